What follows belongs to an exercise in optimizing a design on an open flow for small area and a short achievable clock period; a production flow would make more cautious choices.
RTL that was checked went through simulation tests only; none was proved equivalent to the original.
Runs are listed by start time; runs that overlapped did not see each other's results, and the first one shown may already differ from the original design.
Not every run is shown, and edits may drop behaviour that the tests do not exercise.
No functional check of the RTL was part of runs 2 and 5.
No driver is modelled on the clock port, so clocking that relies on it looks cheaper here than on a real chip.
Power figures rest on the tool's default switching activity, not on a simulated workload.

$ cat flow/design.v
package pci_master_pkg;
   localparam int ADDR_W = 32;
   localparam int DATA_W = 32;
   localparam int FIFO_AW = 5;
   localparam int LEN_W = 6;
   localparam int CSR_W = 40;
   localparam int CSR_MABORT = 39;
   localparam int CSR_TABORT = 38;
   typedef enum logic [2:0] {
      ST_IDLE  = 3'd0,
      ST_REQ   = 3'd1,
      ST_READ  = 3'd2,
      ST_WRITE = 3'd3,
      ST_DEAD  = 3'd4,
      ST_DISC  = 3'd5
   } master_state_e;
   typedef enum logic [3:0] {
      CMD_MEM_READ  = 4'd6,
      CMD_MEM_WRITE = 4'd7
   } pci_cmd_e;
endpackage
`timescale 1ns/1ps
module master_fsm (
   input  logic                                CLK,
   input  logic                                reset,
   input  logic                                cmd_req,
   input  logic                                cmd_dir,
   input  logic                                m_data,
   input  logic                                m_data_vld,
   input  logic                                m_src_en,
   input  logic [pci_master_pkg::CSR_W-1:0]    csr,
   input  logic                                last_beat,
   output logic                                cmd_ack,
   output logic                                sts_fatal,
   output logic                                start,
   output logic                                dir,
   output pci_master_pkg::master_state_e       state,
   output logic                                data_fell,
   output logic                                bus_push,
   output logic                                bus_pop,
   output logic                                request,
   output logic                                m_ready
);
   pci_master_pkg::master_state_e state_nxt;
   logic m_data_q;
   logic abort;
   logic burst_full;
   logic in_data;
   assign abort = csr[pci_master_pkg::CSR_MABORT] | csr[pci_master_pkg::CSR_TABORT];
   assign in_data = (state == pci_master_pkg::ST_READ) || (state == pci_master_pkg::ST_WRITE);
   assign start = (state == pci_master_pkg::ST_IDLE) && cmd_req && !cmd_ack;
   assign data_fell = m_data_q & ~m_data;
   assign bus_push = (state == pci_master_pkg::ST_READ) && m_data_vld && !burst_full;
   assign bus_pop = (state == pci_master_pkg::ST_WRITE) && m_src_en && !burst_full;
   always_comb begin
      state_nxt = state;
      case (state)
         pci_master_pkg::ST_IDLE: begin
            if (start)
               state_nxt = pci_master_pkg::ST_REQ;
         end
         pci_master_pkg::ST_REQ: begin
            state_nxt = dir ? pci_master_pkg::ST_WRITE : pci_master_pkg::ST_READ;
         end
         pci_master_pkg::ST_READ, pci_master_pkg::ST_WRITE: begin
            if (data_fell)
               state_nxt = sts_fatal ? pci_master_pkg::ST_DEAD : pci_master_pkg::ST_DISC;
         end
         pci_master_pkg::ST_DEAD, pci_master_pkg::ST_DISC: begin
            if (cmd_ack && !cmd_req)
               state_nxt = pci_master_pkg::ST_IDLE;
         end
         default: state_nxt = pci_master_pkg::ST_IDLE;
      endcase
   end
   always_ff @(posedge CLK or posedge reset) begin
      if (reset) begin
         state <= pci_master_pkg::ST_IDLE;
         m_data_q <= 1'b0;
         request <= 1'b0;
         m_ready <= 1'b0;
         dir <= 1'b0;
      end else begin
         state <= state_nxt;
         m_data_q <= m_data;
         request <= start;
         m_ready <= 1'b1;
         if (start)
            dir <= cmd_dir;
      end
   end
   always_ff @(posedge CLK or posedge reset) begin
      if (reset)
         sts_fatal <= 1'b0;
      else if (start)
         sts_fatal <= 1'b0;
      else if (m_data && abort)
         sts_fatal <= 1'b1;
   end
   always_ff @(posedge CLK or posedge reset) begin
      if (reset)
         burst_full <= 1'b0;
      else if (start)
         burst_full <= 1'b0;
      else if (in_data && m_data_vld && last_beat)
         burst_full <= 1'b1;
   end
   always_ff @(posedge CLK or posedge reset) begin
      if (reset)
         cmd_ack <= 1'b0;
      else if (!cmd_req)
         cmd_ack <= 1'b0;
      else if (state == pci_master_pkg::ST_DEAD || state == pci_master_pkg::ST_DISC)
         cmd_ack <= 1'b1;
   end
endmodule
`timescale 1ns/1ps
module beat_counter (
   input  logic                                CLK,
   input  logic                                reset,
   input  logic                                start,
   input  logic [pci_master_pkg::LEN_W-1:0]    cmd_len,
   input  logic                                m_data_vld,
   input  pci_master_pkg::master_state_e       state,
   output logic                                last_beat,
   output logic                                complete,
   output logic [pci_master_pkg::LEN_W-1:0]    sts_beats
);
   logic [pci_master_pkg::LEN_W-1:0] remaining;
   logic in_data;
   logic beat;
   assign in_data = (state == pci_master_pkg::ST_READ) || (state == pci_master_pkg::ST_WRITE);
   assign beat = in_data && m_data_vld && (remaining != '0);
   always_ff @(posedge CLK or posedge reset) begin
      if (reset) begin
         remaining <= '0;
         sts_beats <= '0;
      end else if (start) begin
         remaining <= cmd_len;
         sts_beats <= '0;
      end else if (beat) begin
         remaining <= remaining - 1'b1;
         sts_beats <= sts_beats + 1'b1;
      end
   end
   assign last_beat = (remaining == 1);
   assign complete = in_data && (remaining <= 1);
endmodule
`timescale 1ns/1ps
module data_fifo (
   input  logic                                CLK,
   input  logic                                reset,
   input  logic                                wr_req,
   input  logic [pci_master_pkg::DATA_W-1:0]   wr_data,
   input  logic                                rd_req,
   input  logic                                bus_push,
   input  logic [pci_master_pkg::DATA_W-1:0]   bus_data,
   input  logic                                bus_pop,
   output logic                                wr_ack,
   output logic                                rd_ack,
   output logic [pci_master_pkg::DATA_W-1:0]   rd_data,
   output logic [pci_master_pkg::DATA_W-1:0]   head_data
);
   localparam int DEPTH = 1 << pci_master_pkg::FIFO_AW;
   logic [pci_master_pkg::DATA_W-1:0] mem [DEPTH];
   logic [pci_master_pkg::FIFO_AW-1:0] wptr;
   logic [pci_master_pkg::FIFO_AW-1:0] rptr;
   logic [pci_master_pkg::FIFO_AW:0] count;
   logic full;
   logic empty;
   logic user_wr;
   logic user_rd;
   logic push;
   logic pop;
   logic [pci_master_pkg::DATA_W-1:0] push_data;
   assign full = (count == DEPTH);
   assign empty = (count == '0);
   assign user_wr = wr_req && !wr_ack && !full && !bus_push;
   assign user_rd = rd_req && !rd_ack && !empty && !bus_pop;
   assign push = bus_push || user_wr;
   assign pop = bus_pop || user_rd;
   assign push_data = bus_push ? bus_data : wr_data;
   assign head_data = mem[rptr];
   always_ff @(posedge CLK) begin
      if (push)
         mem[wptr] <= push_data;
   end
   always_ff @(posedge CLK or posedge reset) begin
      if (reset) begin
         wptr <= '0;
         rptr <= '0;
         count <= '0;
      end else begin
         if (push)
            wptr <= wptr + 1'b1;
         if (pop)
            rptr <= rptr + 1'b1;
         case ({push, pop})
            2'b10: count <= count + 1'b1;
            2'b01: count <= count - 1'b1;
            default: count <= count;
         endcase
      end
   end
   always_ff @(posedge CLK or posedge reset) begin
      if (reset)
         wr_ack <= 1'b0;
      else if (!wr_req)
         wr_ack <= 1'b0;
      else if (user_wr)
         wr_ack <= 1'b1;
   end
   always_ff @(posedge CLK or posedge reset) begin
      if (reset)
         rd_ack <= 1'b0;
      else if (!rd_req)
         rd_ack <= 1'b0;
      else if (user_rd)
         rd_ack <= 1'b1;
   end
   always_ff @(posedge CLK) begin
      if (user_rd)
         rd_data <= mem[rptr];
   end
endmodule
`timescale 1ns/1ps
module bus_driver (
   input  logic                                CLK,
   input  logic                                reset,
   input  logic                                start,
   input  logic [pci_master_pkg::ADDR_W-1:0]   cmd_addr,
   input  logic                                dir,
   input  pci_master_pkg::master_state_e       state,
   input  logic                                m_addr_n,
   input  logic                                m_data,
   input  logic                                m_data_vld,
   input  logic [pci_master_pkg::DATA_W-1:0]   head_data,
   output logic [pci_master_pkg::DATA_W-1:0]   adio_in,
   output logic [3:0] m_cbe,
   output logic                                m_wrdn
);
   logic [pci_master_pkg::ADDR_W-1:2] address;
   pci_master_pkg::pci_cmd_e command;
   logic in_data;
   logic drive_wdata;
   assign in_data = (state == pci_master_pkg::ST_READ) || (state == pci_master_pkg::ST_WRITE);
   assign drive_wdata = (state == pci_master_pkg::ST_WRITE) && m_data;
   always_ff @(posedge CLK or posedge reset) begin
      if (reset)
         address <= '0;
      else if (start)
         address <= cmd_addr[pci_master_pkg::ADDR_W-1:2];
      else if (in_data && m_data_vld)
         address <= address + 1'b1;
   end
   assign command = dir ? pci_master_pkg::CMD_MEM_WRITE : pci_master_pkg::CMD_MEM_READ;
   assign m_cbe = !m_addr_n ? command : '0;
   assign m_wrdn = dir;
   always_comb begin
      if (!m_addr_n)
         adio_in = {address, 2'b00};
      else if (drive_wdata)
         adio_in = head_data;
      else
         adio_in = '0;
   end
endmodule
`timescale 1ns/1ps
module pci_master (
   input  logic                                CLK,
   input  logic                                reset,
   input  logic                                cmd_req,
   input  logic                                cmd_dir,
   input  logic [pci_master_pkg::ADDR_W-1:0]   cmd_addr,
   input  logic [pci_master_pkg::LEN_W-1:0]    cmd_len,
   output logic                                cmd_ack,
   output logic                                sts_fatal,
   output logic [pci_master_pkg::LEN_W-1:0]    sts_beats,
   input  logic                                wr_req,
   input  logic [pci_master_pkg::DATA_W-1:0]   wr_data,
   output logic                                wr_ack,
   input  logic                                rd_req,
   output logic                                rd_ack,
   output logic [pci_master_pkg::DATA_W-1:0]   rd_data,
   input  logic [pci_master_pkg::DATA_W-1:0]   adio_out,
   input  logic                                m_data,
   input  logic                                m_data_vld,
   input  logic                                m_addr_n,
   input  logic                                m_src_en,
   input  logic [pci_master_pkg::CSR_W-1:0]    csr,
   output logic [pci_master_pkg::DATA_W-1:0]   adio_in,
   output logic [3:0] m_cbe,
   output logic                                m_wrdn,
   output logic                                request,
   output logic                                complete,
   output logic                                m_ready
);
   logic start;
   logic dir;
   pci_master_pkg::master_state_e state;
   logic last_beat;
   logic bus_push;
   logic bus_pop;
   logic [pci_master_pkg::DATA_W-1:0] head_data;
   master_fsm master_fsm_inst (
      .CLK        (CLK),
      .reset      (reset),
      .cmd_req    (cmd_req),
      .cmd_dir    (cmd_dir),
      .m_data     (m_data),
      .m_data_vld (m_data_vld),
      .m_src_en   (m_src_en),
      .csr        (csr),
      .last_beat  (last_beat),
      .cmd_ack    (cmd_ack),
      .sts_fatal  (sts_fatal),
      .start      (start),
      .dir        (dir),
      .state      (state),
      .data_fell  (),
      .bus_push   (bus_push),
      .bus_pop    (bus_pop),
      .request    (request),
      .m_ready    (m_ready)
   );
   beat_counter beat_counter_inst (
      .CLK        (CLK),
      .reset      (reset),
      .start      (start),
      .cmd_len    (cmd_len),
      .m_data_vld (m_data_vld),
      .state      (state),
      .last_beat  (last_beat),
      .complete   (complete),
      .sts_beats  (sts_beats)
   );
   data_fifo data_fifo_inst (
      .CLK        (CLK),
      .reset      (reset),
      .wr_req     (wr_req),
      .wr_data    (wr_data),
      .rd_req     (rd_req),
      .bus_push   (bus_push),
      .bus_data   (adio_out),
      .bus_pop    (bus_pop),
      .wr_ack     (wr_ack),
      .rd_ack     (rd_ack),
      .rd_data    (rd_data),
      .head_data  (head_data)
   );
   bus_driver bus_driver_inst (
      .CLK        (CLK),
      .reset      (reset),
      .start      (start),
      .cmd_addr   (cmd_addr),
      .dir        (dir),
      .state      (state),
      .m_addr_n   (m_addr_n),
      .m_data     (m_data),
      .m_data_vld (m_data_vld),
      .head_data  (head_data),
      .adio_in    (adio_in),
      .m_cbe      (m_cbe),
      .m_wrdn     (m_wrdn)
   );
endmodule
$ cat flow/run.sh
#!/bin/bash
# synth_recipe.tcl (not shown) runs the flow's synth.tcl, then flattens the netlist and writes it again
# the make line also repeats each setting of config.mk as NAME=value (left out here)
make -C /OpenROAD-flow-scripts/flow DESIGN_CONFIG=/design/flow/config.mk WORK_HOME=/design/flow/orfs CLKGATE_MAP_FILE= SYNTH_SCRIPT=/design/flow/synth_recipe.tcl finish
$ cat flow/config.mk
export PLATFORM = sky130hd
export DESIGN_NAME = pci_master
export DESIGN_NICKNAME = pci_master
export VERILOG_FILES = /design/flow/design.v
export SDC_FILE = /design/flow/constraint.sdc
export NUM_CORES = 4
export LEC_CHECK = 0
export CAP_MARGIN = 20
export CORE_MARGIN = 2
export CORE_UTILIZATION = 40
export SETUP_SLACK_MARGIN = 2.5
export SLEW_MARGIN = 20
$ cat flow/constraint.sdc
create_clock -name core_clock -period 6.0 [get_ports {CLK}]
set_input_delay 1.2000 -clock core_clock [delete_from_list [all_inputs] [get_ports {CLK}]]
set_output_delay 1.2000 -clock core_clock [all_outputs]
set_load 0.01 [all_outputs]
==> impl_metrics.env, run 1 <==
export IMPL_synth_fa_ha_area_share_pct=0.436
export IMPL_yosys_area_top_type="edfxtp_1"
export IMPL_clock_fmax_ghz=0.226
export IMPL_start_util_pct=40.4
export IMPL_crit_family="compound AO/OA/AOI/OAI gates"
export IMPL_grt_max_degree=71
export IMPL_hold_viol_final=0
export IMPL_final_util_pct=49.8
export IMPL_pin_count=234
export IMPL_dpl_hpwl_um=67400
export IMPL_synth_xor_area_share_pct=0.958
export IMPL_cts_tree="built"
export IMPL_fillCellCount=8977
export IMPL_synth_most_common_cell="edfxtp_1"
export IMPL_yosys_area_share_simple_pct=3.64
export IMPL_die_width_um=339
export IMPL_clk_pin_slew_worst_paths_ps=60
export IMPL_yosysSeqAreaShare_pct=74.7
export IMPL_core_rowCount=122
export IMPL_cts_buffers=112
export IMPL_slew_limit_headroom_pct=49.2
export IMPL_critPathLaunchType="flip-flop"
export IMPL_avgSynthCellArea_sq_um=19.3
export IMPL_synth_compound_area_share_pct=4.28
export IMPL_wirelength_um=120000
export IMPL_drc=0
export IMPL_worstSetupPathType="flip-flop to output pin"
export IMPL_end_kind="output pin"
export IMPL_netlist_instances=2325
export IMPL_min_from="data_fifo_inst.rd_ack$_DFFE_PP0P_"
export IMPL_tightest_slew_ps=758
export IMPL_antenna_found_initial=1
export IMPL_path_cells="buf_12 > buf_12 > buf_6 > mux4_2 > a22o_1 > a211oi_2 > a41o_1 > o22ai_2 > buf_2"
export IMPL_grtUsageTotal_pct=20.8
export IMPL_synth_mux_area_share_pct=13.7
export IMPL_min_path_type="flip-flop to flip-flop"
export IMPL_die_area_sq_um=115000
export IMPL_slowest_stage="mux4_2"
export IMPL_core_area_sq_um=111000
export IMPL_grt_pass1_wl_um=173000
export IMPL_synth_area_sq_um=44800
export IMPL_fin_nets=2909
export IMPL_startpoint="data_fifo_inst.rptr[0]$_DFFE_PP0P_"
export IMPL_r2r_start="data_fifo_inst.count[0]$_DFFE_PP0P_"
export IMPL_drive_gt1_share_pct=29.2
export IMPL_p_leak_uw=0.0185
export IMPL_routabilityCongestion=0.816
export IMPL_finClkSkew_ps=33.2
export IMPL_cts_htree_levels=3
export IMPL_grt_overflow=0
export IMPL_ys_types=67
export IMPL_yosysWarningCount=4
export IMPL_cp_max_fo=7
export IMPL_cts_sinks=1126
export IMPL_wl_per_cell_um=27.9
export IMPL_firstDrtPassIters=8
export IMPL_cts_root_buf="clkbuf_16"
export IMPL_drt_iter0_markers=2213
export IMPL_area_delta_synth_final_pct=23.2
export IMPL_critPathBufInv=4
export IMPL_vias=24318
export IMPL_period_needed_ps=4430
export IMPL_syn_nets=2492
export IMPL_synth_edff_count=1056
export IMPL_setup_tns_ps=0
export IMPL_synthTopCellsByCount="1056 x edfxtp_1, 196 x mux4_2, 138 x nand2_1"
export IMPL_finalCritPeriodShare_pct=73.8
export IMPL_clock_latency_ps=710
export IMPL_cp_slowest_stage_delay_ps=500
export IMPL_ir_drop_mv=0.290
export IMPL_power_density_nw_per_um2=489
export IMPL_critPathRequiredTime_ps=4800
export IMPL_status="timing/DRC/antenna clean"
export IMPL_slew_viol_final=0
export IMPL_cts_hold_buffers_added=0
export IMPL_synthArstFlopShare_pct=6.22
export IMPL_drv_cap=0
export IMPL_final_setup_viol_count=0
export IMPL_synth_area_leaders="edfxtp_1 71%, mux4_2 9.9%, dfrtp_1 3.9%"
export IMPL_rsz0062_at_grt="yes"
export IMPL_critPathMostFrequentCell="buf_12"
export IMPL_critPathArrivalTime_ps=3230
export IMPL_synth_comb_area_leader="multiplexers"
export IMPL_first_global_vias=24696
export IMPL_viasPerCell=5.63
export IMPL_postRouteAntennaNets=0
export IMPL_num_antenna_cells=0
export IMPL_cts_buffer_depth=3
export IMPL_synth_top_area_share_pct=70.8
export IMPL_port_buffers=192
export IMPL_die_height_um=339
export IMPL_synth_top_flop_cell="edfxtp_1"
export IMPL_ys_ff_latch=1126
metrics by stage:
stage / area (sq um) / std cells / worst slack (ps) / power, uW / hold slack, ps
2_1_floorplan: 44900 / 2325 / 2020 / 15300 / 472
3_3_place_gp: 49000 / 3963 / 1100 / 18100 / 505
3_5_place_dp: 49000 / 3963 / 1010 / 18300 / 514
4_1_cts: 54800 / 4297 / 1570 / 26800 / 529
5_1_grt: 55200 / 4317 / 1530 / 28000 / 561
6_report: 55200 / 4317 / 1570 / 27000 / 526
what timing repair did:
item | CTS | global route
setup endpoints to repair | 766 | 73
hold endpoints to repair | 0 | 0
cloned | 19 | 1
resized for setup | 289 | 54
setup buffers | 114 | 18
pin swaps | 71 | 34
cells by family (layout without fill, tap and decap cells):
family,after synthesis,count (layout)
compound gates,244,244
xor+xnor,49,49
fa+ha+maj,15,15
buf+inv,184,688
flops,1126,1126
mux,360,360
other cells,2,2
simple gates,345,345
power by group:
group | total, uW | internal [uW] | switching, uW
clock network | 6580 | 3650 | 2930
logic | 10200 | 4710 | 5490
registers | 10200 | 9760 | 441
total | 27000 | 18100 | 8860
layout make-up:
class | count | area (sq um) | area share (%)
clock buffers | 139 | 2900 | 5.26
clock inverters | 62 | 515 | 0.934
inverters | 55 | 210 | 0.381
multi-input cells | 1015 | 11300 | 20.5
flip-flops and latches | 1126 | 33500 | 60.7
well taps | 1488 | 1860 | 3.37
repair buffers | 431 | 4890 | 8.85
repair inverters | 1 | 5.00 | 0.00907
cells in the final DEF (no fill, tap or decap), types with 20 or more instances in the layout:
master	synthesis	layout
nand2_1	138	135
buf_16	0	22
clkbuf_16	0	113
mux2_2	44	45
buf_4	8	142
clkinv_2	0	23
edfxtp_1	1056	1056
nand4_1	20	20
buf_2	36	26
clkdlybuf4s50_1	0	159
nor2_1	80	47
a22o_1	27	26
inv_1	54	52
mux2i_1	116	112
clkinv_1	1	24
nor2_4	0	33
buf_12	6	50
xnor2_1	35	35
mux4_2	196	196
clkbuf_1	55	27
o21ai_0	39	39
dfrtp_1	70	63
o22ai_1	33	28
o221ai_1	30	24
path summary, 6_finish.rpt:
check / endpoint / cells after the start / slack (ps)
max: adio_in[14] / 9 / 1570
min: data_fifo_inst.rd_ack$_DFFE_PP0P_ / 1 / 530
max reg2reg: data_fifo_inst.count[5]$_DFFE_PP0P_ / 10 / 2780
min reg2reg: data_fifo_inst.rd_ack$_DFFE_PP0P_ / 1 / 530
max in group asynchronous: data_fifo_inst.rptr[3]$_DFFE_PP0P_ / 3 / 3980
min in group asynchronous: data_fifo_inst.wptr[2]$_DFFE_PP0P_ / 2 / 940
per-layer routing:
layer	global-route usage, %	up-vias	part of all wire [%]
met4	5.56	0	2.4
li1	-	10254	-
met2	34.9	959	49
met1	28.0	12933	41
met5	0	-	0
met3	3.74	172	7.3
worst reg2reg max path, stage by stage, from the launching register on:
cell and delay [ps]:
dfrtp_1 420, or4_1 610, o311ai_2 400, nand2_2 240
ha_1 360, ha_1 300, a21o_1 190, a21oi_2 180
nand4b_1 130, nand4_1 110, xor2_1 160
flip-flops by register name, summed over array words and instances, names as in the netlist, 3 cells and up:
signal and flops:
beat_counter_inst.remaining 6, beat_counter_inst.sts_beats 6, bus_driver_inst.address 30, data_fifo_inst.count 6
data_fifo_inst.mem 1024, data_fifo_inst.rd_data 32, data_fifo_inst.rptr 5, data_fifo_inst.wptr 5
master_fsm_inst.state 3
==> run 2, diff against run 1 <==
--- a/flow/design.v
+++ b/flow/design.v
@@ -162,9 +162,16 @@
    output logic [pci_master_pkg::DATA_W-1:0]   head_data
 );
-   localparam int DEPTH = 1 << pci_master_pkg::FIFO_AW;
-   logic [pci_master_pkg::DATA_W-1:0] mem [DEPTH];
-   logic [pci_master_pkg::FIFO_AW-1:0] wptr;
-   logic [pci_master_pkg::FIFO_AW-1:0] rptr;
-   logic [pci_master_pkg::FIFO_AW:0] count;
+   localparam int AW = pci_master_pkg::FIFO_AW;
+   localparam int SDEPTH = (1 << AW) - 1;
+   localparam int DW = pci_master_pkg::DATA_W;
+   logic [DW-1:0] mem [SDEPTH];
+   logic [DW-1:0] head;
+   logic head_vld;
+   logic [AW-1:0] wptr;
+   logic [AW-1:0] rptr;
+   logic wwrap;
+   logic rwrap;
+   logic st_same;
+   logic st_empty;
    logic full;
    logic empty;
@@ -173,7 +180,15 @@
    logic push;
    logic pop;
-   logic [pci_master_pkg::DATA_W-1:0] push_data;
-   assign full = (count == DEPTH);
-   assign empty = (count == '0);
+   logic st_wr;
+   logic st_rd;
+   logic head_from_push;
+   logic [DW-1:0] push_data;
+   logic [DW-1:0] st_data;
+   logic [SDEPTH-1:0] wsel;
+   logic [SDEPTH-1:0] rsel;
+   assign st_same = (wptr == rptr);
+   assign st_empty = st_same && (wwrap == rwrap);
+   assign full = head_vld && st_same && (wwrap != rwrap);
+   assign empty = !head_vld;
    assign user_wr = wr_req && !wr_ack && !full && !bus_push;
    assign user_rd = rd_req && !rd_ack && !empty && !bus_pop;
@@ -181,24 +196,59 @@
    assign pop = bus_pop || user_rd;
    assign push_data = bus_push ? bus_data : wr_data;
-   assign head_data = mem[rptr];
+   assign head_from_push = push && (!head_vld || (pop && st_empty));
+   assign st_wr = push && head_vld && !(pop && st_empty);
+   assign st_rd = pop && !st_empty;
+   always_comb begin
+      for (int i = 0; i < SDEPTH; i++) begin
+         wsel[i] = (wptr == i[AW-1:0]);
+         rsel[i] = (rptr == i[AW-1:0]);
+      end
+   end
+   always_comb begin
+      st_data = '0;
+      for (int i = 0; i < SDEPTH; i++)
+         st_data = st_data | (mem[i] & {DW{rsel[i]}});
+   end
+   for (genvar i = 0; i < SDEPTH; i++) begin : g_word
+      always_ff @(posedge CLK) begin
+         if (st_wr && wsel[i])
+            mem[i] <= push_data;
+      end
+   end
    always_ff @(posedge CLK) begin
-      if (push)
-         mem[wptr] <= push_data;
+      if (st_rd)
+         head <= st_data;
+      else if (head_from_push)
+         head <= push_data;
    end
+   assign head_data = head;
    always_ff @(posedge CLK or posedge reset) begin
       if (reset) begin
          wptr <= '0;
          rptr <= '0;
-         count <= '0;
+         wwrap <= 1'b0;
+         rwrap <= 1'b0;
+         head_vld <= 1'b0;
       end else begin
-         if (push)
-            wptr <= wptr + 1'b1;
-         if (pop)
-            rptr <= rptr + 1'b1;
-         case ({push, pop})
-            2'b10: count <= count + 1'b1;
-            2'b01: count <= count - 1'b1;
-            default: count <= count;
-         endcase
+         if (st_wr) begin
+            if (wptr == AW'(SDEPTH - 1)) begin
+               wptr <= '0;
+               wwrap <= ~wwrap;
+            end else begin
+               wptr <= wptr + 1'b1;
+            end
+         end
+         if (st_rd) begin
+            if (rptr == AW'(SDEPTH - 1)) begin
+               rptr <= '0;
+               rwrap <= ~rwrap;
+            end else begin
+               rptr <= rptr + 1'b1;
+            end
+         end
+         if (push && !head_vld)
+            head_vld <= 1'b1;
+         else if (pop && !push && st_empty)
+            head_vld <= 1'b0;
       end
    end
@@ -221,5 +271,5 @@
    always_ff @(posedge CLK) begin
       if (user_rd)
-         rd_data <= mem[rptr];
+         rd_data <= head;
    end
 endmodule
==> run 2 against run 1 <==
  * Synthesized cell count is 14% higher
  * Highest routed layer is now met5
  * Clock power grew 4.6%
  * Sequential cell count fell by 3
  * Total power shrank 9.2%
  * Largest cell class unchanged
  * Count of clock-buffer cells in the layout fell by 8
  * Utilization shrank 1.3 points
  * Via count up 20%
  * Die area shrank 2.6%
  * Maximum frequency up 25%
  * Still clean
  * Combinational power decreased by 29%
  * Critical path type is now flip-flop to flip-flop
==> impl_metrics.env, run 2 <==
export IMPL_status="timing/DRC/antenna clean"
export IMPL_final_setup_viol_count=0
export IMPL_wl_per_cell_um=36.7
export IMPL_ys_types=77
export IMPL_fillCellCount=8970
export IMPL_die_height_um=334
export IMPL_avgSynthCellArea_sq_um=16.5
export IMPL_core_rowCount=121
export IMPL_synthTopCellsByCount="1056 x edfxtp_1, 211 x a22oi_1, 124 x nor2_1"
export IMPL_yosys_area_top_type="edfxtp_1"
export IMPL_min_path_type="flip-flop to flip-flop"
export IMPL_drc=0
export IMPL_start_util_pct=40.2
export IMPL_p_total_uw=24500
export IMPL_final_cell_mix="1056 x edfxtp_1, 211 x a22oi_1, 158 x clkdlybuf4s50_1, 125 x buf_4, 119 x nand2_1"
export IMPL_cts_root_buf="clkbuf_16"
export IMPL_clk_pin_slew_worst_paths_ps=60
export IMPL_top_register="data_fifo_inst.mem"
export IMPL_ys_ff_latch=1123
export IMPL_drive_gt1_share_pct=17.4
export IMPL_end_kind="flip-flop"
export IMPL_synth_area_sq_um=43600
export IMPL_pin_count=234
export IMPL_synth_area_leaders="edfxtp_1 73%, dfrtp_1 3.8%, a22oi_1 3.6%"
export IMPL_clock_fmax_ghz=0.282
export IMPL_cts_htree_levels=3
export IMPL_cts_buffer_depth=3
export IMPL_synth_edff_count=1056
export IMPL_critPathLaunchType="flip-flop"
export IMPL_antenna_found_initial=6
export IMPL_finalCritPeriodShare_pct=59.0
export IMPL_synth_top_flop_cell="edfxtp_1"
export IMPL_largest_register_ffs=992
export IMPL_grt_max_degree=72
export IMPL_p_int_uw=16000
export IMPL_syn_nets=2812
export IMPL_p_leak_uw=0.0171
export IMPL_drv_cap=0
export IMPL_core_area_sq_um=109000
export IMPL_yosysSeqAreaShare_pct=76.6
export IMPL_seqPwrFrac_pct=42.4
export IMPL_multiInputGateArea_sq_um=10300
export IMPL_grt_pass1_wl_um=224000
export IMPL_crit_reg2reg_capture="data_fifo_inst.head[14]$_DFFE_PP_"
export IMPL_cts_buffers=111
export IMPL_cp_max_fo=14
export IMPL_layout_cells_most_common="edfxtp_1"
export IMPL_port_buffers=192
export IMPL_fin_nets=3122
export IMPL_synth_top_area_share_pct=72.7
export IMPL_ir_drop_mv=0.270
export IMPL_die_width_um=334
export IMPL_critPathRequiredTime_ps=6420
export IMPL_synthArstFlopShare_pct=5.97
export IMPL_critPathMostFrequentCell="buf_4"
export IMPL_routabilityCongestion=0.904
export IMPL_grt_busiest_layer="met2"
export IMPL_regArea_sq_um=33400
export IMPL_switching_power_uw=8540
export IMPL_r2r_start="data_fifo_inst.rptr[2]$_DFFE_PP0P_"
export IMPL_crit_end="data_fifo_inst.head[14]$_DFFE_PP_"
export IMPL_hold_viol_final=0
export IMPL_slowest_stage="nor2b_2"
export IMPL_finClkSkew_ps=28.5
export IMPL_grt_overflow=0
export IMPL_tightest_slew_ps=1220
export IMPL_use_met2_pct=44.9
export IMPL_path_cells="buf_4 > nor2b_2 > buf_4 > a22o_1 > nand2_1 > o2111ai_1 > nor4_1 > a31oi_1"
export IMPL_worstSetupPathType="flip-flop to flip-flop"
export IMPL_cp_slowest_stage_delay_ps=1020
export IMPL_reg2reg_slack_ps=2460
export IMPL_slew_viol_final=0
export IMPL_startpoint="data_fifo_inst.rptr[2]$_DFFE_PP0P_"
export IMPL_cts_tree="built"
export IMPL_grt_util_met3_pct=7.52
export IMPL_rr_worst_depth=8
export IMPL_drt_iter0_markers=4338
export IMPL_dpl_hpwl_um=95300
export IMPL_rsz0062_at_grt="yes"
export IMPL_cts_sinks=1123
export IMPL_viasPerCell=6.55
export IMPL_yosysWarningCount=5
export IMPL_clkPwrFrac_pct=28.1
export IMPL_grtUsageTotal_pct=29.0
export IMPL_swShare_pct=34.8
export IMPL_synth_most_common_cell="edfxtp_1"
export IMPL_die_area_sq_um=112000
export IMPL_power_density_nw_per_um2=466
export IMPL_wirelength_um=164000
export IMPL_postRouteAntennaNets=0
export IMPL_critPathArrivalTime_ps=3970
export IMPL_reg_top3="data_fifo_inst.mem (992), data_fifo_inst.head (32), data_fifo_inst.rd_data (32)"
export IMPL_firstDrtPassIters=6
export IMPL_vias=29256
export IMPL_use_met1_pct=37.6
export IMPL_p_comb_share_pct=29.5
export IMPL_netlist_instances=2646
export IMPL_area_delta_synth_final_pct=20.7
export IMPL_setup_tns_ps=0
export IMPL_clock_latency_ps=690
export IMPL_slew_limit_headroom_pct=18.4
export IMPL_period_needed_ps=3540
export IMPL_first_global_vias=27584
==> run 2: cell types whose count changed in the layout (fill, tap and decap cells not counted), sizes merged, moves of 33 or more <==
cell	delta
a21oi	+33
o21ai	+37
buf	-86
a221oi	+34
inv	-34
nor3	+41
a22o	+64
nor2	+44
mux4	-190
a22oi	+202
==> run 2: power by group through the flow <==
stage | Clock (uW) | Sequential (uW) | Combinational (uW)
after floorplan | 0 | 10300 | 3310
after global placement | 0 | 10600 | 6410
after detailed placement | 0 | 10600 | 6510
after CTS | 6910 | 10400 | 6830
after global routing | 7220 | 10400 | 7390
final | 6880 | 10400 | 7230
==> run 2: cells by family (layout without fill, tap and decap cells) <==
family	Yosys count	count (layout)	share of synthesized area [%]
muxes	148	148	3.71
buffers and inverters	186	586	1.72
adders and majority gates	14	14	0.402
DFF	1123	1123	76.6
xor gates and xnor gates	44	44	0.884
other	2	11	0.0172
and+or+nand+nor	473	473	5.37
AOI/OAI and AO/OA	656	656	11.3
==> run 2: stage by stage <==
step                util [%]  instances  cell area (sq um)  worst slack, ps  hold slack, ps
CTS                     48.4       4457              52500             2450             466
global route            48.5       4460              52600             2450             483
detailed placement      44.5       4226              48300             1080             458
floorplan                  -       2646              43800             2180             417
global placement        44.5       4226              48300             1180             453
finish                  48.5       4469              52600             2460             468
==> run 2: worst min-delay path by stage <==
stage	from	cells after the start	end	slack, ps
floorplan	data_fifo_inst.head[0]$_DFFE_PP_	0	data_fifo_inst.rd_data[0]$_DFFE_PP_	420
global placement	data_fifo_inst.head[11]$_DFFE_PP_	0	data_fifo_inst.rd_data[11]$_DFFE_PP_	450
detailed placement	data_fifo_inst.head[11]$_DFFE_PP_	0	data_fifo_inst.rd_data[11]$_DFFE_PP_	460
CTS	data_fifo_inst.head[11]$_DFFE_PP_	0	data_fifo_inst.rd_data[11]$_DFFE_PP_	470
global route	data_fifo_inst.head[26]$_DFFE_PP_	0	data_fifo_inst.rd_data[26]$_DFFE_PP_	480
finish	data_fifo_inst.head[11]$_DFFE_PP_	0	data_fifo_inst.rd_data[11]$_DFFE_PP_	470
==> run 2: worst max-delay path, delay by kind of cell (launching register included) <==
kind            cells  cell delay [ps]
buf+inv             2              710
flops               1              680
compound gates      3              700
simple gates        3             1160
==> run 2: area by class of cell <==
class / instances / share of cell area, %
Antenna cell: 9 / 0.0428
Clock buffer: 131 / 5.58
Clock inverter: 72 / 1.21
Inverter: 26 / 0.195
Multi-Input combinational cell: 1337 / 19.6
Sequential cell: 1123 / 63.5
Tap cell: 1414 / 3.36
Timing Repair Buffer: 357 / 6.51
==> run 2: routing by layer <==
layer	share of wire (%)	routed length, um	vias to the layer above
met4	6.1	10100	4
met2	45	73200	2523
met5	0.020	33	-
met3	14	22700	489
met1	35	57900	14825
li1	-	-	11415
==> run 2: timing repair <==
| action | CTS | global route |
|---|---|---|
| setup buffers | 25 | 2 |
| gates resized for setup | 170 | 49 |
| setup endpoints to repair | 1005 | 149 |
| pin swaps | 10 | 4 |
| gates cloned | 3 | 0 |
| hold buffers | 0 | 0 |
==> run 3, diff against run 2 <==
--- a/flow/design.v
+++ b/flow/design.v
@@ -35,6 +35,6 @@
    output logic                                start,
    output logic                                dir,
-   output pci_master_pkg::master_state_e       state,
-   output logic                                data_fell,
+   output logic                                st_read,
+   output logic                                st_write,
    output logic                                bus_push,
    output logic                                bus_pop,
@@ -42,47 +42,33 @@
    output logic                                m_ready
 );
-   pci_master_pkg::master_state_e state_nxt;
+   logic st_finish;
+   logic idle;
+   logic in_data;
    logic m_data_q;
+   logic data_fell;
    logic abort;
    logic burst_full;
-   logic in_data;
    assign abort = csr[pci_master_pkg::CSR_MABORT] | csr[pci_master_pkg::CSR_TABORT];
-   assign in_data = (state == pci_master_pkg::ST_READ) || (state == pci_master_pkg::ST_WRITE);
-   assign start = (state == pci_master_pkg::ST_IDLE) && cmd_req && !cmd_ack;
+   assign idle = !(request || st_read || st_write || st_finish);
+   assign in_data = st_read || st_write;
+   assign start = idle && cmd_req && !cmd_ack;
    assign data_fell = m_data_q & ~m_data;
-   assign bus_push = (state == pci_master_pkg::ST_READ) && m_data_vld && !burst_full;
-   assign bus_pop = (state == pci_master_pkg::ST_WRITE) && m_src_en && !burst_full;
-   always_comb begin
-      state_nxt = state;
-      case (state)
-         pci_master_pkg::ST_IDLE: begin
-            if (start)
-               state_nxt = pci_master_pkg::ST_REQ;
-         end
-         pci_master_pkg::ST_REQ: begin
-            state_nxt = dir ? pci_master_pkg::ST_WRITE : pci_master_pkg::ST_READ;
-         end
-         pci_master_pkg::ST_READ, pci_master_pkg::ST_WRITE: begin
-            if (data_fell)
-               state_nxt = sts_fatal ? pci_master_pkg::ST_DEAD : pci_master_pkg::ST_DISC;
-         end
-         pci_master_pkg::ST_DEAD, pci_master_pkg::ST_DISC: begin
-            if (cmd_ack && !cmd_req)
-               state_nxt = pci_master_pkg::ST_IDLE;
-         end
-         default: state_nxt = pci_master_pkg::ST_IDLE;
-      endcase
-   end
+   assign bus_push = st_read && m_data_vld && !burst_full;
+   assign bus_pop = st_write && m_src_en && !burst_full;
    always_ff @(posedge CLK or posedge reset) begin
       if (reset) begin
-         state <= pci_master_pkg::ST_IDLE;
-         m_data_q <= 1'b0;
          request <= 1'b0;
+         st_read <= 1'b0;
+         st_write <= 1'b0;
+         st_finish <= 1'b0;
+         m_data_q <= 1'b0;
          m_ready <= 1'b0;
          dir <= 1'b0;
       end else begin
-         state <= state_nxt;
-         m_data_q <= m_data;
          request <= start;
+         st_read <= (request && !dir) || (st_read && !data_fell);
+         st_write <= (request && dir) || (st_write && !data_fell);
+         st_finish <= (in_data && data_fell) || (st_finish && !(cmd_ack && !cmd_req));
+         m_data_q <= m_data;
          m_ready <= 1'b1;
          if (start)
@@ -111,5 +97,5 @@
       else if (!cmd_req)
          cmd_ack <= 1'b0;
-      else if (state == pci_master_pkg::ST_DEAD || state == pci_master_pkg::ST_DISC)
+      else if (st_finish)
          cmd_ack <= 1'b1;
    end
@@ -122,5 +108,5 @@
    input  logic [pci_master_pkg::LEN_W-1:0]    cmd_len,
    input  logic                                m_data_vld,
-   input  pci_master_pkg::master_state_e       state,
+   input  logic                                in_data,
    output logic                                last_beat,
    output logic                                complete,
@@ -128,7 +114,5 @@
 );
    logic [pci_master_pkg::LEN_W-1:0] remaining;
-   logic in_data;
    logic beat;
-   assign in_data = (state == pci_master_pkg::ST_READ) || (state == pci_master_pkg::ST_WRITE);
    assign beat = in_data && m_data_vld && (remaining != '0);
    always_ff @(posedge CLK or posedge reset) begin
@@ -200,8 +184,12 @@
    assign st_rd = pop && !st_empty;
    always_comb begin
-      for (int i = 0; i < SDEPTH; i++) begin
+      for (int i = 0; i < SDEPTH; i++)
          wsel[i] = (wptr == i[AW-1:0]);
-         rsel[i] = (rptr == i[AW-1:0]);
-      end
+   end
+   always_ff @(posedge CLK or posedge reset) begin
+      if (reset)
+         rsel <= SDEPTH'(1);
+      else if (st_rd)
+         rsel <= {rsel[SDEPTH-2:0], rsel[SDEPTH-1]};
    end
    always_comb begin
@@ -281,5 +269,6 @@
    input  logic [pci_master_pkg::ADDR_W-1:0]   cmd_addr,
    input  logic                                dir,
-   input  pci_master_pkg::master_state_e       state,
+   input  logic                                in_data,
+   input  logic                                st_write,
    input  logic                                m_addr_n,
    input  logic                                m_data,
@@ -292,8 +281,4 @@
    logic [pci_master_pkg::ADDR_W-1:2] address;
    pci_master_pkg::pci_cmd_e command;
-   logic in_data;
-   logic drive_wdata;
-   assign in_data = (state == pci_master_pkg::ST_READ) || (state == pci_master_pkg::ST_WRITE);
-   assign drive_wdata = (state == pci_master_pkg::ST_WRITE) && m_data;
    always_ff @(posedge CLK or posedge reset) begin
       if (reset)
@@ -310,5 +295,5 @@
       if (!m_addr_n)
          adio_in = {address, 2'b00};
-      else if (drive_wdata)
+      else if (st_write && m_data)
          adio_in = head_data;
       else
@@ -348,5 +333,6 @@
    logic start;
    logic dir;
-   pci_master_pkg::master_state_e state;
+   logic st_read;
+   logic st_write;
    logic last_beat;
    logic bus_push;
@@ -367,6 +353,6 @@
       .start      (start),
       .dir        (dir),
-      .state      (state),
-      .data_fell  (),
+      .st_read    (st_read),
+      .st_write   (st_write),
       .bus_push   (bus_push),
       .bus_pop    (bus_pop),
@@ -380,5 +366,5 @@
       .cmd_len    (cmd_len),
       .m_data_vld (m_data_vld),
-      .state      (state),
+      .in_data    (st_read || st_write),
       .last_beat  (last_beat),
       .complete   (complete),
@@ -405,5 +391,6 @@
       .cmd_addr   (cmd_addr),
       .dir        (dir),
-      .state      (state),
+      .in_data    (st_read || st_write),
+      .st_write   (st_write),
       .m_addr_n   (m_addr_n),
       .m_data     (m_data),
--- a/flow/config.mk
+++ b/flow/config.mk
@@ -8,5 +8,8 @@
 export CAP_MARGIN = 20
 export CORE_MARGIN = 2
-export CORE_UTILIZATION = 40
-export SETUP_SLACK_MARGIN = 2.5
+export CORE_UTILIZATION = 50
+export CTS_BUF_LIST = sky130_fd_sc_hd__clkbuf_16
+export CTS_CLUSTER_DIAMETER = 60
+export CTS_CLUSTER_SIZE = 30
+export SETUP_SLACK_MARGIN = 2.9
 export SLEW_MARGIN = 20
==> run 3 against run 2 <==
  * Combinational power down 51%
  * Clock skew increased by 4.6 ps
  * Count of clock-buffer cells in the layout is 56 lower
  * First-iteration DRC count shrank 5.6%
  * Synthesized area decreased by 1.5%
  * Sequential cell count increased by 31
  * Still clean
==> impl_metrics.env, run 3 <==
export IMPL_status="timing/DRC/antenna clean"
export IMPL_viasPerCell=6.77
export IMPL_grt_pass1_wl_um=202000
export IMPL_p_total_uw=19700
export IMPL_grt_max_degree=67
export IMPL_slew_viol_final=0
export IMPL_wirelength_um=145000
export IMPL_finalCritPeriodShare_pct=54.6
export IMPL_postRouteAntennaNets=0
export IMPL_synth_area_sq_um=43000
export IMPL_path_cells="buf_12 > and3_4 > buf_12 > buf_6 > a22o_1 > buf_2"
export IMPL_wl_per_cell_um=36.4
export IMPL_critPathRequiredTime_ps=4800
export IMPL_critPathBufInv=4
export IMPL_fin_nets=2941
export IMPL_end_kind="output pin"
export IMPL_synth_comb_area_leader="compound AO/OA/AOI/OAI gates"
export IMPL_start_util_pct=50.4
export IMPL_area_delta_synth_final_pct=17.2
export IMPL_grtUsageTotal_pct=32.7
export IMPL_drive_gt1_share_pct=16.2
export IMPL_synth_top_area_share_pct=73.8
export IMPL_crit_family="buffers and inverters"
export IMPL_synth_area_leaders="edfxtp_1 74%, dfrtp_1 5.7%, a22oi_1 4.7%"
export IMPL_synth_most_common_cell="edfxtp_1"
export IMPL_vias=26992
export IMPL_die_width_um=297
export IMPL_synthTopCellsByCount="1056 x edfxtp_1, 270 x a22oi_1, 168 x nand2_1"
export IMPL_core_rowCount=107
export IMPL_die_area_sq_um=88300
export IMPL_p_leak_uw=0.0166
export IMPL_drv_cap=0
export IMPL_yosys_area_share_simple_pct=5.34
export IMPL_cts_buffers=74
export IMPL_synth_fa_ha_area_share_pct=0.320
export IMPL_cts_root_buf="clkbuf_16"
export IMPL_synth_compound_area_share_pct=11.1
export IMPL_drc=0
export IMPL_dpl_hpwl_um=74100
export IMPL_slew_limit_headroom_pct=27.1
export IMPL_worstSetupPathType="primary input to output pin"
export IMPL_cts_tree="built"
export IMPL_synth_top_flop_cell="edfxtp_1"
export IMPL_netlist_instances=2529
export IMPL_critPathLaunchType="primary input"
export IMPL_setup_tns_ps=0
export IMPL_slowest_stage="and3_4"
export IMPL_avgSynthCellArea_sq_um=17.0
export IMPL_routabilityCongestion=0.855
export IMPL_tightest_slew_ps=1090
export IMPL_critPathMostFrequentCell="buf_12"
export IMPL_ys_types=57
export IMPL_drt_iter0_markers=4093
export IMPL_pin_count=234
export IMPL_core_area_sq_um=85100
export IMPL_port_buffers=192
export IMPL_power_density_nw_per_um2=390
export IMPL_grt_overflow=0
export IMPL_period_needed_ps=3280
export IMPL_largest_register_ffs=992
export IMPL_synth_mux_area_share_pct=0.888
export IMPL_cts_htree_levels=3
export IMPL_rsz0062_at_grt="yes"
export IMPL_die_height_um=297
export IMPL_cts_hold_buffers_added=0
export IMPL_min_path_type="flip-flop to flip-flop"
export IMPL_syn_nets=2692
export IMPL_reg_top3="data_fifo_inst.mem (992), data_fifo_inst.head (32), data_fifo_inst.rd_data (32)"
export IMPL_cts_sinks=1154
export IMPL_cp_slowest_stage_delay_ps=210
export IMPL_first_global_vias=25854
export IMPL_yosysWarningCount=5
export IMPL_hold_viol_final=0
export IMPL_finClkSkew_ps=33.1
export IMPL_top_register="data_fifo_inst.mem"
export IMPL_critPathArrivalTime_ps=2080
export IMPL_final_setup_viol_count=0
export IMPL_ys_ff_latch=1154
export IMPL_ir_drop_mv=0.249
export IMPL_yosys_area_top_type="edfxtp_1"
export IMPL_synthArstFlopShare_pct=8.49
export IMPL_synth_edff_count=1056
export IMPL_clock_fmax_ghz=0.305
export IMPL_antenna_found_initial=5
export IMPL_cts_buffer_depth=3
export IMPL_clk_pin_slew_worst_paths_ps=70
export IMPL_clock_latency_ps=670
export IMPL_cp_max_fo=8
export IMPL_final_cell_mix="1056 x edfxtp_1, 270 x a22oi_1, 160 x nand2_1, 152 x clkdlybuf4s50_1, 113 x a22o_1"
export IMPL_firstDrtPassIters=6
export IMPL_synth_xor_area_share_pct=0.897
export IMPL_layout_cells_most_common="edfxtp_1"
export IMPL_yosysSeqAreaShare_pct=79.5
## run 3: cell types whose count changed in the layout (fill, tap and decap cells not counted), sizes merged, moves of 22 or more
| cell | change |
|---|---|
| nand2 | +45 |
| o21ai | -30 |
| o22ai | -35 |
| clkbuf | -64 |
| nor2 | -39 |
| nand4 | +69 |
| a22o | +22 |
| a22oi | +59 |
| a221oi | +48 |
| mux2i | -91 |
| inv | +31 |
| clkinv | -39 |
| dfrtp | +30 |
## run 3: worst register-to-register path, stage by stage (launching register included)
cell and delay (ps):
dfrtp_1 520, xor2_1 210, or3_1 590, o31ai_4 170, or4_4 500, buf_12 170, buf_4 130, nor2_4 90
buf_12 170, buf_12 180
## run 3: cells by family after synthesis
family,Yosys count
AO/OA/AOI/OAI,616
XOR/XNOR,44
adder cells (fa/ha/maj),11
buffers and inverters,193
flip-flops,1154
multiplexers,34
other,2
AND/OR/NAND/NOR,475
## run 3: final cells by class
type	count	area, sq um
Inverter	24	97.6
Timing Repair inverter	1	7.51
Multi-Input combinational cell	1189	8550
Fill cell	6360	34800
Sequential cell	1154	34200
Clock buffer	75	1880
Timing Repair Buffer	334	3390
Antenna cell	2	5.00
Tap cell	1144	1430
Clock inverter	63	774
## run 3: where the power goes
part	switching, uW	internal (uW)
clock	3040	2630
combinational	2480	1040
sequential	494	9960
## run 3: per-layer routing
metal  wire length [um]  track usage (%)  share of wire (%)  vias up
met5                 34                0              0.023        -
li1                   -                -                  -    10793
met2              68100             52.8                 47     1958
met3              17600             7.41                 12      400
met1              51600             43.0                 36    13837
met4               7810             14.4                5.4        4
## run 3: worst paths after layout
kind,startpoint,to,slack [ps],cells after the start
setup / recovery,m_addr_n,adio_in[11],2720,6
hold / removal,data_fifo_inst.rsel[29]$_DFFE_PP0P_,data_fifo_inst.rsel[30]$_DFFE_PP0P_,480,2
setup reg to reg,data_fifo_inst.wptr[3]$_DFFE_PP0P_,data_fifo_inst.mem[25][3]$_DFFE_PP_,2960,9
hold reg to reg,data_fifo_inst.rsel[29]$_DFFE_PP0P_,data_fifo_inst.rsel[30]$_DFFE_PP0P_,480,2
max in group asynchronous,reset,master_fsm_inst.st_write$_DFF_PP0_,4100,3
min in group asynchronous,reset,beat_counter_inst.sts_beats[5]$_DFFE_PP0P_,1020,3
## run 3: repair_timing
action | in CTS | in global routing
pin swaps | 14 | 12
endpoints found under the setup margin | 1073 | 814
gates resized for setup | 225 | 41
cloned | 14 | 1
setup buffers | 39 | 13
## run 3: per-stage QoR
step                hold WS (ps)  util (%)  setup WS, ps  cell area (sq um)  std cells
CTS                          477      58.8          2720              50100       3970
floorplan                    426         -          2360              43400       2529
finish                       479      59.1          2720              50300       3986
detailed placement           459      54.9          1240              46700       3779
global route                 500      59.1          2720              50300       3984
global placement             459      54.9          1280              46700       3779
==> run 4, diff against run 3 <==
--- a/flow/config.mk
+++ b/flow/config.mk
@@ -8,8 +8,8 @@
 export CAP_MARGIN = 20
 export CORE_MARGIN = 2
-export CORE_UTILIZATION = 50
+export CORE_UTILIZATION = 45
 export CTS_BUF_LIST = sky130_fd_sc_hd__clkbuf_16
-export CTS_CLUSTER_DIAMETER = 60
+export CTS_CLUSTER_DIAMETER = 150
 export CTS_CLUSTER_SIZE = 30
-export SETUP_SLACK_MARGIN = 2.9
+export SETUP_SLACK_MARGIN = 2.8
 export SLEW_MARGIN = 20
==> run 4 against run 3 <==
  * Worst setup slack worse by 140 ps
  * Clock skew decreased by 4.0 ps
  * Critical path depth increased by 1
  * First-iteration DRC count increased by 0.42%
  * Largest power group unchanged
==> impl_metrics.env, run 4 <==
export IMPL_status="timing/DRC/antenna clean"
export IMPL_fin_nets=2911
export IMPL_die_height_um=313
export IMPL_path_cells="buf_6 > buf_6 > and3_4 > buf_12 > buf_12 > a22o_1 > buf_2"
export IMPL_setup_tns_ps=0
export IMPL_vias=26359
export IMPL_postRouteAntennaNets=0
export IMPL_r2r_start="data_fifo_inst.wptr[3]$_DFFE_PP0P_"
export IMPL_drive_gt1_share_pct=13.4
export IMPL_slew_viol_final=0
export IMPL_num_antenna_cells=0
export IMPL_area_delta_synth_final_pct=14.0
export IMPL_rsz0062_at_grt="yes"
export IMPL_wl_per_cell_um=34.7
export IMPL_p_leak_uw=0.0159
export IMPL_core_area_sq_um=94700
export IMPL_die_area_sq_um=97900
export IMPL_clock_fmax_ghz=0.293
export IMPL_viasPerCell=6.54
export IMPL_layout_cells_most_common="edfxtp_1"
export IMPL_synthArstFlopShare_pct=8.49
export IMPL_antenna_found_initial=5
export IMPL_synth_top_area_share_pct=73.8
export IMPL_critPathLaunchType="primary input"
export IMPL_grtUsageTotal_pct=27.9
export IMPL_cts_root_buf="clkbuf_16"
export IMPL_power_density_nw_per_um2=356
export IMPL_port_buffers=192
export IMPL_ir_drop_mv=0.245
export IMPL_yosys_area_top_type="edfxtp_1"
export IMPL_reg2reg_slack_ps=3050
export IMPL_min_path_type="flip-flop to flip-flop"
export IMPL_ys_ff_latch=1154
export IMPL_cts_sinks=1154
export IMPL_pin_count=234
export IMPL_hold_viol_final=0
export IMPL_crit_end="adio_in[23]"
export IMPL_firstDrtPassIters=6
export IMPL_end_kind="output pin"
export IMPL_startpoint="m_addr_n"
export IMPL_synth_top_flop_cell="edfxtp_1"
export IMPL_cp_max_fo=8
export IMPL_cts_buffer_depth=3
export IMPL_synth_area_leaders="edfxtp_1 74%, dfrtp_1 5.7%, a22oi_1 4.7%"
export IMPL_die_width_um=313
export IMPL_critPathArrivalTime_ps=2210
export IMPL_drv_cap=0
export IMPL_finalCritPeriodShare_pct=56.9
export IMPL_clk_pin_slew_worst_paths_ps=120
export IMPL_fin_area_sq_um=49000
export IMPL_cts_hold_buffers_added=0
export IMPL_grt_overflow=0
export IMPL_routabilityCongestion=0.866
export IMPL_top_register="data_fifo_inst.mem"
export IMPL_worstSetupPathType="primary input to output pin"
export IMPL_critPathRequiredTime_ps=4800
export IMPL_p_total_uw=17400
export IMPL_finClkSkew_ps=29.0
export IMPL_yosysSeqAreaShare_pct=79.5
export IMPL_yosysWarningCount=5
export IMPL_synth_area_sq_um=43000
export IMPL_ys_types=57
export IMPL_post_dp_cell_area_sq_um=46900
export IMPL_wirelength_um=140000
export IMPL_syn_nets=2692
export IMPL_tightest_slew_ps=1040
export IMPL_reg_top3="data_fifo_inst.mem (992), data_fifo_inst.head (32), data_fifo_inst.rd_data (32)"
export IMPL_synth_most_common_cell="edfxtp_1"
export IMPL_crit_reg2reg_capture="data_fifo_inst.mem[3][5]$_DFFE_PP_"
export IMPL_slew_limit_headroom_pct=30.4
export IMPL_dpl_hpwl_um=74700
export IMPL_grt_pass1_wl_um=192000
export IMPL_clock_latency_ps=640
export IMPL_start_util_pct=45.3
export IMPL_slowest_stage="a22o_1"
export IMPL_final_cell_mix="1056 x edfxtp_1, 270 x a22oi_1, 162 x nand2_1, 152 x clkdlybuf4s50_1, 113 x a22o_1"
export IMPL_cp_slowest_stage_delay_ps=190
export IMPL_final_util_pct=51.7
export IMPL_drc=0
export IMPL_period_needed_ps=3410
export IMPL_core_rowCount=113
export IMPL_cts_htree_levels=2
export IMPL_synth_edff_count=1056
export IMPL_final_setup_viol_count=0
export IMPL_synthTopCellsByCount="1056 x edfxtp_1, 270 x a22oi_1, 168 x nand2_1"
export IMPL_largest_register_ffs=992
export IMPL_rr_worst_depth=8
export IMPL_cts_buffers=44
export IMPL_netlist_instances=2529
export IMPL_avgSynthCellArea_sq_um=17.0
export IMPL_cts_tree="built"
export IMPL_grt_max_degree=60
export IMPL_drt_iter0_markers=4110
export IMPL_first_global_vias=24892
==> run 4: cell counts after synthesis <==
No cell type changed its count.
==> run 4: how the worst min path moves through the flow <==
stage                                                  from                              endpoint  cells past startpoint
after floorplan            data_fifo_inst.head[0]$_DFFE_PP_   data_fifo_inst.rd_data[0]$_DFFE_PP_                      0
after global placement    data_fifo_inst.head[31]$_DFFE_PP_  data_fifo_inst.rd_data[31]$_DFFE_PP_                      0
after detailed placement  data_fifo_inst.head[22]$_DFFE_PP_  data_fifo_inst.rd_data[22]$_DFFE_PP_                      0
after CTS                 data_fifo_inst.head[22]$_DFFE_PP_  data_fifo_inst.rd_data[22]$_DFFE_PP_                      0
after global routing      data_fifo_inst.head[22]$_DFFE_PP_  data_fifo_inst.rd_data[22]$_DFFE_PP_                      0
final                     data_fifo_inst.head[22]$_DFFE_PP_  data_fifo_inst.rd_data[22]$_DFFE_PP_                      0
==> run 4: report_power, final <==
part	switching (uW)	total, uW	internal (uW)
Sequential	473	10400	9960
Clock	2320	3700	1380
Combinational	2300	3310	1000
==> run 4: cells by family (layout without fill, tap and decap cells) <==
family,after synthesis,after routing,synth area share (%)
AO/OA/AOI/OAI,616,616,11.1
XOR/XNOR,44,44,0.897
adder cells (fa/ha/maj),11,11,0.320
buffers and inverters,193,428,1.90
flip-flops,1154,1154,79.5
multiplexers,34,34,0.888
other,2,2,0.0175
AND/OR/NAND/NOR,475,476,5.34
==> run 4: routing by layer <==
metal  up-vias  share of wire, %  track usage, %  wire (um)
li1      10620                 -               -          -
met1     13568                37            38.1      51600
met2      1850                47            45.3      65900
met3       321                11            5.15      15900
met4         0               4.5            9.90       6340
met5         -                 0               0          0
==> run 4: cell type report <==
class | count | area, sq um
fillers | 7542 | 45800
flip-flops and latches | 1154 | 34200
multi-input cells | 1183 | 8450
repair buffers | 339 | 3420
well taps | 1265 | 1580
clock buffers | 45 | 1130
inverters | 24 | 101
clock inverters | 18 | 80.1
repair inverters | 2 | 12.5
==> run 4: worst max-delay path, delay by kind of cell <==
kind,cells,cell delay [ps]
AOI/OAI and AO/OA,1,190
buffers and inverters,5,630
and+or+nand+nor,1,180
==> run 4: per-stage QoR <==
stage          worst slack, ps  instances  hold slack (ps)
2_1_floorplan             2360       2529              417
3_3_place_gp              1190       3899              454
3_5_place_dp              1160       3900              453
4_1_cts                   2560       4005              480
5_1_grt                   2550       4030              497
6_report                  2590       4030              476
==> run 4: repair_timing <==
action | in CTS | in global routing
setup buffers | 36 | 20
cloned | 6 | 5
pin swaps | 32 | 12
gates resized for setup | 214 | 37
endpoints found under the setup margin | 1008 | 392
==> run 5, diff against run 4 <==
--- a/flow/design.v
+++ b/flow/design.v
@@ -37,4 +37,5 @@
    output logic                                st_read,
    output logic                                st_write,
+   output logic [3:0]                          st_write_dup,
    output logic                                bus_push,
    output logic                                bus_pop,
@@ -61,4 +62,5 @@
          st_read <= 1'b0;
          st_write <= 1'b0;
+         st_write_dup <= '0;
          st_finish <= 1'b0;
          m_data_q <= 1'b0;
@@ -69,4 +71,6 @@
          st_read <= (request && !dir) || (st_read && !data_fell);
          st_write <= (request && dir) || (st_write && !data_fell);
+         for (int k = 0; k < 4; k++)
+            st_write_dup[k] <= (request && dir) || (st_write_dup[k] && !data_fell);
          st_finish <= (in_data && data_fell) || (st_finish && !(cmd_ack && !cmd_req));
          m_data_q <= m_data;
@@ -270,5 +274,5 @@
    input  logic                                dir,
    input  logic                                in_data,
-   input  logic                                st_write,
+   input  logic [3:0]                          st_write_dup,
    input  logic                                m_addr_n,
    input  logic                                m_data,
@@ -293,10 +297,12 @@
    assign m_wrdn = dir;
    always_comb begin
-      if (!m_addr_n)
-         adio_in = {address, 2'b00};
-      else if (st_write && m_data)
-         adio_in = head_data;
-      else
-         adio_in = '0;
+      for (int b = 0; b < 4; b++) begin
+         if (!m_addr_n)
+            adio_in[b*8 +: 8] = {address, 2'b00} >> (b*8);
+         else if (st_write_dup[b] && m_data)
+            adio_in[b*8 +: 8] = head_data[b*8 +: 8];
+         else
+            adio_in[b*8 +: 8] = '0;
+      end
    end
 endmodule
@@ -335,4 +341,5 @@
    logic st_read;
    logic st_write;
+   logic [3:0] st_write_dup;
    logic last_beat;
    logic bus_push;
@@ -355,4 +362,5 @@
       .st_read    (st_read),
       .st_write   (st_write),
+      .st_write_dup (st_write_dup),
       .bus_push   (bus_push),
       .bus_pop    (bus_pop),
@@ -392,5 +400,5 @@
       .dir        (dir),
       .in_data    (st_read || st_write),
-      .st_write   (st_write),
+      .st_write_dup (st_write_dup),
       .m_addr_n   (m_addr_n),
       .m_data     (m_data),
==> run 5 against run 4 <==
  * Cell area increased by 0.88%
  * Maximum frequency is 1.4% higher
  * Clock skew down 1.4 ps
  * Sequential cell count grew 4
  * Total power rose by 0.94%
  * Critical path depth unchanged
  * Critical endpoint is now adio_in[0]
  * Cell count up 0.55%
  * Worst hold slack improved by 8.0 ps
  * Combinational power shrank 1%
==> impl_metrics.env, run 5 <==
export IMPL_grt_overflow=0
export IMPL_crit_family="buffers and inverters"
export IMPL_final_cell_mix="1056 x edfxtp_1, 292 x a22oi_1, 191 x nand2_1, 154 x clkdlybuf4s50_1, 111 x nand4_1"
export IMPL_core_area_sq_um=95000
export IMPL_synth_most_common_cell="edfxtp_1"
export IMPL_die_height_um=314
export IMPL_cts_hold_buffers_added=0
export IMPL_cts_buffers=44
export IMPL_fillCellCount=7640
export IMPL_vias=26669
export IMPL_p_int_uw=12400
export IMPL_critPathLaunchType="primary input"
export IMPL_cts_tree="built"
export IMPL_clk_pin_slew_worst_paths_ps=120
export IMPL_swShare_pct=29.4
export IMPL_hold_depth=0
export IMPL_viasPerCell=6.58
export IMPL_final_util_pct=52.0
export IMPL_drv_cap=0
export IMPL_yosys_area_top_type="edfxtp_1"
export IMPL_numPlacedInstances=3946
export IMPL_yosysSeqAreaShare_pct=79.4
export IMPL_critPathBufInv=6
export IMPL_final_setup_viol_count=0
export IMPL_synth_area_leaders="edfxtp_1 74%, dfrtp_1 5.9%, a22oi_1 5.1%"
export IMPL_grt_pass1_wl_um=197000
export IMPL_slew_limit_headroom_pct=30.0
export IMPL_die_width_um=314
export IMPL_regArea_sq_um=34300
export IMPL_synthArstFlopShare_pct=8.81
export IMPL_hold_end="data_fifo_inst.rd_data[1]$_DFFE_PP_"
export IMPL_p_leak_uw=0.0158
export IMPL_largest_register_ffs=992
export IMPL_finalCritPeriodShare_pct=56.1
export IMPL_post_dp_cell_area_sq_um=47200
export IMPL_setup_tns_ps=0
export IMPL_critPathArrivalTime_ps=2170
export IMPL_yosysWarningCount=5
export IMPL_status="timing/DRC/antenna clean"
export IMPL_fin_nets=2924
export IMPL_slowest_stage="buf_12"
export IMPL_cts_sinks=1158
export IMPL_clock_latency_ps=650
export IMPL_ir_drop_mv=0.313
export IMPL_tightest_slew_ps=1050
export IMPL_synth_top_area_share_pct=73.5
export IMPL_period_needed_ps=3370
export IMPL_antenna_found_initial=3
export IMPL_switching_power_uw=5170
export IMPL_cts_buffer_depth=3
export IMPL_synth_area_sq_um=43100
export IMPL_r2r_start="data_fifo_inst.wptr[2]$_DFFE_PP0P_"
export IMPL_power_density_nw_per_um2=356
export IMPL_drive_gt1_share_pct=13.1
export IMPL_end_kind="output pin"
export IMPL_fin_area_sq_um=49400
export IMPL_worstSetupPathType="primary input to output pin"
export IMPL_rsz0062_at_grt="yes"
export IMPL_firstDrtPassIters=6
export IMPL_avgSynthCellArea_sq_um=16.8
export IMPL_reg_top3="data_fifo_inst.mem (992), data_fifo_inst.head (32), data_fifo_inst.rd_data (32)"
export IMPL_multiInputGateArea_sq_um=8910
export IMPL_p_comb_share_pct=18.6
export IMPL_netlist_instances=2567
export IMPL_grt_max_degree=100
export IMPL_path_cells="buf_8 > buf_12 > clkinvlp_4 > buf_12 > buf_16 > nor3_2 > buf_2"
export IMPL_min_from="data_fifo_inst.head[1]$_DFFE_PP_"
export IMPL_dpl_hpwl_um=75900
export IMPL_rr_worst_depth=7
export IMPL_cp_slowest_stage_delay_ps=170
export IMPL_layoutNonFillerInstCount=4052
export IMPL_ys_ff_latch=1158
export IMPL_finClkSkew_ps=27.6
export IMPL_core_rowCount=113
export IMPL_drc=0
export IMPL_grtUsageTotal_pct=28.7
export IMPL_start_util_pct=45.4
export IMPL_min_path_type="flip-flop to flip-flop"
export IMPL_wirelength_um=143000
export IMPL_layout_cells_most_common="edfxtp_1"
export IMPL_cts_root_buf="clkbuf_16"
export IMPL_area_delta_synth_final_pct=14.5
export IMPL_cts_htree_levels=2
export IMPL_synthTopCellsByCount="1056 x edfxtp_1, 292 x a22oi_1, 200 x nand2_1"
export IMPL_clkPwrFrac_pct=21.5
export IMPL_pin_count=234
export IMPL_wl_per_cell_um=35.4
export IMPL_synth_top_flop_cell="edfxtp_1"
export IMPL_hold_viol_final=0
export IMPL_cp_max_fo=7
export IMPL_first_global_vias=25477
export IMPL_syn_nets=2730
export IMPL_critPathRequiredTime_ps=4800
export IMPL_seqPwrFrac_pct=60.0
export IMPL_reg2reg_slack_ps=3070
export IMPL_slew_viol_final=0
export IMPL_synth_edff_count=1056
export IMPL_critPathMostFrequentCell="buf_12"
export IMPL_routabilityCongestion=0.870
export IMPL_clock_fmax_ghz=0.297
export IMPL_crit_reg2reg_capture="data_fifo_inst.mem[1][30]$_DFFE_PP_"
export IMPL_port_buffers=192
export IMPL_die_area_sq_um=98400
export IMPL_postRouteAntennaNets=0
export IMPL_top_register="data_fifo_inst.mem"
export IMPL_drt_iter0_markers=4128
export IMPL_ys_types=56
[run 5: area by class of cell]
type | instances | area share [%]
Tap cell | 1265 | 3.20
Timing Repair inverter | 1 | 0.0152
Sequential cell | 1158 | 69.4
Timing Repair Buffer | 316 | 6.58
Antenna cell | 1 | 0.00507
Clock buffer | 46 | 2.33
Multi-Input combinational cell | 1221 | 18.0
Inverter | 19 | 0.160
Clock inverter | 25 | 0.241
[run 5: metrics by stage]
step | power [uW] | hold WS, ps | worst slack, ps
2_1_floorplan | 12000 | 426 | 2170
3_3_place_gp | 13600 | 463 | 1310
3_5_place_dp | 13700 | 460 | 1250
4_1_cts | 17400 | 485 | 2650
5_1_grt | 18100 | 507 | 2610
6_report | 17600 | 484 | 2630
[run 5: logic make-up (layout without fill, tap and decap cells)]
family | Yosys count | after routing | synth area share [%]
other | 2 | 3 | 0.0174
flip-flops | 1158 | 1158 | 79.4
AO/OA/AOI/OAI | 612 | 612 | 10.9
buffers and inverters | 188 | 407 | 1.70
AND/OR/NAND/NOR | 512 | 512 | 5.67
XOR/XNOR | 45 | 45 | 0.914
adder cells (fa/ha/maj) | 11 | 11 | 0.319
multiplexers | 39 | 39 | 1.01
[run 5: worst register-to-register path, stage by stage, from the launching register on]
cell     delay [ps]
dfrtp_1         740
xor2_2          320
o41a_1          450
buf_6           170
nand3_1          70
buf_4           220
nor2_4          140
buf_8           410
[run 5: power by group through the flow]
stage | Clock (uW) | Sequential (uW) | Combinational [uW]
6_report | 3780 | 10600 | 3270
5_1_grt | 4060 | 10600 | 3460
4_1_cts | 3820 | 10500 | 3050
3_5_place_dp | 0 | 10700 | 3010
3_3_place_gp | 0 | 10700 | 2940
2_1_floorplan | 0 | 10500 | 1530
[run 5: metal layers]
metal / up-vias / track usage (%) / part of all wire, % / routed length [um]
met5: - / 0 / 0.0091 / 13
met4: 2 / 9.34 / 3.9 / 5640
met3: 289 / 4.98 / 11 / 16400
met2: 1859 / 47.5 / 48 / 68500
met1: 13808 / 38.7 / 37 / 52900
li1: 10711 / - / - / -
[run 5: timing repair]
item	4_1_cts	5_1_grt
resized for setup	196	98
setup buffers	26	2
pin swaps	7	5
setup endpoints to repair	1088	542
gates cloned	5	1
[run 5: worst max path at each step]
| stage | from | endpoint | slack, ps | depth (start not counted) |
|---|---|---|---|---|
| detailed placement | m_addr_n | adio_in[30] | 1250 | 5 |
| global route | m_addr_n | adio_in[0] | 2610 | 7 |
| CTS | m_addr_n | adio_in[0] | 2650 | 7 |
| floorplan | m_data_vld | data_fifo_inst.mem[20][0]$_DFFE_PP_ | 2170 | 6 |
| finish | m_addr_n | adio_in[0] | 2630 | 7 |
| global placement | m_addr_n | adio_in[2] | 1310 | 5 |
==> run 6, diff against run 5 <==
--- a/flow/design.v
+++ b/flow/design.v
@@ -37,5 +37,5 @@
    output logic                                st_read,
    output logic                                st_write,
-   output logic [3:0]                          st_write_dup,
+   output logic                                in_data_nxt,
    output logic                                bus_push,
    output logic                                bus_pop,
@@ -55,4 +55,5 @@
    assign start = idle && cmd_req && !cmd_ack;
    assign data_fell = m_data_q & ~m_data;
+   assign in_data_nxt = request || (in_data && !data_fell);
    assign bus_push = st_read && m_data_vld && !burst_full;
    assign bus_pop = st_write && m_src_en && !burst_full;
@@ -62,5 +63,4 @@
          st_read <= 1'b0;
          st_write <= 1'b0;
-         st_write_dup <= '0;
          st_finish <= 1'b0;
          m_data_q <= 1'b0;
@@ -71,6 +71,4 @@
          st_read <= (request && !dir) || (st_read && !data_fell);
          st_write <= (request && dir) || (st_write && !data_fell);
-         for (int k = 0; k < 4; k++)
-            st_write_dup[k] <= (request && dir) || (st_write_dup[k] && !data_fell);
          st_finish <= (in_data && data_fell) || (st_finish && !(cmd_ack && !cmd_req));
          m_data_q <= m_data;
@@ -113,4 +111,5 @@
    input  logic                                m_data_vld,
    input  logic                                in_data,
+   input  logic                                in_data_nxt,
    output logic                                last_beat,
    output logic                                complete,
@@ -133,5 +132,11 @@
    end
    assign last_beat = (remaining == 1);
-   assign complete = in_data && (remaining <= 1);
+   always_ff @(posedge CLK or posedge reset) begin
+      if (reset)
+         complete <= 1'b0;
+      else
+         complete <= in_data_nxt && !start &&
+                     ((remaining <= 1) || (beat && remaining == 2));
+   end
 endmodule
 `timescale 1ns/1ps
@@ -158,8 +163,7 @@
    logic [AW-1:0] wptr;
    logic [AW-1:0] rptr;
-   logic wwrap;
-   logic rwrap;
-   logic st_same;
+   logic [AW-1:0] st_cnt;
    logic st_empty;
+   logic st_full;
    logic full;
    logic empty;
@@ -175,7 +179,5 @@
    logic [SDEPTH-1:0] wsel;
    logic [SDEPTH-1:0] rsel;
-   assign st_same = (wptr == rptr);
-   assign st_empty = st_same && (wwrap == rwrap);
-   assign full = head_vld && st_same && (wwrap != rwrap);
+   assign full = head_vld && st_full;
    assign empty = !head_vld;
    assign user_wr = wr_req && !wr_ack && !full && !bus_push;
@@ -185,6 +187,6 @@
    assign push_data = bus_push ? bus_data : wr_data;
    assign head_from_push = push && (!head_vld || (pop && st_empty));
-   assign st_wr = push && head_vld && !(pop && st_empty);
-   assign st_rd = pop && !st_empty;
+   assign st_wr = push && head_vld;
+   assign st_rd = pop && (!st_empty || push);
    always_comb begin
       for (int i = 0; i < SDEPTH; i++)
@@ -209,8 +211,6 @@
    end
    always_ff @(posedge CLK) begin
-      if (st_rd)
-         head <= st_data;
-      else if (head_from_push)
-         head <= push_data;
+      if (st_rd || head_from_push)
+         head <= st_empty ? push_data : st_data;
    end
    assign head_data = head;
@@ -219,23 +219,21 @@
          wptr <= '0;
          rptr <= '0;
-         wwrap <= 1'b0;
-         rwrap <= 1'b0;
+         st_cnt <= '0;
+         st_empty <= 1'b1;
+         st_full <= 1'b0;
          head_vld <= 1'b0;
       end else begin
-         if (st_wr) begin
-            if (wptr == AW'(SDEPTH - 1)) begin
-               wptr <= '0;
-               wwrap <= ~wwrap;
-            end else begin
-               wptr <= wptr + 1'b1;
-            end
-         end
-         if (st_rd) begin
-            if (rptr == AW'(SDEPTH - 1)) begin
-               rptr <= '0;
-               rwrap <= ~rwrap;
-            end else begin
-               rptr <= rptr + 1'b1;
-            end
+         if (st_wr)
+            wptr <= (wptr == AW'(SDEPTH - 1)) ? '0 : wptr + 1'b1;
+         if (st_rd)
+            rptr <= (rptr == AW'(SDEPTH - 1)) ? '0 : rptr + 1'b1;
+         if (st_wr && !st_rd) begin
+            st_cnt <= st_cnt + 1'b1;
+            st_empty <= 1'b0;
+            st_full <= (st_cnt == AW'(SDEPTH - 1));
+         end else if (st_rd && !st_wr) begin
+            st_cnt <= st_cnt - 1'b1;
+            st_empty <= (st_cnt == AW'(1));
+            st_full <= 1'b0;
          end
          if (push && !head_vld)
@@ -274,5 +272,5 @@
    input  logic                                dir,
    input  logic                                in_data,
-   input  logic [3:0]                          st_write_dup,
+   input  logic                                st_write,
    input  logic                                m_addr_n,
    input  logic                                m_data,
@@ -297,12 +295,10 @@
    assign m_wrdn = dir;
    always_comb begin
-      for (int b = 0; b < 4; b++) begin
-         if (!m_addr_n)
-            adio_in[b*8 +: 8] = {address, 2'b00} >> (b*8);
-         else if (st_write_dup[b] && m_data)
-            adio_in[b*8 +: 8] = head_data[b*8 +: 8];
-         else
-            adio_in[b*8 +: 8] = '0;
-      end
+      if (!m_addr_n)
+         adio_in = {address, 2'b00};
+      else if (st_write && m_data)
+         adio_in = head_data;
+      else
+         adio_in = '0;
    end
 endmodule
@@ -341,5 +337,5 @@
    logic st_read;
    logic st_write;
-   logic [3:0] st_write_dup;
+   logic in_data_nxt;
    logic last_beat;
    logic bus_push;
@@ -362,5 +358,5 @@
       .st_read    (st_read),
       .st_write   (st_write),
-      .st_write_dup (st_write_dup),
+      .in_data_nxt (in_data_nxt),
       .bus_push   (bus_push),
       .bus_pop    (bus_pop),
@@ -375,4 +371,5 @@
       .m_data_vld (m_data_vld),
       .in_data    (st_read || st_write),
+      .in_data_nxt (in_data_nxt),
       .last_beat  (last_beat),
       .complete   (complete),
@@ -400,5 +397,5 @@
       .dir        (dir),
       .in_data    (st_read || st_write),
-      .st_write_dup (st_write_dup),
+      .st_write   (st_write),
       .m_addr_n   (m_addr_n),
       .m_data     (m_data),
==> flow/flow/run.sh (new file) <==
#!/bin/bash
# Own layout flow: the standard layout (standard.sh), with the pins of the
# bus-side output path (m_addr_n, m_data, adio_in, m_cbe) kept together on one
# edge so that the nets from the two inputs to the 36 outputs stay short,
# and with plain buffers (buf_2) as the port buffers.
set -euo pipefail
cd "$(dirname "${BASH_SOURCE[0]}")/.."
export IO_CONSTRAINTS="$PWD/flow/io.tcl"
export BUFFER_PORTS_ARGS="-buffer_cell sky130_fd_sc_hd__buf_2"
bash standard.sh finish > standard.log 2>&1
==> flow/flow/io.tcl (new file) <==
# Pin constraints, sourced by ORFS after the floorplan is made.
set die [ord::get_die_area]
set ymid [expr {([lindex $die 1] + [lindex $die 3]) / 2.0}]
set names {}
for {set i 0} {$i < 16} {incr i} { lappend names "adio_in\[$i\]" }
lappend names m_addr_n m_data
for {set i 0} {$i < 4} {incr i} { lappend names "m_cbe\[$i\]" }
for {set i 16} {$i < 32} {incr i} { lappend names "adio_in\[$i\]" }
set lo [expr {$ymid - 30}]
set hi [expr {$ymid + 30}]
set_io_pin_constraint -pin_names $names -region right:$lo-$hi -group -order
==> flow/standard.sh (new file) <==
#!/bin/bash
# synth_recipe.tcl (not shown) runs the flow's synth.tcl, then flattens the netlist and writes it again
# the make line also repeats each setting of config.mk as NAME=value (left out here)
make -C /OpenROAD-flow-scripts/flow DESIGN_CONFIG=/design/flow/config.mk WORK_HOME=/design/flow/orfs CLKGATE_MAP_FILE= SYNTH_SCRIPT=/design/flow/synth_recipe.tcl "${@:-finish}"
--- a/flow/config.mk
+++ b/flow/config.mk
@@ -10,6 +10,6 @@
 export CORE_UTILIZATION = 45
 export CTS_BUF_LIST = sky130_fd_sc_hd__clkbuf_16
-export CTS_CLUSTER_DIAMETER = 150
-export CTS_CLUSTER_SIZE = 30
+export CTS_CLUSTER_DIAMETER = 120
+export CTS_CLUSTER_SIZE = 26
 export SETUP_SLACK_MARGIN = 2.8
 export SLEW_MARGIN = 20
removed: flow/run.sh
==> run 6 against run 5 <==
  * Sequential share of layout area up 2.1 points
  * Worst setup slack better by 190 ps
  * Clock skew up 3.9 ps
  * Utilization down 1.5 points
  * Global-route usage up 0.29 points
  * Clock power up 4%
  * Critical path depth down 3
==> impl_metrics.env, run 6 <==
export IMPL_pin_count=234
export IMPL_ys_types=55
export IMPL_p_total_uw=17100
export IMPL_synth_fa_ha_area_share_pct=0.437
export IMPL_synth_xor_area_share_pct=0.836
export IMPL_critPathRequiredTime_ps=4800
export IMPL_switching_power_uw=4870
export IMPL_cts_sinks=1155
export IMPL_first_global_vias=24883
export IMPL_clkPwrFrac_pct=23.0
export IMPL_use_met1_pct=38.1
export IMPL_yosys_area_top_type="edfxtp_1"
export IMPL_status="timing/DRC/antenna clean"
export IMPL_slowest_stage="a22o_1"
export IMPL_viasPerCell=6.59
export IMPL_seqPwrFrac_pct=61.4
export IMPL_die_width_um=313
export IMPL_tightest_slew_ps=1100
export IMPL_ir_drop_mv=0.277
export IMPL_final_cell_mix="1056 x edfxtp_1, 190 x buf_2, 185 x a22o_1, 161 x a22oi_1, 160 x a221oi_1"
export IMPL_critPathBufInv=2
export IMPL_synthTopCellsByCount="1056 x edfxtp_1, 186 x a22o_1, 166 x nand2_1"
export IMPL_period_needed_ps=3170
export IMPL_cp_max_fo=8
export IMPL_largest_register_ffs=992
export IMPL_synth_top_area_share_pct=73.8
export IMPL_cts_root_buf="clkbuf_16"
export IMPL_cts_tree="built"
export IMPL_synth_top_flop_cell="edfxtp_1"
export IMPL_setup_tns_ps=0
export IMPL_routabilityCongestion=0.902
export IMPL_rr_worst_depth=6
export IMPL_final_setup_viol_count=0
export IMPL_grt_pass1_wl_um=196000
export IMPL_die_area_sq_um=98000
export IMPL_area_delta_synth_final_pct=11.4
export IMPL_yosysWarningCount=5
export IMPL_grt_busiest_layer="met2"
export IMPL_cp_slowest_stage_delay_ps=250
export IMPL_drv_cap=0
export IMPL_p_leak_uw=0.0158
export IMPL_synth_comb_area_leader="compound AO/OA/AOI/OAI gates"
export IMPL_grtUsageTotal_pct=28.9
export IMPL_critPathLaunchType="primary input"
export IMPL_reg_top3="data_fifo_inst.mem (992), data_fifo_inst.head (32), data_fifo_inst.rd_data (32)"
export IMPL_cts_buffers=50
export IMPL_finClkSkew_ps=31.6
export IMPL_slew_limit_headroom_pct=26.2
export IMPL_postRouteAntennaNets=0
export IMPL_avgSynthCellArea_sq_um=17.3
export IMPL_cts_htree_levels=2
export IMPL_p_int_uw=12300
export IMPL_ys_ff_latch=1155
export IMPL_synth_area_sq_um=43000
export IMPL_drive_gt1_share_pct=18.8
export IMPL_power_density_nw_per_um2=358
export IMPL_antenna_found_initial=3
export IMPL_synth_area_leaders="edfxtp_1 74%, dfrtp_1 5.6%, a22o_1 3.8%"
export IMPL_synth_most_common_cell="edfxtp_1"
export IMPL_grt_overflow=0
export IMPL_synth_compound_area_share_pct=12.0
export IMPL_use_met2_pct=46.5
export IMPL_start_util_pct=45.3
export IMPL_clk_pin_slew_worst_paths_ps=110
export IMPL_grt_util_met3_pct=7.39
export IMPL_core_area_sq_um=94900
export IMPL_wl_per_cell_um=36.1
export IMPL_wirelength_um=144000
export IMPL_crit_family="buffers and inverters"
export IMPL_synth_edff_count=1056
export IMPL_firstDrtPassIters=5
export IMPL_swShare_pct=28.4
export IMPL_netlist_instances=2486
export IMPL_slew_viol_final=0
export IMPL_path_cells="buf_4 > and3_4 > a22o_1 > buf_2"
export IMPL_layout_cells_most_common="edfxtp_1"
export IMPL_yosys_area_share_simple_pct=4.62
export IMPL_clock_fmax_ghz=0.315
export IMPL_drc=0
export IMPL_syn_nets=2653
export IMPL_clock_latency_ps=670
export IMPL_port_buffers=192
export IMPL_yosysSeqAreaShare_pct=79.6
export IMPL_vias=26275
export IMPL_finalCritPeriodShare_pct=52.9
export IMPL_critPathArrivalTime_ps=1970
export IMPL_drt_iter0_markers=3737
export IMPL_hold_depth=0
export IMPL_end_kind="output pin"
export IMPL_top_register="data_fifo_inst.mem"
export IMPL_die_height_um=313
export IMPL_cts_buffer_depth=3
export IMPL_num_antenna_cells=0
export IMPL_synthArstFlopShare_pct=8.57
export IMPL_grt_max_degree=100
export IMPL_fin_nets=2871
export IMPL_min_path_type="flip-flop to flip-flop"
export IMPL_reg2reg_slack_ps=3020
export IMPL_rsz0062_at_grt="yes"
export IMPL_core_rowCount=113
export IMPL_hold_viol_final=0
export IMPL_worstSetupPathType="primary input to output pin"
export IMPL_p_comb_share_pct=15.5
export IMPL_dpl_hpwl_um=75800
export IMPL_critical_path_depth=4
export IMPL_synth_mux_area_share_pct=0.859
run 6: cell types whose count changed after synthesis, sizes merged, moves of 8 or more:
cell     change
nand4       -32
o32a        +32
nor3        -26
nand2       -34
a22oi      -131
a221oi      +82
a22o       +109
o2bb2ai     -30
nor2        -41
a222oi      -32
o21ai        +8
nand3       +29
run 6: layer usage:
layer / vias up / part of all wire, %
met5: - / 0.0063
met4: 2 / 4.4
met3: 329 / 13
met2: 1896 / 47
met1: 13518 / 36
li1: 10530 / -
run 6: repair_timing:
item                       CTS  global route
hold buffers                 0             0
cloned                       3             0
resized for setup           21            13
pin swaps                   25             4
setup buffers               47             2
setup endpoints to repair  641            87
run 6: power groups by stage:
stage / Sequential, uW / Clock, uW / Combinational [uW]
2_1_floorplan: 10500 / 0 / 1400
3_3_place_gp: 10700 / 0 / 2480
3_5_place_dp: 10700 / 0 / 2550
4_1_cts: 10500 / 3980 / 2610
5_1_grt: 10600 / 4220 / 2840
6_report: 10500 / 3950 / 2660
run 6: metrics by stage:
stage / instances / instance area (sq um) / hold slack, ps / worst slack, ps / utilization (%)
floorplan: 2486 / 43100 / 417 / 2310 / -
global placement: 3864 / 45900 / 486 / 1730 / 48.4
detailed placement: 3864 / 45900 / 482 / 1670 / 48.4
CTS: 3986 / 47800 / 511 / 2740 / 50.4
global route: 3989 / 47900 / 513 / 2780 / 50.5
finish: 3989 / 47900 / 505 / 2830 / 50.5
run 6: cell type report:
| cell class | count | area, sq um |
|---|---|---|
| Clock buffer | 51 | 1280 |
| Clock inverter | 21 | 96.3 |
| Fill cell | 7729 | 47000 |
| Inverter | 20 | 91.3 |
| Multi-Input combinational cell | 1145 | 8390 |
| Sequential cell | 1155 | 34200 |
| Tap cell | 1265 | 1580 |
| Timing Repair Buffer | 332 | 2220 |
run 6: worst paths after layout:
path                                                               to                               from
hold / removal                   data_fifo_inst.rd_data[20]$_DFFE_PP_  data_fifo_inst.head[20]$_DFFE_PP_
hold reg to reg                  data_fifo_inst.rd_data[20]$_DFFE_PP_  data_fifo_inst.head[20]$_DFFE_PP_
max in group asynchronous         data_fifo_inst.rsel[19]$_DFFE_PP0P_                              reset
setup / recovery                                           adio_in[5]                             m_data
setup reg to reg                  data_fifo_inst.mem[13][6]$_DFFE_PP_  data_fifo_inst.wr_ack$_DFFE_PP0P_
min in group asynchronous  beat_counter_inst.remaining[3]$_DFFE_PP0P_                              reset
run 6: kinds of logic (layout without fill, tap and decap cells):
family | count (synthesis) | in the layout
AOI/OAI and AO/OA | 646 | 646
DFF | 1155 | 1155
muxes | 33 | 33
buffers and inverters | 189 | 424
other | 2 | 2
and+or+nand+nor | 405 | 408
adders and majority gates | 15 | 15
xor gates and xnor gates | 41 | 41
==> run 7, diff against run 6 <==
--- a/flow/config.mk
+++ b/flow/config.mk
@@ -6,5 +6,5 @@
 export NUM_CORES = 4
 export LEC_CHECK = 0
-export CAP_MARGIN = 20
+export CAP_MARGIN = 5
 export CORE_MARGIN = 2
 export CORE_UTILIZATION = 45
@@ -13,3 +13,3 @@
 export CTS_CLUSTER_SIZE = 26
 export SETUP_SLACK_MARGIN = 2.8
-export SLEW_MARGIN = 20
+export SLEW_MARGIN = 5
==> run 7 against run 6 <==
  * Still clean
  * Combinational power is essentially flat
  * Clock power is essentially flat
  * Via count shrank 0.21%
  * Register-to-register slack is essentially flat
  * Sequential share of layout area is essentially flat
  * Non-clock buffer count shrank 1
  * Worst setup slack lost 8.4 ps
  * First-iteration DRC count grew 0.35%
  * Worst hold slack gained 9.6 ps
  * Sequential power is essentially flat
  * Critical path type unchanged
==> impl_metrics.env, run 7 <==
export IMPL_status="timing/DRC/antenna clean"
export IMPL_hold_depth=2
export IMPL_synth_most_common_cell="edfxtp_1"
export IMPL_reg2reg_slack_ps=3010
export IMPL_netlist_instances=2486
export IMPL_cts_tree="built"
export IMPL_viasPerCell=6.57
export IMPL_setup_tns_ps=0
export IMPL_dr_max_layer_used="met5"
export IMPL_synth_top_area_share_pct=73.8
export IMPL_final_util_pct=50.5
export IMPL_layout_cells_most_common="edfxtp_1"
export IMPL_antenna_found_initial=3
export IMPL_wl_met2_um=67400
export IMPL_drc=0
export IMPL_slew_viol_final=0
export IMPL_cts_sinks=1155
export IMPL_crit_reg2reg_capture="data_fifo_inst.mem[13][6]$_DFFE_PP_"
export IMPL_ir_drop_mv=0.278
export IMPL_slew_limit_headroom_pct=19.2
export IMPL_regArea_sq_um=34200
export IMPL_postRouteAntennaNets=0
export IMPL_area_delta_synth_final_pct=11.4
export IMPL_worstSetupPathType="primary input to output pin"
export IMPL_die_area_sq_um=98000
export IMPL_clock_fmax_ghz=0.314
export IMPL_rsz0062_at_grt="yes"
export IMPL_multiInputGateArea_sq_um=8380
export IMPL_critPathRequiredTime_ps=4800
export IMPL_end_kind="output pin"
export IMPL_yosysSeqAreaShare_pct=79.6
export IMPL_wirelength_um=144000
export IMPL_drive_gt1_share_pct=18.6
export IMPL_min_from="master_fsm_inst.sts_fatal$_DFFE_PP0P_"
export IMPL_wl_per_cell_um=36.1
export IMPL_seqPwrFrac_pct=61.5
export IMPL_critPathArrivalTime_ps=1980
export IMPL_synth_edff_count=1056
export IMPL_power_density_nw_per_um2=358
export IMPL_die_height_um=313
export IMPL_hold_end="master_fsm_inst.sts_fatal$_DFFE_PP0P_"
export IMPL_period_needed_ps=3180
export IMPL_port_buffers=192
export IMPL_finalCritPeriodShare_pct=53.0
export IMPL_grtUsageTotal_pct=28.9
export IMPL_dpl_hpwl_um=75800
export IMPL_grt_max_degree=100
export IMPL_first_global_vias=24883
export IMPL_clock_latency_ps=670
export IMPL_hold_viol_final=0
export IMPL_grt_pass1_wl_um=196000
export IMPL_clkPwrFrac_pct=23.0
export IMPL_synth_area_sq_um=43000
export IMPL_cts_htree_levels=2
export IMPL_top_register="data_fifo_inst.mem"
export IMPL_met1_length_um=52400
export IMPL_firstDrtPassIters=8
export IMPL_p_int_uw=12300
export IMPL_die_width_um=313
export IMPL_vias=26221
export IMPL_final_cell_mix="1056 x edfxtp_1, 190 x buf_2, 185 x a22o_1, 162 x nand2_1, 161 x a22oi_1"
export IMPL_routabilityCongestion=0.902
export IMPL_reg_top3="data_fifo_inst.mem (992), data_fifo_inst.head (32), data_fifo_inst.rd_data (32)"
export IMPL_yosys_area_top_type="edfxtp_1"
export IMPL_cts_buffers=50
export IMPL_drv_cap=0
export IMPL_path_cells="buf_4 > and3_4 > a22o_1 > buf_2"
export IMPL_slowest_stage="a22o_1"
export IMPL_cp_slowest_stage_delay_ps=250
export IMPL_yosysWarningCount=5
export IMPL_core_rowCount=113
export IMPL_drt_iter0_markers=3750
export IMPL_core_area_sq_um=94900
export IMPL_critPathLaunchType="primary input"
export IMPL_synth_top_flop_cell="edfxtp_1"
export IMPL_p_leak_uw=0.0158
export IMPL_cts_buffer_depth=3
export IMPL_largest_register_ffs=992
export IMPL_cts_hold_buffers_added=0
export IMPL_met3_length_um=17700
export IMPL_rr_worst_depth=6
export IMPL_ys_types=55
export IMPL_grt_overflow=0
export IMPL_cts_root_buf="clkbuf_16"
export IMPL_synthTopCellsByCount="1056 x edfxtp_1, 186 x a22o_1, 166 x nand2_1"
export IMPL_swShare_pct=28.4
export IMPL_switching_power_uw=4870
export IMPL_syn_nets=2653
export IMPL_synth_area_leaders="edfxtp_1 74%, dfrtp_1 5.6%, a22o_1 3.8%"
export IMPL_min_path_type="flip-flop to flip-flop"
export IMPL_fin_nets=2870
export IMPL_tightest_slew_ps=1210
export IMPL_final_setup_viol_count=0
export IMPL_cp_max_fo=8
export IMPL_p_comb_share_pct=15.5
export IMPL_clk_pin_slew_worst_paths_ps=100
export IMPL_fillCellCount=7729
export IMPL_r2r_start="data_fifo_inst.wr_ack$_DFFE_PP0P_"
export IMPL_fin_ws_ps=2820
export IMPL_place_ws_ps=1670
export IMPL_avgSynthCellArea_sq_um=17.3
export IMPL_pin_count=234
export IMPL_ys_ff_latch=1155
export IMPL_start_util_pct=45.3
export IMPL_finClkSkew_ps=31.2
export IMPL_synthArstFlopShare_pct=8.57
## run 7: cell counts after synthesis
No cell type changed its count.
## run 7: worst max path at each step
stage	startpoint	to	slack, ps
after floorplan	m_data_vld	data_fifo_inst.mem[20][0]$_DFFE_PP_	2310
after global placement	wr_req	data_fifo_inst.mem[5][19]$_DFFE_PP_	1730
after detailed placement	wr_req	data_fifo_inst.mem[3][2]$_DFFE_PP_	1670
after CTS	m_data	adio_in[30]	2740
after global routing	wr_req	data_fifo_inst.mem[13][6]$_DFFE_PP_	2780
final	m_data	adio_in[5]	2820
## run 7: cell type report
cell class | count | share of cell area [%]
clock buffers | 51 | 2.67
inverters | 20 | 0.191
diodes | 1 | 0.00523
clock inverters | 21 | 0.201
repair buffers | 331 | 4.60
multi-input cells | 1145 | 17.5
flip-flops and latches | 1155 | 71.5
well taps | 1265 | 3.31
## run 7: what timing repair did
item                                    CTS  global route
cloned                                    3             0
endpoints found under the setup margin  641            87
resized for setup                        21            13
pin swaps                                25             4
setup buffers                            47             2
## run 7: critical path, delay by kind of cell
kind / cells / cell delay, ps
AOI/OAI and AO/OA: 1 / 250
buffers and inverters: 2 / 300
and+or+nand+nor: 1 / 230
## run 7: cell families after synthesis
family          share of synthesized area (%)
compound gates                           12.0
buf+inv                                  1.70
other cells                            0.0175
simple gates                             4.62
flops                                    79.6
mux                                     0.859
fa+ha+maj                               0.437
xor+xnor                                0.836
## run 7: routing by layer
layer / global-route usage, % / vias up
li1: - / 10529
met1: 38.1 / 13472
met2: 46.5 / 1876
met3: 7.39 / 340
met4: 11.0 / 4
met5: 0 / -
## run 7: power by group through the flow
stage | clock, uW | sequential (uW) | combinational [uW]
floorplan | 0 | 10500 | 1400
global placement | 0 | 10700 | 2480
detailed placement | 0 | 10700 | 2550
CTS | 3980 | 10500 | 2610
global route | 4220 | 10600 | 2830
finish | 3940 | 10500 | 2650
## run 7: through the flow
step	total power (uW)	instance area, sq um	hold WS [ps]	cells
floorplan	11900	43100	417	2486
global placement	13200	45900	486	3864
detailed placement	13300	45900	482	3864
CTS	17100	47800	511	3986
global route	17700	47900	513	3988
finish	17100	47900	514	3989
==> run 8, diff against run 7 <==
--- a/flow/design.v
+++ b/flow/design.v
@@ -206,5 +206,5 @@
    for (genvar i = 0; i < SDEPTH; i++) begin : g_word
       always_ff @(posedge CLK) begin
-         if (st_wr && wsel[i])
+         if (wsel[i] && !st_full)
             mem[i] <= push_data;
       end
--- a/flow/config.mk
+++ b/flow/config.mk
@@ -6,10 +6,10 @@
 export NUM_CORES = 4
 export LEC_CHECK = 0
-export CAP_MARGIN = 5
+export CAP_MARGIN = 20
 export CORE_MARGIN = 2
-export CORE_UTILIZATION = 45
+export CORE_UTILIZATION = 52
 export CTS_BUF_LIST = sky130_fd_sc_hd__clkbuf_16
 export CTS_CLUSTER_DIAMETER = 120
 export CTS_CLUSTER_SIZE = 26
-export SETUP_SLACK_MARGIN = 2.8
-export SLEW_MARGIN = 5
+export SETUP_SLACK_MARGIN = 3.0
+export SLEW_MARGIN = 20
==> run 8 against run 7 <==
  * Critical path type unchanged
  * Highest routed layer is now met4
  * Clock power increased by 1%
  * Register-to-register slack improved by 70 ps
  * Sequential cell count unchanged
  * Largest power group unchanged
  * Maximum frequency decreased by 1.4%
==> impl_metrics.env, run 8 <==
export IMPL_status="timing/DRC/antenna clean"
export IMPL_avgSynthCellArea_sq_um=17.4
export IMPL_synth_top_flop_cell="edfxtp_1"
export IMPL_wirelength_um=143000
export IMPL_clk_pin_slew_worst_paths_ps=100
export IMPL_viasPerCell=7.05
export IMPL_p_leak_uw=0.0158
export IMPL_layout_cells_most_common="edfxtp_1"
export IMPL_postRouteAntennaNets=0
export IMPL_final_util_pct=57.8
export IMPL_first_global_vias=24867
export IMPL_die_height_um=291
export IMPL_reg_top3="data_fifo_inst.mem (992), data_fifo_inst.head (32), data_fifo_inst.rd_data (32)"
export IMPL_period_needed_ps=3230
export IMPL_critPathArrivalTime_ps=2030
export IMPL_slew_limit_headroom_pct=28.1
export IMPL_syn_nets=2637
export IMPL_path_cells="buf_12 > and3_4 > buf_6 > a22o_1 > buf_2"
export IMPL_drc=0
export IMPL_synth_area_leaders="edfxtp_1 74%, dfrtp_1 5.6%, a22o_1 3.9%"
export IMPL_drt_iter0_markers=3790
export IMPL_cts_buffer_depth=3
export IMPL_ys_types=60
export IMPL_top_register="data_fifo_inst.mem"
export IMPL_rsz0062_at_grt="yes"
export IMPL_synth_area_sq_um=43000
export IMPL_critPathRequiredTime_ps=4800
export IMPL_area_delta_synth_final_pct=10.2
export IMPL_final_setup_viol_count=0
export IMPL_synth_most_common_cell="edfxtp_1"
export IMPL_grt_max_degree=54
export IMPL_slowest_stage="and3_4"
export IMPL_ys_ff_latch=1155
export IMPL_end_kind="output pin"
export IMPL_grt_overflow=0
export IMPL_netlist_instances=2470
export IMPL_setup_tns_ps=0
export IMPL_wl_per_cell_um=38.4
export IMPL_cp_max_fo=7
export IMPL_vias=26338
export IMPL_finClkSkew_ps=24.6
export IMPL_synthArstFlopShare_pct=8.57
export IMPL_fin_ws_ps=2770
export IMPL_drv_cap=0
export IMPL_core_rowCount=105
export IMPL_place_ws_ps=2080
export IMPL_cts_root_buf="clkbuf_16"
export IMPL_fin_nets=2811
export IMPL_p_total_uw=18300
export IMPL_whs_ps=487
export IMPL_yosysWarningCount=5
export IMPL_yosys_area_top_type="edfxtp_1"
export IMPL_slew_viol_final=0
export IMPL_core_area_sq_um=82000
export IMPL_cp_slowest_stage_delay_ps=230
export IMPL_synth_top_area_share_pct=73.8
export IMPL_drive_gt1_share_pct=17.9
export IMPL_worstSetupPathType="primary input to output pin"
export IMPL_largest_register_ffs=992
export IMPL_grtUsageTotal_pct=33.4
export IMPL_die_width_um=291
export IMPL_tightest_slew_ps=1080
export IMPL_dpl_hpwl_um=75200
export IMPL_port_buffers=192
export IMPL_hold_viol_final=0
export IMPL_start_util_pct=52.4
export IMPL_cts_tree="built"
export IMPL_firstDrtPassIters=6
export IMPL_critPathLaunchType="primary input"
export IMPL_yosysSeqAreaShare_pct=79.6
export IMPL_finalCritPeriodShare_pct=53.8
export IMPL_min_path_type="flip-flop to flip-flop"
export IMPL_grt_pass1_wl_um=197000
export IMPL_antenna_found_initial=1
export IMPL_cts_buffers=50
export IMPL_cts_sinks=1155
export IMPL_pin_count=234
export IMPL_ir_drop_mv=0.204
export IMPL_synthTopCellsByCount="1056 x edfxtp_1, 189 x a22o_1, 161 x a22oi_1"
export IMPL_clock_latency_ps=650
export IMPL_power_density_nw_per_um2=385
export IMPL_cts_htree_levels=2
export IMPL_final_cell_mix="1056 x edfxtp_1, 182 x buf_2, 181 x a22o_1, 161 x a22oi_1, 160 x a221oi_1"
export IMPL_clock_fmax_ghz=0.310
export IMPL_routabilityCongestion=0.893
export IMPL_die_area_sq_um=85000
export IMPL_synth_edff_count=1056
==> run 8: cell families after synthesis <==
kind of cell | share of synthesized area, %
simple gates | 4.46
other cells | 0.0175
mux | 0.882
buf+inv | 1.78
compound gates | 12.1
flops | 79.6
xor+xnor | 0.815
fa+ha+maj | 0.437
==> run 8: what timing repair did <==
action                                  CTS  global route
pin swaps                                20             5
endpoints found under the setup margin   85           140
cloned                                    5             0
resized for setup                        56            16
setup buffers                             8             8
hold buffers                              0             0
==> run 8: path summary, 6_finish.rpt <==
path                                                            start                                          to  slack (ps)  cells past startpoint
setup / recovery                                               m_data                                 adio_in[24]        2770                      5
setup reg to reg                   data_fifo_inst.wptr[2]$_DFFE_PP0P_          data_fifo_inst.mem[8][7]$_DFFE_PP_        3080                      3
hold / removal             beat_counter_inst.sts_beats[5]$_DFFE_PP0P_  beat_counter_inst.sts_beats[5]$_DFFE_PP0P_         490                      1
hold reg to reg            beat_counter_inst.sts_beats[5]$_DFFE_PP0P_  beat_counter_inst.sts_beats[5]$_DFFE_PP0P_         490                      1
min in group asynchronous                                       reset           master_fsm_inst.m_ready$_DFF_PP0_         650                      2
max in group asynchronous                                       reset          master_fsm_inst.st_write$_DFF_PP0_        4020                      4
==> run 8: through the flow <==
| step | instance area [sq um] | instances |
|---|---|---|
| after floorplan | 43100 | 2470 |
| after global placement | 45500 | 3639 |
| after detailed placement | 45500 | 3640 |
| after CTS | 47200 | 3724 |
| after global routing | 47400 | 3733 |
| final | 47400 | 3734 |
==> run 8: final cells by class <==
cell class                      count  area [sq um]
Tap cell                         1070          1340
Clock buffer                       51          1280
Antenna cell                        1          2.50
Inverter                           18          77.6
Sequential cell                  1155         34200
Timing Repair Buffer              286          1830
Fill cell                        6173         34600
Clock inverter                     20           119
Multi-Input combinational cell   1132          8500
Timing Repair inverter              1          7.51
==> run 8: where the power goes <==
part	switching (uW)	total (uW)	internal (uW)
clock	2390	3980	1590
sequential	652	11100	10400
combinational	2410	3170	760
total	5450	18300	12800
==> run 8: per-layer routing <==
metal / GRT usage, % / share of wire, % / vias up
met5: 0 / 0 / -
met4: 9.72 / 3.5 / 0
met3: 6.38 / 12 / 279
met2: 55.3 / 48 / 1901
met1: 45.4 / 37 / 13745
li1: - / - / 10413
==> run 8: worst max-delay path: cells and delay by family <==
kind / cells / cell delay, ps
AOI/OAI and AO/OA: 1 / 190
and+or+nand+nor: 1 / 230
buffers and inverters: 3 / 400
==> run 9, diff against run 8 <==
==> flow/flow/run.sh (replaced) <==
#!/bin/bash
# Own layout flow: the standard layout (standard.sh), with the pins of the
# bus-side output path (m_addr_n, m_data, adio_in, m_cbe) kept together on one
# edge so that the nets from the two inputs to the 36 outputs stay short,
# with plain buffers (buf_2) as the port buffers, and after CTS a greedy
# upsizing pass over the cells on the worst setup paths (flow/post_cts.tcl).
set -euo pipefail
cd "$(dirname "${BASH_SOURCE[0]}")/.."
export IO_CONSTRAINTS="$PWD/flow/io.tcl"
export BUFFER_PORTS_ARGS="-buffer_cell sky130_fd_sc_hd__buf_2"
export POST_CTS_TCL="$PWD/flow/post_cts.tcl"
bash standard.sh finish > standard.log 2>&1
==> flow/flow/post_cts.tcl (new file) <==
# Run by ORFS at the end of its CTS step (POST_CTS_TCL): greedy upsizing of
# the cells on the worst setup paths, then legal placement again.
source [file join [file dirname [info script]] size.tcl]
greedy_size 3.2 200 8
detailed_placement
check_placement -verbose
estimate_parasitics -placement
puts "post_cts: worst setup slack [worst_slack -max]"
==> flow/flow/size.tcl (new file) <==
# Greedy upsizing of the cells on the worst setup paths: each cell on the
# paths below the target slack is tried at the next drive strength of the
# same cell family and kept when the summed shortfall of those paths drops.
proc gs_bigger {ref} {
  if {![regexp {^(.*)_([0-9]+)$} $ref -> base sz]} { return "" }
  set best ""; set bestsz 1000
  foreach lc [get_lib_cells */${base}_*] {
    set n [get_name $lc]
    if {[regexp "^${base}_(\[0-9\]+)\$" $n -> s] && $s > $sz && $s < $bestsz} { set best $n; set bestsz $s }
  }
  return $best
}
proc gs_cost {target npaths} {
  set c 0.0
  foreach pe [find_timing_paths -path_delay max -group_path_count $npaths -endpoint_path_count 1 -sort_by_slack] {
    set s [get_property $pe slack]
    if {$s < $target} { set c [expr {$c + ($target - $s)}] } else { break }
  }
  return $c
}
proc greedy_size {target npaths rounds} {
  estimate_parasitics -placement
  set cost [gs_cost $target $npaths]
  
  for {set r 0} {$r < $rounds} {incr r} {
    set cands {}
    foreach pe [find_timing_paths -path_delay max -group_path_count $npaths -endpoint_path_count 1 -sort_by_slack] {
      if {[get_property $pe slack] >= $target} { break }
      foreach pt [get_property $pe points] {
        set p [get_property $pt pin]
        if {[get_property $p is_port]} { continue }
        if {[get_property $p direction] ne "output"} { continue }
        set inst [get_cells -of_objects $p]
        set name [get_full_name $inst]
        if {[lsearch -exact $cands $name] < 0} { lappend cands $name }
      }
    }
    set improved 0
    foreach name $cands {
      set inst [get_cells $name]
      set ref [get_property $inst ref_name]
      if {[string match "*clkbuf*" $ref] || [string match "*sky130_fd_sc_hd__*df*" $ref]} { continue }
      set big [gs_bigger $ref]
      if {$big eq ""} { continue }
      replace_cell $inst $big
      estimate_parasitics -placement
      set c [gs_cost $target $npaths]
      if {$c < $cost - 1e-4} { set cost $c; incr improved } else { replace_cell $inst $ref }
    }
    estimate_parasitics -placement
    
    if {$improved == 0} { break }
  }
}
--- a/flow/config.mk
+++ b/flow/config.mk
@@ -8,8 +8,8 @@
 export CAP_MARGIN = 20
 export CORE_MARGIN = 2
-export CORE_UTILIZATION = 52
+export CORE_UTILIZATION = 45
 export CTS_BUF_LIST = sky130_fd_sc_hd__clkbuf_16
 export CTS_CLUSTER_DIAMETER = 120
 export CTS_CLUSTER_SIZE = 26
-export SETUP_SLACK_MARGIN = 3.0
+export SETUP_SLACK_MARGIN = 2.8
 export SLEW_MARGIN = 20
==> run 9 against run 8 <==
  * Global-route usage is 4.8 points lower
  * Synthesized cell count unchanged
  * Synthesized area did not move
  * Maximum frequency increased by 0.84%
  * Utilization fell by 7.9 points
  * Critical path type unchanged
  * Largest power group unchanged
==> impl_metrics.env, run 9 <==
export IMPL_final_setup_viol_count=0
export IMPL_cp_slowest_stage_delay_ps=280
export IMPL_rr_worst_depth=6
export IMPL_slowest_stage="a22o_1"
export IMPL_synthArstFlopShare_pct=8.57
export IMPL_drt_iter0_markers=4167
export IMPL_yosysSeqAreaShare_pct=79.6
export IMPL_critPathRequiredTime_ps=4800
export IMPL_yosysWarningCount=5
export IMPL_wl_per_cell_um=36.5
export IMPL_critical_path_depth=5
export IMPL_synth_top_flop_cell="edfxtp_1"
export IMPL_viasPerCell=6.64
export IMPL_dpl_hpwl_um=70300
export IMPL_swShare_pct=29.9
export IMPL_hold_depth=1
export IMPL_core_area_sq_um=94900
export IMPL_critPathMostFrequentCell="buf_12"
export IMPL_fin_nets=2797
export IMPL_clock_fmax_ghz=0.312
export IMPL_grt_pass1_wl_um=196000
export IMPL_first_global_vias=24609
export IMPL_synth_area_sq_um=43000
export IMPL_grt_overflow=0
export IMPL_reg_top3="data_fifo_inst.mem (992), data_fifo_inst.head (32), data_fifo_inst.rd_data (32)"
export IMPL_status="timing/DRC/antenna clean"
export IMPL_yosys_area_top_type="edfxtp_1"
export IMPL_pin_count=234
export IMPL_finClkSkew_ps=27.4
export IMPL_layout_cells_most_common="edfxtp_1"
export IMPL_postRouteAntennaNets=0
export IMPL_critPathBufInv=4
export IMPL_end_kind="output pin"
export IMPL_clock_latency_ps=660
export IMPL_die_area_sq_um=98000
export IMPL_seqPwrFrac_pct=61.1
export IMPL_core_rowCount=113
export IMPL_drive_gt1_share_pct=16.6
export IMPL_area_delta_synth_final_pct=10.2
export IMPL_top_register="data_fifo_inst.mem"
export IMPL_syn_nets=2637
export IMPL_p_int_uw=12700
export IMPL_finalCritPeriodShare_pct=53.4
export IMPL_ys_types=60
export IMPL_cts_sinks=1155
export IMPL_setup_tns_ps=0
export IMPL_critPathLaunchType="primary input"
export IMPL_largest_register_ffs=992
export IMPL_path_cells="buf_12 > clkinvlp_4 > buf_12 > a22o_1 > buf_2"
export IMPL_period_needed_ps=3200
export IMPL_switching_power_uw=5440
export IMPL_synth_top_area_share_pct=73.8
export IMPL_grtUsageTotal_pct=28.7
export IMPL_slew_limit_headroom_pct=27.1
export IMPL_synth_edff_count=1056
export IMPL_avgSynthCellArea_sq_um=17.4
export IMPL_grt_max_degree=56
export IMPL_cp_max_fo=16
export IMPL_hold_viol_final=0
export IMPL_antenna_found_initial=0
export IMPL_layoutNonFillerInstCount=3917
export IMPL_numPlacedInstances=3833
export IMPL_die_width_um=313
export IMPL_slew_viol_final=0
export IMPL_ys_ff_latch=1155
export IMPL_routabilityCongestion=0.904
export IMPL_netlist_instances=2470
export IMPL_port_buffers=192
export IMPL_p_leak_uw=0.0157
export IMPL_clk_pin_slew_worst_paths_ps=110
export IMPL_power_density_nw_per_um2=384
export IMPL_clkPwrFrac_pct=21.7
export IMPL_p_comb_share_pct=17.1
export IMPL_synth_most_common_cell="edfxtp_1"
export IMPL_final_cell_mix="1056 x edfxtp_1, 186 x buf_2, 184 x a22o_1, 161 x a22oi_1, 160 x a221oi_1"
export IMPL_worstSetupPathType="primary input to output pin"
export IMPL_crit_family="buffers and inverters"
export IMPL_firstDrtPassIters=8
export IMPL_tightest_slew_ps=1090
export IMPL_drv_cap=0
export IMPL_cts_tree="built"
export IMPL_rsz0062_at_grt="no"
export IMPL_critPathArrivalTime_ps=2000
export IMPL_min_path_type="flip-flop to flip-flop"
export IMPL_start_util_pct=45.3
export IMPL_p_total_uw=18200
export IMPL_ir_drop_mv=0.213
export IMPL_final_util_pct=49.9
export IMPL_die_height_um=313
export IMPL_wirelength_um=143000
export IMPL_synthTopCellsByCount="1056 x edfxtp_1, 189 x a22o_1, 161 x a22oi_1"
export IMPL_synth_area_leaders="edfxtp_1 74%, dfrtp_1 5.6%, a22o_1 3.9%"
export IMPL_drc=0
export IMPL_vias=26016
## run 9: cell count changes in the layout (fill, tap and decap cells not counted), moves of 3 or more
cell     delta
a22o_1      +3
nand2_1    +18
nand2_2    -18
buf_2       +4
buf_8       +4
buf_6      -13
buf_4       -6
a22o_4      -4
## run 9: logic make-up after synthesis
logic type | after synthesis | synth area share, %
compound gates | 649 | 12.1
fa+ha+maj | 15 | 0.437
buf+inv | 186 | 1.78
other cells | 2 | 0.0175
xor+xnor | 40 | 0.815
flops | 1155 | 79.6
mux | 34 | 0.882
simple gates | 389 | 4.46
## run 9: cell type report
type	count	area, sq um
Sequential cell	1155	34200
Clock inverter	21	113
Inverter	18	75.1
Timing Repair Buffer	272	1660
Timing Repair inverter	2	15.0
Multi-Input combinational cell	1131	8410
Fill cell	7785	47500
Tap cell	1265	1580
Clock buffer	51	1280
Antenna cell	2	5.00
## run 9: power groups by stage
stage          clock (uW)  combinational, uW  sequential [uW]
2_1_floorplan           0               1540            11000
3_3_place_gp            0               2940            11200
3_5_place_dp            0               3010            11300
5_1_grt              4230               3280            11200
6_report             3950               3120            11100
## run 9: worst reg2reg max path, cell delays in order, from the launching register on
cell,delay (ps)
dfrtp_1,570
nand2_2,140
nor2_4,170
buf_8,310
nand2_1,110
nand2_1,750
o32a_1,540
## run 9: per-stage QoR
| stage | hold WS (ps) | setup WS, ps | cell area, sq um |
|---|---|---|---|
| 6_report | 496 | 2800 | 47400 |
| 5_1_grt | 511 | 2800 | 47400 |
| 3_5_place_dp | 476 | 2060 | 45700 |
| 3_3_place_gp | 469 | 2140 | 45700 |
| 2_1_floorplan | 417 | 2810 | 43000 |
## run 9: path summary, 6_finish.rpt
kind | from | endpoint | slack (ps)
worst min register to register | data_fifo_inst.st_cnt[4]$_DFFE_PP0P_ | data_fifo_inst.st_cnt[4]$_DFFE_PP0P_ | 500
max in group asynchronous | reset | master_fsm_inst.st_write$_DFF_PP0_ | 4150
min in group asynchronous | reset | data_fifo_inst.st_cnt[2]$_DFFE_PP0P_ | 530
worst min-delay path | data_fifo_inst.st_cnt[4]$_DFFE_PP0P_ | data_fifo_inst.st_cnt[4]$_DFFE_PP0P_ | 500
worst max-delay path | m_addr_n | adio_in[4] | 2800
worst max register to register | master_fsm_inst.st_read$_DFF_PP0_ | data_fifo_inst.head[8]$_DFFE_PP_ | 3180
## run 9: metal layers
layer,vias up,GRT usage [%],part of all wire (%)
met4,0,7.59,2.9
met5,-,0,0
met1,13610,39.0,38
li1,10372,-,-
met2,1790,48.0,48
met3,244,4.98,11
==> run 10, diff against run 9 <==
==> flow/flow/run.sh (replaced) <==
#!/bin/bash
# Own layout flow: the standard layout (standard.sh), with the pins of the
# bus-side output path (m_addr_n, m_data, adio_in, m_cbe) kept together on one
# edge so that the nets from the two inputs to the 36 outputs stay short,
# and with plain buffers (buf_2) as the port buffers.
set -euo pipefail
cd "$(dirname "${BASH_SOURCE[0]}")/.."
export IO_CONSTRAINTS="$PWD/flow/io.tcl"
export BUFFER_PORTS_ARGS="-buffer_cell sky130_fd_sc_hd__buf_2"
bash standard.sh finish > standard.log 2>&1
removed: flow/flow/post_cts.tcl
removed: flow/flow/size.tcl
==> run 10 against run 9 <==
  * Maximum frequency decreased by 0.45%
  * Count of clock-buffer cells in the layout unchanged
  * Sequential share of layout area increased by 0.099 points
  * Via count is 0.13% lower
  * Combinational power is essentially flat
  * Worst hold slack got worse by 0.81 ps
  * Critical path type unchanged
  * Non-clock buffer count is the same
  * Sequential power about the same
  * Register-to-register slack lost 110 ps
  * Sequential cell count is the same
==> impl_metrics.env, run 10 <==
export IMPL_status="timing/DRC/antenna clean"
export IMPL_grt_overflow=0
export IMPL_p_leak_uw=0.0157
export IMPL_firstDrtPassIters=6
export IMPL_fin_ws_ps=2780
export IMPL_syn_nets=2637
export IMPL_port_buffers=192
export IMPL_grt_max_degree=56
export IMPL_synth_top_flop_cell="edfxtp_1"
export IMPL_cts_tree="built"
export IMPL_synthArstFlopShare_pct=8.57
export IMPL_critPathRequiredTime_ps=4800
export IMPL_finalCritPeriodShare_pct=53.6
export IMPL_use_met2_pct=47.9
export IMPL_synth_edff_count=1056
export IMPL_netlist_instances=2470
export IMPL_start_util_pct=45.3
export IMPL_final_cell_mix="1056 x edfxtp_1, 190 x buf_2, 183 x a22o_1, 161 x a22oi_1, 160 x a221oi_1"
export IMPL_end_kind="output pin"
export IMPL_grtUsageTotal_pct=28.6
export IMPL_cts_htree_levels=2
export IMPL_drt_iter0_markers=4272
export IMPL_clock_latency_ps=660
export IMPL_grt_util_met3_pct=4.95
export IMPL_reg_top3="data_fifo_inst.mem (992), data_fifo_inst.head (32), data_fifo_inst.rd_data (32)"
export IMPL_core_rowCount=113
export IMPL_tightest_slew_ps=1080
export IMPL_wl_per_cell_um=36.4
export IMPL_ys_types=60
export IMPL_synth_top_area_share_pct=73.8
export IMPL_synth_area_sq_um=43000
export IMPL_use_met1_pct=39.0
export IMPL_fillCellCount=7789
export IMPL_viasPerCell=6.63
export IMPL_critPathArrivalTime_ps=2020
export IMPL_die_area_sq_um=98000
export IMPL_hold_viol_final=0
export IMPL_worstSetupPathType="primary input to output pin"
export IMPL_die_height_um=313
export IMPL_drv_cap=0
export IMPL_drc=0
export IMPL_cts_sinks=1155
export IMPL_die_width_um=313
export IMPL_layout_cells_most_common="edfxtp_1"
export IMPL_cts_hold_buffers_added=0
export IMPL_ys_ff_latch=1155
export IMPL_vias=25981
export IMPL_period_needed_ps=3220
export IMPL_postRouteAntennaNets=0
export IMPL_routabilityCongestion=0.904
export IMPL_wirelength_um=143000
export IMPL_avgSynthCellArea_sq_um=17.4
export IMPL_synth_area_leaders="edfxtp_1 74%, dfrtp_1 5.6%, a22o_1 3.9%"
export IMPL_cts_root_buf="clkbuf_16"
export IMPL_hold_depth=1
export IMPL_first_global_vias=24585
export IMPL_synthTopCellsByCount="1056 x edfxtp_1, 189 x a22o_1, 161 x a22oi_1"
export IMPL_drive_gt1_share_pct=16.4
export IMPL_p_total_uw=18200
export IMPL_final_setup_viol_count=0
export IMPL_min_path_type="flip-flop to flip-flop"
export IMPL_place_ws_ps=2060
export IMPL_slew_limit_headroom_pct=28.1
export IMPL_grt_busiest_layer="met2"
export IMPL_yosysSeqAreaShare_pct=79.6
export IMPL_rr_worst_depth=6
export IMPL_critPathLaunchType="primary input"
export IMPL_rsz0062_at_grt="yes"
export IMPL_antenna_found_initial=0
export IMPL_synth_most_common_cell="edfxtp_1"
export IMPL_yosys_area_top_type="edfxtp_1"
export IMPL_setup_tns_ps=0
export IMPL_cts_buffer_depth=3
export IMPL_core_area_sq_um=94900
export IMPL_grt_pass1_wl_um=196000
export IMPL_dpl_hpwl_um=70300
export IMPL_cts_buffers=50
export IMPL_clk_pin_slew_worst_paths_ps=110
export IMPL_yosysWarningCount=5
export IMPL_largest_register_ffs=992
export IMPL_ir_drop_mv=0.222
export IMPL_clock_fmax_ghz=0.311
export IMPL_pin_count=234
export IMPL_finClkSkew_ps=29.8
export IMPL_cp_max_fo=16
export IMPL_slew_viol_final=0
export IMPL_power_density_nw_per_um2=384
export IMPL_area_delta_synth_final_pct=10.1
export IMPL_top_register="data_fifo_inst.mem"
export IMPL_fin_nets=2797
## run 10: cell counts after synthesis
No cell type changed its count.
## run 10: worst paths after layout
path                                                       startpoint                                    endpoint  slack (ps)
max                                                          m_addr_n                                 adio_in[11]        2780
min                        beat_counter_inst.sts_beats[5]$_DFFE_PP0P_  beat_counter_inst.sts_beats[5]$_DFFE_PP0P_         490
max reg2reg                         master_fsm_inst.st_read$_DFF_PP0_            data_fifo_inst.head[3]$_DFFE_PP_        3070
min reg2reg                beat_counter_inst.sts_beats[5]$_DFFE_PP0P_  beat_counter_inst.sts_beats[5]$_DFFE_PP0P_         490
max in group asynchronous                                       reset          master_fsm_inst.st_write$_DFF_PP0_        4160
min in group asynchronous                                       reset        data_fifo_inst.st_cnt[2]$_DFFE_PP0P_         530
## run 10: timing repair
item	4_1_cts	5_1_grt
pin swaps	2	2
setup buffers	2	0
setup endpoints to repair	35	26
gates resized for setup	15	8
cloned	3	1
## run 10: metrics by stage
step	std cells	hold slack [ps]	cell area (sq um)	util, %
2_1_floorplan	2470	417	43000	-
3_3_place_gp	3833	469	45700	48.2
3_5_place_dp	3833	476	45700	48.2
4_1_cts	3910	499	47200	49.8
5_1_grt	3915	512	47300	49.9
6_report	3917	495	47300	49.9
## run 10: routing by layer
metal,up-vias,wire [um]
met3,244,15100
met5,-,0
li1,10366,-
met2,1816,69000
met4,0,4250
met1,13555,54300
## run 10: cells by family after synthesis
kind of cell | after synthesis | share of synthesized area (%)
DFF | 1155 | 79.6
and+or+nand+nor | 389 | 4.46
xor gates and xnor gates | 40 | 0.815
AOI/OAI and AO/OA | 649 | 12.1
adders and majority gates | 15 | 0.437
other | 2 | 0.0175
buffers and inverters | 186 | 1.78
muxes | 34 | 0.882
## run 10: layout make-up
| class | instances | area, sq um | share of cell area [%] |
|---|---|---|---|
| Antenna cell | 2 | 5.00 | 0.0106 |
| Timing Repair inverter | 2 | 15.0 | 0.0317 |
| Inverter | 18 | 75.1 | 0.159 |
| Sequential cell | 1155 | 34200 | 72.4 |
| Tap cell | 1265 | 1580 | 3.35 |
| Clock buffer | 51 | 1280 | 2.70 |
| Clock inverter | 21 | 113 | 0.238 |
| Timing Repair Buffer | 272 | 1630 | 3.44 |
| Multi-Input combinational cell | 1131 | 8380 | 17.7 |
## run 10: where the power goes
part	switching (uW)	internal (uW)
Sequential	656	10500
Clock	2390	1560
Combinational	2380	716
Total	5420	12700
## run 10: critical path, cell delays in order
cell        delay, ps
buf_8             120
clkinvlp_4        100
buf_12            160
a22o_4            280
buf_2             140
==> run 11, diff against run 10 <==
==> flow/flow/run.sh (replaced) <==
#!/bin/bash
# Own layout flow, on the standard layout (standard.sh):
# - the standard synthesis, then its combinational cells mapped again with an
#   area-oriented ABC script (flow/resyn.sh); registers are left untouched;
# - the pins of the bus-side output path (m_addr_n, m_data, adio_in, m_cbe)
#   kept together on one edge (flow/io.tcl);
# - plain buffers (buf_2) as the port buffers.
set -euo pipefail
cd "$(dirname "${BASH_SOURCE[0]}")/.."
export IO_CONSTRAINTS="$PWD/flow/io.tcl"
export BUFFER_PORTS_ARGS="-buffer_cell sky130_fd_sc_hd__buf_2"
RES=orfs/results/sky130hd/pci_master/base
bash standard.sh synth > standard_synth.log 2>&1
cp $RES/1_2_yosys.v standard_1_2_yosys.v
bash flow/resyn.sh standard_1_2_yosys.v $RES/1_2_yosys.v resyn > resyn.log 2>&1
rm -f $RES/1_synth.odb $RES/1_synth.sdc
bash standard.sh finish > standard.log 2>&1
==> flow/flow/area.abc (new file) <==
strash
&get -n
&st
&dch -f
&nf -a
&put
topo
==> flow/flow/resyn.sh (new file) <==
#!/bin/bash
# Re-maps the combinational cells of the standard synthesis netlist with an
# area-oriented ABC script. The registers stay as they are: same cells, same
# names. Usage: resyn.sh NETLIST_IN NETLIST_OUT WORKDIR
set -euo pipefail
IN=$1; OUT=$2; W=$3
FLOWDIR=$(cd "$(dirname "${BASH_SOURCE[0]}")" && pwd)
LIB=$FLOW_HOME/platforms/sky130hd/lib/sky130_fd_sc_hd__tt_025C_1v80.lib
mkdir -p "$W"
# Logic models of the combinational cells the netlist uses, from the liberty
grep -o 'sky130_fd_sc_hd__[a-z0-9_]*' "$IN" | sort -u | grep -v 'df\|conb' | sed 's/^/=/' > "$W/comb_cells.txt"
yosys -q -p "read_liberty -wb -ignore_miss_func $LIB; setattr -mod -unset whitebox $(tr '\n' ' ' < "$W/comb_cells.txt"); select $(tr '\n' ' ' < "$W/comb_cells.txt"); write_verilog -selected -noattr $W/comb_map.v" > "$W/yosys_map.log" 2>&1
printf 'set_driving_cell sky130_fd_sc_hd__buf_1\nset_load 5\n' > "$W/abc.constr"
DU="-dont_use sky130_fd_sc_hd__probe_p_8 -dont_use sky130_fd_sc_hd__probec_p_8 -dont_use sky130_fd_sc_hd__lpflow_*"
yosys -p "read_liberty -lib $LIB; read_verilog $IN; hierarchy -top pci_master; techmap -map $W/comb_map.v; techmap; opt_clean; abc -script $FLOWDIR/area.abc -liberty $LIB $DU -constr $W/abc.constr; opt_clean -purge; splitnets; opt_clean -purge; hilomap -singleton -hicell sky130_fd_sc_hd__conb_1 HI -locell sky130_fd_sc_hd__conb_1 LO; insbuf -buf sky130_fd_sc_hd__buf_4 A X; check -assert -mapped; tee -o $W/stat.txt stat -liberty $LIB; write_verilog -noattr -nohex -nodec $OUT" > "$W/yosys_resyn.log" 2>&1
==> run 11 against run 10 <==
  * Still clean on timing, DRC and antenna
  * Worst setup slack improved by 15 ps
  * Cell count grew 0.33%
  * Cell area decreased by 1.0%
  * Synthesized area is 2.5% lower
  * Via count up 0.81%
  * Utilization is 1.1 points higher
==> impl_metrics.env, run 11 <==
export IMPL_status="timing/DRC/antenna clean"
export IMPL_grtUsageTotal_pct=29.3
export IMPL_ir_drop_mv=0.234
export IMPL_slew_viol_final=0
export IMPL_antenna_found_initial=2
export IMPL_min_path_type="flip-flop to flip-flop"
export IMPL_routabilityCongestion=0.879
export IMPL_core_rowCount=111
export IMPL_cp_max_fo=16
export IMPL_hold_viol_final=0
export IMPL_final_util_pct=50.9
export IMPL_top_register="data_fifo_inst.mem"
export IMPL_yosysWarningCount=5
export IMPL_synth_area_sq_um=41900
export IMPL_vias=26192
export IMPL_postRouteAntennaNets=0
export IMPL_wl_per_cell_um=36.2
export IMPL_start_util_pct=45.6
export IMPL_clock_fmax_ghz=0.312
export IMPL_layout_cells_most_common="edfxtp_1"
export IMPL_end_kind="output pin"
export IMPL_grt_pass1_wl_um=193000
export IMPL_firstDrtPassIters=9
export IMPL_numPlacedInstances=3850
export IMPL_area_delta_synth_final_pct=11.7
export IMPL_p_total_uw=18200
export IMPL_cts_sinks=1155
export IMPL_setup_tns_ps=0
export IMPL_cts_htree_levels=2
export IMPL_viasPerCell=6.66
export IMPL_finalCritPeriodShare_pct=53.4
export IMPL_rsz0062_at_grt="yes"
export IMPL_critPathRequiredTime_ps=4800
export IMPL_drt_iter0_markers=4814
export IMPL_p_leak_uw=0.0154
export IMPL_port_buffers=192
export IMPL_period_needed_ps=3200
export IMPL_grt_overflow=0
export IMPL_fin_nets=2818
export IMPL_fillCellCount=7511
export IMPL_wirelength_um=142000
export IMPL_die_height_um=309
export IMPL_critPathLaunchType="primary input"
export IMPL_cts_root_buf="clkbuf_16"
export IMPL_cts_buffer_depth=3
export IMPL_finClkSkew_ps=38.6
export IMPL_drive_gt1_share_pct=16.5
export IMPL_tightest_slew_ps=1020
export IMPL_cp_slowest_stage_delay_ps=280
export IMPL_cts_buffers=50
export IMPL_dpl_hpwl_um=76900
export IMPL_die_area_sq_um=95600
export IMPL_cts_hold_buffers_added=0
export IMPL_die_width_um=309
export IMPL_core_area_sq_um=91900
export IMPL_first_global_vias=24691
export IMPL_power_density_nw_per_um2=390
export IMPL_layoutNonFillerInstCount=3930
export IMPL_largest_register_ffs=992
export IMPL_drv_cap=0
export IMPL_slew_limit_headroom_pct=31.8
export IMPL_slowest_stage="and3_4"
export IMPL_cts_tree="built"
export IMPL_pin_count=234
export IMPL_critPathArrivalTime_ps=2000
export IMPL_reg_top3="data_fifo_inst.mem (992), data_fifo_inst.head (32), data_fifo_inst.rd_data (32)"
export IMPL_path_cells="buf_8 > and3_4 > nand2_1 > o21ai_0 > buf_2"
export IMPL_avgSynthCellArea_sq_um=17.8
export IMPL_clk_pin_slew_worst_paths_ps=100
export IMPL_netlist_instances=2356
export IMPL_final_setup_viol_count=0
export IMPL_drc=0
export IMPL_grt_max_degree=54
export IMPL_worstSetupPathType="primary input to output pin"
export IMPL_syn_nets=2508
export IMPL_clock_latency_ps=660
export IMPL_final_cell_mix="1056 x edfxtp_1, 212 x a22oi_1, 190 x buf_2, 156 x a222oi_1, 143 x nor2_1"
-- run 11: worst max-delay path, delay by kind of cell --
kind / cells / cell delay (ps)
simple gates: 2 / 340
buf+inv: 2 / 340
compound gates: 1 / 110
-- run 11: final timing paths --
kind	from	to	slack [ps]	cells past startpoint
max	m_addr_n	adio_in[15]	2800	5
min	beat_counter_inst.sts_beats[5]$_DFFE_PP0P_	beat_counter_inst.sts_beats[5]$_DFFE_PP0P_	490	1
max reg2reg	master_fsm_inst.st_write$_DFF_PP0_	data_fifo_inst.head[26]$_DFFE_PP_	3060	5
min reg2reg	beat_counter_inst.sts_beats[5]$_DFFE_PP0P_	beat_counter_inst.sts_beats[5]$_DFFE_PP0P_	490	1
max in group asynchronous	reset	bus_driver_inst.address[4]$_DFFE_PP0P_	4200	3
min in group asynchronous	reset	master_fsm_inst.m_ready$_DFF_PP0_	630	2
-- run 11: where the power goes --
part	internal [uW]	total [uW]	switching, uW
combinational	762	3180	2420
clock	1550	3930	2380
sequential	10400	11100	686
-- run 11: timing repair --
| item | CTS | global route |
|---|---|---|
| resized for setup | 11 | 7 |
| endpoints found under the hold margin | 0 | 0 |
| setup buffers | 1 | 0 |
| pin swaps | 3 | 1 |
| cloned | 3 | 0 |
| endpoints found under the setup margin | 168 | 8 |
-- run 11: cell type report --
type,instances,area (sq um),share of cell area [%]
sequential,1155,34200,73.1
multi-input combinational,1150,7820,16.7
timing repair buffer,291,1750,3.73
tap,1243,1560,3.32
clock buffer,51,1280,2.73
clock inverter,21,96.3,0.206
inverter,18,83.8,0.179
antenna,1,2.50,0.00535
-- run 11: per-stage QoR --
step | area [sq um] | hold slack (ps) | setup slack, ps
detailed placement | 45200 | 489 | 1730
global placement | 45200 | 477 | 1810
CTS | 46700 | 504 | 2810
global route | 46800 | 533 | 2780
finish | 46800 | 494 | 2800
floorplan | 42000 | 419 | 2740
-- run 11: layer usage --
layer / up-vias / GRT usage (%) / share of wire, %
li1: 10445 / - / -
met1: 13458 / 40.2 / 36
met4: 4 / 9.54 / 3.6
met5: - / 0 / 0.026
met2: 1995 / 47.5 / 47
met3: 290 / 5.87 / 13
==> run 12, diff against run 11 <==
--- a/flow/config.mk
+++ b/flow/config.mk
@@ -9,7 +9,7 @@
 export CORE_MARGIN = 2
 export CORE_UTILIZATION = 45
-export CTS_BUF_LIST = sky130_fd_sc_hd__clkbuf_16
-export CTS_CLUSTER_DIAMETER = 120
-export CTS_CLUSTER_SIZE = 26
+export CTS_BUF_LIST = sky130_fd_sc_hd__clkbuf_8
+export CTS_CLUSTER_DIAMETER = 100
+export CTS_CLUSTER_SIZE = 18
 export SETUP_SLACK_MARGIN = 2.8
 export SLEW_MARGIN = 20
==> run 12 against run 11 <==
  * Utilization is 0.12 points lower
  * Synthesized cell count stayed put
  * First-iteration DRC count is 5.9% higher
  * Via count is 1.3% higher
  * Die area stayed put
  * Critical path depth stayed put
  * Cell area is 0.23% lower
  * Routed wire length is 0.65% higher
  * Combinational power hardly changed
  * Highest routed layer unchanged
==> impl_metrics.env, run 12 <==
export IMPL_tightest_slew_ps=1080
export IMPL_postRouteAntennaNets=0
export IMPL_fin_ws_ps=2750
export IMPL_fillCellCount=7543
export IMPL_first_global_vias=24995
export IMPL_pin_count=234
export IMPL_routabilityCongestion=0.879
export IMPL_slowest_stage="and3_4"
export IMPL_clk_pin_slew_worst_paths_ps=110
export IMPL_status="timing/DRC/antenna clean"
export IMPL_synth_area_sq_um=41900
export IMPL_clkPwrFrac_pct=20.8
export IMPL_yosysWarningCount=5
export IMPL_finalCritPeriodShare_pct=54.2
export IMPL_place_ws_ps=1730
export IMPL_fin_nets=2843
export IMPL_grtUsageTotal_pct=29.6
export IMPL_slew_limit_headroom_pct=27.9
export IMPL_dpl_hpwl_um=76900
export IMPL_layout_cells_most_common="edfxtp_1"
export IMPL_cts_tree="built"
export IMPL_critPathArrivalTime_ps=2050
export IMPL_wirelength_um=143000
export IMPL_cts_root_buf="clkbuf_8"
export IMPL_p_int_uw=12500
export IMPL_antenna_found_initial=4
export IMPL_period_needed_ps=3250
export IMPL_wl_per_cell_um=36.1
export IMPL_path_cells="buf_8 > and3_4 > nand2_1 > o21ai_0 > buf_2"
export IMPL_critPathRequiredTime_ps=4800
export IMPL_min_path_type="flip-flop to flip-flop"
export IMPL_vias=26525
export IMPL_ir_drop_mv=0.190
export IMPL_grt_pass1_wl_um=195000
export IMPL_worstSetupPathType="primary input to output pin"
export IMPL_reg_top3="data_fifo_inst.mem (992), data_fifo_inst.head (32), data_fifo_inst.rd_data (32)"
export IMPL_critPathLaunchType="primary input"
export IMPL_drc=0
export IMPL_core_area_sq_um=91900
export IMPL_core_rowCount=111
export IMPL_drt_iter0_markers=5099
export IMPL_area_delta_synth_final_pct=11.5
export IMPL_cts_buffers=75
export IMPL_cts_sinks=1155
export IMPL_grt_max_degree=54
export IMPL_largest_register_ffs=992
export IMPL_clock_fmax_ghz=0.308
export IMPL_syn_nets=2508
export IMPL_swShare_pct=30.8
export IMPL_fin_area_sq_um=46700
export IMPL_top_register="data_fifo_inst.mem"
export IMPL_die_width_um=309
export IMPL_die_height_um=309
export IMPL_die_area_sq_um=95600
export IMPL_clock_latency_ps=740
export IMPL_start_util_pct=45.6
export IMPL_cp_max_fo=16
export IMPL_crit_family="buffers and inverters"
export IMPL_p_leak_uw=0.0154
export IMPL_drv_cap=0
export IMPL_p_comb_share_pct=17.6
export IMPL_netlist_instances=2356
export IMPL_slew_viol_final=0
export IMPL_final_setup_viol_count=0
export IMPL_seqPwrFrac_pct=61.6
export IMPL_hold_viol_final=0
export IMPL_finClkSkew_ps=45.0
export IMPL_viasPerCell=6.69
export IMPL_p_total_uw=18100
export IMPL_switching_power_uw=5560
export IMPL_critPathBufInv=2
export IMPL_power_density_nw_per_um2=387
export IMPL_setup_tns_ps=0
export IMPL_drive_gt1_share_pct=17.5
export IMPL_cp_slowest_stage_delay_ps=270
export IMPL_avgSynthCellArea_sq_um=17.8
export IMPL_rsz0062_at_grt="yes"
export IMPL_post_dp_cell_area_sq_um=45200
export IMPL_firstDrtPassIters=8
export IMPL_end_kind="output pin"
export IMPL_grt_overflow=0
export IMPL_port_buffers=192
export IMPL_cts_buffer_depth=3
export IMPL_final_cell_mix="1056 x edfxtp_1, 212 x a22oi_1, 190 x buf_2, 156 x a222oi_1, 143 x nor2_1"
export IMPL_cts_htree_levels=3
==> run 12: routing by layer <==
metal  GRT usage (%)  vias to the layer above  part of all wire [%]
met5               0                        -                 0.024
met4            11.0                        4                   4.1
met2            47.1                     2131                    46
li1                -                    10470                     -
met1            40.7                    13599                    36
met3            5.58                      321                    13
==> run 12: worst paths after layout <==
path                                                            start  cells past startpoint  slack (ps)                                          to
min reg2reg                beat_counter_inst.sts_beats[5]$_DFFE_PP0P_                      1         500  beat_counter_inst.sts_beats[5]$_DFFE_PP0P_
min                        beat_counter_inst.sts_beats[5]$_DFFE_PP0P_                      1         500  beat_counter_inst.sts_beats[5]$_DFFE_PP0P_
max                                                          m_addr_n                      5        2750                                 adio_in[15]
max reg2reg                    master_fsm_inst.burst_full$_DFFE_PP0P_                      7        3050           data_fifo_inst.head[26]$_DFFE_PP_
max in group asynchronous                                       reset                      3        4250          master_fsm_inst.st_write$_DFF_PP0_
min in group asynchronous                                       reset                      2         560           master_fsm_inst.m_ready$_DFF_PP0_
==> run 12: layout make-up <==
type,instances,area (sq um),area share [%]
multi-input combinational,1150,7810,16.7
sequential,1155,34200,73.3
clock buffer,79,1090,2.33
inverter,18,83.8,0.179
timing repair buffer,291,1750,3.74
tap,1243,1560,3.33
antenna,4,10.0,0.0214
clock inverter,25,183,0.391
==> run 12: through the flow <==
step	utilization (%)	std cells	hold slack, ps
2_1_floorplan	-	2356	419
4_1_cts	50.7	3958	505
5_1_grt	50.8	3964	519
3_3_place_gp	49.2	3850	477
3_5_place_dp	49.2	3850	489
6_report	50.8	3965	495
==> run 12: worst reg2reg max path, stage by stage (launching register included) <==
cell,delay [ps]
dfrtp_1,440
and3b_2,630
buf_4,470
nor2_1,100
nor2_1,120
buf_4,300
nor2_1,80
a31oi_1,520
==> run 12: what timing repair did <==
| item | CTS | global route |
|---|---|---|
| gates cloned | 3 | 0 |
| hold buffers | 0 | 0 |
| pin swaps | 3 | 1 |
| setup buffers | 1 | 0 |
| endpoints found under the hold margin | 0 | 0 |
| gates resized for setup | 11 | 4 |
| endpoints found under the setup margin | 101 | 4 |
==> run 12: power by group through the flow <==
stage	Combinational (uW)	Sequential [uW]	Clock, uW
final	3190	11100	3750
after global routing	3350	11200	4040
after CTS	3110	11100	3770
after detailed placement	3090	11300	0
after global placement	3020	11200	0
after floorplan	1560	11000	0
==> run 13, diff against run 12 <==
--- a/flow/flow/run.sh
+++ b/flow/flow/run.sh
@@ -5,9 +5,9 @@
 # - the pins of the bus-side output path (m_addr_n, m_data, adio_in, m_cbe)
 #   kept together on one edge (flow/io.tcl);
-# - plain buffers (buf_2) as the port buffers.
+# - plain buffers (buf_1) as the port buffers.
 set -euo pipefail
 cd "$(dirname "${BASH_SOURCE[0]}")/.."
 export IO_CONSTRAINTS="$PWD/flow/io.tcl"
-export BUFFER_PORTS_ARGS="-buffer_cell sky130_fd_sc_hd__buf_2"
+export BUFFER_PORTS_ARGS="-buffer_cell sky130_fd_sc_hd__buf_1"
 RES=orfs/results/sky130hd/pci_master/base
 bash standard.sh synth > standard_synth.log 2>&1
--- a/flow/config.mk
+++ b/flow/config.mk
@@ -9,7 +9,7 @@
 export CORE_MARGIN = 2
 export CORE_UTILIZATION = 45
-export CTS_BUF_LIST = sky130_fd_sc_hd__clkbuf_8
-export CTS_CLUSTER_DIAMETER = 100
-export CTS_CLUSTER_SIZE = 18
+export CTS_BUF_LIST = sky130_fd_sc_hd__clkbuf_16
+export CTS_CLUSTER_DIAMETER = 120
+export CTS_CLUSTER_SIZE = 26
 export SETUP_SLACK_MARGIN = 2.8
 export SLEW_MARGIN = 20
==> run 13 against run 12 <==
  * Combinational power down 2%
  * Critical path depth unchanged
  * Die area unchanged
  * Clock power up 6.1%
  * Clock skew down 9.7 ps
  * Largest power group unchanged
==> impl_metrics.env, run 13 <==
export IMPL_whs_ps=516
export IMPL_critPathLaunchType="primary input"
export IMPL_wl_per_cell_um=36.7
export IMPL_avgSynthCellArea_sq_um=17.8
export IMPL_critPathRequiredTime_ps=4800
export IMPL_vias=26453
export IMPL_grtUsageTotal_pct=29.8
export IMPL_cp_max_fo=8
export IMPL_die_area_sq_um=95600
export IMPL_grt_busiest_layer="met2"
export IMPL_cts_htree_levels=2
export IMPL_slowest_stage="and3_4"
export IMPL_cts_setup_buffers=0
export IMPL_grt_overflow=0
export IMPL_cts_hold_buffers_added=0
export IMPL_yosysWarningCount=5
export IMPL_critPathArrivalTime_ps=1970
export IMPL_syn_nets=2508
export IMPL_cts_buffers=50
export IMPL_use_met2_pct=48.3
export IMPL_cts_tree="built"
export IMPL_die_height_um=309
export IMPL_cts_buffer_depth=3
export IMPL_die_width_um=309
export IMPL_core_rowCount=111
export IMPL_slew_limit_headroom_pct=21.2
export IMPL_core_area_sq_um=91900
export IMPL_start_util_pct=45.6
export IMPL_end_kind="output pin"
export IMPL_final_cell_mix="1056 x edfxtp_1, 212 x a22oi_1, 187 x buf_1, 156 x a222oi_1, 140 x nor2_1"
export IMPL_first_global_vias=24911
export IMPL_finClkSkew_ps=35.3
export IMPL_cts_root_buf="clkbuf_16"
export IMPL_layoutNonFillerInstCount=3944
export IMPL_cts_sinks=1155
export IMPL_tightest_slew_ps=1180
export IMPL_status="timing/DRC/antenna clean"
export IMPL_cp_slowest_stage_delay_ps=250
export IMPL_ir_drop_mv=0.266
export IMPL_finalCritPeriodShare_pct=52.9
export IMPL_final_setup_viol_count=0
export IMPL_reg_top3="data_fifo_inst.mem (992), data_fifo_inst.head (32), data_fifo_inst.rd_data (32)"
export IMPL_rsz0062_at_grt="no"
export IMPL_wirelength_um=145000
export IMPL_area_delta_synth_final_pct=11.3
export IMPL_drive_gt1_share_pct=9.56
export IMPL_hold_viol_final=0
export IMPL_grt_max_degree=54
export IMPL_grt_pass1_wl_um=196000
export IMPL_critPathBufInv=2
export IMPL_largest_register_ffs=992
export IMPL_layout_cells_most_common="edfxtp_1"
export IMPL_use_met1_pct=40.4
export IMPL_top_register="data_fifo_inst.mem"
export IMPL_viasPerCell=6.71
export IMPL_period_needed_ps=3170
export IMPL_power_density_nw_per_um2=392
export IMPL_p_leak_uw=0.0149
export IMPL_min_path_type="flip-flop to flip-flop"
export IMPL_synth_area_sq_um=41900
export IMPL_firstDrtPassIters=8
export IMPL_netlist_instances=2356
export IMPL_clock_latency_ps=670
export IMPL_clock_fmax_ghz=0.315
export IMPL_slew_viol_final=0
export IMPL_drc=0
export IMPL_fin_nets=2819
export IMPL_numPlacedInstances=3855
export IMPL_drv_cap=0
export IMPL_p_total_uw=18300
export IMPL_grt_util_met3_pct=6.52
export IMPL_final_util_pct=50.7
export IMPL_postRouteAntennaNets=0
export IMPL_crit_family="buffers and inverters"
export IMPL_pin_count=234
export IMPL_setup_tns_ps=0
export IMPL_antenna_found_initial=1
export IMPL_port_buffers=192
export IMPL_worstSetupPathType="primary input to output pin"
export IMPL_dpl_hpwl_um=77400
export IMPL_drt_iter0_markers=5030
export IMPL_routabilityCongestion=0.863
export IMPL_path_cells="buf_4 > and3_4 > nand2_1 > o21ai_0 > buf_1"
export IMPL_clk_pin_slew_worst_paths_ps=110
## run 13: area by class of cell
cell class | count | area (sq um)
clock buffer | 50 | 1250
antenna | 1 | 2.50
inverter | 18 | 76.3
timing repair buffer | 292 | 1530
fill | 7483 | 45300
multi-input combinational | 1150 | 7820
clock inverter | 35 | 164
tap | 1243 | 1560
sequential | 1155 | 34200
## run 13: power by group
group          switching, uW  internal, uW
Sequential               709         10400
Clock                   2430          1540
Combinational           2440           689
Total                   5580         12700
## run 13: worst paths after layout
check	from	end	slack (ps)	cells after the start
worst max-delay path	m_data	adio_in[18]	2830	5
worst min-delay path	master_fsm_inst.sts_fatal$_DFFE_PP0P_	master_fsm_inst.sts_fatal$_DFFE_PP0P_	520	2
worst max register to register	data_fifo_inst.st_empty$_DFFE_PP1P_	data_fifo_inst.head[22]$_DFFE_PP_	2930	3
worst min register to register	master_fsm_inst.sts_fatal$_DFFE_PP0P_	master_fsm_inst.sts_fatal$_DFFE_PP0P_	520	2
max in group asynchronous	reset	beat_counter_inst.sts_beats[0]$_DFFE_PP0P_	4130	3
min in group asynchronous	reset	master_fsm_inst.m_ready$_DFF_PP0_	630	2
## run 13: what timing repair did
action	in CTS	in global routing
cloned	3	0
hold endpoints to repair	0	0
pin swaps	3	1
endpoints found under the setup margin	148	10
resized for setup	18	4
## run 13: worst register-to-register path, stage by stage, from the launching register on
cell,delay (ps)
dfstp_2,1080
clkinv_1,720
buf_4,520
o22a_1,470
## run 13: through the flow
stage	worst slack (ps)	area (sq um)
after global routing	2800	46600
after detailed placement	1960	45100
after CTS	2820	46600
after floorplan	2740	42000
final	2830	46600
after global placement	2100	45100
## run 13: per-layer routing
metal / up-vias / share of wire, %
li1: 10445 / -
met4: 0 / 3.9
met5: - / 0
met1: 13583 / 36
met3: 313 / 14
met2: 2112 / 46
==> run 14, diff against run 13 <==
--- a/flow/config.mk
+++ b/flow/config.mk
@@ -8,5 +8,5 @@
 export CAP_MARGIN = 20
 export CORE_MARGIN = 2
-export CORE_UTILIZATION = 45
+export CORE_UTILIZATION = 40
 export CTS_BUF_LIST = sky130_fd_sc_hd__clkbuf_16
 export CTS_CLUSTER_DIAMETER = 120
==> run 14 against run 13 <==
  * Via count down 1.2%
  * Critical path type unchanged
  * Utilization down 5.5 points
  * Global-route usage decreased by 3.9 points
  * Combinational power up 2%
  * Non-clock buffer count grew 8
  * Largest power group unchanged
  * Critical path depth shrank 1
  * Die area is 12% higher
  * Still clean on timing, DRC and antenna
  * Synthesized cell count is the same
  * Clock skew increased by 2.2 ps
  * Total power decreased by 0.20%
  * Synthesized area did not move
  * Cell count up 3.6%
==> impl_metrics.env, run 14 <==
export IMPL_p_total_uw=18200
export IMPL_final_setup_viol_count=0
export IMPL_end_kind="output pin"
export IMPL_fin_ws_ps=2830
export IMPL_grt_overflow=0
export IMPL_core_rowCount=118
export IMPL_synth_area_sq_um=41900
export IMPL_hold_viol_final=0
export IMPL_drt_iter0_markers=4847
export IMPL_layoutNonFillerInstCount=4087
export IMPL_critPathRequiredTime_ps=4800
export IMPL_cts_htree_levels=2
export IMPL_die_width_um=328
export IMPL_layout_cells_most_common="edfxtp_1"
export IMPL_area_delta_synth_final_pct=11.8
export IMPL_cts_tree="built"
export IMPL_syn_nets=2508
export IMPL_routabilityCongestion=0.915
export IMPL_postRouteAntennaNets=0
export IMPL_cts_root_buf="clkbuf_16"
export IMPL_drive_gt1_share_pct=9.94
export IMPL_wl_per_cell_um=34.8
export IMPL_grtUsageTotal_pct=25.8
export IMPL_antenna_found_initial=5
export IMPL_ir_drop_mv=0.248
export IMPL_rsz0062_at_grt="yes"
export IMPL_switching_power_uw=5460
export IMPL_final_util_pct=45.2
export IMPL_critPathArrivalTime_ps=1970
export IMPL_tightest_slew_ps=1110
export IMPL_avgSynthCellArea_sq_um=17.8
export IMPL_cts_setup_buffers=0
export IMPL_num_antenna_cells=0
export IMPL_min_path_type="flip-flop to flip-flop"
export IMPL_top_register="data_fifo_inst.mem"
export IMPL_final_cell_mix="1056 x edfxtp_1, 212 x a22oi_1, 184 x buf_1, 156 x a222oi_1, 142 x nor2_1"
export IMPL_pin_count=234
export IMPL_reg_top3="data_fifo_inst.mem (992), data_fifo_inst.head (32), data_fifo_inst.rd_data (32)"
export IMPL_start_util_pct=40.4
export IMPL_p_int_uw=12800
export IMPL_wirelength_um=142000
export IMPL_cp_max_fo=16
export IMPL_period_needed_ps=3170
export IMPL_setup_tns_ps=0
export IMPL_p_leak_uw=0.0150
export IMPL_largest_register_ffs=992
export IMPL_firstDrtPassIters=8
export IMPL_slew_limit_headroom_pct=25.9
export IMPL_core_area_sq_um=104000
export IMPL_die_area_sq_um=107000
export IMPL_die_height_um=328
export IMPL_numPlacedInstances=4000
export IMPL_seqPwrFrac_pct=60.5
export IMPL_cts_hold_buffers_added=0
export IMPL_clkPwrFrac_pct=22.1
export IMPL_port_buffers=192
export IMPL_netlist_instances=2356
export IMPL_drc=0
export IMPL_viasPerCell=6.39
export IMPL_clk_pin_slew_worst_paths_ps=100
export IMPL_first_global_vias=24789
export IMPL_finClkSkew_ps=37.5
export IMPL_power_density_nw_per_um2=389
export IMPL_drv_cap=0
export IMPL_critPathLaunchType="primary input"
export IMPL_fin_nets=2827
export IMPL_status="timing/DRC/antenna clean"
export IMPL_p_comb_share_pct=17.4
export IMPL_cts_sinks=1155
export IMPL_dpl_hpwl_um=76400
export IMPL_cts_buffer_depth=3
export IMPL_slew_viol_final=0
export IMPL_yosysWarningCount=5
export IMPL_vias=26136
export IMPL_worstSetupPathType="primary input to output pin"
export IMPL_grt_pass1_wl_um=195000
export IMPL_finalCritPeriodShare_pct=52.9
export IMPL_cts_buffers=50
export IMPL_place_ws_ps=1980
export IMPL_grt_max_degree=56
export IMPL_swShare_pct=30.0
export IMPL_clock_fmax_ghz=0.315
export IMPL_clock_latency_ps=670
==> run 14: cell types whose count changed in the layout (fill, tap and decap cells not counted), sizes merged <==
cell	previous run	this run
buf	292	300
bufinv	0	1
clkbuf	50	51
diode	1	0
inv	35	32
==> run 14: through the flow <==
step,cell area [sq um],hold slack [ps]
final,46900,503
after global routing,46900,517
after CTS,46800,503
after detailed placement,45300,478
after global placement,45300,471
after floorplan,42000,419
==> run 14: worst max-delay path: stages <==
cell and delay (ps):
buf_8 140, and3_4 270, and2_0 170, buf_1 180
==> run 14: metal layers <==
| metal | GRT usage, % | share of wire (%) | routed length [um] | vias to the layer above |
|---|---|---|---|---|
| met1 | 35.0 | 37 | 52900 | 13427 |
| met5 | 0 | 0.023 | 33 | - |
| met2 | 41.8 | 46 | 66000 | 1946 |
| met3 | 5.54 | 13 | 17800 | 299 |
| li1 | - | - | - | 10460 |
| met4 | 8.32 | 3.8 | 5340 | 4 |
==> run 14: path summary, 6_finish.rpt <==
kind | startpoint | to | slack (ps) | cells after the start
worst min register to register | data_fifo_inst.head[13]$_DFFE_PP_ | data_fifo_inst.rd_data[13]$_DFFE_PP_ | 500 | 0
worst min-delay path | data_fifo_inst.head[13]$_DFFE_PP_ | data_fifo_inst.rd_data[13]$_DFFE_PP_ | 500 | 0
min in group asynchronous | reset | master_fsm_inst.m_ready$_DFF_PP0_ | 630 | 2
max in group asynchronous | reset | bus_driver_inst.address[31]$_DFFE_PP0P_ | 4180 | 3
worst max-delay path | m_addr_n | adio_in[1] | 2830 | 4
worst max register to register | data_fifo_inst.rsel[2]$_DFFE_PP0P_ | data_fifo_inst.head[31]$_DFFE_PP_ | 3070 | 5
==> run 14: area by class of cell <==
cell class | count | area [sq um]
clock buffers | 51 | 1280
clock inverters | 33 | 179
fillers | 8946 | 56800
inverters | 18 | 77.6
multi-input cells | 1150 | 7770
flip-flops and latches | 1155 | 34200
well taps | 1380 | 1730
repair buffers | 300 | 1600
==> run 14: what timing repair did <==
item	CTS	global route
setup endpoints to repair	42	36
gates cloned	2	1
endpoints found under the hold margin	0	0
gates resized for setup	14	13
pin swaps	2	1
==> run 14: power by group through the flow <==
stage,Sequential (uW),Clock (uW),Combinational (uW)
floorplan,11000,0,1560
global placement,11100,0,3030
detailed placement,11200,0,3120
CTS,11000,4050,3130
global route,11100,4310,3360
finish,11000,4030,3180

[port drivers added, routing unchanged]
How much do the figures lean on ideal ports? The routed layouts below were timed once more, with nothing changed but the port constraints.
Step 1 sets driving cells, clkbuf_16 on the clock port and buf_2 on the other inputs (assumed; they add their load-dependent delay and slew).
Step 2 adds t to the input delays and takes it off the output delays; t is the mean of the earliest and latest rising clock arrival at the registers after step 1. Input paths then give back, and output paths get back, about the clock's delay inside the block.
a / b / c = ideal / step 1 / step 2; a / b = the first two.
run	t, ns	slack for setup (ns)	worst data-port slew with drivers (ns)
run 1	0.772	1.570 / 1.497 / 1.759	0.05
run 2	0.754	2.459 / 2.459 / 1.786	0.09
run 3	0.716	2.723 / 2.677 / 2.106	0.07
run 4	0.699	2.587 / 2.553 / 2.149	0.06
run 5	0.703	2.633 / 2.580 / 1.986	0.07
run 6	0.715	2.827 / 2.798 / 2.152	0.07
run 7	0.717	2.818 / 2.790 / 2.145	0.06
run 8	0.705	2.772 / 2.694 / 2.392	0.07
run 9	0.706	2.799 / 2.733 / 2.426	0.07
run 10	0.707	2.784 / 2.730 / 2.244	0.07
run 11	0.710	2.799 / 2.746 / 2.221	0.06
run 12	0.782	2.751 / 2.697 / 2.169	0.06
run 13	0.724	2.828 / 2.777 / 2.221	0.06
run 14	0.720	2.828 / 2.772 / 2.258	0.08
After both steps every run listed still meets setup and hold. The setup slack of run 6, which loses most, moves by -0.029 ns with the drivers and by -0.675 ns with both steps.
